What follows belongs to an exercise in optimizing a design on an open flow for a short achievable clock period and few clock cycles; a production flow would make more cautious choices. Function was checked by simulation only, so behaviour that the tests miss may differ from the original. Order is by start time. A run may have started before the one above it ended, and the first run may already hold edits. The series may have gaps, and a smaller design here may also do less where the tests do not look. Power is estimated from default activity; no workload was simulated.

==> design.v <==
`timescale 1ns/1ps
package isa_pkg;
    typedef enum logic [1:0] {
        DATA   = 2'b00,
        MEMORY = 2'b01,
        BRANCH = 2'b10
    } op_class_e;
    typedef enum logic [3:0] {
        AND = 4'b0000,
        SUB = 4'b0010,
        ADD = 4'b0100,
        CMP = 4'b1010,
        ORR = 4'b1100,
        MOV = 4'b1101
    } alu_cmd_e;
    typedef enum logic [3:0] {
        EQ = 4'b0000,
        NE = 4'b0001,
        MI = 4'b0100,
        PL = 4'b0101,
        AL = 4'b1110
    } cond_e;
    typedef enum logic [1:0] {IMM8, IMM12, BR24} imm_src_e;
endpackage
`timescale 1ns/1ps
package pipe_pkg;
    typedef enum logic [1:0] {
        FWD_REG = 2'b00,
        FWD_WB  = 2'b01,
        FWD_MEM = 2'b10
    } fwd_sel_e;
endpackage
`timescale 1ns/1ps
module reg_file (
    input  logic                   clk,
    input  logic                   reset,
    input  logic [4-1:0] ra1,
    input  logic [4-1:0] ra2,
    input  logic [32-1:0]     pc_plus8,
    input  logic                   we,
    input  logic [4-1:0] wa,
    input  logic [32-1:0]     wd,
    output logic [32-1:0]     rd1,
    output logic [32-1:0]     rd2
);
    logic [32-1:0] regs [0:14];
    always_ff @(posedge clk or posedge reset) begin
        if (reset) begin
            for (int i = 0; i < 15; i++) begin
                regs[i] <= '0;
            end
        end else if (we && wa != 4'd15) begin
            regs[wa] <= wd;
        end
    end
    function automatic [32-1:0] read_port(input logic [4-1:0] ra);
        if (ra == 4'd15) begin
            read_port = pc_plus8;
        end else if (we && wa == ra) begin
            read_port = wd;
        end else begin
            read_port = regs[ra];
        end
    endfunction
    assign rd1 = read_port(ra1);
    assign rd2 = read_port(ra2);
endmodule
`timescale 1ns/1ps
module decode_stage (
    input  logic                   clk,
    input  logic                   reset,
    input  logic [32-1:0]     instr_f,
    input  logic [32-1:0]     pc_f,
    input  logic                   stall_f_d,
    input  logic                   flush_d,
    input  logic                   reg_write_w,
    input  logic [4-1:0] wa3_w,
    input  logic [32-1:0]     result_w,
    output logic [4-1:0] ra1_d,
    output logic [4-1:0] ra2_d,
    output logic [4-1:0] wa3_d,
    output logic [32-1:0]     rd1_d,
    output logic [32-1:0]     rd2_d,
    output logic [32-1:0]     ext_imm_d,
    output isa_pkg::alu_cmd_e      alu_cmd_d,
    output isa_pkg::cond_e         cond_d,
    output logic                   alu_src_d,
    output logic                   set_flags_d,
    output logic                   reg_write_d,
    output logic                   mem_write_d,
    output logic                   mem_to_reg_d,
    output logic                   branch_d
);
    logic [32-1:0] instr_d;
    logic [32-1:0] pc_d;
    logic               valid_d;
    isa_pkg::op_class_e          op_class;
    isa_pkg::imm_src_e           imm_src;
    logic               is_cmp;
    always_ff @(posedge clk or posedge reset) begin
        if (reset) begin
            valid_d <= 1'b0;
        end else if (flush_d) begin
            valid_d <= 1'b0;
        end else if (!stall_f_d) begin
            valid_d <= 1'b1;
        end
    end
    always_ff @(posedge clk) begin
        if (!stall_f_d) begin
            instr_d <= instr_f;
            pc_d    <= pc_f;
        end
    end
    assign op_class = isa_pkg::op_class_e'(instr_d[27:26]);
    assign cond_d   = isa_pkg::cond_e'(instr_d[31:28]);
    assign wa3_d    = instr_d[15:12];
    assign is_cmp   = isa_pkg::alu_cmd_e'(instr_d[24:21]) == isa_pkg::CMP;
    assign ra2_d = mem_write_d ? instr_d[15:12] : instr_d[3:0];
    always_comb begin
        alu_cmd_d    = isa_pkg::ADD;
        alu_src_d    = 1'b1;
        imm_src      = isa_pkg::IMM8;
        set_flags_d  = 1'b0;
        reg_write_d  = 1'b0;
        mem_write_d  = 1'b0;
        mem_to_reg_d = 1'b0;
        branch_d     = 1'b0;
        ra1_d        = instr_d[19:16];
        if (valid_d) begin
            case (op_class)
                isa_pkg::DATA: begin
                    alu_cmd_d   = isa_pkg::alu_cmd_e'(instr_d[24:21]);
                    alu_src_d   = instr_d[25];
                    set_flags_d = instr_d[20] || is_cmp;
                    reg_write_d = !is_cmp;
                end
                isa_pkg::MEMORY: begin
                    imm_src      = isa_pkg::IMM12;
                    reg_write_d  = instr_d[20];
                    mem_to_reg_d = instr_d[20];
                    mem_write_d  = !instr_d[20];
                end
                isa_pkg::BRANCH: begin
                    imm_src  = isa_pkg::BR24;
                    branch_d = 1'b1;
                    ra1_d    = 4'd15;
                end
                default: begin
                    branch_d = 1'b0;
                end
            endcase
        end
        if (wa3_d == 4'd15) begin
            reg_write_d = 1'b0;
        end
    end
    always_comb begin
        case (imm_src)
            isa_pkg::IMM12:   ext_imm_d = {20'b0, instr_d[11:0]};
            isa_pkg::BR24:    ext_imm_d = {{6{instr_d[23]}}, instr_d[23:0], 2'b00};
            default: ext_imm_d = {24'b0, instr_d[7:0]};
        endcase
    end
    reg_file u_reg_file (
        .clk      (clk),
        .reset    (reset),
        .ra1      (ra1_d),
        .ra2      (ra2_d),
        .pc_plus8 (pc_d + 32'd4 + 32'd4),
        .we       (reg_write_w),
        .wa       (wa3_w),
        .wd       (result_w),
        .rd1      (rd1_d),
        .rd2      (rd2_d)
    );
endmodule
`timescale 1ns/1ps
module execute_stage (
    input  logic                   clk,
    input  logic                   reset,
    input  logic                   bubble_e,
    input  logic [4-1:0] wa3_d,
    input  logic [32-1:0]     rd1_d,
    input  logic [32-1:0]     rd2_d,
    input  logic [32-1:0]     ext_imm_d,
    input  isa_pkg::alu_cmd_e      alu_cmd_d,
    input  isa_pkg::cond_e         cond_d,
    input  logic                   alu_src_d,
    input  logic                   set_flags_d,
    input  logic                   reg_write_d,
    input  logic                   mem_write_d,
    input  logic                   mem_to_reg_d,
    input  logic                   branch_d,
    input  pipe_pkg::fwd_sel_e     fwd_a_e,
    input  pipe_pkg::fwd_sel_e     fwd_b_e,
    input  logic [32-1:0]     alu_out_m,
    input  logic [32-1:0]     result_w,
    output logic [32-1:0]     alu_result_e,
    output logic [32-1:0]     write_data_e,
    output logic [4-1:0] wa3_e,
    output logic                   reg_write_e,
    output logic                   mem_write_e,
    output logic                   mem_to_reg_e,
    output logic                   branch_taken_e,
    output logic [32-1:0]     branch_target_e
);
    logic [32-1:0] rd1_q;
    logic [32-1:0] rd2_q;
    logic [32-1:0] ext_imm_q;
    isa_pkg::alu_cmd_e           alu_cmd_q;
    isa_pkg::cond_e              cond_q;
    logic               alu_src_q;
    logic               set_flags_q;
    logic               reg_write_q;
    logic               mem_write_q;
    logic               branch_q;
    logic               flag_n;
    logic               flag_z;
    logic               cond_ok;
    logic [32-1:0] src_a;
    logic [32-1:0] src_b;
    always_ff @(posedge clk or posedge reset) begin
        if (reset) begin
            set_flags_q  <= 1'b0;
            reg_write_q  <= 1'b0;
            mem_write_q  <= 1'b0;
            mem_to_reg_e <= 1'b0;
            branch_q     <= 1'b0;
        end else begin
            set_flags_q  <= set_flags_d && !bubble_e;
            reg_write_q  <= reg_write_d && !bubble_e;
            mem_write_q  <= mem_write_d && !bubble_e;
            mem_to_reg_e <= mem_to_reg_d && !bubble_e;
            branch_q     <= branch_d && !bubble_e;
        end
    end
    always_ff @(posedge clk) begin
        rd1_q     <= rd1_d;
        rd2_q     <= rd2_d;
        ext_imm_q <= ext_imm_d;
        alu_cmd_q <= alu_cmd_d;
        cond_q    <= cond_d;
        alu_src_q <= alu_src_d;
        wa3_e     <= wa3_d;
    end
    function automatic [32-1:0] fwd_mux(input pipe_pkg::fwd_sel_e sel,
                                                   input logic [32-1:0] reg_val);
        case (sel)
            pipe_pkg::FWD_MEM: fwd_mux = alu_out_m;
            pipe_pkg::FWD_WB:  fwd_mux = result_w;
            default: fwd_mux = reg_val;
        endcase
    endfunction
    assign src_a        = fwd_mux(fwd_a_e, rd1_q);
    assign write_data_e = fwd_mux(fwd_b_e, rd2_q);
    assign src_b        = alu_src_q ? ext_imm_q : write_data_e;
    always_comb begin
        case (alu_cmd_q)
            isa_pkg::AND:     alu_result_e = src_a & src_b;
            isa_pkg::SUB:     alu_result_e = src_a - src_b;
            isa_pkg::CMP:     alu_result_e = src_a - src_b;
            isa_pkg::ORR:     alu_result_e = src_a | src_b;
            isa_pkg::MOV:     alu_result_e = src_b;
            default: alu_result_e = src_a + src_b;
        endcase
    end
    always_comb begin
        case (cond_q)
            isa_pkg::EQ:      cond_ok = flag_z;
            isa_pkg::NE:      cond_ok = !flag_z;
            isa_pkg::MI:      cond_ok = flag_n;
            isa_pkg::PL:      cond_ok = !flag_n;
            isa_pkg::AL:      cond_ok = 1'b1;
            default: cond_ok = 1'b0;
        endcase
    end
    always_ff @(posedge clk or posedge reset) begin
        if (reset) begin
            flag_n <= 1'b0;
            flag_z <= 1'b0;
        end else if (set_flags_q && cond_ok) begin
            flag_n <= alu_result_e[32-1];
            flag_z <= alu_result_e == '0;
        end
    end
    assign reg_write_e     = reg_write_q && cond_ok;
    assign mem_write_e     = mem_write_q && cond_ok;
    assign branch_taken_e  = branch_q && cond_ok;
    assign branch_target_e = alu_result_e;
endmodule
`timescale 1ns/1ps
module mem_wb_stage (
    input  logic                   clk,
    input  logic                   reset,
    input  logic [32-1:0]     alu_result_e,
    input  logic [32-1:0]     write_data_e,
    input  logic [4-1:0] wa3_e,
    input  logic                   reg_write_e,
    input  logic                   mem_write_e,
    input  logic                   mem_to_reg_e,
    input  logic [32-1:0]     dmem_rdata,
    output logic [32-1:0]     dmem_addr,
    output logic [32-1:0]     dmem_wdata,
    output logic                   dmem_we,
    output logic [32-1:0]     alu_out_m,
    output logic [4-1:0] wa3_m,
    output logic                   reg_write_m,
    output logic                   mem_to_reg_m,
    output logic [32-1:0]     result_w,
    output logic [4-1:0] wa3_w,
    output logic                   reg_write_w
);
    logic               mem_to_reg_w;
    logic [32-1:0] alu_out_w;
    logic [32-1:0] read_data_w;
    always_ff @(posedge clk or posedge reset) begin
        if (reset) begin
            reg_write_m  <= 1'b0;
            mem_to_reg_m <= 1'b0;
            dmem_we      <= 1'b0;
            reg_write_w  <= 1'b0;
            mem_to_reg_w <= 1'b0;
        end else begin
            reg_write_m  <= reg_write_e;
            mem_to_reg_m <= mem_to_reg_e;
            dmem_we      <= mem_write_e;
            reg_write_w  <= reg_write_m;
            mem_to_reg_w <= mem_to_reg_m;
        end
    end
    always_ff @(posedge clk) begin
        alu_out_m   <= alu_result_e;
        dmem_wdata  <= write_data_e;
        wa3_m       <= wa3_e;
        alu_out_w   <= alu_out_m;
        read_data_w <= dmem_rdata;
        wa3_w       <= wa3_m;
    end
    assign dmem_addr = alu_out_m;
    assign result_w  = mem_to_reg_w ? read_data_w : alu_out_w;
endmodule
`timescale 1ns/1ps
module pipeline_control (
    input  logic                   clk,
    input  logic                   reset,
    input  logic [4-1:0] ra1_d,
    input  logic [4-1:0] ra2_d,
    input  logic [4-1:0] wa3_e,
    input  logic                   mem_to_reg_e,
    input  logic                   reg_write_m,
    input  logic [4-1:0] wa3_m,
    input  logic                   reg_write_w,
    input  logic [4-1:0] wa3_w,
    input  logic                   branch_taken_e,
    input  logic [32-1:0]     branch_target_e,
    output logic [32-1:0]     imem_addr,
    output logic                   stall_f_d,
    output logic                   bubble_e,
    output logic                   flush_d,
    output pipe_pkg::fwd_sel_e     fwd_a_e,
    output pipe_pkg::fwd_sel_e     fwd_b_e
);
    logic [4-1:0] ra1_e;
    logic [4-1:0] ra2_e;
    logic                   load_use;
    assign load_use  = mem_to_reg_e && (ra1_d == wa3_e || ra2_d == wa3_e);
    assign stall_f_d = load_use;
    assign bubble_e  = load_use || branch_taken_e;
    assign flush_d   = branch_taken_e;
    always_ff @(posedge clk or posedge reset) begin
        if (reset) begin
            imem_addr <= 32'h0000_0000;
        end else if (branch_taken_e) begin
            imem_addr <= branch_target_e;
        end else if (!load_use) begin
            imem_addr <= imem_addr + 32'd4;
        end
    end
    always_ff @(posedge clk) begin
        ra1_e <= ra1_d;
        ra2_e <= ra2_d;
    end
    function automatic pipe_pkg::fwd_sel_e fwd_select(input logic [4-1:0] ra);
        if (reg_write_m && wa3_m == ra) begin
            fwd_select = pipe_pkg::FWD_MEM;
        end else if (reg_write_w && wa3_w == ra) begin
            fwd_select = pipe_pkg::FWD_WB;
        end else begin
            fwd_select = pipe_pkg::FWD_REG;
        end
    endfunction
    assign fwd_a_e = fwd_select(ra1_e);
    assign fwd_b_e = fwd_select(ra2_e);
endmodule
`timescale 1ns/1ps
module cpu_core (
    input  logic                clk,
    input  logic                reset,
    output logic [32-1:0]  imem_addr,
    input  logic [32-1:0]  imem_data,
    output logic [32-1:0]  dmem_addr,
    output logic [32-1:0]  dmem_wdata,
    output logic                dmem_we,
    input  logic [32-1:0]  dmem_rdata
);
    logic                   stall_f_d;
    logic                   bubble_e;
    logic                   flush_d;
    pipe_pkg::fwd_sel_e               fwd_a_e;
    pipe_pkg::fwd_sel_e               fwd_b_e;
    logic [4-1:0] ra1_d;
    logic [4-1:0] ra2_d;
    logic [4-1:0] wa3_d;
    logic [32-1:0]     rd1_d;
    logic [32-1:0]     rd2_d;
    logic [32-1:0]     ext_imm_d;
    isa_pkg::alu_cmd_e               alu_cmd_d;
    isa_pkg::cond_e                  cond_d;
    logic                   alu_src_d;
    logic                   set_flags_d;
    logic                   reg_write_d;
    logic                   mem_write_d;
    logic                   mem_to_reg_d;
    logic                   branch_d;
    logic [32-1:0]     alu_result_e;
    logic [32-1:0]     write_data_e;
    logic [4-1:0] wa3_e;
    logic                   reg_write_e;
    logic                   mem_write_e;
    logic                   mem_to_reg_e;
    logic                   branch_taken_e;
    logic [32-1:0]     branch_target_e;
    logic [32-1:0]     alu_out_m;
    logic [4-1:0] wa3_m;
    logic                   reg_write_m;
    logic                   mem_to_reg_m;
    logic [32-1:0]     result_w;
    logic [4-1:0] wa3_w;
    logic                   reg_write_w;
    decode_stage u_decode (
        .instr_f (imem_data),
        .pc_f    (imem_addr),
        .*
    );
    execute_stage u_execute (.*);
    mem_wb_stage u_mem_wb (.*);
    pipeline_control u_control (.*);
endmodule
==> run.sh <==
#!/bin/bash
# synth_recipe.tcl (not shown) runs the flow's synth.tcl, then flattens the netlist and writes it again
# the make line also repeats each setting of config.mk as NAME=value (left out here)
make -C /OpenROAD-flow-scripts/flow DESIGN_CONFIG=/design/flow/config.mk WORK_HOME=/design/flow/orfs CLKGATE_MAP_FILE= SYNTH_SCRIPT=/design/flow/synth_recipe.tcl finish
==> config.mk <==
export PLATFORM = sky130hd
export DESIGN_NAME = cpu_core
export DESIGN_NICKNAME = cpu_core
export VERILOG_FILES = /design/flow/design.v
export SDC_FILE = /design/flow/constraint.sdc
export NUM_CORES = 4
export LEC_CHECK = 0
export CAP_MARGIN = 20
export CORE_MARGIN = 2
export CORE_UTILIZATION = 40
export SLEW_MARGIN = 20
==> constraint.sdc <==
create_clock -name core_clock -period 8.0 [get_ports {clk}]
set_input_delay 1.6000 -clock core_clock [delete_from_list [all_inputs] [get_ports {clk}]]
set_output_delay 1.6000 -clock core_clock [all_outputs]
set_load 0.01 [all_outputs]
==> results of run 1 <==
[how the worst max path moves through the flow]
stage / from / to / slack [ns] / depth (start not counted)
finish: u_mem_wb.wa3_w[1] / u_control.imem_addr[30] / 0.81 / 22
floorplan: reset / u_control.imem_addr[0] / -0.73 / 1
global route: u_mem_wb.wa3_m[2] / u_control.imem_addr[30] / 0.44 / 23
CTS: u_mem_wb.wa3_m[2] / u_execute.flag_z / 1.03 / 22
global placement: u_mem_wb.wa3_w[1] / u_execute.flag_z / 1.32 / 21
detailed placement: u_mem_wb.wa3_m[2] / u_execute.flag_z / 1.07 / 22
[power by group through the flow]
stage          Combinational, mW  Clock, mW  Sequential (mW)
6_report                    2.84       4.22             5.76
4_1_cts                     2.79       4.26             5.74
3_5_place_dp                2.78          0             5.81
2_1_floorplan               1.56          0             5.52
3_3_place_gp                2.76          0             5.81
5_1_grt                     3.04       4.43             5.81
[per-stage QoR]
stage | worst slack, ns | hold slack (ns)
after floorplan | -0.734 | 0.323
after global placement | 1.32 | 0.325
after detailed placement | 1.07 | 0.329
after CTS | 1.03 | 0.343
after global routing | 0.440 | 0.346
final | 0.813 | 0.344
[final cells by class]
type | count | area [um^2]
Clock buffer | 140 | 2770
Clock inverter | 27 | 211
Fill cell | 9270 | 51700
Inverter | 41 | 158
Multi-Input combinational cell | 3024 | 18100
Sequential cell | 836 | 20000
Tap cell | 1276 | 1600
Timing Repair Buffer | 269 | 2450
[Yosys cell counts, drive strengths merged (4+ instances only)]
cell type / instances / area (um^2)
a222oi: 63 / 631
or3: 11 / 70.1
a22oi: 351 / 2640
clkbuf: 281 / 1060
nor2: 457 / 1720
mux2i: 71 / 768
xor2: 67 / 587
xnor2: 67 / 587
nand3b: 8 / 60.1
or2: 4 / 25.0
o31ai: 59 / 462
nand2b: 20 / 125
o211ai: 8 / 60.1
o21ai: 302 / 1510
nor2b: 16 / 100
edfxtp: 64 / 1920
nor3: 82 / 427
nor4: 11 / 87.6
a21oi: 509 / 2550
nand3: 156 / 781
buf: 52 / 287
inv: 38 / 143
a31o: 7 / 61.3
dfxtp: 247 / 4940
ha: 41 / 513
o2111ai: 5 / 43.8
nand2: 367 / 1380
a21o: 15 / 114
a221oi: 25 / 225
o221ai: 13 / 114
and2: 35 / 219
a31oi: 18 / 113
o31a: 4 / 35.0
nand4: 68 / 432
mux2: 6 / 67.6
a22o: 26 / 228
o22ai: 13 / 81.3
o21a: 7 / 52.6
and3: 60 / 375
a21boi: 4 / 30.0
a211oi: 9 / 67.6
or4: 5 / 41.3
dfrtp: 525 / 13100
[kinds of logic (layout without fill, tap and decap cells)]
kind of cell               Yosys count  in the layout  synth area share, %
and+or+nand+nor                   1309           1309                 15.2
adders and majority gates           42             42                 1.36
buffers and inverters              374            477                 3.81
muxes                               77             77                 2.13
AOI/OAI and AO/OA                 1462           1462                 23.6
xor gates and xnor gates           134            134                 2.99
DFF                                836            836                 51.0
[per-layer routing]
metal / global-route usage [%] / up-vias / wire, um / part of all wire (%)
met5: 0 / - / 25 / 0.016
li1: - / 15500 / - / -
met3: 8.25 / 514 / 17600 / 11
met4: 14.0 / 4 / 8190 / 5.1
met1: 43.8 / 17300 / 65700 / 41
met2: 45.7 / 2152 / 68700 / 43
[critical path: stages, from the launching register on]
cell      delay, ns
dfxtp_1        0.60
xnor2_1        0.16
and2_2         0.83
and2_1         0.58
and3_1         0.24
o311ai_1       0.13
nor2b_1        0.43
nor4b_4        0.52
nand3_1        0.20
nand2_1        0.13
xnor2_1        0.08
ha_1           0.38
o21ai_0        0.13
a22oi_1        0.24
a31o_2         0.24
nand2_1        0.12
nor4b_1        0.81
o211ai_1       0.20
a21bo_2        0.28
a41o_1         0.25
or2_2          0.29
nor2_1         0.13
a21oi_1        0.05
==> flow_summary_export.csv, run 1 <==
group,metric,value,unit
timing,fin_crit_sh,89.8,%
route,drcViolationCount,0,
synthesis,ys_seq_area_share,51.0,%
die,ioPinCount,163,
layout,syn_to_final_growth,15.5,%
die,die_h,317,um
layout,top_register,"u_decode.u_reg_file.regs",
critical_path,r2r_end,"u_control.imem_addr[30]",
die,die_area,101000,um^2
place,dpl.hpwl,98500,um
route,wl,160000,um
timing,maxSlewViolCount,0,
synthesis,syn-mean-instance-area,9.27,um^2
critical_path,reg2reg_setup_slack,0.81,ns
clock_tree,clk_latency,0.67,ns
clock_tree,cts.clk_slew.worst_paths,0.06,ns
timing,min_period,7.19,ns
synthesis,syn-num-nets,4342,
power_and_ir_drop,powerDensity,283,nW/um^2
clock_tree,clockBufferDepth,3,
layout,nets,4369,
critical_path,worstSetupStartpointType,"flip-flop",
route,num_vias,35500,
synthesis,ys_types,86,
critical_path,worst-setup-path-type,"flip-flop to flip-flop",
synthesis,netlist_area,39300,um^2
power_and_ir_drop,power,12.8,mW
clock_tree,cts_resized,0,
layout,layout_commonest_cell,"dfrtp_1",
layout,instances_no_fill,5613,
power_and_ir_drop,p_int,8.49,mW
job,drv_cap,0,
synthesis,async_reset_ff_share,62.8,%
layout,diodes,0,
layout,finalInstanceArea,45300,um^2
route,wl_per_cell,28.5,um
layout,largest_reg_flops,480,
place,placedCellCount,5446,
timing,maxSlewHeadroom,19.0,%
layout,fin_util,46.7,%
grt,grt_overflow,0,
clock_tree,cts_sinks,836,
min_path,whs_path_depth,0,
min_path,whs_endpoint,"u_execute.cond_q[1]",
die,die_x,317,um
timing,rsz0062_at_grt,"false",
route,drtAntennaViolNets,0,
status,status,"finished clean",
timing,max_freq,0.139,GHz
critical_path,end_kind,"flip-flop",
synthesis,synth_edf_count,64,
grt,antenna_found_initial,3,
layout,final_layout_size_suffix_gt1_share,8.44,%
route,via_per_inst,6.33,
critical_path,worstPathArrival,7.69,ns
power_and_ir_drop,p_sw,4.33,mW
grt,grt_pass1_wl,232000,um
power_and_ir_drop,p_clk_share,32.9,%
grt,grt_max_degree,173,
critical_path,reg2regPathDepth,22,
layout,final_cell_mix,"dfrtp_1, a21oi_1, nor2_1",
critical_path,crit_fanout,60,
clock_tree,post-cts-setup-buffer-count,0,
grt,grt_pass1_vias,33800,
clock_tree,numCtsBuffers,89,
synthesis,synth_top_flop_cell,"dfrtp_1",
timing,clock_skew,0.0290,ns
route,dr.pass1.iters,10,
synthesis,syn_inst,4234,
power_and_ir_drop,switching_share,33.8,%
timing,hold_viol_final,0,
place,placed_cell_area,42300,um^2
place,port_buffers,162,
timing,worstMarginPinSlew,1.21,ns
clock_tree,ctsHoldBuffers,0,
synthesis,yosys_warnings,6,
clock_tree,cts_tree,"built",
die,rows,114,
power_and_ir_drop,vdd_drop_max,0.178,mV
place,place_congestion,0.943,
clock_tree,cts-root-buf,"clkbuf_16",
timing,setup_tns,0,ns
min_path,hp-start,"u_decode.instr_d[29]",
die,start_util,40.5,%
min_path,hold_class,"flip-flop to flip-flop",
grt,gr-usage-all-layers,31.4,%
clock_tree,htree_levels,3,
critical_path,worstPathRequired,8.50,ns
route,drt_iter0_drc,5111,
synthesis,synth_seq_cells,836,
power_and_ir_drop,power.leakage,18.5,nW
power_and_ir_drop,seq_power_share,44.9,%
die,core,97000,um^2
timing,setup_viol,0,
power_and_ir_drop,power.share.combinational,22.1,%
critical_path,r2r_start,"u_mem_wb.wa3_w[1]",
Testbench counts, summed over its fixed seeds: cycles 79,486.
==> run 2, diff against run 1 <==
--- a/config.mk
+++ b/config.mk
@@ -5,7 +5,11 @@
 export SDC_FILE = /design/flow/constraint.sdc
 export NUM_CORES = 4
 export LEC_CHECK = 0
+export ABC_AREA = 0
+export ABC_CLOCK_PERIOD_IN_PS = 2500
 export CAP_MARGIN = 20
 export CORE_MARGIN = 2
 export CORE_UTILIZATION = 40
+export SETUP_SLACK_MARGIN = 5
 export SLEW_MARGIN = 20
+export TNS_END_PERCENT = 100
==> flow_summary_export.csv, run 2 <==
group,metric,value,unit
die,start_util,40.5,%
power_and_ir_drop,powerDensity,267,nW/um^2
job,drv_cap,0,
route,drcViolationCount,0,
clock_tree,ctsHoldBuffers,0,
timing,clock_skew,0.0233,ns
timing,fin_crit_sh,69.7,%
timing,maxSlewViolCount,0,
synthesis,synth_top_area_share,33.5,%
clock_tree,numCtsBuffers,89,
synthesis,synth_seq_cells,836,
timing,min_period,5.58,ns
grt,grt_pass1_vias,36400,
timing,maxSlewHeadroom,23.4,%
synthesis,ys_seq_area_share,51.0,%
die,core,97000,um^2
critical_path,r2r_start,"u_mem_wb.reg_write_w",
layout,final_cell_mix,"dfrtp_1, a21oi_1, nor2_1",
grt,antenna_found_initial,7,
timing,hold_viol_final,0,
route,via_per_inst,6.43,
layout,largest_reg_flops,480,
die,die_x,317,um
critical_path,worst-setup-path-type,"flip-flop to flip-flop",
layout,nets,4716,
route,wl_per_cell,30.3,um
route,route.met2.wl,75500,um
grt,gr-usage-all-layers,34.6,%
timing,setup_viol,0,
die,die_area,101000,um^2
route,drtAntennaViolNets,0,
power_and_ir_drop,power.leakage,21.4,nW
synthesis,yosys-top-cells-count,"dfrtp_1, a21oi_1, nor2_1, nand2_1, a22oi_1",
power_and_ir_drop,vdd_drop_max,0.210,mV
layout,top_register,"u_decode.u_reg_file.regs",
critical_path,worstPathRequired,8.59,ns
clock_tree,cts-root-buf,"clkbuf_16",
critical_path,startpoint,"u_mem_wb.reg_write_w",
critical_path,end_kind,"flip-flop",
clock_tree,cts_sinks,836,
timing,worstMarginPinSlew,1.15,ns
power_and_ir_drop,power,13.8,mW
status,status,"finished clean",
critical_path,crit_fanout,12,
timing,setup_tns,0,ns
timing,max_freq,0.179,GHz
grt,grt_overflow,0,
route,drt_iter0_drc,6178,
route,num_vias,38300,
synthesis,netlist_area,39300,um^2
route,highest_layer,"met5",
timing,rsz0062_at_grt,"true",
critical_path,worstPathArrival,6.17,ns
route,wl,181000,um
place,dpl.hpwl,98800,um
synthesis,yosysTopAreaCell,"dfrtp_1",
route,dr.pass1.iters,8,
synthesis,async_reset_ff_share,62.8,%
grt,grt_max_degree,178,
synthesis,syn_inst,4234,
synthesis,ys_types,86,
clock_tree,htree_levels,3,
route,routedLengthMet1,69900,um
critical_path,worstSetupStartpointType,"flip-flop",
layout,syn_to_final_growth,31.5,%
synthesis,ys_top_cells_by_area,"dfrtp_1, dfxtp_1, a22oi_1",
synthesis,syn-mean-instance-area,9.27,um^2
synthesis,synth_top_flop_cell,"dfrtp_1",
synthesis,syn-num-nets,4342,
min_path,hp-start,"u_decode.instr_d[30]",
clock_tree,cts.clk_slew.worst_paths,0.07,ns
synthesis,synth_edf_count,64,
synthesis,yosysMostFrequentCell,"dfrtp_1",
clock_tree,clockBufferDepth,3,
synthesis,yosys_warnings,6,
critical_path,reg2reg_setup_slack,2.42,ns
grt,grt_pass1_wl,252000,um
die,die_h,317,um
die,ioPinCount,163,
min_path,hold_class,"flip-flop to flip-flop",
place,port_buffers,162,
layout,final_layout_size_suffix_gt1_share,23.8,%
die,rows,114,
layout,layout_commonest_cell,"dfrtp_1",
place,place_congestion,0.940,
clock_tree,cts_tree,"built",
clock_tree,clk_latency,0.68,ns
route,wl_met3,24000,um
[run 2: metal layers]
layer / track usage [%] / vias up
li1: - / 16300
met1: 46.2 / 18700
met2: 49.5 / 2667
met3: 11.4 / 697
met4: 18.3 / 8
met5: 0 / -
[run 2: critical path: stages (launching register included)]
cell,delay [ns]
dfrtp_2,0.55
and2_4,0.23
buf_12,0.15
a211oi_2,0.30
a31o_4,0.14
a221oi_2,0.08
nand3b_1,0.30
buf_4,0.21
nor4b_4,0.40
buf_4,0.19
and2_4,0.14
a21oi_2,0.05
xor2_1,0.16
ha_1,0.32
a21o_1,0.22
nor3_2,0.11
a21bo_4,0.27
nor4b_4,0.13
a311o_1,0.30
a221o_1,0.34
or4_4,0.44
nor4_4,0.18
o2111ai_1,0.15
o21ai_1,0.12
[run 2: power breakdown]
group	switching [mW]	total, mW	internal (mW)
clock	1.84	4.29	2.45
sequential	0.710	5.72	5.01
combinational	2.24	3.75	1.51
total	4.79	13.8	8.97
[run 2: kinds of logic (layout without fill, tap and decap cells)]
kind of cell	Yosys count	count (layout)	synth area share (%)
AO/OA/AOI/OAI	1462	1462	23.6
AND/OR/NAND/NOR	1309	1319	15.2
multiplexers	77	77	2.13
XOR/XNOR	134	134	2.99
flip-flops	836	836	51.0
other	0	3	0
adder cells (fa/ha/maj)	42	42	1.36
buffers and inverters	374	811	3.81
[run 2: cell type report]
class                   count  area (um^2)
diodes                      3         7.51
flip-flops and latches    836        20200
clock inverters            33          378
repair inverters            2         21.3
multi-input cells        3034        20400
repair buffers            604         6250
fillers                  8708        45400
inverters                  41          190
clock buffers             131         2590
well taps                1276         1600
[run 2: repair_timing]
action / 4_1_cts / 5_1_grt
hold endpoints to repair: 0 / 0
setup buffers: 250 / 70
endpoints found under the setup margin: 404 / 369
resized for setup: 659 / 148
pin swaps: 143 / 103
gates cloned: 28 / 6
[run 2: stage by stage]
step,utilization [%],hold slack [ns],worst slack [ns],std cells,instance area [um^2]
3_5_place_dp,44.0,0.327,1.13,5439,42700
4_1_cts,51.8,0.341,2.64,5881,50200
6_report,53.2,0.339,2.42,5960,51600
2_1_floorplan,-,0.323,-0.734,4234,39700
5_1_grt,53.2,0.344,2.26,5957,51600
3_3_place_gp,44.0,0.326,1.26,5439,42700
[run 2: final timing paths]
kind / end / cells past startpoint
worst min-delay path: u_execute.cond_q[2] / 0
max in group asynchronous: u_control.imem_addr[11] / 4
min in group asynchronous: u_decode.u_reg_file.regs[2][30] / 2
worst max register to register: u_execute.flag_z / 23
worst max-delay path: u_execute.flag_z / 23
worst min register to register: u_execute.cond_q[2] / 0
==> run 3, diff against run 2 <==
==> design.v (replaced) <==
`timescale 1ns/1ps
module cpu_core (
    input  logic        clk,
    input  logic        reset,
    output logic [31:0] imem_addr,
    input  logic [31:0] imem_data,
    output logic [31:0] dmem_addr,
    output logic [31:0] dmem_wdata,
    output logic        dmem_we,
    input  logic [31:0] dmem_rdata
);
    function automatic [31:0] ks_add(input logic [31:0] a, input logic [31:0] b,
                                     input logic cin);
        logic [31:0] p, g, gg, pp, gn, pn;
        p  = a ^ b;
        g  = a & b;
        gg = g;
        pp = p;
        gg[0] = g[0] | (p[0] & cin);
        for (int l = 0; l < 5; l++) begin
            gn = gg;
            pn = pp;
            for (int i = 0; i < 32; i++) begin
                if (i >= (1 << l)) begin
                    gn[i] = gg[i] | (pp[i] & gg[i - (1 << l)]);
                    pn[i] = pp[i] & pp[i - (1 << l)];
                end
            end
            gg = gn;
            pp = pn;
        end
        ks_add = p ^ {gg[30:0], cin};
    endfunction
    function automatic logic cond_pass(input logic [3:0] c, input logic n, input logic z);
        case (c)
            4'b0000: cond_pass = z;
            4'b0001: cond_pass = !z;
            4'b0100: cond_pass = n;
            4'b0101: cond_pass = !n;
            4'b1110: cond_pass = 1'b1;
            default: cond_pass = 1'b0;
        endcase
    endfunction
    function automatic logic cond_flagged(input logic [3:0] c);
        cond_flagged = (c == 4'b0000) || (c == 4'b0001) || (c == 4'b0100) || (c == 4'b0101);
    endfunction
    logic        d_valid;
    logic [31:0] d_instr;
    logic [7:0]  d_pclo;       
    logic [21:0] d_pchi;       
    logic        d_pred;       
    logic [21:0] hi_reg;       
    logic        e_rw;         
    logic        e_ld;
    logic        e_st;
    logic        e_sf;
    logic        e_br;
    logic        e_pred;
    logic [3:0]  e_cond;
    logic [3:0]  e_wa;
    logic        e_and, e_orr, e_mov, e_sub, e_arith;
    logic        e_subf;       
    logic [31:0] e_a;
    logic [31:0] e_b;          
    logic [31:0] e_sd;
    logic        e_fwa, e_fwb, e_fws;
    logic [31:0] e_alt;        
    logic        m_rw;
    logic        m_ld;
    logic        m_sf;
    logic [3:0]  m_wa;
    logic [31:0] regs [0:14];
    logic        flag_n;
    logic        flag_z;
    logic [31:0] m_wd;
    logic        m_z;
    logic        eff_n, eff_z;
    assign m_wd  = m_ld ? dmem_rdata : dmem_addr;
    assign m_z   = (dmem_addr == 32'd0);
    assign eff_n = m_sf ? dmem_addr[31] : flag_n;
    assign eff_z = m_sf ? m_z : flag_z;
    logic        e_cok;
    logic [31:0] src_a, src_b, sdata;
    logic [31:0] sum;
    logic [31:0] logic_res;
    logic [31:0] result;
    logic        redirect;
    logic        e_eq;
    assign e_cok = cond_pass(e_cond, eff_n, eff_z);
    assign src_a = e_fwa ? dmem_addr : e_a;
    assign src_b = e_fwb ? (dmem_addr ^ {32{e_sub}}) : e_b;
    assign sdata = e_fws ? dmem_addr : e_sd;
    assign sum = ks_add(src_a, src_b, e_sub);
    assign e_eq = &(src_a ^ src_b);
    assign logic_res = ({32{e_and}} & (src_a & src_b)) |
                       ({32{e_orr}} & (src_a | src_b)) |
                       ({32{e_mov}} & src_b);
    assign result = ({32{e_arith}} & sum) | logic_res;
    assign redirect = e_br && (e_cok != e_pred);
    logic [1:0]  d_cls;
    logic [3:0]  d_op, d_cond;
    logic        d_dp, d_mem, d_brc, d_cmp, d_imm, d_sub;
    logic [3:0]  d_rn, d_rd, d_rm, d_ra2;
    logic        d_rw, d_ld, d_st, d_sf;
    logic        d_use1, d_use2;
    logic        stall;
    logic [29:0] d_pcw, d_seqw, d_pc8w, d_tgtw, d_off;
    logic [31:0] d_rv1, d_rv2, d_immv, d_opb;
    logic [21:0] f_hi;         
    assign d_cls  = d_instr[27:26];
    assign d_op   = d_instr[24:21];
    assign d_cond = d_instr[31:28];
    assign d_dp   = d_cls == 2'b00;
    assign d_mem  = d_cls == 2'b01;
    assign d_brc  = d_cls == 2'b10;
    assign d_cmp  = d_op == 4'b1010;
    assign d_sub  = d_dp && (d_op == 4'b0010 || d_op == 4'b1010);
    assign d_imm  = d_mem || d_instr[25];
    assign d_rn   = d_instr[19:16];
    assign d_rd   = d_instr[15:12];
    assign d_rm   = d_instr[3:0];
    assign d_rw  = d_valid && ((d_dp && !d_cmp) || (d_mem && d_instr[20])) && (d_rd != 4'd15);
    assign d_ld  = d_valid && d_mem && d_instr[20] && (d_rd != 4'd15);
    assign d_st  = d_valid && d_mem && !d_instr[20];
    assign d_sf  = d_valid && d_dp && (d_instr[20] || d_cmp);
    assign d_ra2 = d_st ? d_rd : d_rm;
    assign d_use1 = d_mem || (d_dp && d_op != 4'b1101);
    assign d_use2 = d_st || (d_dp && !d_instr[25]);
    assign stall = d_valid && e_ld &&
                   ((d_use1 && d_rn == e_wa) || (d_use2 && d_ra2 == e_wa));
    assign d_pcw  = {d_pchi, d_pclo};
    assign d_off  = {{6{d_instr[23]}}, d_instr[23:0]};
    assign d_seqw = d_pcw + 30'd1;
    assign d_pc8w = d_pcw + 30'd2;
    logic [29:0] cs_s, cs_c;
    always_comb begin
        cs_s = d_pcw ^ d_off;
        cs_c = {d_pcw[28:0] & d_off[28:0], 1'b0};
        cs_s[1] = !(d_pcw[1] ^ d_off[1]);
        cs_c[2] = d_pcw[1] | d_off[1];
    end
    logic [31:0] tgt_full;
    assign tgt_full = ks_add({2'b00, cs_s}, {2'b00, cs_c}, 1'b0);
    assign d_tgtw   = tgt_full[29:0];
    always_comb begin
        if (!d_valid)    f_hi = hi_reg;
        else if (d_pred) f_hi = d_tgtw[29:8];
        else             f_hi = d_seqw[29:8];
    end
    function automatic logic [31:0] rd_port(input logic [3:0] ra);
        if (ra == 4'd15)              rd_port = {d_pc8w, 2'b00};
        else if (m_rw && m_wa == ra)  rd_port = m_wd;
        else                          rd_port = regs[ra];
    endfunction
    assign d_rv1  = rd_port(d_rn);
    assign d_rv2  = rd_port(d_ra2);
    assign d_immv = d_mem ? {20'd0, d_instr[11:0]} : {24'd0, d_instr[7:0]};
    assign d_opb  = (d_imm ? d_immv : d_rv2) ^ {32{d_sub}};
    logic        d_zk, d_nk, d_z, d_n, d_act, d_known, d_redirect;
    logic [7:0]  d_altlo;
    assign d_nk = !e_sf;
    assign d_zk = !e_sf || e_subf;
    assign d_z  = !e_sf ? eff_z : (e_cok ? e_eq : eff_z);
    assign d_n  = eff_n;
    assign d_act = cond_pass(d_cond, d_n, d_z);
    assign d_known = d_valid && d_brc && cond_flagged(d_cond) &&
                     (d_cond[2] ? d_nk : d_zk);
    assign d_redirect = d_known && (d_act != d_pred) && !redirect;
    assign d_altlo = d_pred ? d_seqw[7:0] : d_tgtw[7:0];
    logic [31:0] f_ins;
    logic        f_br, f_pred, f_known, f_take;
    logic [7:0]  f_pc2, f_tgt, f_other, f_next;
    assign f_ins   = imem_data;
    assign f_br    = f_ins[27:26] == 2'b10;
    assign f_known = !d_sf && !e_sf;
    always_comb begin
        case (f_ins[31:28])
            4'b1110: f_pred = f_br;
            4'b0000, 4'b0001, 4'b0100, 4'b0101:
                f_pred = f_br && (f_known ? cond_pass(f_ins[31:28], eff_n, eff_z) : f_ins[23]);
            default: f_pred = 1'b0;
        endcase
    end
    assign f_pc2 = imem_addr[9:2] + 8'd2;
    assign f_tgt = ks_add({24'd0, f_pc2}, {24'd0, f_ins[7:0]}, 1'b0);
    always_comb begin
        if (redirect)        f_other = e_alt[9:2];
        else if (d_redirect) f_other = d_altlo;
        else if (stall)      f_other = imem_addr[9:2];
        else                 f_other = imem_addr[9:2] + 8'd1;
    end
    assign f_take = f_pred && !redirect && !d_redirect && !stall;
    assign f_next = f_take ? f_tgt : f_other;
    always_ff @(posedge clk or posedge reset) begin
        if (reset) begin
            imem_addr <= 32'd0;
            hi_reg    <= 22'd0;
            d_valid   <= 1'b0;
            d_pred    <= 1'b0;
        end else begin
            imem_addr[9:2] <= f_next;
            imem_addr[31:10] <= f_hi;
            imem_addr[1:0]   <= f_hi[1:0];
            if (redirect) begin
                hi_reg  <= e_alt[31:10];
                d_valid <= 1'b0;
            end else if (d_redirect) begin
                hi_reg  <= d_pred ? d_seqw[29:8] : d_tgtw[29:8];
                d_valid <= 1'b0;
            end else if (!stall) begin
                d_valid <= 1'b1;
                d_pred  <= f_pred;
            end
        end
    end
    always_ff @(posedge clk) begin
        if (!stall) begin
            d_instr <= f_ins;
            d_pclo  <= imem_addr[9:2];
            d_pchi  <= f_hi;
        end
    end
    always_ff @(posedge clk or posedge reset) begin
        if (reset) begin
            e_rw <= 1'b0;
            e_ld <= 1'b0;
            e_st <= 1'b0;
            e_sf <= 1'b0;
            e_br <= 1'b0;
        end else if (stall || redirect) begin
            e_rw <= 1'b0;
            e_ld <= 1'b0;
            e_st <= 1'b0;
            e_sf <= 1'b0;
            e_br <= 1'b0;
        end else begin
            e_rw <= d_rw;
            e_ld <= d_ld;
            e_st <= d_st;
            e_sf <= d_sf;
            e_br <= d_valid && d_brc;
        end
    end
    always_ff @(posedge clk) begin
        e_pred  <= d_known ? d_act : d_pred;
        e_cond  <= d_cond;
        e_wa    <= d_rd;
        e_and   <= d_dp && d_op == 4'b0000;
        e_orr   <= d_dp && d_op == 4'b1100;
        e_mov   <= d_dp && d_op == 4'b1101;
        e_sub   <= d_sub;
        e_arith <= !(d_dp && (d_op == 4'b0000 || d_op == 4'b1100 || d_op == 4'b1101));
        e_subf  <= d_sub && d_sf;
        e_a     <= d_rv1;
        e_b     <= d_opb;
        e_sd    <= d_rv2;
        e_fwa   <= e_rw && e_cok && e_wa == d_rn;
        e_fwb   <= e_rw && e_cok && e_wa == d_ra2 && !d_imm;
        e_fws   <= e_rw && e_cok && e_wa == d_ra2;
        e_alt   <= {(d_pred ? d_seqw : d_tgtw), 2'b00};
    end
    always_ff @(posedge clk or posedge reset) begin
        if (reset) begin
            m_rw    <= 1'b0;
            m_sf    <= 1'b0;
            dmem_we <= 1'b0;
        end else begin
            m_rw    <= e_rw && e_cok;
            m_sf    <= e_sf && e_cok;
            dmem_we <= e_st && e_cok;
        end
    end
    always_ff @(posedge clk) begin
        m_ld       <= e_ld;
        m_wa       <= e_wa;
        dmem_addr  <= result;
        dmem_wdata <= sdata;
    end
    always_ff @(posedge clk or posedge reset) begin
        if (reset) begin
            flag_n <= 1'b0;
            flag_z <= 1'b0;
        end else if (m_sf) begin
            flag_n <= dmem_addr[31];
            flag_z <= m_z;
        end
    end
    always_ff @(posedge clk or posedge reset) begin
        if (reset) begin
            for (int i = 0; i < 15; i++) regs[i] <= 32'd0;
        end else if (m_rw) begin
            regs[m_wa] <= m_wd;
        end
    end
endmodule
==> flow_summary_export.csv, run 3 <==
group,metric,value,unit
status,status,"finished clean",
clock_tree,cts_sinks,819,
critical_path,r2r_start,"d_instr[20]",
clock_tree,clk_latency,0.68,ns
die,die_area,106000,um^2
layout,fin_util,54.7,%
synthesis,yosys-top-cells-count,"a21oi_1, dfrtp_1, nor2_1, nand2_1, o21ai_0",
min_path,whs_endpoint,"m_wa[0]",
synthesis,syn-mean-instance-area,9.22,um^2
route,num_vias,41100,
power_and_ir_drop,power,17.6,mW
critical_path,worst-setup-path-type,"flip-flop to flip-flop",
critical_path,crit_fanout,5,
critical_path,end_kind,"flip-flop",
grt,gr-usage-all-layers,33.1,%
min_path,whs_path_depth,0,
die,start_util,40.2,%
route,drt_iter0_drc,6513,
layout,layout_commonest_cell,"dfrtp_1",
synthesis,ys_top_cells_by_area,"dfrtp_1, dfxtp_1, a21oi_1",
grt,grt_overflow,0,
route,drtAntennaViolNets,0,
power_and_ir_drop,vdd_drop_max,0.220,mV
synthesis,synth_edf_count,62,
route,via_per_inst,6.35,
clock_tree,clockBufferDepth,3,
layout,nets,5214,
clock_tree,cts.clk_slew.worst_paths,0.07,ns
timing,hold_slack,0.399,ns
timing,maxSlewHeadroom,18.2,%
min_path,hp-start,"e_wa[0]",
clock_tree,cts_tree,"built",
synthesis,syn-num-nets,4708,
die,die_h,326,um
synthesis,yosysTopAreaCell,"dfrtp_1",
clock_tree,htree_levels,3,
route,drcViolationCount,0,
critical_path,reg2reg_setup_slack,4.06,ns
critical_path,r2r_end,"e_b[3]",
route,wl,185000,um
timing,setup_viol,0,
synthesis,netlist_area,41600,um^2
layout,largest_reg_flops,480,
critical_path,reg2regPathDepth,17,
timing,fin_crit_sh,49.3,%
grt,antenna_found_initial,3,
critical_path,worstSetupStartpointType,"flip-flop",
timing,clock_skew,0.0353,ns
place,dpl.hpwl,98900,um
timing,min_period,3.94,ns
layout,final_layout_size_suffix_gt1_share,26.6,%
layout,final_cell_mix,"dfrtp_1, a21oi_1, nor2_1",
die,die_x,326,um
place,port_buffers,162,
synthesis,synth_top_area_share,32.8,%
grt,grt_pass1_vias,38700,
grt,grt_max_degree,140,
synthesis,async_reset_ff_share,66.4,%
power_and_ir_drop,power.leakage,22.6,nW
layout,n_fill_cell,8843,
die,rows,118,
synthesis,synth_top_flop_cell,"dfrtp_1",
synthesis,ys_types,79,
die,ioPinCount,163,
synthesis,synth_seq_cells,819,
clock_tree,numCtsBuffers,89,
place,place_congestion,0.930,
die,core,103000,um^2
clock_tree,ctsHoldBuffers,0,
timing,hold_viol_final,0,
layout,top_register,"regs",
synthesis,syn_inst,4506,
route,wl_per_cell,28.7,um
synthesis,ys_seq_area_share,47.5,%
job,drv_cap,0,
timing,rsz0062_at_grt,"true",
timing,worstMarginPinSlew,1.22,ns
timing,max_freq,0.254,GHz
clock_tree,cts-root-buf,"clkbuf_16",
synthesis,yosys_warnings,2,
timing,maxSlewViolCount,0,
route,dr.pass1.iters,10,
synthesis,yosysMostFrequentCell,"a21oi_1",
min_path,hold_class,"flip-flop to flip-flop",
power_and_ir_drop,powerDensity,311,nW/um^2
grt,grt_pass1_wl,262000,um
critical_path,worstPathRequired,8.55,ns
layout,syn_to_final_growth,36.1,%
critical_path,worstPathArrival,4.49,ns
## run 3: changes by cell type in the layout (fill, tap and decap cells not counted), moves of 39 or more
| cell | delta |
|---|---|
| mux2i_1 | +79 |
| o21ai_1 | +39 |
| a22oi_1 | -73 |
| ha_1 | +74 |
| nand3_1 | -52 |
| xnor2_1 | +67 |
| buf_6 | +75 |
| a21oi_2 | +39 |
| nor2_1 | +44 |
| inv_1 | +55 |
| and3_1 | -46 |
| dfrtp_1 | +42 |
## run 3: per-stage QoR
step / area, um^2 / worst slack, ns / cells / TNS, ns
2_1_floorplan: 41900 / -1.00 / 4506 / -543.96
3_3_place_gp: 44900 / 2.72 / 5820 / 0
3_5_place_dp: 44900 / 2.66 / 5820 / 0
4_1_cts: 54200 / 4.26 / 6361 / 0
5_1_grt: 56500 / 4.06 / 6469 / 0
6_report: 56500 / 4.06 / 6472 / 0
## run 3: critical path, stage by stage (launching register included)
cell,delay (ns)
edfxtp_1,0.47
and4bb_4,0.41
buf_12,0.13
buf_6,0.09
mux2_4,0.35
buf_6,0.15
nand2_8,0.07
buf_6,0.11
nor2_4,0.05
buf_6,0.13
buf_16,0.13
a22o_1,0.22
a221oi_2,0.24
nand4_1,0.49
a21oi_2,0.31
a21oi_2,0.06
mux2_4,0.27
xnor2_1,0.12
## run 3: worst max path at each step
stage	from	to	slack, ns	cells past startpoint
global placement	e_fwb	hi_reg[9]	2.72	15
floorplan	reset	d_pred	-1.0	1
global route	e_fwa	hi_reg[7]	4.06	19
detailed placement	e_fwb	hi_reg[4]	2.66	15
CTS	d_pclo[1]	d_pchi[19]	4.26	18
finish	d_instr[20]	e_b[3]	4.06	17
## run 3: routing by layer
layer / vias to the layer above / GRT usage (%) / wire length [um]
met5: - / 0 / 137
met1: 20000 / 42.0 / 68600
met3: 856 / 12.0 / 25000
met2: 2991 / 48.4 / 78300
met4: 4 / 19.5 / 13500
li1: 17300 / - / -
## run 3: layout make-up
cell class	instances	area, um^2	share of cell area [%]
Multi-Input combinational cell	3257	23500	41.6
Sequential cell	819	19900	35.1
Timing Repair Buffer	739	7960	14.1
Clock buffer	128	2630	4.65
Tap cell	1380	1730	3.05
Inverter	104	424	0.750
Clock inverter	39	389	0.688
Timing Repair inverter	2	31.3	0.0553
Antenna cell	4	10.0	0.0177
## run 3: cell families after synthesis
group           share of synthesized area, %
compound gates                          22.4
simple gates                            12.9
flops                                   47.5
buf+inv                                 4.13
xor+xnor                                4.32
mux                                     4.67
fa+ha+maj                               4.17
## run 3: timing repair
action                                 in CTS  in global routing
pin swaps                                 250                197
resized for setup                         731                318
gates cloned                               23                  4
setup buffers                             351                103
endpoints found under the hold margin       0                  0
setup endpoints to repair                 415                277
## run 3: where the power goes
group / switching (mW) / internal (mW) / leakage [nW]
clock network: 1.84 / 2.46 / 1.49
registers: 0.925 / 5.21 / 7.73
logic: 4.03 / 3.09 / 13.3
Testbench counts for the RTL of run 3, summed over its fixed seeds: cycles 61,839.
==> run 4, diff against run 3 <==
==> design.v (replaced) <==
`timescale 1ns/1ps
module cpu_core (
    input  logic        clk,
    input  logic        reset,
    output logic [31:0] imem_addr,
    input  logic [31:0] imem_data,
    output logic [31:0] dmem_addr,
    output logic [31:0] dmem_wdata,
    output logic        dmem_we,
    input  logic [31:0] dmem_rdata
);
    function automatic [31:0] ks_carry(input logic [31:0] a, input logic [31:0] b,
                                       input logic cin);
        logic [31:0] p, g, gg, pp, gn, pn;
        p  = a ^ b;
        g  = a & b;
        gg = g;
        pp = p;
        gg[0] = g[0] | (p[0] & cin);
        for (int l = 0; l < 5; l++) begin
            gn = gg;
            pn = pp;
            for (int i = 0; i < 32; i++) begin
                if (i >= (1 << l)) begin
                    gn[i] = gg[i] | (pp[i] & gg[i - (1 << l)]);
                    pn[i] = pp[i] & pp[i - (1 << l)];
                end
            end
            gg = gn;
            pp = pn;
        end
        ks_carry = {gg[30:0], cin};
    endfunction
    function automatic [31:0] ks_add(input logic [31:0] a, input logic [31:0] b,
                                     input logic cin);
        logic [31:0] p, g, gg, pp, gn, pn;
        p  = a ^ b;
        g  = a & b;
        gg = g;
        pp = p;
        gg[0] = g[0] | (p[0] & cin);
        for (int l = 0; l < 5; l++) begin
            gn = gg;
            pn = pp;
            for (int i = 0; i < 32; i++) begin
                if (i >= (1 << l)) begin
                    gn[i] = gg[i] | (pp[i] & gg[i - (1 << l)]);
                    pn[i] = pp[i] & pp[i - (1 << l)];
                end
            end
            gg = gn;
            pp = pn;
        end
        ks_add = p ^ {gg[30:0], cin};
    endfunction
    function automatic logic cond_pass(input logic [3:0] c, input logic n, input logic z);
        case (c)
            4'b0000: cond_pass = z;
            4'b0001: cond_pass = !z;
            4'b0100: cond_pass = n;
            4'b0101: cond_pass = !n;
            4'b1110: cond_pass = 1'b1;
            default: cond_pass = 1'b0;
        endcase
    endfunction
    function automatic logic cond_flagged(input logic [3:0] c);
        cond_flagged = (c == 4'b0000) || (c == 4'b0001) || (c == 4'b0100) || (c == 4'b0101);
    endfunction
    logic        d_valid;
    logic [31:0] d_instr;
    logic [7:0]  d_pclo;       
    logic [21:0] d_pchi;       
    logic        d_pred;       
    logic [21:0] hi_reg;       
    logic        d_fold;       
    logic [3:0]  d_bcond;      
    logic [23:0] d_boff;       
    localparam int BN = 4;
    logic [BN-1:0] btb_v;
    logic [7:0]    btb_key  [0:BN-1];
    logic [3:0]    btb_cond [0:BN-1];
    logic [23:0]   btb_off  [0:BN-1];
    logic [BN-1:0] btb_xsf;
    logic [7:0]    btb_tlo  [0:BN-1];    
    logic [1:0]    btb_tc   [0:BN-1];    
    logic [21:0]   btb_oh1  [0:BN-1];    
    logic [1:0]    btb_rr;
    logic        e_rw;         
    logic        e_ld;
    logic        e_st;
    logic        e_sf;
    logic        e_br;
    logic        e_pred;
    logic [3:0]  e_cond;
    logic [3:0]  e_bcond;
    logic [3:0]  e_wa;
    logic        e_and, e_orr, e_mov, e_sub, e_arith;
    logic        e_subf;       
    logic [31:0] e_a;
    logic [31:0] e_b;          
    logic [31:0] e_sd;
    logic [31:0] e_alt;        
    logic        m_rw;
    logic        m_ld;
    logic        m_sf;
    logic [3:0]  m_wa;
    logic [31:0] regs [0:14];
    logic        flag_n;
    logic        flag_z;
    logic [31:0] m_wd;
    logic        m_z;          
    logic        eff_n, eff_z;
    assign m_wd  = m_ld ? dmem_rdata : dmem_addr;
    assign eff_n = m_sf ? dmem_addr[31] : flag_n;
    assign eff_z = m_sf ? m_z : flag_z;
    logic        e_cok;
    logic [31:0] src_a, src_b, sdata;
    logic [31:0] sum;
    logic [31:0] logic_res;
    logic [31:0] result;
    logic        redirect;
    logic        e_eq, e_z;
    logic [31:0] e_p, e_c, bsum;
    assign e_cok = cond_pass(e_cond, eff_n, eff_z);
    assign src_a = e_a;
    assign src_b = e_b;
    assign sdata = e_sd;
    assign e_p  = src_a ^ src_b;
    assign e_c  = ks_carry(src_a, src_b, e_sub);
    assign sum  = e_p ^ e_c;
    assign bsum = (e_p ^ {32{q_sub}}) ^ e_c;
    assign e_eq = &(src_a ^ src_b);
    assign logic_res = ({32{e_and}} & (src_a & src_b)) |
                       ({32{e_orr}} & (src_a | src_b)) |
                       ({32{e_mov}} & src_b);
    assign result = ({32{e_arith}} & sum) | logic_res;
    always_comb begin
        if (e_sub)      e_z = e_eq;
        else if (e_and) e_z = ~|(src_a & src_b);
        else if (e_orr) e_z = ~|(src_a | src_b);
        else if (e_mov) e_z = ~|src_b;
        else            e_z = (src_a ^ src_b) == {(src_a[30:0] | src_b[30:0]), 1'b0};
    end
    logic e_bz, e_bact;
    assign e_bz     = (e_sf && e_cok) ? e_eq : eff_z;
    assign e_bact   = cond_pass(e_bcond, eff_n, e_bz);
    assign redirect = e_br && (e_bact != e_pred);
    logic [3:0]  d_cond;
    logic        d_rw, d_ld, d_st, d_sf;
    logic        stall;
    logic [29:0] d_seqw, d_pc8w, d_tgtw, d_off;
    logic [31:0] d_rv1, d_rv2, d_opb;
    logic [21:0] f_hi;         
    logic        q_dp, q_brc, q_imm, q_sub, q_subf;
    logic        q_rw, q_ld, q_st, q_sf, q_use1, q_use2;
    logic        q_and, q_orr, q_mov, q_arith;
    logic [3:0]  q_rn, q_ra2;
    logic [15:0] q_rn_oh, q_ra2_oh;
    logic [31:0] q_immx;       
    logic [7:0]  q_seqlo, q_pc8lo, q_tgtlo;
    logic        q_seqc, q_pc8c, q_tgtc, q_tgtc2;
    logic [21:0] q_offhi1;     
    assign d_cond = d_instr[31:28];
    assign d_rw   = d_valid && q_rw;
    assign d_ld   = d_valid && q_ld;
    assign d_st   = d_valid && q_st;
    assign d_sf   = d_valid && q_sf;
    assign stall = d_valid && e_ld &&
                   ((q_use1 && q_rn == e_wa) || (q_use2 && q_ra2 == e_wa));
    logic [21:0] hi_inc;
    logic [31:0] tgt_h0, tgt_h1, tgt_h2;
    assign d_off  = {{6{d_boff[23]}}, d_boff};
    assign hi_inc = d_pchi + 22'd1;
    assign tgt_h0 = ks_add({10'd0, d_pchi}, {10'd0, d_off[29:8]}, 1'b0);
    assign tgt_h1 = ks_add({10'd0, d_pchi}, {10'd0, d_off[29:8]}, 1'b1);
    assign tgt_h2 = ks_add({10'd0, d_pchi}, {10'd0, q_offhi1}, 1'b1);
    assign d_tgtw = {(q_tgtc2 ? tgt_h2[21:0] : q_tgtc ? tgt_h1[21:0] : tgt_h0[21:0]),
                     q_tgtlo};
    assign d_seqw = {(q_seqc ? hi_inc : d_pchi), q_seqlo};
    assign d_pc8w = {(q_pc8c ? hi_inc : d_pchi), q_pc8lo};
    always_comb begin
        if (!d_valid)    f_hi = hi_reg;
        else if (d_pred) f_hi = d_tgtw[29:8];
        else             f_hi = d_seqw[29:8];
    end
    function automatic logic [31:0] rd_port(input logic [3:0] ra, input logic [15:0] oh);
        logic [31:0] v;
        v = {32{oh[15]}} & {d_pc8w, 2'b00};
        for (int i = 0; i < 15; i++) v = v | ({32{oh[i]}} & regs[i]);
        if (m_rw && m_wa == ra) rd_port = m_wd;
        else                    rd_port = v;
    endfunction
    assign d_rv1  = rd_port(q_rn, q_rn_oh);
    assign d_rv2  = rd_port(q_ra2, q_ra2_oh);
    assign d_opb  = q_imm ? q_immx : (d_rv2 ^ {32{q_sub}});
    logic        e_wr, fw_a, fw_b, fw_s;
    assign e_wr = e_rw && e_cok;
    assign fw_a = e_wr && e_wa == q_rn;
    assign fw_b = e_wr && e_wa == q_ra2 && !q_imm;
    assign fw_s = e_wr && e_wa == q_ra2;
    logic        d_zk, d_nk, d_z, d_n, d_act, d_known, d_redirect;
    logic [7:0]  d_altlo;
    assign d_nk = !e_sf;
    assign d_zk = !e_sf || e_subf;
    logic d_brv;
    assign d_brv = d_valid && q_brc;
    assign d_z  = (e_sf && e_cok) ? e_eq : eff_z;
    assign d_n  = eff_n;
    assign d_act = cond_pass(d_bcond, d_n, d_z);
    assign d_known = d_brv && cond_flagged(d_bcond) && !(d_fold && q_sf) &&
                     (d_bcond[2] ? d_nk : d_zk);
    assign d_redirect = d_known && (d_act != d_pred) && !redirect;
    assign d_altlo = d_pred ? d_seqw[7:0] : d_tgtw[7:0];
    logic [31:0] f_ins;
    logic        f_br, f_pred, f_known, f_take;
    logic [7:0]  f_pc2, f_tgt, f_other, f_next;
    assign f_ins   = imem_data;
    assign f_br    = f_ins[27:26] == 2'b10;
    assign f_known = !d_sf && !e_sf;
    always_comb begin
        case (f_ins[31:28])
            4'b1110: f_pred = f_br;
            4'b0000, 4'b0001, 4'b0100, 4'b0101:
                f_pred = f_br && (f_known ? cond_pass(f_ins[31:28], eff_n, eff_z) : f_ins[23]);
            default: f_pred = 1'b0;
        endcase
    end
    logic [31:0] f_tgt9;
    logic [9:0]  f_pc2x;
    logic        f_ca;
    assign f_pc2x = {2'b00, imem_addr[9:2]} + 10'd2;
    assign f_pc2  = f_pc2x[7:0];
    assign f_ca   = &imem_addr[9:3];
    assign f_tgt9 = ks_add({22'd0, f_pc2x}, {24'd0, f_ins[7:0]}, 1'b0);
    assign f_tgt  = f_tgt9[7:0];
    logic [BN-1:0] h_i;
    logic          hit, h_xsf, h_pred;
    logic [3:0]    h_cond;
    logic [23:0]   h_off;
    logic [7:0]    h_tlo;
    logic [1:0]    h_tc;
    logic [21:0]   h_oh1;
    always_comb begin
        h_cond = 4'd0;
        h_off  = 24'd0;
        h_xsf  = 1'b0;
        h_tlo  = 8'd0;
        h_tc   = 2'd0;
        h_oh1  = 22'd0;
        for (int i = 0; i < BN; i++) begin
            h_i[i] = btb_v[i] && btb_key[i] == imem_addr[9:2];
            h_cond = h_cond | ({4{h_i[i]}} & btb_cond[i]);
            h_off  = h_off  | ({24{h_i[i]}} & btb_off[i]);
            h_xsf  = h_xsf  | (h_i[i] & btb_xsf[i]);
            h_tlo  = h_tlo  | ({8{h_i[i]}} & btb_tlo[i]);
            h_tc   = h_tc   | ({2{h_i[i]}} & btb_tc[i]);
            h_oh1  = h_oh1  | ({22{h_i[i]}} & btb_oh1[i]);
        end
    end
    assign hit = |h_i;
    always_comb begin
        case (h_cond)
            4'b1110: h_pred = 1'b1;
            4'b0000, 4'b0001, 4'b0100, 4'b0101:
                h_pred = (f_known && !h_xsf) ? cond_pass(h_cond, eff_n, eff_z) : h_off[23];
            default: h_pred = 1'b0;
        endcase
    end
    logic        b_pred;
    logic [3:0]  b_cond;
    logic [23:0] b_off;
    assign b_pred = hit ? h_pred : f_pred;
    assign b_cond = hit ? h_cond : f_ins[31:28];
    assign b_off  = hit ? h_off : f_ins[23:0];
    logic [1:0]  f_cls;
    logic [3:0]  f_op, f_rn, f_rd, f_rm, f_ra2;
    logic        f_dp, f_mem, f_cmp, f_L, f_sub, f_st, f_sf;
    assign f_cls = f_ins[27:26];
    assign f_op  = f_ins[24:21];
    assign f_rn  = f_ins[19:16];
    assign f_rd  = f_ins[15:12];
    assign f_rm  = f_ins[3:0];
    assign f_dp  = f_cls == 2'b00;
    assign f_mem = f_cls == 2'b01;
    assign f_cmp = f_op == 4'b1010;
    assign f_L   = f_ins[20];
    assign f_sub = f_dp && (f_op == 4'b0010 || f_op == 4'b1010);
    assign f_st  = f_mem && !f_L;
    assign f_sf  = f_dp && (f_ins[20] || f_cmp);
    assign f_ra2 = f_st ? f_rd : f_rm;
    always_comb begin
        if (redirect)        f_other = e_alt[9:2];
        else if (stall)      f_other = imem_addr[9:2];
        else if (hit)        f_other = h_pred ? h_tlo : f_pc2;
        else                 f_other = imem_addr[9:2] + 8'd1;
    end
    assign f_take = f_pred && !hit && !redirect && !stall;
    assign f_next = d_redirect ? d_altlo : (f_take ? f_tgt : f_other);
    always_ff @(posedge clk or posedge reset) begin
        if (reset) begin
            imem_addr <= 32'd0;
            hi_reg    <= 22'd0;
            d_valid   <= 1'b0;
            d_pred    <= 1'b0;
        end else begin
            imem_addr[9:2] <= f_next;
            imem_addr[31:10] <= f_hi;
            imem_addr[1:0]   <= f_hi[1:0];
            hi_reg <= redirect ? e_alt[31:10] : (d_pred ? d_seqw[29:8] : d_tgtw[29:8]);
            if (redirect || d_redirect) d_valid <= 1'b0;
            else if (!stall)            d_valid <= 1'b1;
            if (!stall) d_pred <= b_pred;
        end
    end
    always_ff @(posedge clk) begin
        if (!stall) begin
            d_instr <= f_ins;
            d_pclo  <= imem_addr[9:2];
            d_pchi  <= f_hi;
            q_dp    <= f_dp;
            q_brc   <= f_br || hit;
            d_fold  <= hit;
            d_bcond <= b_cond;
            d_boff  <= b_off;
            q_offhi1 <= hit ? h_oh1 : {{6{f_ins[23]}}, f_ins[23:8]} + 22'd1;
            q_imm   <= f_mem || f_ins[25];
            q_sub   <= f_sub;
            q_subf  <= f_sub && f_sf;
            q_rw    <= ((f_dp && !f_cmp) || (f_mem && f_L)) && (f_rd != 4'd15);
            q_ld    <= f_mem && f_L && (f_rd != 4'd15);
            q_st    <= f_st;
            q_sf    <= f_sf;
            q_use1  <= f_mem || (f_dp && f_op != 4'b1101);
            q_use2  <= f_st || (f_dp && !f_ins[25]);
            q_and   <= f_dp && f_op == 4'b0000;
            q_orr   <= f_dp && f_op == 4'b1100;
            q_mov   <= f_dp && f_op == 4'b1101;
            q_arith <= !(f_dp && (f_op == 4'b0000 || f_op == 4'b1100 || f_op == 4'b1101));
            q_rn    <= f_rn;
            q_ra2   <= f_ra2;
            q_rn_oh  <= 16'd1 << f_rn;
            q_ra2_oh <= 16'd1 << f_ra2;
            q_immx  <= (f_mem ? {20'd0, f_ins[11:0]} : {24'd0, f_ins[7:0]}) ^ {32{f_sub}};
            q_seqlo <= hit ? f_pc2 : imem_addr[9:2] + 8'd1;
            q_seqc  <= hit ? f_ca : &imem_addr[9:2];
            q_pc8lo <= f_pc2;
            q_pc8c  <= &imem_addr[9:3];
            q_tgtlo <= hit ? h_tlo : f_tgt;
            q_tgtc  <= hit ? h_tc[0] : f_tgt9[8];
            q_tgtc2 <= hit ? h_tc[1] : f_tgt9[9];
        end
    end
    always_ff @(posedge clk or posedge reset) begin
        if (reset) begin
            e_rw <= 1'b0;
            e_ld <= 1'b0;
            e_st <= 1'b0;
            e_sf <= 1'b0;
            e_br <= 1'b0;
        end else if (stall || redirect) begin
            e_rw <= 1'b0;
            e_ld <= 1'b0;
            e_st <= 1'b0;
            e_sf <= 1'b0;
            e_br <= 1'b0;
        end else begin
            e_rw <= d_rw;
            e_ld <= d_ld;
            e_st <= d_st;
            e_sf <= d_sf;
            e_br <= d_brv;
        end
    end
    always_ff @(posedge clk) begin
        e_pred  <= d_known ? d_act : d_pred;
        e_cond  <= d_cond;
        e_bcond <= d_bcond;
        e_wa    <= d_instr[15:12];
        e_and   <= q_and;
        e_orr   <= q_orr;
        e_mov   <= q_mov;
        e_sub   <= q_sub;
        e_arith <= q_arith;
        e_subf  <= q_subf;
        e_a     <= ({32{fw_a && e_arith}} & sum) | ({32{fw_a && !e_arith}} & logic_res) |
                   ({32{!fw_a}} & d_rv1);
        e_b     <= ({32{fw_b && e_arith}} & bsum) |
                   ({32{fw_b && !e_arith}} & (logic_res ^ {32{q_sub}})) |
                   ({32{!fw_b}} & d_opb);
        e_sd    <= ({32{fw_s && e_arith}} & sum) | ({32{fw_s && !e_arith}} & logic_res) |
                   ({32{!fw_s}} & d_rv2);
        e_alt   <= {(d_pred ? d_seqw : d_tgtw), 2'b00};
    end
    always_ff @(posedge clk or posedge reset) begin
        if (reset) begin
            m_rw    <= 1'b0;
            m_sf    <= 1'b0;
            dmem_we <= 1'b0;
        end else begin
            m_rw    <= e_rw && e_cok;
            m_sf    <= e_sf && e_cok;
            dmem_we <= e_st && e_cok;
        end
    end
    always_ff @(posedge clk) begin
        m_ld       <= e_ld;
        m_wa       <= e_wa;
        dmem_addr  <= result;
        m_z        <= e_z;
        dmem_wdata <= sdata;
    end
    always_ff @(posedge clk or posedge reset) begin
        if (reset) begin
            flag_n <= 1'b0;
            flag_z <= 1'b0;
        end else if (m_sf) begin
            flag_n <= dmem_addr[31];
            flag_z <= m_z;
        end
    end
    logic bt_present, bt_fill, bt_rule;
    always_comb begin
        bt_present = 1'b0;
        for (int i = 0; i < BN; i++)
            bt_present = bt_present | (btb_v[i] && btb_key[i] == d_pclo);
    end
    assign bt_rule = !q_sf || (q_subf && f_ins[31:29] != 3'b010);
    logic [9:0] bt_t;
    assign bt_t = {2'b00, d_pclo} + 10'd3 + {2'b00, f_ins[7:0]};
    assign bt_fill = d_valid && !q_brc && !stall && f_br && bt_rule && !bt_present &&
                     imem_addr[9:2] == d_pclo + 8'd1;
    always_ff @(posedge clk or posedge reset) begin
        if (reset) begin
            btb_v  <= '0;
            btb_rr <= 2'd0;
        end else if (bt_fill) begin
            btb_v[btb_rr] <= 1'b1;
            btb_rr        <= btb_rr + 2'd1;
        end
    end
    always_ff @(posedge clk) begin
        if (bt_fill) begin
            btb_key[btb_rr]  <= d_pclo;
            btb_cond[btb_rr] <= f_ins[31:28];
            btb_off[btb_rr]  <= f_ins[23:0];
            btb_xsf[btb_rr]  <= q_sf;
            btb_tlo[btb_rr]  <= bt_t[7:0];
            btb_tc[btb_rr]   <= bt_t[9:8];
            btb_oh1[btb_rr]  <= {{6{f_ins[23]}}, f_ins[23:8]} + 22'd1;
        end
    end
    always_ff @(posedge clk or posedge reset) begin
        if (reset) begin
            for (int i = 0; i < 15; i++) regs[i] <= 32'd0;
        end else if (m_rw) begin
            regs[m_wa] <= m_wd;
        end
    end
endmodule
==> flow_summary_export.csv, run 4 <==
group,metric,value,unit
synthesis,synth_top_area_share,24.3,%
power_and_ir_drop,power.leakage,27.9,nW
critical_path,worst-setup-path-type,"flip-flop to flip-flop",
place,placedCellCount,7305,
timing,setup_slack,4.58,ns
clock_tree,clockBufferDepth,3,
die,rows,137,
grt,antenna_found_initial,8,
route,drcViolationCount,0,
synthesis,syn_inst,5545,
route,via_per_inst,6.24,
layout,top_register,"regs",
layout,top_regs,"regs: 480 flops, btb_oh1: 68 flops, btb_off: 64 flops",
synthesis,syn-mean-instance-area,10.2,um^2
power_and_ir_drop,power,23.3,mW
place,place_congestion,0.959,
route,wl,229000,um
critical_path,r2r_start,"d_pchi[0]",
route,drtAntennaViolNets,0,
layout,instances_no_fill,7882,
critical_path,cp_num_cells,16,
place,port_buffers,162,
synthesis,synth_top_flop_cell,"dfrtp_1",
layout,n_fill_cell,12400,
timing,max_freq,0.292,GHz
status,status,"finished clean",
critical_path,cp-endpoint,"d_pchi[18]",
layout,fin_util,50.7,%
job,drv_cap,0,
synthesis,async_reset_ff_share,47.5,%
synthesis,ys_seq_area_share,52.8,%
clock_tree,htree_levels,3,
synthesis,yosysMostFrequentCell,"dfrtp_1",
synthesis,yosys-top-cells-count,"dfrtp_1, nor2_1, nand2_1, a21oi_1, a22oi_1",
timing,rsz0062_at_grt,"true",
timing,maxSlewViolCount,0,
synthesis,synth_seq_cells,1158,
die,start_util,40.4,%
power_and_ir_drop,vdd_drop_max,0.196,mV
synthesis,synth_edf_count,393,
critical_path,crit_family,"compound AO/OA/AOI/OAI gates",
synthesis,yosysTopAreaCell,"dfrtp_1",
critical_path,reg2reg_setup_slack,4.58,ns
route,wl_per_cell,29.0,um
synthesis,ys_types,104,
timing,clock_skew,0.0525,ns
critical_path,path_cells,"buf_6 -> buf_6 -> buf_6 -> ha_4 -> or2_4 -> a31o_4 -> a21oi_4 -> o21ai_4 -> a21oi_2 -> buf_6 -> nor2b_4 -> a21o_1 -> xor2_1 -> mux2i_1 -> mux2i_1 -> mux2_4",
die,die_x,380,um
timing,min_period,3.42,ns
critical_path,crit_slowest_cell,"edfxtp_1",
grt,gr-usage-all-layers,30.1,%
clock_tree,numCtsBuffers,120,
synthesis,syn-num-nets,5756,
die,die_area,144000,um^2
grt,grt_max_degree,162,
die,ioPinCount,163,
power_and_ir_drop,powerDensity,328,nW/um^2
grt,grt_pass1_vias,46700,
critical_path,r2r_end,"d_pchi[18]",
layout,final_cell_mix,"dfrtp_1, nor2_1, nand2_1",
critical_path,crit_top_cell,"buf_6",
grt,grt_pass1_wl,323000,um
route,dr.pass1.iters,9,
layout,layout_commonest_cell,"dfrtp_1",
critical_path,crit_fanout,4,
place,place_ws,2.90,ns
critical_path,critPathMaxStageDelay,0.44,ns
place,dpl.hpwl,129000,um
critical_path,reg2regPathDepth,16,
min_path,hold_class,"flip-flop to flip-flop",
critical_path,worstPathRequired,8.50,ns
grt,grt_overflow,0,
timing,worstMarginPinSlew,1.08,ns
layout,syn_to_final_growth,25.4,%
critical_path,end_kind,"flip-flop",
clock_tree,cts.clk_slew.worst_paths,0.07,ns
clock_tree,cts-root-buf,"clkbuf_16",
route,drt_iter0_drc,7868,
timing,maxSlewHeadroom,28.2,%
critical_path,worstPathArrival,3.92,ns
clock_tree,clk_latency,0.78,ns
clock_tree,cts_sinks,1158,
timing,hold_slack,0.321,ns
die,die_h,380,um
layout,nets,6111,
clock_tree,ctsHoldBuffers,0,
synthesis,netlist_area,56500,um^2
timing,hold_viol_final,0,
clock_tree,cts_tree,"built",
synthesis,ys_top_cells_by_area,"dfrtp_1, edfxtp_1, dfxtp_1",
layout,final_layout_size_suffix_gt1_share,21.8,%
timing,fin_crit_sh,42.7,%
critical_path,startpoint,"d_pchi[0]",
layout,multiInputGateArea,27800,um^2
route,num_vias,49200,
die,core,140000,um^2
layout,largest_reg_flops,480,
timing,setup_viol,0,
critical_path,crit_buf_inv,4,
layout,seq_area,30000,um^2
synthesis,yosys_warnings,2,
critical_path,worstSetupStartpointType,"flip-flop",
-- run 4: area by class of cell --
type / count / share of cell area [%]
flip-flops and latches: 1158 / 42.3
multi-input cells: 3863 / 39.2
repair buffers: 618 / 8.71
clock buffers: 164 / 4.86
well taps: 1876 / 3.31
clock inverters: 61 / 0.828
inverters: 139 / 0.778
diodes: 3 / 0.0106
-- run 4: logic make-up after synthesis --
group	Yosys count	synth area share [%]
compound gates	1735	20.2
simple gates	1470	11.7
flops	1158	52.8
buf+inv	548	3.81
xor+xnor	310	4.82
mux	179	3.35
fa+ha+maj	145	3.28
-- run 4: through the flow --
stage                     TNS [ns]  instance area [um^2]
final                            0                 70900
after global routing             0                 70900
after CTS                        0                 68400
after detailed placement         0                 60300
after global placement           0                 60300
after floorplan            -596.12                 56800
-- run 4: timing repair --
action,in CTS,in global routing
gates cloned,39,7
pin swaps,111,188
setup buffers,190,113
resized for setup,824,345
endpoints found under the hold margin,0,0
endpoints found under the setup margin,795,506
-- run 4: power breakdown --
group	switching, mW	internal (mW)
clock	2.52	3.25
combinational	5.13	3.96
sequential	0.992	7.41
-- run 4: layer usage --
layer / wire (um) / vias up / global-route usage, %
li1: - / 21100 / -
met1: 89100 / 24100 / 40.8
met2: 98600 / 3256 / 45.0
met3: 27600 / 712 / 8.06
met4: 13200 / 4 / 13.8
met5: 30 / - / 0
-- run 4: worst min-delay path by stage --
stage                        start        endpoint  depth (start not counted)
after floorplan            e_sd[0]   dmem_wdata[0]                          0
after global placement    e_sd[12]  dmem_wdata[12]                          0
after detailed placement   e_sd[0]   dmem_wdata[0]                          0
after CTS                 e_sd[17]  dmem_wdata[17]                          0
after global routing       e_sd[1]   dmem_wdata[1]                          0
final                     e_sd[17]  dmem_wdata[17]                          0
Testbench counts for the RTL of run 4, summed over its fixed seeds: cycles 56,383.
==> run 5, diff against run 4 <==
--- a/design.v
+++ b/design.v
@@ -84,6 +84,10 @@
     logic [7:0]    btb_tlo  [0:BN-1];    
     logic [1:0]    btb_tc   [0:BN-1];    
     logic [21:0]   btb_oh1  [0:BN-1];    
+    logic [BN-1:0] btb_zok;              
+    logic [7:0]    btb_k2   [0:BN-1];    
+    logic [3:0]    btb_rn   [0:BN-1];
+    logic [7:0]    btb_imm  [0:BN-1];
     logic [1:0]    btb_rr;
     logic        e_rw;         
     logic        e_ld;
@@ -100,10 +104,15 @@
     logic [31:0] e_b;          
     logic [31:0] e_sd;
     logic [31:0] e_alt;        
+    logic        e_fsf;        
     logic        m_rw;
     logic        m_ld;
     logic        m_sf;
     logic [3:0]  m_wa;
+    logic        m_fchk;       
+    logic        m_pred;
+    logic [3:0]  m_bcond;
+    logic [31:0] m_alt;
     logic [31:0] regs [0:14];
     logic        flag_n;
     logic        flag_z;
@@ -141,10 +150,13 @@
         else if (e_mov) e_z = ~|src_b;
         else            e_z = (src_a ^ src_b) == {(src_a[30:0] | src_b[30:0]), 1'b0};
     end
-    logic e_bz, e_bact;
-    assign e_bz     = (e_sf && e_cok) ? e_eq : eff_z;
-    assign e_bact   = cond_pass(e_bcond, eff_n, e_bz);
-    assign redirect = e_br && (e_bact != e_pred);
+    logic        e_bact, redirect_e, redirect_m;
+    logic [31:0] r_alt;
+    assign e_bact     = cond_pass(e_bcond, eff_n, eff_z);
+    assign redirect_e = e_br && !e_fsf && (e_bact != e_pred);
+    assign redirect_m = m_fchk && (cond_pass(m_bcond, eff_n, eff_z) != m_pred);
+    assign redirect   = redirect_m || redirect_e;
+    assign r_alt      = redirect_m ? m_alt : e_alt;
     logic [3:0]  d_cond;
     logic        d_rw, d_ld, d_st, d_sf;
     logic        stall;
@@ -258,20 +270,48 @@
         end
     end
     assign hit = |h_i;
+    logic [BN-1:0] z_k, z_v, zr_k, zr_v;
+    logic          h_zk, h_z;
     always_comb begin
-        case (h_cond)
-            4'b1110: h_pred = 1'b1;
-            4'b0000, 4'b0001, 4'b0100, 4'b0101:
-                h_pred = (f_known && !h_xsf) ? cond_pass(h_cond, eff_n, eff_z) : h_off[23];
-            default: h_pred = 1'b0;
-        endcase
+        for (int i = 0; i < BN; i++) begin
+            logic [31:0] rv;
+            rv = regs[btb_rn[i] == 4'd15 ? 4'd0 : btb_rn[i]];
+            if (m_rw && m_wa == btb_rn[i]) rv = m_wd;
+            z_v[i] = rv == {24'd0, btb_imm[i]};
+            z_k[i] = btb_zok[i] && btb_rn[i] != 4'd15 &&
+                     !(e_rw && e_wa == btb_rn[i]) &&
+                     !(d_rw && d_instr[15:12] == btb_rn[i]) &&
+                     !(f_rwx && f_ins[15:12] == btb_rn[i]) &&
+                     !(bt_fill && btb_rr == 2'(i));
+        end
     end
+    logic [BN-1:0] p_i;
+    logic [7:0]    h_nxt;
+    always_comb begin
+        h_nxt = 8'd0;
+        for (int i = 0; i < BN; i++) begin
+            case (btb_cond[i])
+                4'b1110: p_i[i] = 1'b1;
+                4'b0000, 4'b0001:
+                    p_i[i] = zr_k[i] ? (zr_v[i] ^ btb_cond[i][0]) :
+                             (f_known && !btb_xsf[i]) ? cond_pass(btb_cond[i], eff_n, eff_z) :
+                             btb_off[i][23];
+                4'b0100, 4'b0101:
+                    p_i[i] = (f_known && !btb_xsf[i]) ? cond_pass(btb_cond[i], eff_n, eff_z) :
+                             btb_off[i][23];
+                default: p_i[i] = 1'b0;
+            endcase
+            h_nxt = h_nxt | ({8{h_i[i]}} & (p_i[i] ? btb_tlo[i] : btb_k2[i]));
+        end
+    end
+    assign h_pred = |(h_i & p_i);
     logic        b_pred;
     logic [3:0]  b_cond;
     logic [23:0] b_off;
     assign b_pred = hit ? h_pred : f_pred;
     assign b_cond = hit ? h_cond : f_ins[31:28];
     assign b_off  = hit ? h_off : f_ins[23:0];
+    logic        f_rwx;
     logic [1:0]  f_cls;
     logic [3:0]  f_op, f_rn, f_rd, f_rm, f_ra2;
     logic        f_dp, f_mem, f_cmp, f_L, f_sub, f_st, f_sf;
@@ -288,10 +328,11 @@
     assign f_st  = f_mem && !f_L;
     assign f_sf  = f_dp && (f_ins[20] || f_cmp);
     assign f_ra2 = f_st ? f_rd : f_rm;
+    assign f_rwx = f_dp || (f_mem && f_L);
     always_comb begin
-        if (redirect)        f_other = e_alt[9:2];
+        if (redirect)        f_other = r_alt[9:2];
         else if (stall)      f_other = imem_addr[9:2];
-        else if (hit)        f_other = h_pred ? h_tlo : f_pc2;
+        else if (hit)        f_other = h_nxt;
         else                 f_other = imem_addr[9:2] + 8'd1;
     end
     assign f_take = f_pred && !hit && !redirect && !stall;
@@ -306,7 +347,7 @@
             imem_addr[9:2] <= f_next;
             imem_addr[31:10] <= f_hi;
             imem_addr[1:0]   <= f_hi[1:0];
-            hi_reg <= redirect ? e_alt[31:10] : (d_pred ? d_seqw[29:8] : d_tgtw[29:8]);
+            hi_reg <= redirect ? r_alt[31:10] : (d_pred ? d_seqw[29:8] : d_tgtw[29:8]);
             if (redirect || d_redirect) d_valid <= 1'b0;
             else if (!stall)            d_valid <= 1'b1;
             if (!stall) d_pred <= b_pred;
@@ -357,18 +398,21 @@
             e_st <= 1'b0;
             e_sf <= 1'b0;
             e_br <= 1'b0;
+            e_fsf <= 1'b0;
         end else if (stall || redirect) begin
             e_rw <= 1'b0;
             e_ld <= 1'b0;
             e_st <= 1'b0;
             e_sf <= 1'b0;
             e_br <= 1'b0;
+            e_fsf <= 1'b0;
         end else begin
             e_rw <= d_rw;
             e_ld <= d_ld;
             e_st <= d_st;
             e_sf <= d_sf;
             e_br <= d_brv;
+            e_fsf <= d_fold && q_sf;
         end
     end
     always_ff @(posedge clk) begin
@@ -396,14 +440,19 @@
             m_rw    <= 1'b0;
             m_sf    <= 1'b0;
             dmem_we <= 1'b0;
+            m_fchk  <= 1'b0;
         end else begin
-            m_rw    <= e_rw && e_cok;
-            m_sf    <= e_sf && e_cok;
-            dmem_we <= e_st && e_cok;
+            m_rw    <= e_rw && e_cok && !redirect_m;
+            m_sf    <= e_sf && e_cok && !redirect_m;
+            dmem_we <= e_st && e_cok && !redirect_m;
+            m_fchk  <= e_br && e_fsf && !redirect_m;
         end
     end
     always_ff @(posedge clk) begin
         m_ld       <= e_ld;
+        m_pred     <= e_pred;
+        m_bcond    <= e_bcond;
+        m_alt      <= e_alt;
         m_wa       <= e_wa;
         dmem_addr  <= result;
         m_z        <= e_z;
@@ -433,20 +482,31 @@
         if (reset) begin
             btb_v  <= '0;
             btb_rr <= 2'd0;
-        end else if (bt_fill) begin
-            btb_v[btb_rr] <= 1'b1;
-            btb_rr        <= btb_rr + 2'd1;
+            zr_k   <= '0;
+        end else begin
+            zr_k   <= z_k;
+            if (bt_fill) begin
+                btb_v[btb_rr] <= 1'b1;
+                btb_rr        <= btb_rr + 2'd1;
+            end
         end
     end
     always_ff @(posedge clk) begin
+        zr_v <= z_v;
+    end
+    always_ff @(posedge clk) begin
         if (bt_fill) begin
             btb_key[btb_rr]  <= d_pclo;
+            btb_k2[btb_rr]   <= d_pclo + 8'd2;
             btb_cond[btb_rr] <= f_ins[31:28];
             btb_off[btb_rr]  <= f_ins[23:0];
             btb_xsf[btb_rr]  <= q_sf;
             btb_tlo[btb_rr]  <= bt_t[7:0];
             btb_tc[btb_rr]   <= bt_t[9:8];
             btb_oh1[btb_rr]  <= {{6{f_ins[23]}}, f_ins[23:8]} + 22'd1;
+            btb_zok[btb_rr]  <= q_subf && d_cond == 4'b1110 && d_instr[25];
+            btb_rn[btb_rr]   <= q_rn;
+            btb_imm[btb_rr]  <= d_instr[7:0];
         end
     end
     always_ff @(posedge clk or posedge reset) begin
==> flow_summary_export.csv, run 5 <==
group,metric,value,unit
status,status,"finished clean",
synthesis,ys_top_cells_by_area,"edfxtp_1, dfrtp_1, dfxtp_1",
critical_path,crit_slowest_cell,"or4_4",
clock_tree,clk_latency,0.87,ns
power_and_ir_drop,vdd_drop_max,0.290,mV
power_and_ir_drop,power.leakage,32.7,nW
critical_path,worstPathArrival,4.34,ns
die,start_util,40.3,%
timing,max_freq,0.282,GHz
route,dr.pass1.iters,15,
synthesis,syn-num-nets,7458,
layout,syn_to_final_growth,25.2,%
synthesis,ys_types,88,
power_and_ir_drop,p_sw,10.8,mW
timing,rsz0062_at_grt,"true",
die,core,174000,um^2
timing,maxSlewViolCount,0,
synthesis,syn_inst,7246,
synthesis,yosysMostFrequentCell,"nor2_1",
synthesis,yosysTopAreaCell,"edfxtp_1",
layout,instances_no_fill,10100,
timing,setup_slack,4.45,ns
timing,hold_viol_final,0,
route,via_per_inst,6.97,
power_and_ir_drop,p_clk_share,25.9,%
clock_tree,cts-root-buf,"clkbuf_16",
timing,fin_crit_sh,44.4,%
place,place_ws,2.20,ns
clock_tree,htree_levels,4,
timing,setup_tns,0,ns
synthesis,yosys-top-cells-count,"nor2_1, nand2_1, dfrtp_1, a22oi_1, a21oi_1",
synthesis,async_reset_ff_share,43.0,%
place,placed_cell_area,75000,um^2
critical_path,end_kind,"flip-flop",
route,drcViolationCount,0,
critical_path,crit_fanout,5,
route,wl_per_cell,38.6,um
die,rows,153,
timing,hold_slack,0.326,ns
critical_path,worstSetupStartpointType,"flip-flop",
grt,grt_pass1_wl,531000,um
synthesis,ys_seq_area_share,47.7,%
timing,maxSlewHeadroom,17.3,%
critical_path,worstPathRequired,8.79,ns
layout,final_cell_mix,"nor2_1, nand2_1, dfrtp_1",
grt,grt_pass1_vias,65700,
route,drtAntennaViolNets,0,
clock_tree,cts_sinks,1292,
synthesis,synth_seq_cells,1292,
place,place_congestion,1.10,
synthesis,netlist_area,70100,um^2
power_and_ir_drop,powerDensity,309,nW/um^2
synthesis,synth_top_flop_cell,"dfrtp_1",
job,drv_cap,0,
layout,top_regs,"regs: 480 flops, btb_oh1: 68 flops, btb_off: 64 flops",
grt,antenna_found_initial,36,
place,placedCellCount,9425,
clock_tree,cts_tree,"built",
die,ioPinCount,163,
power_and_ir_drop,seq_power_share,37.6,%
synthesis,yosys_warnings,2,
route,drt_iter0_drc,13600,
die,die_x,423,um
power_and_ir_drop,p_int,16.3,mW
layout,finalInstanceArea,87800,um^2
critical_path,path_cells,"buf_4 -> nand4_1 -> o31a_1 -> buf_4 -> and4_1 -> nand4_1 -> or4_4 -> a22oi_2 -> nand3b_1 -> a211oi_2",
clock_tree,cts.clk_slew.worst_paths,0.06,ns
layout,top_register,"regs",
synthesis,syn-mean-instance-area,9.68,um^2
clock_tree,clockBufferDepth,3,
die,die_h,423,um
clock_tree,numCtsBuffers,146,
power_and_ir_drop,switching_share,40.0,%
synthesis,synth_top_area_share,20.6,%
power_and_ir_drop,power.share.combinational,36.5,%
critical_path,critPathMaxStageDelay,0.63,ns
die,die_area,179000,um^2
grt,grt_overflow,0,
min_path,hold_class,"flip-flop to flip-flop",
timing,worstMarginPinSlew,1.24,ns
timing,clock_skew,0.0623,ns
place,dpl.hpwl,253000,um
layout,nets,7872,
layout,layout_commonest_cell,"nor2_1",
timing,min_period,3.55,ns
layout,largest_reg_flops,480,
place,port_buffers,162,
route,num_vias,70700,
grt,gr-usage-all-layers,42.1,%
synthesis,synth_edf_count,482,
layout,final_layout_size_suffix_gt1_share,23.0,%
route,wl,391000,um
timing,setup_viol,0,
critical_path,worst-setup-path-type,"flip-flop to flip-flop",
grt,grt_max_degree,156,
run 5: cell count changes in the layout (fill, tap and decap cells not counted), sizes merged, moves of 68 or more:
cell,before,now
nand4,102,181
nand2,479,562
nor3,67,152
xnor2,184,252
a22oi,414,522
a21oi,440,521
nor2,525,601
edfxtp,393,482
nand3,117,201
buf,494,718
run 5: repair_timing:
item / CTS / global route
cloned: 29 / 9
endpoints found under the setup margin: 895 / 552
setup buffers: 281 / 93
hold buffers: 0 / 0
resized for setup: 1168 / 306
pin swaps: 150 / 143
run 5: metrics by stage:
step,power (mW),util (%)
floorplan,13.9,-
global placement,17.7,43.1
detailed placement,17.8,43.1
CTS,26.0,49.2
global route,27.9,50.4
finish,27.1,50.5
run 5: cell type report:
type                            instances  area (um^2)
Fill cell                           15700        86200
Multi-Input combinational cell       5258        38000
Sequential cell                      1292        33700
Timing Repair Buffer                  795         7480
Clock buffer                          207         4150
Tap cell                             2325         2910
Clock inverter                         65          868
Inverter                              166          643
Antenna cell                           25         62.6
Timing Repair inverter                  1         5.00
run 5: critical path: cells and delay by family (launching register included):
kind | cells | cell delay (ns)
flops | 1 | 0.54
buf+inv | 2 | 0.40
compound gates | 3 | 0.68
simple gates | 5 | 1.84
run 5: logic make-up after synthesis:
family	Yosys count	share of synthesized area (%)
AOI/OAI and AO/OA	2294	22.0
xor gates and xnor gates	409	5.11
adders and majority gates	146	2.66
buffers and inverters	715	3.91
DFF	1292	47.7
muxes	242	3.74
and+or+nand+nor	2148	14.9
run 5: power groups by stage:
stage / Clock (mW) / Sequential (mW) / Combinational, mW
finish: 7.02 / 10.2 / 9.89
global route: 7.33 / 10.2 / 10.4
CTS: 7.06 / 10.0 / 8.90
detailed placement: 0 / 10.3 / 7.53
global placement: 0 / 10.3 / 7.43
floorplan: 0 / 9.24 / 4.70
run 5: worst paths after layout:
check / start / to / slack [ns] / depth (start not counted)
hold / removal: e_sd[6] / dmem_wdata[6] / 0.33 / 0
setup / recovery: btb_rn[0][2] / zr_v[0] / 4.45 / 10
hold reg to reg: e_sd[6] / dmem_wdata[6] / 0.33 / 0
max in group asynchronous: reset / imem_addr[9] / 5.35 / 4
setup reg to reg: btb_rn[0][2] / zr_v[0] / 4.45 / 10
min in group asynchronous: reset / regs[6][20] / 1.40 / 3
run 5: layer usage:
metal | track usage, % | vias to the layer above | share of wire (%)
met5 | 0.860 | - | 0.083
met4 | 28.7 | 36 | 8.6
met3 | 15.7 | 1714 | 14
met2 | 57.2 | 5842 | 39
met1 | 55.0 | 34800 | 38
li1 | - | 28300 | -
Testbench counts for the RTL of run 5, summed over its fixed seeds: cycles 54,750.
==> run 6, diff against run 5 <==
==> design.v (replaced) <==
`timescale 1ns/1ps
module cpu_core (
    input  logic        clk,
    input  logic        reset,
    output logic [31:0] imem_addr,
    input  logic [31:0] imem_data,
    output logic [31:0] dmem_addr,
    output logic [31:0] dmem_wdata,
    output logic        dmem_we,
    input  logic [31:0] dmem_rdata
);
    function automatic [31:0] ks_carry(input logic [31:0] a, input logic [31:0] b,
                                       input logic cin);
        logic [31:0] p, gg, pp, gn, pn;
        p  = a ^ b;
        gg[0] = a[0] & b[0];
        pp[0] = p[0];
        for (int i = 1; i < 32; i++) begin
            gg[i] = (a[i] & b[i]) | (a[i] & a[i-1] & b[i-1]) | (b[i] & a[i-1] & b[i-1]);
            pp[i] = p[i] & p[i-1];
        end
        for (int l = 1; l < 5; l++) begin
            gn = gg;
            pn = pp;
            for (int i = 0; i < 32; i++) begin
                if (i >= (1 << l)) begin
                    gn[i] = gg[i] | (pp[i] & gg[i - (1 << l)]);
                    pn[i] = pp[i] & pp[i - (1 << l)];
                end
            end
            gg = gn;
            pp = pn;
        end
        ks_carry = {gg[30:0] | (pp[30:0] & {31{cin}}), cin};
    endfunction
    function automatic [31:0] ks_add(input logic [31:0] a, input logic [31:0] b,
                                     input logic cin);
        ks_add = (a ^ b) ^ ks_carry(a, b, cin);
    endfunction
    function automatic logic cond_pass(input logic [3:0] c, input logic n, input logic z);
        case (c)
            4'b0000: cond_pass = z;
            4'b0001: cond_pass = !z;
            4'b0100: cond_pass = n;
            4'b0101: cond_pass = !n;
            4'b1110: cond_pass = 1'b1;
            default: cond_pass = 1'b0;
        endcase
    endfunction
    function automatic logic [3:0] cond_tab(input logic [3:0] c);
        for (int k = 0; k < 4; k++) cond_tab[k] = cond_pass(c, k[1], k[0]);
    endfunction
    function automatic logic cond_flagged(input logic [3:0] c);
        cond_flagged = (c == 4'b0000) || (c == 4'b0001) || (c == 4'b0100) || (c == 4'b0101);
    endfunction
    logic        d_valid;
    logic [31:0] d_instr;
    logic [7:0]  d_pclo;       
    logic [21:0] d_phs, d_phc;  
    logic        d_pred;       
    logic [21:0] hi_rs, hi_rc;  
    logic [7:0]  fa_n, fa;     
    logic [31:0] m_resn, m_res;
    assign fa    = ~fa_n;
    assign m_res = ~m_resn;
    logic        d_fold;       
    logic [3:0]  d_bcond;      
    logic [23:0] d_boff;       
    logic [3:0]  d_btab;       
    logic [3:0]  d_ctab;       
    localparam int BN = 4;
    logic [BN-1:0] btb_v;
    logic [7:0]    btb_key  [0:BN-1];
    logic [3:0]    btb_cond [0:BN-1];
    logic [23:0]   btb_off  [0:BN-1];
    logic [BN-1:0] btb_xsf;
    logic [7:0]    btb_tlo  [0:BN-1];    
    logic [21:0]   btb_toff [0:BN-1];    
    logic [BN-1:0] btb_zok;              
    logic [7:0]    btb_k2   [0:BN-1];    
    logic [3:0]    btb_tab  [0:BN-1];    
    logic [3:0]    btb_rn   [0:BN-1];
    logic [7:0]    btb_imm  [0:BN-1];
    logic [1:0]    btb_rr;
    logic        e_rw;         
    logic        e_ld;
    logic        e_st;
    logic        e_sf;
    logic        e_br;
    logic        e_pred;
    logic [3:0]  e_cond;
    logic [3:0]  e_bcond;
    logic [3:0]  e_ctab;       
    logic [3:0]  e_rtab;       
    logic [3:0]  e_wa;
    logic        e_and, e_orr, e_mov, e_sub, e_arith;
    logic        e_subf;       
    logic [31:0] e_a;
    logic [31:0] e_b;          
    logic [31:0] e_sd;
    logic [7:0]  e_alo;        
    logic [21:0] e_ahs, e_ahc;  
    logic        e_fsf;        
    logic        m_rw;
    logic        m_ld;
    logic        m_sf;
    logic [3:0]  m_wa;
    logic        m_fchk;       
    logic        m_pred;
    logic [3:0]  m_bcond;
    logic [3:0]  m_rtab;
    logic [7:0]  m_alo;
    logic [21:0] m_ahs, m_ahc;
    logic [31:0] regs [0:14];
    logic        flag_n;
    logic        flag_z;
    logic [31:0] m_wd;
    logic        m_z;          
    logic        eff_n, eff_z;
    assign m_wd  = m_ld ? dmem_rdata : m_res;
    assign eff_n = m_sf ? m_res[31] : flag_n;
    assign eff_z = m_sf ? m_z : flag_z;
    logic        e_cok;
    logic [31:0] src_a, src_b, sdata;
    logic [31:0] sum;
    logic [31:0] logic_res;
    logic [31:0] result;
    logic        redirect;
    logic        e_eq, e_z;
    logic [31:0] e_p, e_c, bsum;
    assign e_cok = e_ctab[{eff_n, eff_z}];
    assign src_a = e_a;
    assign src_b = e_b;
    assign sdata = e_sd;
    assign e_p  = src_a ^ src_b;
    assign e_c  = ks_carry(src_a, src_b, e_sub);
    assign sum  = e_p ^ e_c;
    assign bsum = (e_p ^ {32{q_sub}}) ^ e_c;
    assign e_eq = &(src_a ^ src_b);
    assign logic_res = ({32{e_and}} & (src_a & src_b)) |
                       ({32{e_orr}} & (src_a | src_b)) |
                       ({32{e_mov}} & src_b);
    assign result = ({32{e_arith}} & sum) | logic_res;
    always_comb begin
        if (e_sub)      e_z = e_eq;
        else if (e_and) e_z = ~|(src_a & src_b);
        else if (e_orr) e_z = ~|(src_a | src_b);
        else if (e_mov) e_z = ~|src_b;
        else            e_z = (src_a ^ src_b) == {(src_a[30:0] | src_b[30:0]), 1'b0};
    end
    logic        redirect_e, redirect_m;
    logic [7:0]  r_alo;
    logic [21:0] r_ahs, r_ahc;
    assign redirect_e = e_br && !e_fsf && e_rtab[{eff_n, eff_z}];
    assign redirect_m = m_fchk && m_rtab[{eff_n, eff_z}];
    assign redirect   = redirect_m || redirect_e;
    assign r_alo      = redirect_m ? m_alo : e_alo;
    assign r_ahs      = redirect_m ? m_ahs : e_ahs;
    assign r_ahc      = redirect_m ? m_ahc : e_ahc;
    logic [3:0]  d_cond;
    logic        d_rw, d_ld, d_st, d_sf;
    logic        stall;
    logic [29:0] d_pc8w, d_off;
    logic [31:0] d_rv1, d_rv2, d_opb;
    logic [21:0] f_hs, f_hc;   
    logic        q_dp, q_brc, q_imm, q_sub, q_subf;
    logic        q_rw, q_ld, q_st, q_sf, q_use1, q_use2;
    logic        q_and, q_orr, q_mov, q_arith;
    logic [3:0]  q_rn, q_ra2;
    logic [15:0] q_rn_oh, q_ra2_oh;
    logic [31:0] q_immx;       
    logic [7:0]  q_seqlo, q_pc8lo, q_tgtlo;
    logic        q_seqc, q_pc8c;
    logic [21:0] q_o0, q_o1, q_o2;
    logic        q_c1, q_c2;
    assign d_cond = d_instr[31:28];
    assign d_rw   = d_valid && q_rw;
    assign d_ld   = d_valid && q_ld;
    assign d_st   = d_valid && q_st;
    assign d_sf   = d_valid && q_sf;
    assign stall = d_valid && e_ld &&
                   ((q_use1 && q_rn == e_wa) || (q_use2 && q_ra2 == e_wa));
    logic [21:0] tgt_off, seq_s, seq_c, tgt_s, tgt_c, alt_s, alt_c, nxt_s, nxt_c;
    logic [31:0] pc8_h;
    assign d_off  = {{6{d_boff[23]}}, d_boff};
    assign tgt_off = q_c2 ? q_o2 : q_c1 ? q_o1 : q_o0;
    function automatic [43:0] csa22(input logic [21:0] a, input logic [21:0] b,
                                    input logic [21:0] k);
        logic [21:0] cy;
        cy = (a & b) | (a & k) | (b & k);
        csa22 = {a ^ b ^ k, cy[20:0], 1'b0};
    endfunction
    assign {seq_s, seq_c} = csa22(d_phs, d_phc, {21'd0, q_seqc});
    assign {tgt_s, tgt_c} = csa22(d_phs, d_phc, tgt_off);
    assign alt_s  = d_pred ? seq_s : tgt_s;
    assign alt_c  = d_pred ? seq_c : tgt_c;
    assign nxt_s  = d_pred ? tgt_s : seq_s;
    assign nxt_c  = d_pred ? tgt_c : seq_c;
    assign pc8_h  = ks_add({10'd0, d_phs}, {10'd0, d_phc}, q_pc8c);
    assign d_pc8w = {pc8_h[21:0], q_pc8lo};
    always_comb begin
        f_hs = d_valid ? nxt_s : hi_rs;
        f_hc = d_valid ? nxt_c : hi_rc;
    end
    function automatic logic [31:0] rd_port(input logic [3:0] ra, input logic [15:0] oh);
        logic [31:0] v;
        v = {32{oh[15]}} & {d_pc8w, 2'b00};
        for (int i = 0; i < 15; i++) v = v | ({32{oh[i]}} & regs[i]);
        if (m_rw && m_wa == ra) rd_port = m_wd;
        else                    rd_port = v;
    endfunction
    assign d_rv1  = rd_port(q_rn, q_rn_oh);
    assign d_rv2  = rd_port(q_ra2, q_ra2_oh);
    assign d_opb  = q_imm ? q_immx : (d_rv2 ^ {32{q_sub}});
    logic        e_wr, fw_a, fw_b, fw_s;
    assign e_wr = e_rw && e_cok;
    assign fw_a = e_wr && e_wa == q_rn;
    assign fw_b = e_wr && e_wa == q_ra2 && !q_imm;
    assign fw_s = e_wr && e_wa == q_ra2;
    logic        d_zk, d_nk, d_z, d_n, d_act, d_known, d_redirect;
    logic [7:0]  d_altlo;
    assign d_nk = !e_sf;
    assign d_zk = !e_sf;
    logic d_brv;
    assign d_brv = d_valid && q_brc;
    assign d_z  = eff_z;
    assign d_n  = eff_n;
    assign d_act = d_btab[{d_n, d_z}];
    assign d_known = d_brv && cond_flagged(d_bcond) && !(d_fold && q_sf) &&
                     (d_bcond[2] ? d_nk : d_zk);
    assign d_redirect = d_known && (d_act != d_pred) && !redirect && !stall;
    assign d_altlo = d_pred ? q_seqlo : q_tgtlo;
    logic [31:0] f_ins;
    logic        f_br, f_pred, f_known, f_take;
    logic [7:0]  f_pc2, f_tgt, f_other, f_next;
    assign f_ins   = imem_data;
    assign f_br    = f_ins[27:26] == 2'b10;
    assign f_known = !d_sf && !e_sf;
    always_comb begin
        case (f_ins[31:28])
            4'b1110: f_pred = f_br;
            4'b0000, 4'b0001, 4'b0100, 4'b0101:
                f_pred = f_br && (f_known ? cond_pass(f_ins[31:28], eff_n, eff_z) : f_ins[23]);
            default: f_pred = 1'b0;
        endcase
    end
    logic [31:0] f_tgt9;
    logic [9:0]  f_pc2x;
    logic        f_ca;
    assign f_pc2x = {2'b00, fa} + 10'd2;
    assign f_pc2  = f_pc2x[7:0];
    assign f_ca   = &fa[7:1];
    assign f_tgt9 = ks_add({22'd0, f_pc2x}, {24'd0, f_ins[7:0]}, 1'b0);
    assign f_tgt  = f_tgt9[7:0];
    logic [21:0] f_o0;
    assign f_o0   = {{6{f_ins[23]}}, f_ins[23:8]};
    logic [BN-1:0] h_i;
    logic          hit, h_xsf, h_pred;
    logic [3:0]    h_cond, h_tab;
    logic [23:0]   h_off;
    logic [7:0]    h_tlo;
    logic [21:0]   h_toff;
    always_comb begin
        h_cond = 4'd0;
        h_tab  = 4'd0;
        h_off  = 24'd0;
        h_xsf  = 1'b0;
        h_tlo  = 8'd0;
        h_toff = 22'd0;
        for (int i = 0; i < BN; i++) begin
            h_i[i] = btb_v[i] && btb_key[i] == fa;
            h_cond = h_cond | ({4{h_i[i]}} & btb_cond[i]);
            h_tab  = h_tab  | ({4{h_i[i]}} & btb_tab[i]);
            h_off  = h_off  | ({24{h_i[i]}} & btb_off[i]);
            h_xsf  = h_xsf  | (h_i[i] & btb_xsf[i]);
            h_tlo  = h_tlo  | ({8{h_i[i]}} & btb_tlo[i]);
            h_toff = h_toff | ({22{h_i[i]}} & btb_toff[i]);
        end
    end
    assign hit = |h_i;
    logic [BN-1:0] zr_k, zr_v, zr_w;
    always_comb begin
        for (int i = 0; i < BN; i++) begin
            zr_k[i] = btb_zok[i] && zr_w[i] &&
                      !(m_rw && m_wa == btb_rn[i]) &&
                      !(e_rw && e_wa == btb_rn[i]) &&
                      !(d_rw && d_instr[15:12] == btb_rn[i]);
        end
    end
    logic [BN-1:0] p_i;
    logic [7:0]    h_nxt;
    always_comb begin
        h_nxt = 8'd0;
        for (int i = 0; i < BN; i++) begin
            case (btb_cond[i])
                4'b1110: p_i[i] = 1'b1;
                4'b0000, 4'b0001:
                    p_i[i] = zr_k[i] ? (zr_v[i] ^ btb_cond[i][0]) :
                             (f_known && !btb_xsf[i]) ? btb_tab[i][{eff_n, eff_z}] :
                             btb_off[i][23];
                4'b0100, 4'b0101:
                    p_i[i] = (f_known && !btb_xsf[i]) ? btb_tab[i][{eff_n, eff_z}] :
                             btb_off[i][23];
                default: p_i[i] = 1'b0;
            endcase
            h_nxt = h_nxt | ({8{h_i[i]}} & (p_i[i] ? btb_tlo[i] : btb_k2[i]));
        end
    end
    assign h_pred = |(h_i & p_i);
    logic        b_pred;
    logic [3:0]  b_cond;
    logic [23:0] b_off;
    assign b_pred = hit ? h_pred : f_pred;
    assign b_cond = hit ? h_cond : f_ins[31:28];
    assign b_off  = hit ? h_off : f_ins[23:0];
    logic        f_rwx;
    logic [1:0]  f_cls;
    logic [3:0]  f_op, f_rn, f_rd, f_rm, f_ra2;
    logic        f_dp, f_mem, f_cmp, f_L, f_sub, f_st, f_sf;
    assign f_cls = f_ins[27:26];
    assign f_op  = f_ins[24:21];
    assign f_rn  = f_ins[19:16];
    assign f_rd  = f_ins[15:12];
    assign f_rm  = f_ins[3:0];
    assign f_dp  = f_cls == 2'b00;
    assign f_mem = f_cls == 2'b01;
    assign f_cmp = f_op == 4'b1010;
    assign f_L   = f_ins[20];
    assign f_sub = f_dp && (f_op == 4'b0010 || f_op == 4'b1010);
    assign f_st  = f_mem && !f_L;
    assign f_sf  = f_dp && (f_ins[20] || f_cmp);
    assign f_ra2 = f_st ? f_rd : f_rm;
    assign f_rwx = f_dp || (f_mem && f_L);
    always_comb begin
        if (redirect)        f_other = r_alo;
        else if (stall)      f_other = fa;
        else if (hit)        f_other = h_nxt;
        else                 f_other = fa + 8'd1;
    end
    assign f_take = f_pred && !hit && !redirect && !stall;
    assign f_next = d_redirect ? d_altlo : (f_take ? f_tgt : f_other);
    always_ff @(posedge clk or posedge reset) begin
        if (reset) begin
            imem_addr <= 32'd0;
            fa_n      <= 8'hff;
            hi_rs     <= 22'd0;
            hi_rc     <= 22'd0;
            d_valid   <= 1'b0;
            d_pred    <= 1'b0;
        end else begin
            imem_addr[9:2] <= f_next;
            fa_n           <= ~f_next;
            imem_addr[31:10] <= d_phs;
            imem_addr[1:0]   <= d_phs[1:0];
            hi_rs <= redirect ? r_ahs : alt_s;
            hi_rc <= redirect ? r_ahc : alt_c;
            if (redirect || d_redirect) d_valid <= 1'b0;
            else if (!stall)            d_valid <= 1'b1;
            if (!stall) d_pred <= b_pred;
        end
    end
    always_ff @(posedge clk) begin
        if (!stall) begin
            d_instr <= f_ins;
            d_pclo  <= fa;
            d_phs   <= f_hs;
            d_phc   <= f_hc;
            q_dp    <= f_dp;
            q_brc   <= f_br || hit;
            d_fold  <= hit;
            d_bcond <= b_cond;
            d_btab  <= hit ? h_tab : cond_tab(f_ins[31:28]);
            d_ctab  <= cond_tab(f_ins[31:28]);
            d_boff  <= b_off;
            q_o0    <= hit ? h_toff : f_o0;
            q_o1    <= f_o0 + 22'd1;
            q_o2    <= f_o0 + 22'd2;
            q_c1    <= !hit && f_tgt9[8];
            q_c2    <= !hit && f_tgt9[9];
            q_imm   <= f_mem || f_ins[25];
            q_sub   <= f_sub;
            q_subf  <= f_sub && f_sf;
            q_rw    <= ((f_dp && !f_cmp) || (f_mem && f_L)) && (f_rd != 4'd15);
            q_ld    <= f_mem && f_L && (f_rd != 4'd15);
            q_st    <= f_st;
            q_sf    <= f_sf;
            q_use1  <= f_mem || (f_dp && f_op != 4'b1101);
            q_use2  <= f_st || (f_dp && !f_ins[25]);
            q_and   <= f_dp && f_op == 4'b0000;
            q_orr   <= f_dp && f_op == 4'b1100;
            q_mov   <= f_dp && f_op == 4'b1101;
            q_arith <= !(f_dp && (f_op == 4'b0000 || f_op == 4'b1100 || f_op == 4'b1101));
            q_rn    <= f_rn;
            q_ra2   <= f_ra2;
            q_rn_oh  <= 16'd1 << f_rn;
            q_ra2_oh <= 16'd1 << f_ra2;
            q_immx  <= (f_mem ? {20'd0, f_ins[11:0]} : {24'd0, f_ins[7:0]}) ^ {32{f_sub}};
            q_seqlo <= hit ? f_pc2 : fa + 8'd1;
            q_seqc  <= hit ? f_ca : &fa;
            q_pc8lo <= f_pc2;
            q_pc8c  <= &fa[7:1];
            q_tgtlo <= hit ? h_tlo : f_tgt;
        end
    end
    always_ff @(posedge clk or posedge reset) begin
        if (reset) begin
            e_rw <= 1'b0;
            e_ld <= 1'b0;
            e_st <= 1'b0;
            e_sf <= 1'b0;
            e_br <= 1'b0;
            e_fsf <= 1'b0;
        end else if (stall || redirect) begin
            e_rw <= 1'b0;
            e_ld <= 1'b0;
            e_st <= 1'b0;
            e_sf <= 1'b0;
            e_br <= 1'b0;
            e_fsf <= 1'b0;
        end else begin
            e_rw <= d_rw;
            e_ld <= d_ld;
            e_st <= d_st;
            e_sf <= d_sf;
            e_br <= d_brv;
            e_fsf <= d_fold && q_sf;
        end
    end
    always_ff @(posedge clk) begin
        e_pred  <= d_known ? d_act : d_pred;
        e_cond  <= d_cond;
        e_bcond <= d_bcond;
        e_ctab  <= d_ctab;
        e_rtab  <= d_btab ^ {4{d_known ? d_act : d_pred}};
        e_wa    <= d_instr[15:12];
        e_and   <= q_and;
        e_orr   <= q_orr;
        e_mov   <= q_mov;
        e_sub   <= q_sub;
        e_arith <= q_arith;
        e_subf  <= q_subf;
        e_a     <= ({32{fw_a && e_arith}} & sum) | ({32{fw_a && !e_arith}} & logic_res) |
                   ({32{!fw_a}} & d_rv1);
        e_b     <= ({32{fw_b && e_arith}} & bsum) |
                   ({32{fw_b && !e_arith}} & (logic_res ^ {32{q_sub}})) |
                   ({32{!fw_b}} & d_opb);
        e_sd    <= ({32{fw_s && e_arith}} & sum) | ({32{fw_s && !e_arith}} & logic_res) |
                   ({32{!fw_s}} & d_rv2);
        e_alo   <= d_altlo;
        e_ahs   <= alt_s;
        e_ahc   <= alt_c;
    end
    always_ff @(posedge clk or posedge reset) begin
        if (reset) begin
            m_rw    <= 1'b0;
            m_sf    <= 1'b0;
            dmem_we <= 1'b0;
            m_fchk  <= 1'b0;
        end else begin
            m_rw    <= e_rw && e_cok && !redirect_m;
            m_sf    <= e_sf && e_cok && !redirect_m;
            dmem_we <= e_st && e_cok && !redirect_m;
            m_fchk  <= e_br && e_fsf && !redirect_m;
        end
    end
    always_ff @(posedge clk) begin
        m_ld       <= e_ld;
        m_pred     <= e_pred;
        m_bcond    <= e_bcond;
        m_rtab     <= e_rtab;
        m_alo      <= e_alo;
        m_ahs      <= e_ahs;
        m_ahc      <= e_ahc;
        m_wa       <= e_wa;
        dmem_addr  <= result;
        m_resn     <= ~result;
        m_z        <= e_z;
        dmem_wdata <= sdata;
    end
    always_ff @(posedge clk or posedge reset) begin
        if (reset) begin
            flag_n <= 1'b0;
            flag_z <= 1'b0;
        end else if (m_sf) begin
            flag_n <= m_res[31];
            flag_z <= m_z;
        end
    end
    logic bt_present, bt_fill, bt_rule;
    always_comb begin
        bt_present = 1'b0;
        for (int i = 0; i < BN; i++)
            bt_present = bt_present | (btb_v[i] && btb_key[i] == d_pclo);
    end
    assign bt_rule = !q_sf || (q_subf && f_ins[31:29] != 3'b010);
    logic [9:0] bt_t;
    assign bt_t = {2'b00, d_pclo} + 10'd3 + {2'b00, f_ins[7:0]};
    assign bt_fill = d_valid && !q_brc && !stall && f_br && bt_rule && !bt_present &&
                     !(bs_v && bs_key == d_pclo) && fa == d_pclo + 8'd1;
    logic        bs_v, bs_xsf, bs_zok;
    logic [7:0]  bs_key, bs_k2, bs_imm;
    logic [3:0]  bs_cond, bs_rn;
    logic [23:0] bs_off;
    logic [9:0]  bs_t;
    always_ff @(posedge clk or posedge reset) begin
        if (reset) bs_v <= 1'b0;
        else       bs_v <= bt_fill;
    end
    always_ff @(posedge clk) begin
        bs_key  <= d_pclo;
        bs_k2   <= d_pclo + 8'd2;
        bs_cond <= f_ins[31:28];
        bs_off  <= f_ins[23:0];
        bs_xsf  <= q_sf;
        bs_t    <= bt_t;
        bs_zok  <= q_subf && d_cond == 4'b1110 && d_instr[25];
        bs_rn   <= q_rn;
        bs_imm  <= d_instr[7:0];
    end
    always_ff @(posedge clk or posedge reset) begin
        if (reset) begin
            btb_v  <= '0;
            btb_rr <= 2'd0;
        end else begin
            if (bs_v) begin
                btb_v[btb_rr] <= 1'b1;
                btb_rr        <= btb_rr + 2'd1;
            end
        end
    end
    always_ff @(posedge clk) begin
        for (int i = 0; i < BN; i++) begin
            if (bs_v && btb_rr == 2'(i)) begin
                zr_w[i] <= 1'b0;
            end else if (m_rw && m_wa == btb_rn[i]) begin
                zr_w[i] <= 1'b1;
                zr_v[i] <= m_wd == {24'd0, btb_imm[i]};
            end
        end
    end
    always_ff @(posedge clk) begin
        if (bs_v) begin
            btb_key[btb_rr]  <= bs_key;
            btb_k2[btb_rr]   <= bs_k2;
            btb_cond[btb_rr] <= bs_cond;
            btb_tab[btb_rr]  <= cond_tab(bs_cond);
            btb_off[btb_rr]  <= bs_off;
            btb_xsf[btb_rr]  <= bs_xsf;
            btb_tlo[btb_rr]  <= bs_t[7:0];
            btb_toff[btb_rr] <= {{6{bs_off[23]}}, bs_off[23:8]} + {20'd0, bs_t[9:8]};
            btb_zok[btb_rr]  <= bs_zok;
            btb_rn[btb_rr]   <= bs_rn;
            btb_imm[btb_rr]  <= bs_imm;
        end
    end
    always_ff @(posedge clk or posedge reset) begin
        if (reset) begin
            for (int i = 0; i < 15; i++) regs[i] <= 32'd0;
        end else if (m_rw) begin
            regs[m_wa] <= m_wd;
        end
    end
endmodule
--- a/config.mk
+++ b/config.mk
@@ -8,8 +8,11 @@
 export ABC_AREA = 0
 export ABC_CLOCK_PERIOD_IN_PS = 2500
 export CAP_MARGIN = 20
+export CELL_PAD_IN_SITES_DETAIL_PLACEMENT = 1
+export CELL_PAD_IN_SITES_GLOBAL_PLACEMENT = 2
 export CORE_MARGIN = 2
-export CORE_UTILIZATION = 40
+export CORE_UTILIZATION = 45
+export PLACE_DENSITY = 0.65
 export SETUP_SLACK_MARGIN = 5
 export SLEW_MARGIN = 20
 export TNS_END_PERCENT = 100
==> flow_summary_export.csv, run 6 <==
group,metric,value,unit
clock_tree,cts_sinks,1445,
critical_path,crit_slowest_cell,"edfxtp_1",
clock_tree,cts_tree,"built",
layout,nets,6729,
die,die_area,150000,um^2
layout,top_register,"regs",
route,dr.pass1.iters,8,
die,ioPinCount,163,
layout,largest_reg_flops,480,
route,wl_per_cell,32.5,um
route,wl,279000,um
critical_path,path_cells,"ha_4 -> a31o_4 -> a311oi_4 -> o211ai_1 -> buf_4 -> a41oi_2 -> buf_6 -> o31ai_4 -> xor2_2 -> buf_6 -> a211o_1 -> o21ai_4 -> o22ai_2 -> o21bai_1",
timing,clock_skew,0.0364,ns
grt,gr-usage-all-layers,36.3,%
route,num_vias,54100,
critical_path,crit_buf_inv,3,
min_path,hold_class,"flip-flop to flip-flop",
synthesis,synth_top_flop_cell,"dfrtp_1",
layout,instances_no_fill,8572,
timing,rsz0062_at_grt,"true",
critical_path,r2r_start,"d_phc[1]",
grt,grt_max_degree,166,
layout,layout_commonest_cell,"nand2_1",
status,status,"finished clean",
power_and_ir_drop,powerDensity,400,nW/um^2
route,via_per_inst,6.31,
synthesis,syn_inst,6228,
synthesis,yosysMostFrequentCell,"nand2_1",
grt,grt_pass1_wl,398000,um
critical_path,critPathMaxStageDelay,0.44,ns
synthesis,synth_top_area_share,21.7,%
synthesis,ys_seq_area_share,55.4,%
critical_path,worstPathArrival,3.89,ns
synthesis,yosys_warnings,2,
critical_path,end_kind,"flip-flop",
timing,max_freq,0.311,GHz
layout,final_cell_mix,"nand2_1, o21ai_0, dfrtp_1",
timing,hold_slack,0.325,ns
critical_path,worstSetupStartpointType,"flip-flop",
die,rows,140,
die,die_x,388,um
synthesis,ys_top_cells_by_area,"edfxtp_1, dfrtp_1, dfxtp_1",
synthesis,yosysTopAreaCell,"edfxtp_1",
synthesis,syn-mean-instance-area,10.6,um^2
place,port_buffers,162,
critical_path,worstPathRequired,8.67,ns
die,start_util,45.4,%
place,place_ws,3.09,ns
synthesis,synth_seq_cells,1445,
power_and_ir_drop,power.leakage,32.8,nW
critical_path,crit_top_cell,"buf_6",
place,place_congestion,0.933,
critical_path,worst-setup-path-type,"flip-flop to flip-flop",
timing,maxSlewViolCount,0,
timing,hold_viol_final,0,
grt,antenna_found_initial,7,
critical_path,crit_fanout,4,
synthesis,async_reset_ff_share,40.3,%
timing,setup_slack,4.78,ns
min_path,hp-start,"e_sd[16]",
clock_tree,clk_latency,0.81,ns
place,placedCellCount,8011,
power_and_ir_drop,vdd_drop_max,0.297,mV
die,die_h,388,um
clock_tree,clockBufferDepth,3,
synthesis,synth_edf_count,479,
synthesis,netlist_area,66200,um^2
grt,grt_overflow,0,
job,drv_cap,0,
critical_path,startpoint,"d_phc[1]",
synthesis,yosys-top-cells-count,"nand2_1, o21ai_0, dfrtp_1, edfxtp_1, dfxtp_1",
grt,grt_pass1_vias,55300,
timing,maxSlewHeadroom,22.1,%
route,drt_iter0_drc,5501,
die,core,146000,um^2
timing,setup_tns,0,ns
layout,final_layout_size_suffix_gt1_share,19.6,%
layout,syn_to_final_growth,22.1,%
layout,top_regs,"regs: 480 flops, btb_toff: 68 flops",
critical_path,crit_family,"compound AO/OA/AOI/OAI gates",
clock_tree,cts-root-buf,"clkbuf_16",
clock_tree,htree_levels,4,
timing,min_period,3.22,ns
timing,worstMarginPinSlew,1.16,ns
place,dpl.hpwl,170000,um
timing,fin_crit_sh,40.2,%
timing,setup_viol,0,
route,drtAntennaViolNets,0,
clock_tree,cts.clk_slew.worst_paths,0.06,ns
clock_tree,numCtsBuffers,160,
route,drcViolationCount,0,
synthesis,syn-num-nets,6444,
synthesis,ys_types,96,
run 6: what timing repair did:
action	CTS	global route
endpoints found under the setup margin	556	207
hold buffers	0	0
pin swaps	100	98
setup buffers	148	89
cloned	16	2
gates resized for setup	753	216
run 6: area by class of cell:
cell class / count / area (um^2)
diodes: 4 / 10.0
clock inverters: 75 / 1000
flip-flops and latches: 1445 / 36800
fillers: 15100 / 65100
multi-input cells: 4145 / 29800
clock buffers: 225 / 4600
repair inverters: 3 / 22.5
inverters: 193 / 788
well taps: 1917 / 2400
repair buffers: 565 / 5390
run 6: metrics by stage:
stage	cell area, um^2	util (%)	power (mW)
after floorplan	66500	-	17.3
after global placement	70100	48.0	21.9
after detailed placement	70100	48.0	22.2
after CTS	79300	54.3	31.4
after global routing	80800	55.4	33.7
final	80800	55.4	32.3
run 6: worst reg2reg max path, delay by kind of cell, from the launching register on:
family / cells / cell delay (ns)
xor+xnor: 1 / 0.18
fa+ha+maj: 1 / 0.28
buf+inv: 3 / 0.50
compound gates: 9 / 1.68
flops: 1 / 0.44
run 6: final timing paths:
kind                       depth (start not counted)             end  slack [ns]
min                                                0  dmem_wdata[16]        0.32
max in group asynchronous                          4        hi_rc[8]        5.27
min reg2reg                                        0  dmem_wdata[16]        0.32
min in group asynchronous                          2     regs[1][17]        1.15
max                                               14         e_b[30]        4.78
max reg2reg                                       14         e_b[30]        4.78
run 6: layer usage:
metal	track usage (%)	up-vias	wire length, um
met1	46.0	27600	111000
li1	-	23400	-
met4	20.2	8	18000
met5	0	-	65
met2	59.0	2338	131000
met3	6.33	703	19300
run 6: power breakdown:
part | leakage (nW) | internal (mW) | switching (mW)
registers | 13.9 | 10.1 | 1.85
clock network | 2.73 | 4.60 | 3.23
logic | 16.1 | 5.03 | 7.54
total | 32.8 | 19.7 | 12.6
run 6: kinds of logic after synthesis:
kind of cell,share of synthesized area (%)
AO/OA/AOI/OAI,17.8
XOR/XNOR,4.84
adder cells (fa/ha/maj),3.10
buffers and inverters,3.77
flip-flops,55.4
multiplexers,4.23
AND/OR/NAND/NOR,10.9
Testbench counts for the RTL of run 6, summed over its fixed seeds: cycles 54,936.
==> run 7, diff against run 6 <==
--- a/config.mk
+++ b/config.mk
@@ -8,11 +8,8 @@
 export ABC_AREA = 0
 export ABC_CLOCK_PERIOD_IN_PS = 2500
 export CAP_MARGIN = 20
-export CELL_PAD_IN_SITES_DETAIL_PLACEMENT = 1
-export CELL_PAD_IN_SITES_GLOBAL_PLACEMENT = 2
 export CORE_MARGIN = 2
-export CORE_UTILIZATION = 45
-export PLACE_DENSITY = 0.65
+export CORE_UTILIZATION = 40
 export SETUP_SLACK_MARGIN = 5
 export SLEW_MARGIN = 20
 export TNS_END_PERCENT = 100
==> flow_summary_export.csv, run 7 <==
group,metric,value,unit
layout,top_register,"regs",
synthesis,synth_top_flop_cell,"dfrtp_1",
clock_tree,clk_latency,0.80,ns
synthesis,ys_seq_area_share,55.4,%
min_path,hold_class,"flip-flop to flip-flop",
layout,layout_commonest_cell,"nand2_1",
timing,fin_crit_sh,40.1,%
layout,top_regs,"regs: 480 flops, btb_toff: 68 flops",
clock_tree,cts-root-buf,"clkbuf_16",
route,route.met2.wl,107000,um
timing,rsz0062_at_grt,"true",
route,wl_per_cell,28.5,um
synthesis,yosysTopAreaCell,"edfxtp_1",
layout,nets,6650,
layout,largest_reg_flops,480,
clock_tree,cts_tree,"built",
layout,syn_to_final_growth,19.6,%
clock_tree,clockBufferDepth,3,
timing,hold_viol_final,0,
route,drtAntennaViolNets,0,
route,highest_layer,"met5",
synthesis,yosys-top-cells-count,"nand2_1, o21ai_0, dfrtp_1, edfxtp_1, dfxtp_1",
synthesis,ys_types,96,
place,dpl.hpwl,153000,um
clock_tree,numCtsBuffers,156,
critical_path,end_kind,"flip-flop",
power_and_ir_drop,vdd_drop_max,0.268,mV
die,die_x,411,um
power_and_ir_drop,powerDensity,389,nW/um^2
synthesis,netlist_area,66200,um^2
die,die_area,169000,um^2
layout,instances_no_fill,8752,
critical_path,crit_top_cell,"buf_6",
grt,antenna_found_initial,12,
synthesis,syn_inst,6228,
clock_tree,htree_levels,4,
critical_path,crit_slowest_cell,"dfrtp_2",
die,ioPinCount,163,
power_and_ir_drop,power.leakage,31.9,nW
clock_tree,cts.clk_slew.worst_paths,0.06,ns
grt,grt_pass1_wl,358000,um
timing,maxSlewViolCount,0,
grt,grt_pass1_vias,51200,
route,wl_met3,27000,um
route,drt_iter0_drc,7720,
timing,max_freq,0.311,GHz
critical_path,crit_fanout,5,
synthesis,synth_edf_count,479,
place,place_congestion,0.969,
layout,fin_util,48.1,%
synthesis,yosysMostFrequentCell,"nand2_1",
timing,min_period,3.21,ns
route,num_vias,53200,
synthesis,yosys_warnings,2,
job,drv_cap,0,
status,status,"finished clean",
grt,gr-usage-all-layers,28.8,%
place,port_buffers,162,
critical_path,worstPathArrival,3.90,ns
critical_path,worstPathRequired,8.68,ns
clock_tree,ctsHoldBuffers,0,
critical_path,worstSetupStartpointType,"flip-flop",
die,die_h,411,um
timing,setup_viol,0,
critical_path,critPathMaxStageDelay,0.43,ns
synthesis,synth_seq_cells,1445,
timing,clock_skew,0.0328,ns
place,placedCellCount,8268,
critical_path,path_cells,"mux2i_4 -> buf_6 -> and2_4 -> o221ai_4 -> a31oi_1 -> mux2i_1 -> o31a_1 -> buf_12 -> buf_6 -> buf_8 -> mux2_4 -> a222oi_1 -> o211ai_1 -> and3_1",
synthesis,syn-num-nets,6444,
die,core,165000,um^2
route,drcViolationCount,0,
synthesis,async_reset_ff_share,40.3,%
clock_tree,cts_sinks,1445,
synthesis,synth_top_area_share,21.7,%
route,via_per_inst,6.08,
route,wl,249000,um
die,start_util,40.2,%
timing,worstMarginPinSlew,1.11,ns
grt,grt_overflow,0,
layout,final_layout_size_suffix_gt1_share,17.4,%
grt,grt_max_degree,144,
layout,final_cell_mix,"nand2_1, o21ai_0, dfrtp_1",
synthesis,ys_top_cells_by_area,"edfxtp_1, dfrtp_1, dfxtp_1",
die,rows,149,
timing,maxSlewHeadroom,25.2,%
route,dr.pass1.iters,9,
synthesis,syn-mean-instance-area,10.6,um^2
critical_path,worst-setup-path-type,"flip-flop to flip-flop",
route,routedLengthMet1,99700,um
-- run 7: path summary, 6_finish.rpt --
path	from	to	slack, ns	depth (start not counted)
setup / recovery	m_sf	imem_addr[7]	4.79	14
hold / removal	e_sd[5]	dmem_wdata[5]	0.32	0
setup reg to reg	m_sf	imem_addr[7]	4.79	14
hold reg to reg	e_sd[5]	dmem_wdata[5]	0.32	0
max in group asynchronous	reset	d_pred	5.19	4
min in group asynchronous	reset	regs[12][22]	1.27	2
-- run 7: cell type report --
| class | instances | area [um^2] |
|---|---|---|
| Clock buffer | 220 | 4390 |
| Timing Repair Buffer | 492 | 4440 |
| Multi-Input combinational cell | 4144 | 29300 |
| Fill cell | 14900 | 85500 |
| Inverter | 193 | 787 |
| Tap cell | 2189 | 2740 |
| Antenna cell | 4 | 10.0 |
| Sequential cell | 1445 | 36800 |
| Timing Repair inverter | 2 | 17.5 |
| Clock inverter | 63 | 656 |
-- run 7: power breakdown --
group	internal, mW	switching (mW)	total [mW]
logic	4.59	6.94	11.5
registers	10.1	1.92	12.0
clock network	4.16	3.07	7.23
total	18.8	11.9	30.8
-- run 7: cell families after synthesis --
logic type	after synthesis	share of synthesized area, %
xor+xnor	366	4.84
fa+ha+maj	150	3.10
mux	267	4.23
flops	1445	55.4
compound gates	1785	17.8
simple gates	1576	10.9
buf+inv	639	3.77
-- run 7: what timing repair did --
| action | 4_1_cts | 5_1_grt |
|---|---|---|
| gates cloned | 8 | 3 |
| setup buffers | 128 | 57 |
| pin swaps | 85 | 89 |
| resized for setup | 725 | 190 |
| endpoints found under the setup margin | 522 | 284 |
-- run 7: critical path, delay by kind of cell, from the launching register on --
kind | cells | cell delay, ns
muxes | 3 | 0.72
DFF | 1 | 0.43
AOI/OAI and AO/OA | 5 | 1.07
buffers and inverters | 4 | 0.55
and+or+nand+nor | 2 | 0.33
-- run 7: metrics by stage --
step | setup slack (ns) | hold slack, ns | total power, mW | setup TNS [ns] | instance area, um^2
6_report | 4.79 | 0.323 | 30.8 | 0 | 79200
5_1_grt | 4.70 | 0.332 | 32.1 | 0 | 79200
4_1_cts | 4.75 | 0.323 | 30.0 | 0 | 77900
3_5_place_dp | 3.24 | 0.312 | 21.7 | 0 | 70200
3_3_place_gp | 3.29 | 0.312 | 21.5 | 0 | 70200
2_1_floorplan | -1.52 | 0.310 | 17.3 | -875.30 | 66500
-- run 7: layer usage --
metal,up-vias,global-route usage [%]
met1,26000,38.8
met4,6,15.4
li1,23200,-
met3,726,6.80
met2,3258,42.8
met5,-,0.141
==> run 8, diff against run 7 <==
--- a/design.v
+++ b/design.v
@@ -278,11 +278,13 @@
         end
     end
     assign hit = |h_i;
-    logic [BN-1:0] zr_k, zr_v, zr_w;
+    logic [BN-1:0] zr_k, zr_v, zr_w, zm_k, zm_v;
     always_comb begin
         for (int i = 0; i < BN; i++) begin
-            zr_k[i] = btb_zok[i] && zr_w[i] &&
-                      !(m_rw && m_wa == btb_rn[i]) &&
+            zm_k[i] = m_rw && m_wa == btb_rn[i];
+            zm_v[i] = m_res == {24'd0, btb_imm[i]};
+            zr_k[i] = btb_zok[i] && (zr_w[i] || zm_k[i]) &&
+                      !(zm_k[i] && m_ld) &&
                       !(e_rw && e_wa == btb_rn[i]) &&
                       !(d_rw && d_instr[15:12] == btb_rn[i]);
         end
@@ -295,7 +297,7 @@
             case (btb_cond[i])
                 4'b1110: p_i[i] = 1'b1;
                 4'b0000, 4'b0001:
-                    p_i[i] = zr_k[i] ? (zr_v[i] ^ btb_cond[i][0]) :
+                    p_i[i] = zr_k[i] ? ((zm_k[i] ? zm_v[i] : zr_v[i]) ^ btb_cond[i][0]) :
                              (f_known && !btb_xsf[i]) ? btb_tab[i][{eff_n, eff_z}] :
                              btb_off[i][23];
                 4'b0100, 4'b0101:
--- a/config.mk
+++ b/config.mk
@@ -8,8 +8,11 @@
 export ABC_AREA = 0
 export ABC_CLOCK_PERIOD_IN_PS = 2500
 export CAP_MARGIN = 20
+export CELL_PAD_IN_SITES_DETAIL_PLACEMENT = 1
+export CELL_PAD_IN_SITES_GLOBAL_PLACEMENT = 2
 export CORE_MARGIN = 2
-export CORE_UTILIZATION = 40
+export CORE_UTILIZATION = 45
+export PLACE_DENSITY = 0.65
 export SETUP_SLACK_MARGIN = 5
 export SLEW_MARGIN = 20
 export TNS_END_PERCENT = 100
==> flow_summary_export.csv, run 8 <==
group,metric,value,unit
status,status,"finished clean",
synthesis,synth_top_area_share,21.6,%
die,die_h,389,um
grt,grt_pass1_vias,55700,
clock_tree,clk_latency,0.82,ns
route,dr.pass1.iters,6,
synthesis,yosysMostFrequentCell,"nand2_1",
place,placedCellCount,8136,
place,place_congestion,0.915,
critical_path,worst-setup-path-type,"flip-flop to flip-flop",
clock_tree,htree_levels,4,
critical_path,r2r_start,"m_resn[17]",
route,highest_layer,"met5",
critical_path,crit_fanout,4,
critical_path,worstPathRequired,8.76,ns
place,place_ws,3.47,ns
layout,largest_reg_flops,480,
route,drt_iter0_drc,5316,
synthesis,ys_types,101,
route,wl,284000,um
die,start_util,45.2,%
timing,rsz0062_at_grt,"true",
synthesis,syn_inst,6340,
timing,hold_viol_final,0,
die,core,147000,um^2
layout,final_layout_size_suffix_gt1_share,18.8,%
grt,grt_max_degree,127,
synthesis,ys_seq_area_share,55.1,%
synthesis,netlist_area,66500,um^2
route,routedLengthMet1,114000,um
place,dpl.hpwl,175000,um
clock_tree,cts.clk_slew.worst_paths,0.06,ns
layout,final_cell_mix,"nand2_1, o21ai_0, dfrtp_1",
synthesis,yosysTopAreaCell,"edfxtp_1",
min_path,hp-start,"e_sd[22]",
layout,syn_to_final_growth,20.9,%
power_and_ir_drop,vdd_drop_max,0.250,mV
route,drtAntennaViolNets,0,
grt,gr-usage-all-layers,36.9,%
route,wl_met3,20600,um
critical_path,worstSetupStartpointType,"flip-flop",
grt,antenna_found_initial,13,
place,port_buffers,162,
die,ioPinCount,163,
min_path,whs_endpoint,"dmem_wdata[22]",
die,die_area,151000,um^2
job,drv_cap,0,
power_and_ir_drop,power.leakage,33.1,nW
power_and_ir_drop,powerDensity,371,nW/um^2
route,wl_per_cell,32.8,um
synthesis,yosys_warnings,2,
route,route.met2.wl,131000,um
critical_path,end_kind,"flip-flop",
timing,max_freq,0.313,GHz
timing,hold_slack,0.326,ns
clock_tree,cts-root-buf,"clkbuf_16",
clock_tree,cts_tree,"built",
synthesis,async_reset_ff_share,40.3,%
timing,worstMarginPinSlew,1.12,ns
synthesis,synth_edf_count,479,
route,num_vias,54800,
synthesis,synth_seq_cells,1445,
layout,n_fill_cell,15400,
layout,fin_util,54.6,%
route,via_per_inst,6.33,
timing,maxSlewViolCount,0,
critical_path,worstPathArrival,3.95,ns
die,die_x,389,um
min_path,whs_path_depth,0,
timing,clock_skew,0.0463,ns
clock_tree,numCtsBuffers,162,
layout,layout_commonest_cell,"nand2_1",
route,drcViolationCount,0,
layout,instances_no_fill,8669,
critical_path,reg2regPathDepth,14,
synthesis,yosys-top-cells-count,"nand2_1, o21ai_0, dfrtp_1, edfxtp_1, a22oi_1",
clock_tree,clockBufferDepth,3,
grt,grt_pass1_wl,405000,um
clock_tree,cts_sinks,1445,
layout,top_regs,"regs: 480 flops, btb_toff: 68 flops",
min_path,hold_class,"flip-flop to flip-flop",
grt,grt_overflow,0,
layout,multiInputGateArea,30200,um^2
timing,fin_crit_sh,39.9,%
timing,maxSlewHeadroom,24.4,%
layout,top_register,"regs",
clock_tree,ctsHoldBuffers,0,
timing,setup_tns,0,ns
layout,nets,6809,
die,rows,141,
timing,min_period,3.19,ns
synthesis,syn-mean-instance-area,10.5,um^2
critical_path,r2r_end,"fa_n[0]",
synthesis,syn-num-nets,6556,
layout,seq_area,36800,um^2
synthesis,synth_top_flop_cell,"dfrtp_1",
timing,setup_viol,0,
critical_path,reg2reg_setup_slack,4.81,ns
synthesis,ys_top_cells_by_area,"edfxtp_1, dfrtp_1, dfxtp_1",
critical_path,startpoint,"m_resn[17]",
timing,setup_slack,4.81,ns
[run 8: metrics by stage]
step                      power (mW)  cell area (um^2)
after global placement          20.1             70400
final                           29.9             80400
after CTS                       29.0             78700
after global routing            31.1             80400
after detailed placement        20.3             70400
after floorplan                 16.0             66800
[run 8: worst max-delay path by stage]
stage                   end  depth (start not counted)
detailed placement  fa_n[7]                         11
floorplan              bs_v                          1
CTS                 e_b[24]                         11
global placement    fa_n[7]                         11
global route        e_b[24]                         11
finish              fa_n[0]                         14
[run 8: logic make-up after synthesis]
logic type | after synthesis | share of synthesized area [%]
AO/OA/AOI/OAI | 1836 | 17.9
XOR/XNOR | 399 | 5.25
adder cells (fa/ha/maj) | 150 | 3.08
buffers and inverters | 624 | 3.66
flip-flops | 1445 | 55.1
multiplexers | 233 | 3.74
AND/OR/NAND/NOR | 1653 | 11.3
[run 8: area by class of cell]
cell class	count	share of cell area (%)
Timing Repair inverter	2	0.0171
Antenna cell	5	0.0156
Tap cell	1930	3.00
Clock buffer	240	5.86
Clock inverter	65	0.899
Sequential cell	1445	45.7
Multi-Input combinational cell	4271	37.5
Inverter	177	0.885
Timing Repair Buffer	534	6.12
[run 8: critical path, cell delays in order, from the launching register on]
cell,delay (ns)
dfxtp_2,0.32
nand4_1,0.29
nor4_4,0.35
buf_6,0.18
nand4_1,0.16
o21ai_2,0.31
xor2_2,0.23
a31oi_4,0.15
buf_12,0.16
buf_16,0.14
buf_6,0.13
nand3_4,0.08
o21ai_4,0.07
a2111oi_4,0.36
o21a_1,0.19
[run 8: repair_timing]
action / CTS / global route
cloned: 5 / 2
setup buffers: 128 / 88
setup endpoints to repair: 684 / 450
pin swaps: 101 / 101
resized for setup: 711 / 245
[run 8: report_power, final]
part | total (mW) | switching, mW | internal [mW]
Clock | 7.65 | 3.25 | 4.41
Sequential | 11.2 | 1.55 | 9.65
Combinational | 11.0 | 6.58 | 4.42
[run 8: metal layers]
layer / up-vias / GRT usage [%]
met2: 2361 / 58.5
met3: 707 / 6.63
met5: - / 0
met1: 28100 / 47.8
li1: 23700 / -
met4: 14 / 21.0
Testbench counts for the RTL of run 8, summed over its fixed seeds: cycles 54,486.
==> run 9, diff against run 8 <==
--- a/config.mk
+++ b/config.mk
@@ -11,8 +11,7 @@
 export CELL_PAD_IN_SITES_DETAIL_PLACEMENT = 1
 export CELL_PAD_IN_SITES_GLOBAL_PLACEMENT = 2
 export CORE_MARGIN = 2
-export CORE_UTILIZATION = 45
-export PLACE_DENSITY = 0.65
+export CORE_UTILIZATION = 40
 export SETUP_SLACK_MARGIN = 5
 export SLEW_MARGIN = 20
 export TNS_END_PERCENT = 100
==> flow_summary_export.csv, run 9 <==
group,metric,value,unit
status,status,"finished clean",
synthesis,syn-num-nets,6556,
critical_path,worstSetupStartpointType,"flip-flop",
critical_path,worstPathRequired,8.69,ns
die,core,165000,um^2
synthesis,synth_top_area_share,21.6,%
critical_path,r2r_end,"e_b[22]",
clock_tree,cts_tree,"built",
clock_tree,cts-root-buf,"clkbuf_16",
synthesis,synth_top_flop_cell,"dfrtp_1",
timing,rsz0062_at_grt,"true",
route,drt_iter0_drc,5066,
synthesis,synth_comb_area_leader,"compound AO/OA/AOI/OAI gates",
layout,nets,6838,
die,die_area,170000,um^2
grt,grt_max_degree,149,
layout,top_regs,"regs: 480 flops, btb_toff: 68 flops",
timing,max_freq,0.308,GHz
timing,setup_tns,0,ns
critical_path,worstPathArrival,3.93,ns
synthesis,yosysMostFrequentCell,"nand2_1",
route,routedLengthMet1,124000,um
timing,hold_viol_final,0,
synthesis,syn_inst,6340,
die,die_x,412,um
die,die_h,412,um
route,drtAntennaViolNets,0,
layout,top_register,"regs",
route,wl,293000,um
clock_tree,ctsHoldBuffers,0,
clock_tree,cts_sinks,1445,
power_and_ir_drop,power.leakage,33.3,nW
place,place_congestion,0.899,
critical_path,end_kind,"flip-flop",
synthesis,synth_compound_area_share,17.9,%
place,placedCellCount,8406,
place,port_buffers,162,
route,wl_met3,17400,um
synthesis,ys_types,101,
grt,grt_overflow,0,
power_and_ir_drop,powerDensity,373,nW/um^2
critical_path,worst-setup-path-type,"flip-flop to flip-flop",
layout,syn_to_final_growth,21.9,%
synthesis,synth_seq_cells,1445,
clock_tree,htree_levels,4,
place,dpl.hpwl,183000,um
synthesis,async_reset_ff_share,40.3,%
power_and_ir_drop,power,30.3,mW
clock_tree,clockBufferDepth,3,
timing,fin_crit_sh,40.6,%
critical_path,r2r_start,"d_phc[1]",
grt,gr-usage-all-layers,33.9,%
layout,finalInstanceArea,81200,um^2
min_path,whs_endpoint,"dmem_wdata[11]",
place,placed_cell_area,70900,um^2
min_path,whs_path_depth,0,
critical_path,reg2reg_setup_slack,4.75,ns
route,highest_layer,"met5",
clock_tree,numCtsBuffers,166,
timing,worstMarginPinSlew,1.09,ns
route,wl_per_cell,32.8,um
synthesis,synth-adder-area-share,3.08,%
power_and_ir_drop,vdd_drop_max,0.243,mV
timing,maxSlewHeadroom,26.6,%
synthesis,ys_seq_area_share,55.1,%
synthesis,synth_edf_count,479,
min_path,hold_class,"flip-flop to flip-flop",
layout,layout_commonest_cell,"nand2_1",
grt,grt_pass1_vias,55700,
layout,final_cell_mix,"nand2_1, o21ai_0, dfrtp_1",
min_path,hp-start,"e_sd[11]",
synthesis,muxShareOfSynthArea,3.74,%
synthesis,netlist_area,66500,um^2
layout,largest_reg_flops,480,
route,via_per_inst,6.09,
route,drcViolationCount,0,
synthesis,yosys.area_share.simple,11.3,%
timing,hold_slack,0.323,ns
layout,instances_no_fill,8952,
critical_path,reg2regPathDepth,15,
timing,min_period,3.25,ns
synthesis,syn-mean-instance-area,10.5,um^2
die,start_util,40.3,%
route,num_vias,54500,
clock_tree,clk_latency,0.85,ns
route,route.met2.wl,137000,um
grt,antenna_found_initial,5,
critical_path,crit_fanout,3,
layout,final_layout_size_suffix_gt1_share,20.3,%
synthesis,synth_xor_area_share,5.25,%
clock_tree,cts.clk_slew.worst_paths,0.06,ns
synthesis,yosys-top-cells-count,"nand2_1, o21ai_0, dfrtp_1, edfxtp_1, a22oi_1",
die,ioPinCount,163,
grt,grt_pass1_wl,414000,um
synthesis,ys_top_cells_by_area,"edfxtp_1, dfrtp_1, dfxtp_1",
synthesis,yosysTopAreaCell,"edfxtp_1",
timing,clock_skew,0.0306,ns
timing,maxSlewViolCount,0,
synthesis,yosys_warnings,2,
die,rows,149,
route,dr.pass1.iters,6,
timing,setup_viol,0,
job,drv_cap,0,
==> run 9: cell types whose count changed in the layout (fill, tap and decap cells not counted), sizes merged, moves of 3 or more <==
cell / change
clkinvlp: +9
clkdlybuf4s15: -29
bufinv: +3
dlygate4sd2: -17
clkbuf: -13
buf: +71
==> run 9: worst max-delay path by stage <==
stage / start / endpoint / slack [ns] / depth (start not counted)
CTS: d_phc[1] / e_b[28] / 4.76 / 12
global route: d_phc[1] / e_b[28] / 4.64 / 12
finish: d_phc[1] / e_b[22] / 4.75 / 15
floorplan: reset / bs_v / -1.52 / 1
detailed placement: imem_data[1] / fa_n[7] / 3.45 / 11
global placement: imem_data[1] / fa_n[7] / 3.43 / 11
==> run 9: logic make-up (layout without fill, tap and decap cells) <==
kind of cell	count (synthesis)	count (layout)
AO/OA/AOI/OAI	1836	1836
XOR/XNOR	399	399
adder cells (fa/ha/maj)	150	150
buffers and inverters	624	1041
flip-flops	1445	1445
multiplexers	233	233
other	0	5
AND/OR/NAND/NOR	1653	1654
==> run 9: cell type report <==
type / instances / area (um^2)
Antenna cell: 5 / 12.5
Timing Repair inverter: 3 / 32.5
Clock inverter: 76 / 860
Multi-Input combinational cell: 4272 / 30500
Timing Repair Buffer: 557 / 4860
Fill cell: 17500 / 84000
Inverter: 177 / 728
Tap cell: 2189 / 2740
Sequential cell: 1445 / 36800
Clock buffer: 228 / 4670
==> run 9: layer usage <==
layer / vias up / global-route usage (%)
li1: 23700 / -
met3: 541 / 4.99
met4: 4 / 15.3
met2: 1955 / 54.6
met5: - / 0
met1: 28300 / 45.2
==> run 9: through the flow <==
stage,worst slack (ns),util [%]
final,4.75,49.1
after global routing,4.64,49.1
after CTS,4.76,48.0
after detailed placement,3.45,42.9
after global placement,3.43,42.9
after floorplan,-1.52,-
==> run 9: what timing repair did <==
item | in CTS | in global routing
endpoints found under the setup margin | 619 | 372
cloned | 5 | 5
pin swaps | 115 | 111
setup buffers | 143 | 84
gates resized for setup | 832 | 273
==> run 9: power breakdown <==
group / internal [mW] / switching, mW
sequential: 9.65 / 1.54
combinational: 4.48 / 6.78
clock: 4.50 / 3.34
==> run 9: worst max-delay path: stages, from the launching register on <==
cell and delay [ns]:
edfxtp_1 0.46, ha_4 0.28, a31o_4 0.26, a311oi_4 0.25, buf_6 0.15, buf_4 0.10, o21a_4 0.13, o21ba_4 0.19
buf_4 0.14, o21bai_4 0.09, xor2_4 0.19, buf_12 0.15, a211o_1 0.29, a21oi_4 0.20, a211oi_2 0.06, xnor2_1 0.15
==> run 10, diff against run 9 <==
--- a/config.mk
+++ b/config.mk
@@ -11,7 +11,8 @@
 export CELL_PAD_IN_SITES_DETAIL_PLACEMENT = 1
 export CELL_PAD_IN_SITES_GLOBAL_PLACEMENT = 2
 export CORE_MARGIN = 2
-export CORE_UTILIZATION = 40
+export CORE_UTILIZATION = 50
+export PLACE_DENSITY = 0.7
 export SETUP_SLACK_MARGIN = 5
 export SLEW_MARGIN = 20
 export TNS_END_PERCENT = 100
==> flow_summary_export.csv, run 10 <==
group,metric,value,unit
layout,finalInstanceArea,79700,um^2
critical_path,worstPathRequired,8.67,ns
die,die_area,136000,um^2
layout,top_regs,"regs: 480 flops, btb_toff: 68 flops",
critical_path,worstPathArrival,4.07,ns
clock_tree,numCtsBuffers,159,
grt,gr-usage-all-layers,40.6,%
die,die_h,369,um
die,die_x,369,um
clock_tree,ctsHoldBuffers,0,
route,dr.pass1.iters,9,
power_and_ir_drop,power.leakage,32.8,nW
route,drt_iter0_drc,6949,
timing,setup_viol,0,
timing,maxSlewHeadroom,32.8,%
synthesis,ys_seq_area_share,55.1,%
grt,grt_max_degree,139,
die,core,132000,um^2
synthesis,yosysMostFrequentCell,"nand2_1",
synthesis,syn_inst,6340,
clock_tree,htree_levels,4,
route,via_per_inst,6.67,
route,drtAntennaViolNets,0,
power_and_ir_drop,vdd_drop_max,0.275,mV
die,start_util,50.5,%
route,wl,285000,um
timing,fin_crit_sh,42.4,%
place,place_ws,3.46,ns
timing,setup_slack,4.61,ns
grt,grt_pass1_wl,403000,um
critical_path,critPathMaxStageDelay,0.60,ns
synthesis,syn-num-nets,6556,
critical_path,path_cells,"xnor2_1 -> nor4_2 -> and4_4 -> mux2i_4 -> xnor2_1 -> mux2i_1 -> o31ai_4 -> buf_12 -> mux2_4 -> a2111oi_4 -> o21ai_1",
status,status,"finished clean",
timing,hold_slack,0.326,ns
clock_tree,clk_latency,0.83,ns
place,placed_cell_area,70100,um^2
grt,antenna_found_initial,8,
layout,nets,6771,
synthesis,synth_top_flop_cell,"dfrtp_1",
power_and_ir_drop,powerDensity,380,nW/um^2
critical_path,crit_slowest_cell,"dfxtp_1",
synthesis,yosys_warnings,2,
critical_path,crit_top_cell,"xnor2_1",
synthesis,yosysTopAreaCell,"edfxtp_1",
clock_tree,clockBufferDepth,3,
die,ioPinCount,163,
synthesis,synth_seq_cells,1445,
job,drv_cap,0,
place,dpl.hpwl,171000,um
timing,clock_skew,0.0326,ns
grt,grt_overflow,0,
timing,hold_viol_final,0,
synthesis,synth_top_area_share,21.6,%
timing,maxSlewViolCount,0,
layout,final_cell_mix,"nand2_1, o21ai_0, dfrtp_1",
layout,top_register,"regs",
synthesis,syn-mean-instance-area,10.5,um^2
timing,min_period,3.39,ns
die,rows,133,
clock_tree,cts_tree,"built",
critical_path,worst-setup-path-type,"flip-flop to flip-flop",
critical_path,worstSetupStartpointType,"flip-flop",
synthesis,yosys-top-cells-count,"nand2_1, o21ai_0, dfrtp_1, edfxtp_1, a22oi_1",
synthesis,synth_edf_count,479,
clock_tree,cts-root-buf,"clkbuf_16",
clock_tree,cts_sinks,1445,
critical_path,reg2reg_setup_slack,4.61,ns
critical_path,crit_fanout,5,
power_and_ir_drop,power,30.3,mW
place,place_congestion,0.981,
synthesis,netlist_area,66500,um^2
critical_path,end_kind,"flip-flop",
layout,largest_reg_flops,480,
synthesis,ys_types,101,
timing,max_freq,0.295,GHz
route,wl_per_cell,33.7,um
route,drcViolationCount,0,
timing,worstMarginPinSlew,1.01,ns
route,num_vias,56400,
layout,final_layout_size_suffix_gt1_share,18.3,%
grt,grt_pass1_vias,57400,
synthesis,ys_top_cells_by_area,"edfxtp_1, dfrtp_1, dfxtp_1",
timing,rsz0062_at_grt,"true",
min_path,hold_class,"flip-flop to flip-flop",
layout,layout_commonest_cell,"nand2_1",
clock_tree,cts.clk_slew.worst_paths,0.06,ns
layout,syn_to_final_growth,19.8,%
synthesis,async_reset_ff_share,40.3,%
place,port_buffers,162,
run 10: final cells by class:
cell class                      instances  area, um^2
Multi-Input combinational cell       4272       30100
Timing Repair Buffer                  498        4470
Antenna cell                            5        12.5
Inverter                              177         722
Sequential cell                      1445       36800
Timing Repair inverter                  2        13.8
Tap cell                             1755        2200
Fill cell                           13600       52100
Clock buffer                          227        4630
Clock inverter                         67         837
run 10: repair_timing:
item	CTS	global route
pin swaps	81	100
endpoints found under the setup margin	635	370
setup buffers	122	66
gates resized for setup	662	287
gates cloned	6	2
run 10: final timing paths:
check,startpoint,to,cells after the start
worst max-delay path,m_resn[4],imem_addr[2],11
worst min-delay path,e_sd[10],dmem_wdata[10],0
worst max register to register,m_resn[4],imem_addr[2],11
worst min register to register,e_sd[10],dmem_wdata[10],0
max in group asynchronous,reset,hi_rc[4],4
min in group asynchronous,reset,regs[8][18],2
run 10: cells by family (layout without fill, tap and decap cells):
logic type | after synthesis | in the layout | share of synthesized area, %
AOI/OAI and AO/OA | 1836 | 1837 | 17.9
buffers and inverters | 624 | 971 | 3.66
muxes | 233 | 233 | 3.74
xor gates and xnor gates | 399 | 399 | 5.25
adders and majority gates | 150 | 150 | 3.08
and+or+nand+nor | 1653 | 1653 | 11.3
DFF | 1445 | 1445 | 55.1
other | 0 | 5 | 0
run 10: per-stage QoR:
stage               TNS (ns)  instances  util (%)
finish                     0       8448      60.5
global route               0       8443      60.5
CTS                        0       8375      59.3
detailed placement         0       7953      53.2
global placement           0       7952      53.2
floorplan            -875.30       6340         -
run 10: critical path, delay by kind of cell, from the launching register on:
family | cells | cell delay, ns
simple gates | 2 | 0.79
xor+xnor | 2 | 0.31
buf+inv | 1 | 0.17
compound gates | 3 | 0.82
mux | 3 | 0.53
flops | 1 | 0.60
run 10: per-layer routing:
metal	up-vias	share of wire, %	global-route usage (%)
li1	23600	-	-
met1	28700	38	51.7
met2	3202	46	63.2
met3	858	9.0	8.33
met4	6	7.2	25.7
met5	-	0.015	0
run 10: power breakdown:
group	switching [mW]	total [mW]	internal, mW
clock	3.27	7.78	4.51
sequential	1.62	11.3	9.65
combinational	6.82	11.2	4.42
total	11.7	30.3	18.6
==> run 11, diff against run 10 <==
--- a/design.v
+++ b/design.v
@@ -128,7 +128,7 @@
     logic        redirect;
     logic        e_eq, e_z;
     logic [31:0] e_p, e_c, bsum;
-    assign e_cok = e_ctab[{eff_n, eff_z}];
+    assign e_cok = m_sf ? e_ctab[{m_res[31], m_z}] : e_ctab[{flag_n, flag_z}];
     assign src_a = e_a;
     assign src_b = e_b;
     assign sdata = e_sd;
@@ -151,8 +151,10 @@
     logic        redirect_e, redirect_m;
     logic [7:0]  r_alo;
     logic [21:0] r_ahs, r_ahc;
-    assign redirect_e = e_br && !e_fsf && e_rtab[{eff_n, eff_z}];
-    assign redirect_m = m_fchk && m_rtab[{eff_n, eff_z}];
+    assign redirect_e = e_br && !e_fsf &&
+                        (m_sf ? e_rtab[{m_res[31], m_z}] : e_rtab[{flag_n, flag_z}]);
+    assign redirect_m = m_fchk &&
+                        (m_sf ? m_rtab[{m_res[31], m_z}] : m_rtab[{flag_n, flag_z}]);
     assign redirect   = redirect_m || redirect_e;
     assign r_alo      = redirect_m ? m_alo : e_alo;
     assign r_ahs      = redirect_m ? m_ahs : e_ahs;
@@ -204,7 +206,7 @@
     end
     function automatic logic [31:0] rd_port(input logic [3:0] ra, input logic [15:0] oh);
         logic [31:0] v;
-        v = {32{oh[15]}} & {d_pc8w, 2'b00};
+        v = 32'd0;
         for (int i = 0; i < 15; i++) v = v | ({32{oh[i]}} & regs[i]);
         if (m_rw && m_wa == ra) rd_port = m_wd;
         else                    rd_port = v;
@@ -212,6 +214,11 @@
     assign d_rv1  = rd_port(q_rn, q_rn_oh);
     assign d_rv2  = rd_port(q_ra2, q_ra2_oh);
     assign d_opb  = q_imm ? q_immx : (d_rv2 ^ {32{q_sub}});
+    logic [31:0] pc8v;
+    logic        r15a, r15b;
+    assign pc8v = {d_pc8w, 2'b00};
+    assign r15a = q_rn_oh[15];
+    assign r15b = q_ra2_oh[15];
     logic        e_wr, fw_a, fw_b, fw_s;
     assign e_wr = e_rw && e_cok;
     assign fw_a = e_wr && e_wa == q_rn;
@@ -278,15 +285,21 @@
         end
     end
     assign hit = |h_i;
-    logic [BN-1:0] zr_k, zr_v, zr_w, zm_k, zm_v;
+    logic [BN-1:0] zr_k, zr_v, zr_w, zm_k, zm_v, zq_m, zq_de;
     always_comb begin
         for (int i = 0; i < BN; i++) begin
-            zm_k[i] = m_rw && m_wa == btb_rn[i];
+            zm_k[i] = m_rw && zq_m[i];
             zm_v[i] = m_res == {24'd0, btb_imm[i]};
             zr_k[i] = btb_zok[i] && (zr_w[i] || zm_k[i]) &&
-                      !(zm_k[i] && m_ld) &&
-                      !(e_rw && e_wa == btb_rn[i]) &&
-                      !(d_rw && d_instr[15:12] == btb_rn[i]);
+                      !(zm_k[i] && m_ld) && !zq_de[i];
+        end
+    end
+    always_ff @(posedge clk) begin
+        for (int i = 0; i < BN; i++) begin
+            logic [3:0] rn;
+            rn = (bs_v && btb_rr == 2'(i)) ? bs_rn : btb_rn[i];
+            zq_m[i]  <= e_wa == rn;
+            zq_de[i] <= (f_rwx && f_ins[15:12] == rn) || (d_rw && d_instr[15:12] == rn);
         end
     end
     logic [BN-1:0] p_i;
@@ -442,12 +455,13 @@
         e_arith <= q_arith;
         e_subf  <= q_subf;
         e_a     <= ({32{fw_a && e_arith}} & sum) | ({32{fw_a && !e_arith}} & logic_res) |
-                   ({32{!fw_a}} & d_rv1);
+                   ({32{!fw_a && !r15a}} & d_rv1) | ({32{r15a}} & pc8v);
         e_b     <= ({32{fw_b && e_arith}} & bsum) |
                    ({32{fw_b && !e_arith}} & (logic_res ^ {32{q_sub}})) |
-                   ({32{!fw_b}} & d_opb);
+                   ({32{!fw_b && (q_imm || !r15b)}} & d_opb) |
+                   ({32{!q_imm && r15b}} & (pc8v ^ {32{q_sub}}));
         e_sd    <= ({32{fw_s && e_arith}} & sum) | ({32{fw_s && !e_arith}} & logic_res) |
-                   ({32{!fw_s}} & d_rv2);
+                   ({32{!fw_s && !r15b}} & d_rv2) | ({32{r15b}} & pc8v);
         e_alo   <= d_altlo;
         e_ahs   <= alt_s;
         e_ahc   <= alt_c;
--- a/config.mk
+++ b/config.mk
@@ -11,8 +11,8 @@
 export CELL_PAD_IN_SITES_DETAIL_PLACEMENT = 1
 export CELL_PAD_IN_SITES_GLOBAL_PLACEMENT = 2
 export CORE_MARGIN = 2
-export CORE_UTILIZATION = 50
-export PLACE_DENSITY = 0.7
+export CORE_UTILIZATION = 45
+export PLACE_DENSITY = 0.65
 export SETUP_SLACK_MARGIN = 5
 export SLEW_MARGIN = 20
 export TNS_END_PERCENT = 100
==> flow_summary_export.csv, run 11 <==
group,metric,value,unit
clock_tree,ctsHoldBuffers,0,
timing,clock_skew,0.0340,ns
synthesis,netlist_area,67500,um^2
clock_tree,cts_tree,"built",
clock_tree,cts.clk_slew.worst_paths,0.07,ns
layout,seq_area,37000,um^2
layout,largest_reg_flops,480,
layout,multiInputGateArea,30600,um^2
status,status,"finished clean",
synthesis,ys_types,104,
timing,setup_viol,0,
power_and_ir_drop,switching_share,38.4,%
place,dpl.hpwl,178000,um
synthesis,yosys-top-cells-count,"nand2_1, o21ai_0, dfrtp_1, edfxtp_1, dfxtp_1",
layout,top_register,"regs",
grt,grt_pass1_wl,411000,um
layout,syn_to_final_growth,21.5,%
power_and_ir_drop,vdd_drop_max,0.235,mV
route,via_per_inst,6.34,
layout,final_cell_mix,"nand2_1, o21ai_0, dfrtp_1",
route,wl_per_cell,32.7,um
die,start_util,45.2,%
power_and_ir_drop,power.leakage,34.0,nW
timing,hold_viol_final,0,
route,num_vias,56100,
timing,maxSlewHeadroom,20.7,%
min_path,hp-start,"e_sd[3]",
critical_path,end_kind,"flip-flop",
power_and_ir_drop,p_clk_share,26.1,%
grt,grt_overflow,0,
clock_tree,cts-root-buf,"clkbuf_16",
synthesis,synth_edf_count,479,
critical_path,reg2regPathDepth,18,
grt,grt_pass1_vias,57000,
grt,gr-usage-all-layers,37.2,%
die,core,149000,um^2
layout,n_fill_cell,15600,
timing,max_freq,0.306,GHz
place,place_congestion,0.946,
min_path,whs_path_depth,0,
layout,final_layout_size_suffix_gt1_share,18.6,%
die,ioPinCount,163,
grt,grt_max_degree,126,
synthesis,ys_seq_area_share,54.5,%
die,die_h,391,um
synthesis,yosysMostFrequentCell,"nand2_1",
die,rows,142,
critical_path,worstPathArrival,3.96,ns
clock_tree,numCtsBuffers,163,
critical_path,worstPathRequired,8.69,ns
critical_path,worstSetupStartpointType,"flip-flop",
timing,setup_tns,0,ns
power_and_ir_drop,p_sw,11.6,mW
timing,worstMarginPinSlew,1.19,ns
clock_tree,htree_levels,4,
power_and_ir_drop,seq_power_share,37.6,%
place,port_buffers,162,
job,drv_cap,0,
critical_path,startpoint,"m_sf",
power_and_ir_drop,power.share.combinational,36.3,%
min_path,hold_class,"flip-flop to flip-flop",
synthesis,syn_inst,6394,
timing,maxSlewViolCount,0,
synthesis,yosysTopAreaCell,"edfxtp_1",
power_and_ir_drop,p_int,18.5,mW
synthesis,synth_seq_cells,1453,
die,die_x,391,um
power_and_ir_drop,powerDensity,367,nW/um^2
synthesis,synth_top_flop_cell,"dfrtp_1",
die,die_area,153000,um^2
synthesis,ys_top_cells_by_area,"edfxtp_1, dfrtp_1, dfxtp_1",
layout,fin_util,54.9,%
synthesis,yosys_warnings,2,
timing,rsz0062_at_grt,"true",
clock_tree,cts_sinks,1453,
clock_tree,clockBufferDepth,3,
route,wl,289000,um
route,drcViolationCount,0,
synthesis,syn-mean-instance-area,10.6,um^2
route,drt_iter0_drc,5914,
critical_path,r2r_start,"m_sf",
timing,min_period,3.27,ns
synthesis,synth_top_area_share,21.3,%
layout,nets,6921,
synthesis,syn-num-nets,6610,
critical_path,crit_fanout,5,
synthesis,async_reset_ff_share,40.1,%
timing,fin_crit_sh,40.9,%
layout,layout_commonest_cell,"nand2_1",
layout,top_regs,"regs: 480 flops, btb_toff: 68 flops",
grt,antenna_found_initial,10,
route,drtAntennaViolNets,0,
critical_path,worst-setup-path-type,"flip-flop to flip-flop",
clock_tree,clk_latency,0.82,ns
route,dr.pass1.iters,8,
-- run 11: cell count changes in the layout (fill, tap and decap cells not counted), moves of 19 or more --
cell / before / now
a222oi_1: 50 / 88
nand4_1: 127 / 85
mux2i_1: 134 / 184
a22o_1: 52 / 87
nor2_1: 240 / 268
xnor2_1: 171 / 209
buf_4: 268 / 323
nand3_1: 134 / 169
a22oi_1: 420 / 355
a21oi_1: 202 / 157
or3_1: 28 / 6
a221o_1: 6 / 31
nand2_1: 777 / 751
buf_12: 19 / 38
-- run 11: layout make-up --
type	instances	area share [%]
Inverter	179	0.883
Timing Repair Buffer	594	6.90
Tap cell	2016	3.08
Sequential cell	1453	45.1
Multi-Input combinational cell	4313	37.3
Timing Repair inverter	1	0.00610
Clock inverter	70	1.12
Antenna cell	1	0.00305
Clock buffer	232	5.69
-- run 11: critical path, stage by stage (launching register included) --
cell	delay [ns]
dfrtp_2	0.46
buf_12	0.15
buf_6	0.10
nand2b_4	0.13
and2_4	0.17
clkinv_8	0.06
mux4_2	0.43
buf_6	0.17
nand3_4	0.10
buf_12	0.14
buf_12	0.13
buf_8	0.12
nor2_4	0.05
nand2_4	0.11
buf_12	0.14
buf_16	0.14
nor2_4	0.05
buf_6	0.15
a221o_1	0.33
-- run 11: stage by stage --
step / total power [mW] / hold slack (ns) / std cells / area (um^2) / setup slack (ns)
floorplan: 16.3 / 0.310 / 6394 / 67700 / -1.52
finish: 30.1 / 0.322 / 8859 / 82000 / 4.73
global placement: 20.4 / 0.311 / 8283 / 71500 / 3.50
CTS: 29.5 / 0.324 / 8787 / 80700 / 4.81
global route: 31.3 / 0.332 / 8858 / 82000 / 4.68
detailed placement: 20.6 / 0.313 / 8284 / 71500 / 3.46
-- run 11: per-layer routing --
metal | GRT usage (%) | up-vias | share of wire, %
met5 | 0 | - | 0.016
met4 | 23.1 | 8 | 6.9
met3 | 6.10 | 778 | 7.7
met2 | 58.3 | 2712 | 46
met1 | 48.2 | 28600 | 40
li1 | - | 24100 | -
-- run 11: cells by family (layout without fill, tap and decap cells) --
logic type	after synthesis	after routing	synth area share, %
AO/OA/AOI/OAI	1873	1874	18.5
XOR/XNOR	423	423	5.50
adder cells (fa/ha/maj)	150	150	3.04
buffers and inverters	632	1076	3.66
flip-flops	1453	1453	54.5
multiplexers	273	273	4.26
other	0	1	0
AND/OR/NAND/NOR	1590	1593	10.5
-- run 11: timing repair --
action                     in CTS  in global routing
cloned                         17                  1
hold endpoints to repair        0                  0
pin swaps                     136                105
resized for setup             742                204
setup endpoints to repair     808                325
setup buffers                 184                 67
-- run 11: worst paths after layout --
| check | endpoint | slack (ns) |
|---|---|---|
| min in group asynchronous | regs[2][22] | 1.19 |
| min reg2reg | dmem_wdata[3] | 0.32 |
| max reg2reg | e_b[30] | 4.73 |
| max | e_b[30] | 4.73 |
| max in group asynchronous | imem_addr[22] | 5.17 |
| min | dmem_wdata[3] | 0.32 |
-- run 11: power groups by stage --
stage | clock, mW | sequential [mW] | combinational, mW
CTS | 7.94 | 11.3 | 10.2
global route | 8.22 | 11.5 | 11.6
global placement | 0 | 11.5 | 8.90
finish | 7.84 | 11.3 | 10.9
floorplan | 0 | 10.8 | 5.49
detailed placement | 0 | 11.5 | 9.09
Testbench counts for the RTL of run 11, summed over its fixed seeds: cycles 54,555.
==> run 12, diff against run 11 <==
--- a/design.v
+++ b/design.v
@@ -128,7 +128,7 @@
     logic        redirect;
     logic        e_eq, e_z;
     logic [31:0] e_p, e_c, bsum;
-    assign e_cok = m_sf ? e_ctab[{m_res[31], m_z}] : e_ctab[{flag_n, flag_z}];
+    assign e_cok = e_ctab[{eff_n, eff_z}];
     assign src_a = e_a;
     assign src_b = e_b;
     assign sdata = e_sd;
@@ -151,10 +151,8 @@
     logic        redirect_e, redirect_m;
     logic [7:0]  r_alo;
     logic [21:0] r_ahs, r_ahc;
-    assign redirect_e = e_br && !e_fsf &&
-                        (m_sf ? e_rtab[{m_res[31], m_z}] : e_rtab[{flag_n, flag_z}]);
-    assign redirect_m = m_fchk &&
-                        (m_sf ? m_rtab[{m_res[31], m_z}] : m_rtab[{flag_n, flag_z}]);
+    assign redirect_e = e_br && !e_fsf && e_rtab[{eff_n, eff_z}];
+    assign redirect_m = m_fchk && m_rtab[{eff_n, eff_z}];
     assign redirect   = redirect_m || redirect_e;
     assign r_alo      = redirect_m ? m_alo : e_alo;
     assign r_ahs      = redirect_m ? m_ahs : e_ahs;
@@ -206,7 +204,7 @@
     end
     function automatic logic [31:0] rd_port(input logic [3:0] ra, input logic [15:0] oh);
         logic [31:0] v;
-        v = 32'd0;
+        v = {32{oh[15]}} & {d_pc8w, 2'b00};
         for (int i = 0; i < 15; i++) v = v | ({32{oh[i]}} & regs[i]);
         if (m_rw && m_wa == ra) rd_port = m_wd;
         else                    rd_port = v;
@@ -214,11 +212,6 @@
     assign d_rv1  = rd_port(q_rn, q_rn_oh);
     assign d_rv2  = rd_port(q_ra2, q_ra2_oh);
     assign d_opb  = q_imm ? q_immx : (d_rv2 ^ {32{q_sub}});
-    logic [31:0] pc8v;
-    logic        r15a, r15b;
-    assign pc8v = {d_pc8w, 2'b00};
-    assign r15a = q_rn_oh[15];
-    assign r15b = q_ra2_oh[15];
     logic        e_wr, fw_a, fw_b, fw_s;
     assign e_wr = e_rw && e_cok;
     assign fw_a = e_wr && e_wa == q_rn;
@@ -285,21 +278,15 @@
         end
     end
     assign hit = |h_i;
-    logic [BN-1:0] zr_k, zr_v, zr_w, zm_k, zm_v, zq_m, zq_de;
+    logic [BN-1:0] zr_k, zr_v, zr_w, zm_k, zm_v;
     always_comb begin
         for (int i = 0; i < BN; i++) begin
-            zm_k[i] = m_rw && zq_m[i];
+            zm_k[i] = m_rw && m_wa == btb_rn[i];
             zm_v[i] = m_res == {24'd0, btb_imm[i]};
             zr_k[i] = btb_zok[i] && (zr_w[i] || zm_k[i]) &&
-                      !(zm_k[i] && m_ld) && !zq_de[i];
-        end
-    end
-    always_ff @(posedge clk) begin
-        for (int i = 0; i < BN; i++) begin
-            logic [3:0] rn;
-            rn = (bs_v && btb_rr == 2'(i)) ? bs_rn : btb_rn[i];
-            zq_m[i]  <= e_wa == rn;
-            zq_de[i] <= (f_rwx && f_ins[15:12] == rn) || (d_rw && d_instr[15:12] == rn);
+                      !(zm_k[i] && m_ld) &&
+                      !(e_rw && e_wa == btb_rn[i]) &&
+                      !(d_rw && d_instr[15:12] == btb_rn[i]);
         end
     end
     logic [BN-1:0] p_i;
@@ -455,13 +442,12 @@
         e_arith <= q_arith;
         e_subf  <= q_subf;
         e_a     <= ({32{fw_a && e_arith}} & sum) | ({32{fw_a && !e_arith}} & logic_res) |
-                   ({32{!fw_a && !r15a}} & d_rv1) | ({32{r15a}} & pc8v);
+                   ({32{!fw_a}} & d_rv1);
         e_b     <= ({32{fw_b && e_arith}} & bsum) |
                    ({32{fw_b && !e_arith}} & (logic_res ^ {32{q_sub}})) |
-                   ({32{!fw_b && (q_imm || !r15b)}} & d_opb) |
-                   ({32{!q_imm && r15b}} & (pc8v ^ {32{q_sub}}));
+                   ({32{!fw_b}} & d_opb);
         e_sd    <= ({32{fw_s && e_arith}} & sum) | ({32{fw_s && !e_arith}} & logic_res) |
-                   ({32{!fw_s && !r15b}} & d_rv2) | ({32{r15b}} & pc8v);
+                   ({32{!fw_s}} & d_rv2);
         e_alo   <= d_altlo;
         e_ahs   <= alt_s;
         e_ahc   <= alt_c;
@@ -508,10 +494,12 @@
         for (int i = 0; i < BN; i++)
             bt_present = bt_present | (btb_v[i] && btb_key[i] == d_pclo);
     end
-    assign bt_rule = !q_sf || (q_subf && f_ins[31:29] != 3'b010);
+    logic f_nop;
+    assign f_nop   = f_ins[27:26] == 2'b11 || !(cond_flagged(f_ins[31:28]) || f_ins[31:28] == 4'b1110);
+    assign bt_rule = !q_sf || (q_subf && f_ins[31:29] != 3'b010) || f_nop;
     logic [9:0] bt_t;
     assign bt_t = {2'b00, d_pclo} + 10'd3 + {2'b00, f_ins[7:0]};
-    assign bt_fill = d_valid && !q_brc && !stall && f_br && bt_rule && !bt_present &&
+    assign bt_fill = d_valid && !q_brc && !stall && (f_br || f_nop) && bt_rule && !bt_present &&
                      !(bs_v && bs_key == d_pclo) && fa == d_pclo + 8'd1;
     logic        bs_v, bs_xsf, bs_zok;
     logic [7:0]  bs_key, bs_k2, bs_imm;
@@ -525,7 +513,7 @@
     always_ff @(posedge clk) begin
         bs_key  <= d_pclo;
         bs_k2   <= d_pclo + 8'd2;
-        bs_cond <= f_ins[31:28];
+        bs_cond <= f_nop ? 4'b1111 : f_ins[31:28];
         bs_off  <= f_ins[23:0];
         bs_xsf  <= q_sf;
         bs_t    <= bt_t;
==> flow_summary_export.csv, run 12 <==
group,metric,value,unit
power_and_ir_drop,power.share.combinational,37.9,%
power_and_ir_drop,switching_share,38.8,%
synthesis,syn-num-nets,6574,
die,start_util,45.1,%
synthesis,syn_inst,6358,
min_path,hold_class,"flip-flop to flip-flop",
die,rows,141,
die,die_area,151000,um^2
job,drv_cap,0,
route,num_vias,55100,
status,status,"finished clean",
synthesis,synth_top_flop_cell,"dfrtp_1",
timing,clock_skew,0.0417,ns
timing,setup_slack,4.63,ns
layout,top_register,"regs",
synthesis,yosys_warnings,2,
clock_tree,cts_sinks,1445,
power_and_ir_drop,p_sw,11.9,mW
route,drtAntennaViolNets,0,
synthesis,synth_seq_cells,1445,
critical_path,worst-setup-path-type,"flip-flop to flip-flop",
route,drcViolationCount,0,
place,placedCellCount,8176,
layout,instances_no_fill,8697,
route,via_per_inst,6.33,
timing,hold_viol_final,0,
grt,grt_pass1_vias,56600,
die,die_x,388,um
layout,top_regs,"regs: 480 flops, btb_toff: 68 flops",
synthesis,ys_seq_area_share,55.1,%
grt,gr-usage-all-layers,37.2,%
layout,seq_area,36800,um^2
die,core,147000,um^2
timing,maxSlewHeadroom,20.0,%
route,wl_per_cell,32.9,um
power_and_ir_drop,powerDensity,379,nW/um^2
timing,rsz0062_at_grt,"true",
timing,fin_crit_sh,42.2,%
place,placed_cell_area,70700,um^2
route,dr.pass1.iters,6,
power_and_ir_drop,power.leakage,33.1,nW
timing,worstMarginPinSlew,1.20,ns
clock_tree,cts_tree,"built",
synthesis,synth_top_area_share,21.6,%
clock_tree,ctsHoldBuffers,0,
synthesis,netlist_area,66500,um^2
clock_tree,clockBufferDepth,3,
layout,nets,6845,
grt,grt_pass1_wl,409000,um
synthesis,yosysMostFrequentCell,"nand2_1",
clock_tree,cts-root-buf,"clkbuf_16",
critical_path,end_kind,"flip-flop",
layout,finalInstanceArea,80700,um^2
grt,grt_max_degree,140,
power_and_ir_drop,seq_power_share,37.2,%
layout,final_layout_size_suffix_gt1_share,18.7,%
timing,min_period,3.37,ns
synthesis,syn-mean-instance-area,10.5,um^2
route,drt_iter0_drc,5262,
layout,final_cell_mix,"nand2_1, o21ai_0, dfrtp_1",
place,place_congestion,0.944,
synthesis,synth_edf_count,479,
layout,syn_to_final_growth,21.3,%
synthesis,async_reset_ff_share,40.3,%
timing,hold_slack,0.325,ns
layout,layout_commonest_cell,"nand2_1",
synthesis,yosysTopAreaCell,"edfxtp_1",
clock_tree,htree_levels,4,
clock_tree,numCtsBuffers,161,
timing,setup_viol,0,
die,ioPinCount,163,
critical_path,worstPathRequired,8.66,ns
layout,n_fill_cell,15400,
place,place_ws,3.43,ns
grt,grt_overflow,0,
critical_path,reg2reg_setup_slack,4.63,ns
clock_tree,clk_latency,0.81,ns
synthesis,ys_types,92,
place,port_buffers,162,
timing,maxSlewViolCount,0,
layout,multiInputGateArea,30400,um^2
synthesis,yosys-top-cells-count,"nand2_1, o21ai_0, dfrtp_1, edfxtp_1, a22oi_1",
synthesis,ys_top_cells_by_area,"edfxtp_1, dfrtp_1, dfxtp_1",
power_and_ir_drop,p_int,18.7,mW
power_and_ir_drop,p_clk_share,25.0,%
critical_path,worstPathArrival,4.03,ns
clock_tree,cts.clk_slew.worst_paths,0.06,ns
layout,largest_reg_flops,480,
route,wl,286000,um
die,die_h,388,um
critical_path,worstSetupStartpointType,"flip-flop",
place,dpl.hpwl,179000,um
grt,antenna_found_initial,11,
timing,max_freq,0.296,GHz
power_and_ir_drop,vdd_drop_max,0.245,mV
critical_path,crit_fanout,3,
## run 12: cell types whose count changed after synthesis, moves of 33 or more
cell and change:
nand4_1 +45, nor2_1 -53, o21ai_0 +38, a22oi_1 +68
a22o_1 -41, a222oi_1 -42, nand2_1 +66, a21oi_1 +34
mux2i_1 -43, a221oi_1 -33, nand3_1 -33
## run 12: metrics by stage
stage | utilization, % | power [mW] | setup TNS [ns]
5_1_grt | 54.8 | 31.9 | 0
6_report | 54.8 | 30.6 | 0
2_1_floorplan | - | 16.4 | -875.30
3_3_place_gp | 48.0 | 20.6 | 0
4_1_cts | 53.8 | 29.7 | 0
3_5_place_dp | 48.0 | 20.9 | 0
## run 12: logic make-up after synthesis
group / count (synthesis) / synth area share (%)
AOI/OAI and AO/OA: 1843 / 17.8
xor gates and xnor gates: 411 / 5.41
adders and majority gates: 150 / 3.08
buffers and inverters: 609 / 3.53
DFF: 1445 / 55.1
muxes: 233 / 3.74
and+or+nand+nor: 1667 / 11.3
## run 12: power groups by stage
stage               logic, mW  registers [mW]  clock network (mW)
finish                   11.6            11.4                7.64
floorplan                5.53            10.8                   0
detailed placement       9.37            11.5                   0
global route             12.3            11.6                8.00
global placement         9.14            11.4                   0
CTS                      10.7            11.3                7.71
## run 12: worst paths after layout
check	start	end	depth (start not counted)
max in group asynchronous	reset	fa_n[4]	4
max reg2reg	d_phs[2]	e_a[29]	13
min	e_sd[4]	dmem_wdata[4]	0
min reg2reg	e_sd[4]	dmem_wdata[4]	0
min in group asynchronous	reset	regs[11][17]	2
max	d_phs[2]	e_a[29]	13
## run 12: critical path, stage by stage (launching register included)
cell	delay, ns
edfxtp_1	0.48
buf_6	0.17
o211ai_1	0.19
buf_4	0.17
a31oi_4	0.10
a311o_2	0.49
o211ai_1	0.26
and4b_2	0.36
buf_6	0.12
o21ai_4	0.09
xor2_2	0.19
a211o_1	0.26
o211ai_1	0.25
o21ai_1	0.11
## run 12: what timing repair did
action | CTS | global route
gates resized for setup | 718 | 235
pin swaps | 123 | 111
setup buffers | 148 | 62
gates cloned | 9 | 1
endpoints found under the setup margin | 588 | 343
## run 12: layer usage
layer	track usage, %	part of all wire, %
met1	48.3	40
met2	59.6	46
met3	6.14	7.2
met4	20.3	6.2
met5	0	0.035
## run 12: final cells by class
cell class | count | area share, %
clock buffer | 233 | 5.67
clock inverter | 66 | 1.02
timing repair inverter | 1 | 0.0109
tap | 1930 | 2.99
inverter | 175 | 0.865
timing repair buffer | 538 | 6.13
sequential | 1445 | 45.6
antenna | 2 | 0.00620
multi-input combinational | 4307 | 37.7
Testbench counts for the RTL of run 12, summed over its fixed seeds: cycles 53,507.
==> run 13, diff against run 12 <==
--- a/config.mk
+++ b/config.mk
@@ -8,11 +8,8 @@
 export ABC_AREA = 0
 export ABC_CLOCK_PERIOD_IN_PS = 2500
 export CAP_MARGIN = 20
-export CELL_PAD_IN_SITES_DETAIL_PLACEMENT = 1
-export CELL_PAD_IN_SITES_GLOBAL_PLACEMENT = 2
 export CORE_MARGIN = 2
-export CORE_UTILIZATION = 45
-export PLACE_DENSITY = 0.65
+export CORE_UTILIZATION = 40
 export SETUP_SLACK_MARGIN = 5
 export SLEW_MARGIN = 20
 export TNS_END_PERCENT = 100
==> flow_summary_export.csv, run 13 <==
group,metric,value,unit
status,status,"finished clean",
layout,nets,6823,
synthesis,async_reset_ff_share,40.3,%
layout,largest_reg_flops,480,
layout,top_register,"regs",
timing,clock_skew,0.0325,ns
synthesis,netlist_area,66500,um^2
critical_path,reg2reg_setup_slack,4.72,ns
layout,syn_to_final_growth,20.8,%
clock_tree,numCtsBuffers,150,
synthesis,synth_seq_cells,1445,
synthesis,ys_types,92,
place,placed_cell_area,70800,um^2
layout,final_cell_mix,"nand2_1, o21ai_0, dfrtp_1",
route,wl_per_cell,29.0,um
min_path,hold_class,"flip-flop to flip-flop",
synthesis,synth_top_area_share,21.6,%
critical_path,worstPathRequired,8.65,ns
route,drcViolationCount,0,
timing,hold_slack,0.328,ns
synthesis,syn_inst,6358,
min_path,whs_path_depth,0,
synthesis,yosysMostFrequentCell,"nand2_1",
power_and_ir_drop,powerDensity,366,nW/um^2
grt,gr-usage-all-layers,29.7,%
power_and_ir_drop,p_int,18.4,mW
timing,maxSlewViolCount,0,
grt,grt_max_degree,188,
die,die_h,412,um
die,die_x,412,um
critical_path,worst-setup-path-type,"flip-flop to flip-flop",
timing,setup_viol,0,
synthesis,synth_edf_count,479,
layout,layout_commonest_cell,"nand2_1",
clock_tree,clk_latency,0.81,ns
clock_tree,clockBufferDepth,3,
die,ioPinCount,163,
layout,final_layout_size_suffix_gt1_share,18.1,%
timing,min_period,3.28,ns
synthesis,syn-num-nets,6574,
route,wl,259000,um
power_and_ir_drop,power.share.combinational,36.1,%
route,dr.pass1.iters,8,
clock_tree,htree_levels,4,
route,drtAntennaViolNets,0,
power_and_ir_drop,vdd_drop_max,0.279,mV
synthesis,yosysTopAreaCell,"edfxtp_1",
synthesis,yosys_warnings,2,
critical_path,worstPathArrival,3.93,ns
timing,max_freq,0.305,GHz
clock_tree,cts_tree,"built",
grt,grt_overflow,0,
timing,fin_crit_sh,41.0,%
clock_tree,cts.clk_slew.worst_paths,0.06,ns
place,port_buffers,162,
critical_path,crit_fanout,3,
route,drt_iter0_drc,7767,
grt,antenna_found_initial,5,
route,num_vias,54800,
clock_tree,cts_sinks,1445,
die,core,165000,um^2
timing,maxSlewHeadroom,26.7,%
die,start_util,40.3,%
timing,hold_viol_final,0,
power_and_ir_drop,switching_share,37.5,%
place,dpl.hpwl,156000,um
power_and_ir_drop,seq_power_share,38.7,%
power_and_ir_drop,power.leakage,32.9,nW
timing,worstMarginPinSlew,1.09,ns
timing,rsz0062_at_grt,"true",
critical_path,reg2regPathDepth,11,
power_and_ir_drop,p_sw,11.0,mW
die,die_area,170000,um^2
layout,top_regs,"regs: 480 flops, btb_toff: 68 flops",
place,place_congestion,0.974,
synthesis,synth_top_flop_cell,"dfrtp_1",
clock_tree,cts-root-buf,"clkbuf_16",
layout,finalInstanceArea,80300,um^2
grt,grt_pass1_vias,52900,
route,via_per_inst,6.14,
critical_path,end_kind,"flip-flop",
critical_path,r2r_start,"d_phc[2]",
synthesis,syn-mean-instance-area,10.5,um^2
synthesis,ys_top_cells_by_area,"edfxtp_1, dfrtp_1, dfxtp_1",
min_path,hp-start,"e_sd[30]",
critical_path,r2r_end,"e_a[29]",
min_path,whs_endpoint,"dmem_wdata[30]",
layout,instances_no_fill,8925,
grt,grt_pass1_wl,369000,um
job,drv_cap,0,
synthesis,ys_seq_area_share,55.1,%
die,rows,149,
synthesis,yosys-top-cells-count,"nand2_1, o21ai_0, dfrtp_1, edfxtp_1, a22oi_1",
power_and_ir_drop,p_clk_share,25.2,%
place,placedCellCount,8414,
critical_path,worstSetupStartpointType,"flip-flop",
-- run 13: cell count changes in the layout (fill, tap and decap cells not counted), moves of 7 or more --
cell             delta
clkdlybuf4s15_2    +11
buf_12             -20
clkbuf_1           -13
clkbuf_2            -7
a21oi_1            +20
dlygate4sd2_1       -9
o21ai_0             +8
a21oi_2            -18
-- run 13: logic make-up after synthesis --
| kind of cell | Yosys count | synth area share, % |
|---|---|---|
| AOI/OAI and AO/OA | 1843 | 17.8 |
| xor gates and xnor gates | 411 | 5.41 |
| adders and majority gates | 150 | 3.08 |
| buffers and inverters | 609 | 3.53 |
| DFF | 1445 | 55.1 |
| muxes | 233 | 3.74 |
| and+or+nand+nor | 1667 | 11.3 |
-- run 13: per-layer routing --
layer | wire length, um | up-vias | GRT usage [%]
met5 | 38 | - | 0
met4 | 17300 | 6 | 17.4
met3 | 28800 | 823 | 7.53
met2 | 111000 | 3421 | 44.0
met1 | 101000 | 26900 | 39.2
li1 | - | 23700 | -
-- run 13: final cells by class --
type                            count  area, um^2
Inverter                          175         702
Fill cell                       15000       84700
Sequential cell                  1445       36800
Clock inverter                     68         831
Timing Repair Buffer              525        4840
Multi-Input combinational cell   4310       30100
Tap cell                         2189        2740
Antenna cell                        2        5.00
Clock buffer                      211        4340
-- run 13: worst max-delay path by stage --
| stage | startpoint | to | slack [ns] |
|---|---|---|---|
| 2_1_floorplan | reset | bs_v | -1.52 |
| 3_3_place_gp | imem_data[30] | imem_addr[7] | 3.56 |
| 3_5_place_dp | imem_data[30] | fa_n[1] | 3.59 |
| 4_1_cts | d_phs[1] | e_b[22] | 4.82 |
| 5_1_grt | d_phc[2] | e_a[29] | 4.67 |
| 6_report | d_phc[2] | e_a[29] | 4.72 |
-- run 13: repair_timing --
item | CTS | global route
setup endpoints to repair | 583 | 383
hold buffers | 0 | 0
gates resized for setup | 691 | 224
setup buffers | 140 | 75
gates cloned | 12 | 3
pin swaps | 80 | 102
-- run 13: power by group through the flow --
stage | clock network [mW] | registers (mW) | logic, mW
finish | 7.41 | 11.4 | 10.6
global route | 7.79 | 11.6 | 11.3
CTS | 7.48 | 11.4 | 9.71
detailed placement | 0 | 11.5 | 8.69
global placement | 0 | 11.5 | 8.58
floorplan | 0 | 10.8 | 5.53
-- run 13: per-stage QoR --
step / setup TNS (ns) / setup slack, ns / util [%] / total power [mW]
global placement: 0 / 3.56 / 42.9 / 20.1
detailed placement: 0 / 3.59 / 42.9 / 20.2
global route: 0 / 4.67 / 48.7 / 30.7
finish: 0 / 4.72 / 48.7 / 29.4
CTS: 0 / 4.82 / 47.7 / 28.5
floorplan: -875.30 / -1.52 / - / 16.4
-- run 13: worst max-delay path: stages (launching register included) --
cell and delay [ns]:
edfxtp_1 0.44, buf_6 0.15, o211ai_1 0.27, a31oi_2 0.15, a311o_2 0.44, o211ai_1 0.18
and4b_2 0.33, o21ai_4 0.09, xor2_1 0.18, a211o_1 0.28, o211ai_1 0.51, o21ai_1 0.13
==> run 14, diff against run 13 <==
--- a/config.mk
+++ b/config.mk
@@ -9,7 +9,7 @@
 export ABC_CLOCK_PERIOD_IN_PS = 2500
 export CAP_MARGIN = 20
 export CORE_MARGIN = 2
-export CORE_UTILIZATION = 40
+export CORE_UTILIZATION = 35
 export SETUP_SLACK_MARGIN = 5
 export SLEW_MARGIN = 20
 export TNS_END_PERCENT = 100
==> flow_summary_export.csv, run 14 <==
group,metric,value,unit
timing,rsz0062_at_grt,"true",
place,place_ws,2.92,ns
power_and_ir_drop,vdd_drop_max,0.214,mV
timing,setup_viol,0,
layout,instances_no_fill,9218,
synthesis,ys_seq_area_share,55.1,%
synthesis,synth_top_area_share,21.6,%
layout,final_cell_mix,"nand2_1, o21ai_0, dfrtp_1",
clock_tree,clockBufferDepth,3,
timing,hold_viol_final,0,
place,placedCellCount,8714,
power_and_ir_drop,power,29.7,mW
synthesis,synth_top_flop_cell,"dfrtp_1",
grt,gr-usage-all-layers,26.2,%
timing,min_period,3.23,ns
synthesis,yosysTopAreaCell,"edfxtp_1",
status,status,"finished clean",
min_path,hold_class,"flip-flop to flip-flop",
critical_path,reg2regPathDepth,11,
timing,setup_tns,0,ns
die,die_h,440,um
critical_path,end_kind,"flip-flop",
critical_path,crit_top_cell,"o211ai_1",
layout,syn_to_final_growth,21.0,%
synthesis,syn-mean-instance-area,10.5,um^2
place,port_buffers,162,
layout,largest_reg_flops,480,
critical_path,worstPathArrival,3.90,ns
layout,top_register,"regs",
critical_path,critPathMaxStageDelay,0.48,ns
die,die_area,194000,um^2
clock_tree,cts-root-buf,"clkbuf_16",
timing,max_freq,0.310,GHz
timing,hold_slack,0.325,ns
layout,layout_commonest_cell,"nand2_1",
grt,grt_max_degree,133,
min_path,hp-start,"e_sd[16]",
timing,clock_skew,0.0286,ns
clock_tree,cts.clk_slew.worst_paths,0.06,ns
grt,grt_pass1_wl,372000,um
synthesis,ys_top_cells_by_area,"edfxtp_1, dfrtp_1, dfxtp_1",
min_path,whs_path_depth,0,
route,drt_iter0_drc,8265,
power_and_ir_drop,power.leakage,32.7,nW
layout,final_layout_size_suffix_gt1_share,17.8,%
place,place_congestion,0.967,
critical_path,r2r_start,"d_phc[2]",
synthesis,yosysMostFrequentCell,"nand2_1",
timing,setup_slack,4.77,ns
grt,grt_pass1_vias,52600,
job,drv_cap,0,
clock_tree,htree_levels,4,
critical_path,path_cells,"buf_6 -> o211ai_1 -> a31oi_2 -> a311o_2 -> o211ai_1 -> and4b_2 -> o31a_1 -> mux2i_2 -> o211ai_1 -> nand3_1 -> nand3_1",
layout,nets,6807,
layout,top_regs,"regs: 480 flops, btb_toff: 68 flops",
route,num_vias,55000,
critical_path,crit_fanout,4,
timing,worstMarginPinSlew,1.03,ns
synthesis,synth_seq_cells,1445,
timing,fin_crit_sh,40.4,%
synthesis,ys_types,92,
clock_tree,clk_latency,0.82,ns
route,drtAntennaViolNets,0,
clock_tree,cts_sinks,1445,
critical_path,reg2reg_setup_slack,4.77,ns
clock_tree,numCtsBuffers,154,
grt,antenna_found_initial,15,
synthesis,synth_edf_count,479,
route,wl_per_cell,28.4,um
synthesis,yosys_warnings,2,
min_path,whs_endpoint,"dmem_wdata[16]",
route,drcViolationCount,0,
route,via_per_inst,5.96,
critical_path,startpoint,"d_phc[2]",
critical_path,crit_slowest_cell,"a311o_2",
power_and_ir_drop,powerDensity,369,nW/um^2
synthesis,syn_inst,6358,
synthesis,syn-num-nets,6574,
grt,grt_overflow,0,
die,ioPinCount,163,
timing,maxSlewViolCount,0,
die,die_x,440,um
synthesis,yosys-top-cells-count,"nand2_1, o21ai_0, dfrtp_1, edfxtp_1, a22oi_1",
die,rows,159,
route,dr.pass1.iters,12,
die,core,188000,um^2
clock_tree,cts_tree,"built",
critical_path,worstPathRequired,8.68,ns
critical_path,worstSetupStartpointType,"flip-flop",
place,dpl.hpwl,158000,um
synthesis,netlist_area,66500,um^2
critical_path,worst-setup-path-type,"flip-flop to flip-flop",
timing,maxSlewHeadroom,30.5,%
route,wl,262000,um
critical_path,r2r_end,"e_b[31]",
die,start_util,35.3,%
synthesis,async_reset_ff_share,40.3,%
-- run 14: cell count changes in the layout (fill, tap and decap cells not counted), sizes merged, moves of 7 or more --
| cell | change |
|---|---|
| clkbuf | +22 |
| inv | -7 |
| buf | -16 |
| clkdlybuf4s15 | -12 |
| bufinv | -7 |
| clkinvlp | +8 |
-- run 14: stage by stage --
step           utilization [%]  cell area (um^2)
2_1_floorplan                -             66900
3_3_place_gp              37.8             71100
3_5_place_dp              37.8             71100
4_1_cts                   42.0             79000
5_1_grt                   42.8             80500
6_report                  42.8             80500
-- run 14: power by group --
| part | switching [mW] | internal, mW |
|---|---|---|
| Combinational | 6.55 | 4.39 |
| Clock | 3.12 | 4.22 |
| Sequential | 1.65 | 9.75 |
-- run 14: cell type report --
cell class	count	area, um^2
fill	17800	108000
timing repair buffer	503	4570
tap	2495	3120
sequential	1445	36800
inverter	175	718
clock inverter	56	586
antenna	5	12.5
clock buffer	227	4550
timing repair inverter	3	22.5
multi-input combinational	4309	30100
-- run 14: cells by family (layout without fill, tap and decap cells) --
family | Yosys count | count (layout) | synth area share (%)
buf+inv | 609 | 964 | 3.53
xor+xnor | 411 | 411 | 5.41
simple gates | 1667 | 1669 | 11.3
fa+ha+maj | 150 | 150 | 3.08
mux | 233 | 233 | 3.74
flops | 1445 | 1445 | 55.1
compound gates | 1843 | 1846 | 17.8
other cells | 0 | 5 | 0
-- run 14: layer usage --
metal / vias to the layer above / track usage, % / wire [um]
li1: 23700 / - / -
met1: 27000 / 34.4 / 103000
met2: 3477 / 39.4 / 113000
met3: 810 / 6.59 / 28200
met4: 14 / 15.1 / 18000
met5: - / 0 / 171
-- run 14: worst max path at each step --
stage / endpoint / cells past startpoint
2_1_floorplan: bs_v / 1
3_3_place_gp: imem_addr[6] / 10
3_5_place_dp: imem_addr[6] / 10
5_1_grt: e_b[31] / 11
6_report: e_b[31] / 11
4_1_cts: e_b[31] / 11
-- run 14: critical path: cells and delay by family (launching register included) --
kind            cells  cell delay (ns)
mux                 1             0.34
flops               1             0.46
compound gates      6             1.58
buf+inv             1             0.16
simple gates        3             0.56
-- run 14: timing repair --
item                                   4_1_cts  5_1_grt
pin swaps                                   85      113
cloned                                      12        5
gates resized for setup                    706      221
endpoints found under the hold margin        0        0
setup endpoints to repair                  726      388
setup buffers                              129       69
hold buffers                                 0        0
==> run 15, diff against run 14 <==
--- a/config.mk
+++ b/config.mk
@@ -8,8 +8,10 @@
 export ABC_AREA = 0
 export ABC_CLOCK_PERIOD_IN_PS = 2500
 export CAP_MARGIN = 20
+export CELL_PAD_IN_SITES_DETAIL_PLACEMENT = 1
+export CELL_PAD_IN_SITES_GLOBAL_PLACEMENT = 2
 export CORE_MARGIN = 2
-export CORE_UTILIZATION = 35
+export CORE_UTILIZATION = 40
 export SETUP_SLACK_MARGIN = 5
 export SLEW_MARGIN = 20
 export TNS_END_PERCENT = 100
==> flow_summary_export.csv, run 15 <==
group,metric,value,unit
min_path,hold_class,"flip-flop to flip-flop",
layout,syn_to_final_growth,22.8,%
power_and_ir_drop,seq_power_share,36.5,%
synthesis,netlist_area,66500,um^2
grt,grt.met1_usage,45.5,%
critical_path,end_kind,"flip-flop",
place,dpl.hpwl,186000,um
critical_path,reg2regPathDepth,13,
route,drt_iter0_drc,5470,
job,drv_cap,0,
layout,n_fill_cell,17500,
route,wl,299000,um
synthesis,ys_types,92,
timing,clock_skew,0.0286,ns
power_and_ir_drop,p_sw,12.0,mW
route,via_per_inst,6.09,
place,placed_cell_area,71000,um^2
clock_tree,cts_tree,"built",
timing,setup_viol,0,
critical_path,worstPathArrival,4.03,ns
synthesis,async_reset_ff_share,40.3,%
clock_tree,cts_sinks,1445,
min_path,hp-start,"e_sd[30]",
synthesis,syn-num-nets,6574,
critical_path,crit_fanout,4,
synthesis,yosys-top-cells-count,"nand2_1, o21ai_0, dfrtp_1, edfxtp_1, a22oi_1",
synthesis,ys_top_cells_by_area,"edfxtp_1, dfrtp_1, dfxtp_1",
timing,maxSlewHeadroom,29.3,%
layout,layout_commonest_cell,"nand2_1",
synthesis,synth_top_flop_cell,"dfrtp_1",
layout,final_cell_mix,"nand2_1, o21ai_0, dfrtp_1",
synthesis,yosysMostFrequentCell,"nand2_1",
power_and_ir_drop,switching_share,38.5,%
critical_path,worstSetupStartpointType,"flip-flop",
layout,final_layout_size_suffix_gt1_share,20.3,%
critical_path,critPathMaxStageDelay,0.49,ns
die,start_util,40.3,%
synthesis,synth_edf_count,479,
critical_path,r2r_start,"d_phs[2]",
synthesis,synth_seq_cells,1445,
timing,max_freq,0.299,GHz
place,place_congestion,0.923,
die,ioPinCount,163,
clock_tree,cts-root-buf,"clkbuf_16",
clock_tree,cts.clk_slew.worst_paths,0.06,ns
grt,gr-usage-all-layers,34.7,%
die,rows,149,
timing,min_period,3.35,ns
layout,nets,6897,
die,die_area,170000,um^2
clock_tree,clk_latency,0.84,ns
route,dr.pass1.iters,7,
grt,grt_util_met3,5.26,%
place,place_ws,3.37,ns
timing,worstMarginPinSlew,1.06,ns
grt,grt_max_degree,148,
clock_tree,htree_levels,4,
synthesis,synth_top_area_share,21.6,%
grt,grt_overflow,0,
grt,grt-busiest-layer,"met2",
synthesis,ys_seq_area_share,55.1,%
die,die_x,412,um
grt,grt_pass1_vias,56200,
critical_path,worst-setup-path-type,"flip-flop to flip-flop",
layout,largest_reg_flops,480,
grt,grt_pass1_wl,422000,um
power_and_ir_drop,power.share.combinational,38.0,%
critical_path,path_cells,"buf_4 -> ha_4 -> nand4_1 -> a31oi_2 -> a311o_2 -> o211ai_1 -> and4b_2 -> xnor2_4 -> buf_12 -> a211o_1 -> o21ai_4 -> a211oi_2 -> xnor2_1",
power_and_ir_drop,p_int,19.2,mW
timing,setup_slack,4.65,ns
place,port_buffers,162,
timing,fin_crit_sh,41.8,%
grt,antenna_found_initial,16,
synthesis,syn_inst,6358,
grt,use_met2,56.0,%
route,wl_per_cell,33.2,um
layout,top_register,"regs",
synthesis,yosysTopAreaCell,"edfxtp_1",
timing,rsz0062_at_grt,"true",
route,drcViolationCount,0,
die,core,165000,um^2
layout,top_regs,"regs: 480 flops, btb_toff: 68 flops",
die,die_h,412,um
route,num_vias,54800,
layout,finalInstanceArea,81700,um^2
power_and_ir_drop,vdd_drop_max,0.253,mV
power_and_ir_drop,power.leakage,33.4,nW
status,status,"finished clean",
route,drtAntennaViolNets,0,
critical_path,startpoint,"d_phs[2]",
synthesis,syn-mean-instance-area,10.5,um^2
clock_tree,numCtsBuffers,166,
timing,hold_viol_final,0,
critical_path,crit_slowest_cell,"a311o_2",
min_path,whs_path_depth,0,
synthesis,yosys_warnings,2,
critical_path,worstPathRequired,8.69,ns
timing,maxSlewViolCount,0,
clock_tree,clockBufferDepth,3,
power_and_ir_drop,p_clk_share,25.5,%
power_and_ir_drop,powerDensity,382,nW/um^2
[run 15: changes by cell type in the layout (fill, tap and decap cells not counted), moves of 10 or more]
cell | previous run | this run
buf_2 | 52 | 67
nand2_1 | 813 | 799
buf_4 | 273 | 329
buf_6 | 29 | 59
ha_4 | 35 | 46
nand2_2 | 20 | 38
a21oi_1 | 178 | 164
clkdlybuf4s15_1 | 33 | 4
dfxtp_2 | 46 | 32
clkdlybuf4s15_2 | 7 | 24
a21oi_2 | 23 | 33
[run 15: power groups by stage]
stage	logic (mW)	clock network, mW	registers, mW
6_report	11.9	7.97	11.4
5_1_grt	12.6	8.37	11.6
4_1_cts	11.0	8.09	11.4
3_5_place_dp	9.47	0	11.6
3_3_place_gp	9.29	0	11.5
2_1_floorplan	5.53	0	10.8
[run 15: path summary, 6_finish.rpt]
check / end / slack (ns)
max in group asynchronous: d_valid / 5.30
hold / removal: dmem_wdata[30] / 0.32
setup reg to reg: e_b[27] / 4.65
setup / recovery: e_b[27] / 4.65
min in group asynchronous: regs[5][18] / 1.30
hold reg to reg: dmem_wdata[30] / 0.32
[run 15: cell type report]
type / instances / area [um^2] / share of cell area, %
timing repair buffer: 584 / 5230 / 6.40
sequential: 1445 / 36800 / 45.1
inverter: 175 / 711 / 0.870
multi-input combinational: 4308 / 30500 / 37.4
timing repair inverter: 1 / 8.76 / 0.0107
clock inverter: 71 / 883 / 1.08
tap: 2189 / 2740 / 3.35
clock buffer: 232 / 4760 / 5.82
antenna: 1 / 2.50 / 0.00306
[run 15: kinds of logic after synthesis]
logic type	share of synthesized area (%)
AOI/OAI and AO/OA	17.8
and+or+nand+nor	11.3
DFF	55.1
buffers and inverters	3.53
xor gates and xnor gates	5.41
muxes	3.74
adders and majority gates	3.08
[run 15: timing repair]
action                                  in CTS  in global routing
gates cloned                                10                  2
pin swaps                                  159                129
endpoints found under the setup margin     592                186
resized for setup                          895                211
hold buffers                                 0                  0
setup buffers                              179                 78
[run 15: worst max-delay path, delay by kind of cell (launching register included)]
kind,cells,cell delay (ns)
xor+xnor,2,0.25
fa+ha+maj,1,0.21
buf+inv,2,0.32
flops,1,0.40
simple gates,2,0.52
compound gates,6,1.50
[run 15: metal layers]
| layer | vias up | wire [um] |
|---|---|---|
| met4 | 14 | 16800 |
| met2 | 2015 | 140000 |
| met3 | 595 | 17900 |
| li1 | 23800 | - |
| met1 | 28400 | 124000 |
| met5 | - | 92 |
[run 15: per-stage QoR]
stage	hold WS [ns]	TNS, ns	cells	power (mW)	util (%)
6_report	0.325	0	9006	31.2	49.5
2_1_floorplan	0.310	-875.30	6358	16.4	-
3_3_place_gp	0.310	0	8431	20.8	43.0
3_5_place_dp	0.313	0	8432	21.0	43.0
5_1_grt	0.326	0	9006	32.6	49.5
4_1_cts	0.327	0	8924	30.4	48.6

port drivers added, routing unchanged:
How much do the figures lean on ideal ports? The routed layouts below were timed once more, with nothing changed but the port constraints.
Step 1 sets driving cells, clkbuf_16 on the clock port and buf_2 on the other inputs (assumed; they add their load-dependent delay and slew).
Step 2 adds t to the input delays and takes it off the output delays; t is the mean of the earliest and latest rising clock arrival at the registers after step 1. Input paths then give back, and output paths get back, about the clock's delay inside the block.
Three values: ideal ports, drivers, drivers and shift; two values: the first two.
run	t (ns)	slack for setup (ns)	worst setup path at the end	clock arrival spread, ns
run 1	0.722	0.813 / 0.813 / 0.813	register to register	0.029 / 0.029
run 2	0.743	2.423 / 2.423 / 2.423	register to register	0.031 / 0.032
run 3	0.744	4.057 / 4.057 / 3.890	input to register	0.046 / 0.045
run 4	0.831	4.580 / 4.580 / 3.936	input to register	0.053 / 0.053
run 5	0.930	4.450 / 4.450 / 3.866	input to register	0.065 / 0.065
run 6	0.870	4.783 / 4.783 / 4.067	input to register	0.046 / 0.046
run 7	0.868	4.789 / 4.789 / 4.083	input to register	0.036 / 0.036
run 8	0.879	4.807 / 4.807 / 3.964	input to register	0.049 / 0.049
run 9	0.923	4.751 / 4.751 / 4.024	input to register	0.036 / 0.036
run 10	0.892	4.606 / 4.606 / 3.923	input to register	0.035 / 0.034
run 11	0.886	4.727 / 4.727 / 4.019	input to register	0.035 / 0.034
run 12	0.881	4.625 / 4.625 / 4.081	input to register	0.043 / 0.044
run 13	0.875	4.723 / 4.723 / 4.171	input to register	0.037 / 0.037
run 14	0.885	4.771 / 4.771 / 4.065	input to register	0.031 / 0.031
run 15	0.921	4.655 / 4.655 / 4.085	input to register	0.031 / 0.031
After both steps setup and hold are still met in every run listed. For run 8, which loses most, drivers alone change the setup slack by 0.000 ns; drivers and shift together by -0.843 ns.
